From an optimization exercise on the open Yosys and OpenROAD flow, aimed at small area and a short achievable clock period; shortcuts taken in it are not production practice.
At most, simulation tests tie the RTL to the original design; equivalence was not proved.
Runs are listed by start time; runs that overlapped did not see each other's results, and the first one shown may already differ from the original design.
The series may have gaps, and a smaller design here may also do less where the tests do not look.
For runs 3, 5 and 6, only the layout was checked, not whether the RTL still works.
No activity file was given, so power comes from the tool's default toggle rates.

===== flow/config.mk =====
export PLATFORM = sky130hd
export DESIGN_NAME = mem_issue_queue
export DESIGN_NICKNAME = mem_issue_queue
export VERILOG_FILES = /design/flow/design.v
export SDC_FILE = /design/flow/constraint.sdc
export NUM_CORES = 4
export LEC_CHECK = 0
export CAP_MARGIN = 20
export CORE_MARGIN = 2
export CORE_UTILIZATION = 40
export SLEW_MARGIN = 20

===== flow/constraint.sdc =====
create_clock -name core_clock -period 7.5 [get_ports {clk}]
set_input_delay 1.5000 -clock core_clock [delete_from_list [all_inputs] [get_ports {clk}]]
set_output_delay 1.5000 -clock core_clock [all_outputs]
set_load 0.01 [all_outputs]

===== flow/design.v =====
package iq_pkg;
    localparam int IQ_SIZE = 16;
    localparam int IQ_PTR_W = $clog2(IQ_SIZE);
    localparam int AL_SIZE = 64;
    localparam int AL_TAG_W = $clog2(AL_SIZE);
    localparam int NUM_PR = 64;
    localparam int PR_W = $clog2(NUM_PR);
    localparam int ADDR_W = 32;
    localparam int NUM_LANES = 2;
    localparam int NUM_WB = 4;
    typedef logic [AL_TAG_W-1:0] al_tag_t;
    typedef logic [PR_W-1:0] pr_tag_t;
    typedef logic [IQ_PTR_W-1:0] iq_ptr_t;
    typedef logic [IQ_PTR_W:0] iq_count_t;
    typedef enum logic {
        MEM_READ,
        MEM_WRITE
    } mem_op_e;
    typedef enum logic [2:0] {
        W_BYTE  = 3'b000,
        W_HALF  = 3'b001,
        W_WORD  = 3'b010,
        W_UBYTE = 3'b100,
        W_UHALF = 3'b101
    } mem_width_e;
    typedef struct packed {
        logic [ADDR_W-1:0] pc;
        pr_tag_t rs1;
        pr_tag_t rs2;
        pr_tag_t rd;
        logic uses_rs1;
        logic uses_rs2;
        logic uses_rd;
        logic uses_imm;
        logic [31:0] imm;
        logic is_mem_access;
        logic accesses_csr;
        mem_op_e mem_op;
        mem_width_e width;
        al_tag_t al_addr;
    } iq_entry_t;
    localparam int ENTRY_W = ADDR_W + 3 * PR_W + 4 + 32 + 2 + 1 + 3 + AL_TAG_W;
endpackage
`timescale 1ns/1ps
module iq_alloc (
    input  logic clk,
    input  logic reset,
    input  logic [iq_pkg::NUM_LANES-1:0] i_ren_valid,
    input  logic [iq_pkg::NUM_LANES-1:0][iq_pkg::ENTRY_W-1:0] i_ren_entry,
    input  logic [iq_pkg::NUM_LANES-1:0][1:0] i_ren_src_ready,
    input  logic i_recall,
    input  logic [iq_pkg::IQ_SIZE-1:0] i_valid,
    input  iq_pkg::iq_ptr_t i_new_front,
    output logic o_stall,
    output logic [iq_pkg::NUM_LANES-1:0] o_alloc_we,
    output logic [iq_pkg::NUM_LANES-1:0][iq_pkg::IQ_PTR_W-1:0] o_alloc_slot,
    output logic [iq_pkg::NUM_LANES-1:0][iq_pkg::ENTRY_W-1:0] o_alloc_entry,
    output logic [iq_pkg::NUM_LANES-1:0][1:0] o_alloc_src_ready
);
    iq_pkg::iq_ptr_t front_ptr;
    iq_pkg::iq_ptr_t front_nxt;
    iq_pkg::iq_count_t occupancy;
    iq_pkg::iq_count_t num_in;
    logic [iq_pkg::NUM_LANES-1:0] in_order;
    logic accept;
    iq_pkg::iq_entry_t ren_e0;
    iq_pkg::iq_entry_t ren_e1;
    assign ren_e0 = i_ren_entry[0];
    assign ren_e1 = i_ren_entry[1];
    assign in_order[0] = i_ren_valid[0] && (ren_e0.is_mem_access || ren_e0.accesses_csr);
    assign in_order[1] = i_ren_valid[1] && (ren_e1.is_mem_access || ren_e1.accesses_csr);
    always_comb begin
        occupancy = '0;
        for (int i = 0; i < iq_pkg::IQ_SIZE; i++) begin
            occupancy = occupancy + iq_pkg::iq_count_t'(i_valid[i]);
        end
    end
    assign num_in = iq_pkg::iq_count_t'(in_order[0]) + iq_pkg::iq_count_t'(in_order[1]);
    assign o_stall = (occupancy + num_in) >= iq_pkg::iq_count_t'(iq_pkg::IQ_SIZE);
    assign accept = !o_stall && !i_recall;
    assign front_nxt = front_ptr + 1'b1;
    always_comb begin
        for (int l = 0; l < iq_pkg::NUM_LANES; l++) begin
            o_alloc_we[l] = in_order[l] && accept;
            o_alloc_entry[l] = i_ren_entry[l];
            o_alloc_src_ready[l] = i_ren_src_ready[l];
        end
        o_alloc_slot[0] = front_ptr;
        o_alloc_slot[1] = in_order[0] ? front_nxt : front_ptr;
    end
    always_ff @(posedge clk) begin
        if (reset) begin
            front_ptr <= '0;
        end else if (i_recall) begin
            front_ptr <= i_new_front;
        end else if (accept) begin
            front_ptr <= front_ptr + iq_pkg::iq_ptr_t'(num_in);
        end
    end
endmodule
`timescale 1ns/1ps
module iq_flush (
    input  logic i_recall,
    input  iq_pkg::al_tag_t i_new_front,
    input  iq_pkg::al_tag_t i_old_front,
    input  logic [iq_pkg::IQ_SIZE-1:0] i_valid,
    input  logic [iq_pkg::IQ_SIZE-1:0][iq_pkg::AL_TAG_W-1:0] i_al_addr,
    input  iq_pkg::iq_ptr_t i_back_ptr,
    output logic [iq_pkg::IQ_SIZE-1:0] o_flush_mask,
    output iq_pkg::iq_ptr_t o_new_front
);
    logic wrap;
    logic [iq_pkg::IQ_SIZE-1:0] in_range;
    iq_pkg::iq_count_t live;
    iq_pkg::iq_ptr_t slot;
    assign wrap = i_new_front > i_old_front;
    always_comb begin
        for (int i = 0; i < iq_pkg::IQ_SIZE; i++) begin
            if (wrap) begin
                in_range[i] = (i_al_addr[i] >= i_new_front) || (i_al_addr[i] < i_old_front);
            end else begin
                in_range[i] = (i_al_addr[i] >= i_new_front) && (i_al_addr[i] < i_old_front);
            end
            o_flush_mask[i] = i_recall && i_valid[i] && in_range[i];
        end
    end
    always_comb begin
        live = '0;
        for (int i = 0; i < iq_pkg::IQ_SIZE; i++) begin
            live = live + iq_pkg::iq_count_t'(i_valid[i]);
        end
        o_new_front = i_back_ptr + iq_pkg::iq_ptr_t'(live);
        for (int i = iq_pkg::IQ_SIZE - 1; i >= 0; i--) begin
            slot = i_back_ptr + iq_pkg::iq_ptr_t'(i);
            if (o_flush_mask[slot]) begin
                o_new_front = slot;
            end
        end
    end
endmodule
`timescale 1ns/1ps
module iq_wakeup (
    input  logic clk,
    input  logic reset,
    input  logic [iq_pkg::NUM_LANES-1:0] i_alloc_we,
    input  logic [iq_pkg::NUM_LANES-1:0][iq_pkg::IQ_PTR_W-1:0] i_alloc_slot,
    input  logic [iq_pkg::NUM_LANES-1:0][iq_pkg::ENTRY_W-1:0] i_alloc_entry,
    input  logic [iq_pkg::NUM_LANES-1:0][1:0] i_alloc_src_ready,
    input  logic [iq_pkg::IQ_SIZE-1:0] i_valid,
    input  logic [iq_pkg::NUM_WB-1:0] i_wb_valid,
    input  logic [iq_pkg::NUM_WB-1:0] i_wb_uses_rd,
    input  logic [iq_pkg::NUM_WB-1:0][iq_pkg::PR_W-1:0] i_wb_rd,
    output logic [iq_pkg::IQ_SIZE-1:0] o_entry_ready
);
    iq_pkg::pr_tag_t rs1_tag [iq_pkg::IQ_SIZE];
    iq_pkg::pr_tag_t rs2_tag [iq_pkg::IQ_SIZE];
    logic [iq_pkg::IQ_SIZE-1:0] rs1_rdy;
    logic [iq_pkg::IQ_SIZE-1:0] rs2_rdy;
    function automatic logic wb_hit(input iq_pkg::pr_tag_t tag);
        logic hit;
        hit = 1'b0;
        for (int k = 0; k < iq_pkg::NUM_WB; k++) begin
            hit = hit | (i_wb_valid[k] && i_wb_uses_rd[k] && (i_wb_rd[k] == tag));
        end
        wb_hit = hit;
    endfunction
    iq_pkg::iq_entry_t ae0;
    iq_pkg::iq_entry_t ae1;
    assign ae0 = i_alloc_entry[0];
    assign ae1 = i_alloc_entry[1];
    always_ff @(posedge clk) begin
        if (i_alloc_we[0]) begin
            rs1_tag[i_alloc_slot[0]] <= ae0.rs1;
            rs2_tag[i_alloc_slot[0]] <= ae0.rs2;
        end
        if (i_alloc_we[1]) begin
            rs1_tag[i_alloc_slot[1]] <= ae1.rs1;
            rs2_tag[i_alloc_slot[1]] <= ae1.rs2;
        end
    end
    always_ff @(posedge clk) begin
        if (reset) begin
            rs1_rdy <= '0;
            rs2_rdy <= '0;
        end else begin
            for (int j = 0; j < iq_pkg::IQ_SIZE; j++) begin
                if (i_valid[j] && wb_hit(rs1_tag[j])) begin
                    rs1_rdy[j] <= 1'b1;
                end
                if (i_valid[j] && wb_hit(rs2_tag[j])) begin
                    rs2_rdy[j] <= 1'b1;
                end
            end
            if (i_alloc_we[0]) begin
                rs1_rdy[i_alloc_slot[0]] <= !ae0.uses_rs1 || i_alloc_src_ready[0][0] ||
                    wb_hit(ae0.rs1);
                rs2_rdy[i_alloc_slot[0]] <= !ae0.uses_rs2 || i_alloc_src_ready[0][1] ||
                    wb_hit(ae0.rs2);
            end
            if (i_alloc_we[1]) begin
                rs1_rdy[i_alloc_slot[1]] <= !ae1.uses_rs1 || i_alloc_src_ready[1][0] ||
                    wb_hit(ae1.rs1);
                rs2_rdy[i_alloc_slot[1]] <= !ae1.uses_rs2 || i_alloc_src_ready[1][1] ||
                    wb_hit(ae1.rs2);
            end
        end
    end
    assign o_entry_ready = rs1_rdy & rs2_rdy;
endmodule
`timescale 1ns/1ps
module iq_entries (
    input  logic clk,
    input  logic reset,
    input  logic [iq_pkg::NUM_LANES-1:0] i_alloc_we,
    input  logic [iq_pkg::NUM_LANES-1:0][iq_pkg::IQ_PTR_W-1:0] i_alloc_slot,
    input  logic [iq_pkg::NUM_LANES-1:0][iq_pkg::ENTRY_W-1:0] i_alloc_entry,
    input  logic [iq_pkg::IQ_SIZE-1:0] i_entry_ready,
    input  logic i_recall,
    input  logic [iq_pkg::IQ_SIZE-1:0] i_flush_mask,
    output logic [iq_pkg::IQ_SIZE-1:0] o_valid,
    output logic [iq_pkg::IQ_SIZE-1:0][iq_pkg::AL_TAG_W-1:0] o_al_addr,
    output iq_pkg::iq_ptr_t o_back_ptr,
    output logic [iq_pkg::NUM_LANES-1:0] o_iss_valid,
    output logic [iq_pkg::NUM_LANES-1:0][iq_pkg::ENTRY_W-1:0] o_iss_entry
);
    logic [iq_pkg::ENTRY_W-1:0] entries [iq_pkg::IQ_SIZE];
    logic [iq_pkg::IQ_SIZE-1:0] valid;
    iq_pkg::iq_ptr_t back_ptr;
    iq_pkg::iq_ptr_t back_nxt;
    logic [iq_pkg::NUM_LANES-1:0] can_iss;
    assign back_nxt = back_ptr + 1'b1;
    assign can_iss[0] = valid[back_ptr] && i_entry_ready[back_ptr] && !i_flush_mask[back_ptr];
    assign can_iss[1] = can_iss[0] && valid[back_nxt] && i_entry_ready[back_nxt] &&
                        !i_flush_mask[back_nxt];
    always_ff @(posedge clk) begin
        for (int l = 0; l < iq_pkg::NUM_LANES; l++) begin
            if (i_alloc_we[l]) begin
                entries[i_alloc_slot[l]] <= i_alloc_entry[l];
            end
        end
        if (can_iss[0]) begin
            o_iss_entry[0] <= entries[back_ptr];
        end
        if (can_iss[1]) begin
            o_iss_entry[1] <= entries[back_nxt];
        end
    end
    always_ff @(posedge clk) begin
        if (reset) begin
            valid <= '0;
            back_ptr <= '0;
            o_iss_valid <= '0;
        end else begin
            if (i_recall) begin
                valid <= valid & ~i_flush_mask;
            end
            for (int l = 0; l < iq_pkg::NUM_LANES; l++) begin
                if (i_alloc_we[l]) begin
                    valid[i_alloc_slot[l]] <= 1'b1;
                end
                o_iss_valid[l] <= can_iss[l];
            end
            if (can_iss[1]) begin
                valid[back_ptr] <= 1'b0;
                valid[back_nxt] <= 1'b0;
                back_ptr <= back_ptr + 2'd2;
            end else if (can_iss[0]) begin
                valid[back_ptr] <= 1'b0;
                back_ptr <= back_nxt;
            end
        end
    end
    always_comb begin
        for (int i = 0; i < iq_pkg::IQ_SIZE; i++) begin
            o_al_addr[i] = entries[i][iq_pkg::AL_TAG_W-1:0];
        end
    end
    assign o_valid = valid;
    assign o_back_ptr = back_ptr;
endmodule
`timescale 1ns/1ps
module mem_issue_queue (
    input  logic clk,
    input  logic reset,
    input  logic [1:0] i_ren_valid,
    input  logic [195:0] i_ren_entry,
    input  logic [3:0] i_ren_src_ready,
    input  logic [3:0] i_wb_valid,
    input  logic [3:0] i_wb_uses_rd,
    input  logic [23:0] i_wb_rd,
    input  logic i_recall,
    input  logic [5:0] i_new_front,
    input  logic [5:0] i_old_front,
    output logic o_stall,
    output logic [1:0] o_iss_valid,
    output logic [195:0] o_iss_entry
);
    logic [iq_pkg::IQ_SIZE-1:0] valid;
    logic [iq_pkg::IQ_SIZE-1:0][iq_pkg::AL_TAG_W-1:0] al_addr;
    iq_pkg::iq_ptr_t back_ptr;
    logic [iq_pkg::IQ_SIZE-1:0] flush_mask;
    iq_pkg::iq_ptr_t new_front;
    logic [iq_pkg::IQ_SIZE-1:0] entry_ready;
    logic [iq_pkg::NUM_LANES-1:0] alloc_we;
    logic [iq_pkg::NUM_LANES-1:0][iq_pkg::IQ_PTR_W-1:0] alloc_slot;
    logic [iq_pkg::NUM_LANES-1:0][iq_pkg::ENTRY_W-1:0] alloc_entry;
    logic [iq_pkg::NUM_LANES-1:0][1:0] alloc_src_ready;
    logic [iq_pkg::NUM_LANES-1:0][iq_pkg::ENTRY_W-1:0] iss_entry;
    iq_alloc u_alloc (
        .clk               (clk),
        .reset             (reset),
        .i_ren_valid       (i_ren_valid),
        .i_ren_entry       (i_ren_entry),
        .i_ren_src_ready   (i_ren_src_ready),
        .i_recall          (i_recall),
        .i_valid           (valid),
        .i_new_front       (new_front),
        .o_stall           (o_stall),
        .o_alloc_we        (alloc_we),
        .o_alloc_slot      (alloc_slot),
        .o_alloc_entry     (alloc_entry),
        .o_alloc_src_ready (alloc_src_ready)
    );
    iq_flush u_flush (
        .i_recall     (i_recall),
        .i_new_front  (i_new_front),
        .i_old_front  (i_old_front),
        .i_valid      (valid),
        .i_al_addr    (al_addr),
        .i_back_ptr   (back_ptr),
        .o_flush_mask (flush_mask),
        .o_new_front  (new_front)
    );
    iq_wakeup u_wakeup (
        .clk               (clk),
        .reset             (reset),
        .i_alloc_we        (alloc_we),
        .i_alloc_slot      (alloc_slot),
        .i_alloc_entry     (alloc_entry),
        .i_alloc_src_ready (alloc_src_ready),
        .i_valid           (valid),
        .i_wb_valid        (i_wb_valid),
        .i_wb_uses_rd      (i_wb_uses_rd),
        .i_wb_rd           (i_wb_rd),
        .o_entry_ready     (entry_ready)
    );
    iq_entries u_entries (
        .clk           (clk),
        .reset         (reset),
        .i_alloc_we    (alloc_we),
        .i_alloc_slot  (alloc_slot),
        .i_alloc_entry (alloc_entry),
        .i_entry_ready (entry_ready),
        .i_recall      (i_recall),
        .i_flush_mask  (flush_mask),
        .o_valid       (valid),
        .o_al_addr     (al_addr),
        .o_back_ptr    (back_ptr),
        .o_iss_valid   (o_iss_valid),
        .o_iss_entry   (iss_entry)
    );
    assign o_iss_entry = iss_entry;
endmodule

===== flow/run.sh =====
#!/bin/bash
# synth_recipe.tcl (not shown) runs the flow's synth.tcl, then flattens the netlist and writes it again
# the make line also repeats each setting of config.mk as NAME=value (left out here)
make -C /OpenROAD-flow-scripts/flow DESIGN_CONFIG=/design/flow/config.mk WORK_HOME=/design/flow/orfs CLKGATE_MAP_FILE= SYNTH_SCRIPT=/design/flow/synth_recipe.tcl finish

==> out/metrics.yaml, run 1 <==
p_leak_nw: 43.6
dp_cells: 11900
synth_area_um2: 118000
hpwl_um: 276000
synthArstFlopShare: 0
cts_tree: "done"
crit_required_ns: 6.00
grt_max_degree: 145
synth_ff_type: "edfxtp_1"
drc: 0
arrival_ns: 5.74
antenna_left: 0
timing.final.ws_setup_ns: 0.259
initialDrtViolationCount: 11000
syn_nets: 8672
start_util: 0.401
layout_common_cells: "edfxtp_1 (1764), mux2_2 (1476), mux4_2 (989)"
rsz0062_at_grt: "no"
io_buffer_count: 447
synthTopCellsByArea: "edfxtp_1 (45%), mux4_2 (19%), mux2_2 (14%)"
critical_path_class: "flip-flop to primary output"
power.density_nw_per_um2: 194
synth_top_area_cell: "edfxtp_1"
hold_viol: 0
finalNetCount: 8700
postCtsHoldBufs: 0
synth_cells: 8193
crit_buf_inv: 6
die_h_um: 547
synth_simple_gate_area_frac: 0.0467
cp_top_family: "adder cells"
antenna_found_initial: 77
slowest_stage: "fa_1"
synth_mux_area_frac: 0.333
finalClockSkew_ns: 0.0696
synthAdderAreaFrac: 0.0260
crit_path_start_kind: "flip-flop"
synth-edff-count: 1764
synth-seq-cells: 1822
cts_root_buf: "clkbuf_16"
finalNonFillerCells: 12300
drive_gt1_frac: 0.384
clk_path_buf_depth: 4
core_area_um2: 293000
path_cells: "ha_1, inv_1, fa_1, fa_1, fa_1, fa_1, fa_2, fa_1, inv_2, ha_4, a31oi_4, inv_1, a31oi_1, o211a_1, buf_4, inv_1, buf_4"
wl_per_cell_um: 36.0
min_period_over_period: 0.965
gp_routability_congestion: 0.968
die_w_um: 547
grt_overflow: 0
synth_compound_area_frac: 0.0341
cap_violations: 0
wirelength_um: 444000
cp_max_fo: 7
synth_top_area_frac: 0.450
h-tree-depth: 4
cts_buffers: 211
clkSinkCount: 1822
fmax_mhz: 138
tightest_slew_ns: 1.19
synth_xor_area_frac: 0.0667
worstSkewPairLatency_ns: 0.92
drt_pass1_iterations: 6
setup.worst_path.end_class: "primary output"
ys_warn_count: 4
grtUsageTotal: 0.290
grt_pass1_wl_um: 624000
slew-limit-headroom: 0.201
synth_comb_area_leader: "multiplexers"
final_core_util: 0.459
clkSlewWorstSetupHoldPaths_ns: 0.06
row_count: 199
slew_violations: 0
syn_to_final_growth_pct: 14.3
avgSynthCellArea_um2: 14.4
vias: 81200
crit_top_cell: "fa_1"
ys_seq_area_frac: 0.460
peakVddDrop_mv: 0.175
dieArea_um2: 299000
io_pins: 448
setup_violations: 0
via_per_inst: 6.59
place_ws_ns: 0.754
status: "complete, no violations"
hp-class: "flip-flop to flip-flop"
grt_pass1_vias: 81000
final_common_cell: "edfxtp_1"
synth_cell_types: 100
min_period_ns: 7.24
crit_path_max_incr_delay_ns: 0.57
[where the power goes]
| group | leakage (nW) | switching [W] | total (W) | internal (W) |
|---|---|---|---|---|
| combinational | 24.0 | 0.00240 | 0.00399 | 0.00159 |
| clock | 3.23 | 0.00455 | 0.0103 | 0.00575 |
| sequential | 16.4 | 0.000232 | 0.0118 | 0.0116 |
| total | 43.6 | 0.00718 | 0.0261 | 0.0189 |
[cell type report]
cell class | count | area [um2]
clock inverters | 121 | 1140
diodes | 27 | 67.6
repair buffers | 784 | 8410
clock buffers | 255 | 5510
well taps | 3919 | 4900
multi-input cells | 5310 | 60100
inverters | 92 | 360
fillers | 25900 | 159000
flip-flops and latches | 1822 | 54100
[kinds of logic after synthesis]
| logic type | count (synthesis) |
|---|---|
| XOR/XNOR | 897 |
| flip-flops | 1822 |
| multiplexers | 2491 |
| adder cells (fa/ha/maj) | 239 |
| AND/OR/NAND/NOR | 1120 |
| AO/OA/AOI/OAI | 563 |
| buffers and inverters | 1061 |
[Yosys cell counts, types with 18 or more instances]
cell       number
nand2_1       446
o21ai_0        75
xor2_1        445
mux4_2        989
a21oi_1       134
buf_1         329
dfxtp_1        58
o21a_1         31
mux2_2       1476
nand2b_1       30
o221ai_1       21
edfxtp_1     1764
and2_1         23
a2111oi_0      19
xnor2_1       452
inv_1          89
and3_1         18
nor4_1        148
nor2_1        139
nand4_1       169
a21o_1         19
clkbuf_1      629
mux2i_1        25
nand3_1        65
ha_1          218
o211ai_1       30
nor3_1         24
a211oi_1       39
[worst paths after layout]
path                        from                        end  slack [ns]  depth (start not counted)
max           u_entries.valid[0]                    o_stall        0.26                         17
min          u_wakeup.rs1_rdy[6]        u_wakeup.rs1_rdy[6]        0.56                          2
max reg2reg   u_entries.valid[0]  u_entries.entries[14][40]        0.72                         22
min reg2reg  u_wakeup.rs1_rdy[6]        u_wakeup.rs1_rdy[6]        0.56                          2
[worst register-to-register path, cell delays in order (launching register included)]
cell and delay [ns]:
dfxtp_2 0.35, ha_1 0.30, inv_1 0.08, fa_1 0.43
fa_1 0.52, fa_1 0.43, fa_1 0.46, fa_2 0.38
fa_1 0.57, inv_2 0.07, ha_4 0.27, a31oi_4 0.08
inv_1 0.10, a31oi_1 0.08, o211a_1 0.26, buf_4 0.15
nand2_4 0.14, nor2_1 0.06, buf_4 0.19, and2_1 0.30
nand2_4 0.15, buf_12 0.67, mux2_2 0.53
[routing by layer]
metal | track usage | share of wire | up-vias
li1 | - | - | 32300
met1 | 0.388 | 0.39 | 42800
met2 | 0.449 | 0.46 | 4963
met3 | 0.0718 | 0.11 | 1031
met4 | 0.125 | 0.044 | 72
met5 | 0 | 0.0010 | -
[sequential cells by signal, indices dropped and copies added, names as in the netlist]
signal	flops
u_alloc.front_ptr	4
u_entries.back_ptr	4
u_entries.entries	1568
u_entries.o_iss_entry	196
u_entries.o_iss_valid	2
u_entries.valid	16
u_wakeup.rs1_rdy	16
u_wakeup.rs2_rdy	16
[what timing repair did]
action | 4_1_cts | 5_1_grt
resized for setup | 0 | 1
setup endpoints to repair | 0 | 1
setup buffers | 0 | 1
[stage by stage]
step | hold slack (ns) | cell area [um2] | setup TNS [ns] | total power (W)
2_1_floorplan | 0.507 | 118000 | -54.48 | 0.0143
6_report | 0.563 | 135000 | 0 | 0.0261
5_1_grt | 0.612 | 135000 | 0 | 0.0268
4_1_cts | 0.557 | 135000 | 0 | 0.0262
3_5_place_dp | 0.540 | 128000 | 0 | 0.0159
3_3_place_gp | 0.537 | 128000 | 0 | 0.0158
==> run 2: changes to the inputs <==
==> flow/design.v (replaced) <==
package iq_pkg;
    localparam int IQ_SIZE = 16;
    localparam int IQ_PTR_W = $clog2(IQ_SIZE);
    localparam int AL_SIZE = 64;
    localparam int AL_TAG_W = $clog2(AL_SIZE);
    localparam int NUM_PR = 64;
    localparam int PR_W = $clog2(NUM_PR);
    localparam int ADDR_W = 32;
    localparam int NUM_LANES = 2;
    localparam int NUM_WB = 4;
    typedef logic [AL_TAG_W-1:0] al_tag_t;
    typedef logic [PR_W-1:0] pr_tag_t;
    typedef logic [IQ_PTR_W-1:0] iq_ptr_t;
    typedef logic [IQ_PTR_W:0] iq_count_t;
    typedef enum logic {
        MEM_READ,
        MEM_WRITE
    } mem_op_e;
    typedef enum logic [2:0] {
        W_BYTE  = 3'b000,
        W_HALF  = 3'b001,
        W_WORD  = 3'b010,
        W_UBYTE = 3'b100,
        W_UHALF = 3'b101
    } mem_width_e;
    typedef struct packed {
        logic [ADDR_W-1:0] pc;
        pr_tag_t rs1;
        pr_tag_t rs2;
        pr_tag_t rd;
        logic uses_rs1;
        logic uses_rs2;
        logic uses_rd;
        logic uses_imm;
        logic [31:0] imm;
        logic is_mem_access;
        logic accesses_csr;
        mem_op_e mem_op;
        mem_width_e width;
        al_tag_t al_addr;
    } iq_entry_t;
    localparam int ENTRY_W = ADDR_W + 3 * PR_W + 4 + 32 + 2 + 1 + 3 + AL_TAG_W;
endpackage
`timescale 1ns/1ps
module mem_issue_queue (
    input  logic clk,
    input  logic reset,
    input  logic [1:0] i_ren_valid,
    input  logic [195:0] i_ren_entry,
    input  logic [3:0] i_ren_src_ready,
    input  logic [3:0] i_wb_valid,
    input  logic [3:0] i_wb_uses_rd,
    input  logic [23:0] i_wb_rd,
    input  logic i_recall,
    input  logic [5:0] i_new_front,
    input  logic [5:0] i_old_front,
    output logic o_stall,
    output logic [1:0] o_iss_valid,
    output logic [195:0] o_iss_entry
);
    localparam int EW = iq_pkg::ENTRY_W;
    localparam int N = iq_pkg::IQ_SIZE;
    logic [EW-1:0] e0;
    logic [EW-1:0] e1;
    assign e0 = i_ren_entry[EW-1:0];
    assign e1 = i_ren_entry[2*EW-1:EW];
    logic q0;
    logic q1;
    assign q0 = i_ren_valid[0] & (e0[11] | e0[10]);
    assign q1 = i_ren_valid[1] & (e1[11] | e1[10]);
    logic [3:0] back;
    logic [3:0] back1;
    logic [3:0] front;
    logic [3:0] front1;
    logic [3:0] cnt;
    logic c15;
    logic c14;
    logic acc;
    assign back1 = back + 4'd1;
    assign front1 = front + 4'd1;
    assign cnt = front - back;
    assign c15 = cnt == 4'd15;
    assign c14 = cnt == 4'd14;
    assign o_stall = (c15 & (q0 | q1)) | (c14 & q0 & q1);
    assign acc = !o_stall && !i_recall;
    logic [3:0] wbv;
    assign wbv = i_wb_valid & i_wb_uses_rd;
    function automatic logic wb_hit(input logic [5:0] tag, input logic [3:0] v,
                                    input logic [23:0] rd);
        logic h;
        h = 1'b0;
        for (int k = 0; k < 4; k++) begin
            h = h | (v[k] && (rd[6*k +: 6] == tag));
        end
        wb_hit = h;
    endfunction
    logic [1:0] rin0;
    logic [1:0] rin1;
    assign rin0[0] = !e0[47] || i_ren_src_ready[0] || wb_hit(e0[65:60], wbv, i_wb_rd);
    assign rin0[1] = !e0[46] || i_ren_src_ready[1] || wb_hit(e0[59:54], wbv, i_wb_rd);
    assign rin1[0] = !e1[47] || i_ren_src_ready[2] || wb_hit(e1[65:60], wbv, i_wb_rd);
    assign rin1[1] = !e1[46] || i_ren_src_ready[3] || wb_hit(e1[59:54], wbv, i_wb_rd);
    logic sel_e0;
    logic sel_o0;
    logic [EW-1:0] d_e;
    logic [EW-1:0] d_o;
    logic [1:0] r_e;
    logic [1:0] r_o;
    assign sel_e0 = !front[0] & q0;
    assign sel_o0 = front[0] & q0;
    assign d_e = sel_e0 ? e0 : e1;
    assign d_o = sel_o0 ? e0 : e1;
    assign r_e = sel_e0 ? rin0 : rin1;
    assign r_o = sel_o0 ? rin0 : rin1;
    logic [EW-1:0] mem [N];
    logic [N-1:0] valid;
    logic [N-1:0] rdy1;
    logic [N-1:0] rdy2;
    logic [N-1:0] wen;
    logic [N-1:0] inr;
    logic [N-1:0] fl;
    logic [N-1:0] start;
    logic wrap;
    assign wrap = i_new_front > i_old_front;
    always_comb begin
        for (int i = 0; i < N; i++) begin
            wen[i] = (4'(i) == front) || ((4'(i) == front1) && !c15);
            if (wrap) begin
                inr[i] = (mem[i][5:0] >= i_new_front) || (mem[i][5:0] < i_old_front);
            end else begin
                inr[i] = (mem[i][5:0] >= i_new_front) && (mem[i][5:0] < i_old_front);
            end
            fl[i] = i_recall && valid[i] && inr[i];
        end
        for (int i = 0; i < N; i++) begin
            start[i] = fl[i] && !fl[(i + N - 1) % N];
        end
    end
    logic [3:0] rec_front;
    logic rec_any;
    always_comb begin
        rec_front = '0;
        for (int i = 0; i < N; i++) begin
            rec_front = rec_front | ({4{start[i]}} & 4'(i));
        end
        rec_any = |start;
    end
    logic h0;
    logic h1;
    assign h0 = valid[back] && rdy1[back] && rdy2[back] && !fl[back];
    assign h1 = h0 && valid[back1] && rdy1[back1] && rdy2[back1] && !fl[back1];
    always_ff @(posedge clk) begin
        for (int i = 0; i < N; i++) begin
            if (wen[i]) begin
                mem[i] <= i[0] ? d_o : d_e;
            end
        end
    end
    always_ff @(posedge clk) begin
        for (int i = 0; i < N; i++) begin
            if (wen[i]) begin
                {rdy2[i], rdy1[i]} <= i[0] ? r_o : r_e;
            end else begin
                if (wb_hit(mem[i][65:60], wbv, i_wb_rd)) rdy1[i] <= 1'b1;
                if (wb_hit(mem[i][59:54], wbv, i_wb_rd)) rdy2[i] <= 1'b1;
            end
        end
    end
    always_ff @(posedge clk) begin
        if (reset) begin
            valid <= '0;
            front <= '0;
            back <= '0;
            o_iss_valid <= '0;
        end else begin
            for (int i = 0; i < N; i++) begin
                valid[i] <= (valid[i] && !fl[i] &&
                             !(h0 && (4'(i) == back)) && !(h1 && (4'(i) == back1))) ||
                            (acc && (q0 || q1) && (4'(i) == front)) ||
                            (acc && q0 && q1 && (4'(i) == front1));
            end
            if (i_recall) begin
                if (rec_any) front <= rec_front;
            end else if (acc) begin
                front <= front + 4'(q0) + 4'(q1);
            end
            back <= back + 4'(h0) + 4'(h1);
            o_iss_valid <= {h1, h0};
        end
    end
    logic [7:0] rsel_e;
    logic [7:0] rsel_o;
    logic swp;
    logic [2:0] eidx;
    assign eidx = back[3:1] + 3'(back[0]);
    always_ff @(posedge clk) begin
        for (int k = 0; k < 8; k++) begin
            rsel_e[k] <= eidx == 3'(k);
            rsel_o[k] <= back[3:1] == 3'(k);
        end
        swp <= back[0];
    end
    logic [EW-1:0] rd_e;
    logic [EW-1:0] rd_o;
    always_comb begin
        rd_e = '0;
        rd_o = '0;
        for (int k = 0; k < 8; k++) begin
            rd_e = rd_e | ({EW{rsel_e[k]}} & mem[2*k]);
            rd_o = rd_o | ({EW{rsel_o[k]}} & mem[2*k+1]);
        end
    end
    assign o_iss_entry[EW-1:0] = swp ? rd_o : rd_e;
    assign o_iss_entry[2*EW-1:EW] = swp ? rd_e : rd_o;
endmodule
==> run 2 against run 1 <==
Final cell count decreased by 28%. Sequential share of layout area rose by 14 points. Combinational power rose by 11%. Power down 11%. Via count shrank 33%. Die area down 33%. Sequential cell count down 179. Critical path depth fell by 10. Clock power fell by 22%. Count of clock-buffer cells in the layout fell by 48. Largest power group unchanged.
==> out/metrics.yaml, run 2 <==
status: "complete, no violations"
fmax_mhz: 169
synth_mux_area_frac: 0.0306
cp_top_family: "buffers and inverters"
antenna_found_initial: 8
initialDrtViolationCount: 6067
ys_seq_area_frac: 0.618
postCtsHoldBufs: 0
synth_area_um2: 79100
worstSkewPairLatency_ns: 0.82
regArea_um2: 49000
syn_nets: 6426
syn_to_final_growth_pct: 15.1
crit_path_start_kind: "input pin"
p_leak_nw: 29.1
tns_ns: 0
final_common_cell: "edfxtp_1"
setup_violations: 0
synth_cell_types: 78
synth_ff_type: "edfxtp_1"
cts_tree: "done"
arrival_ns: 4.41
synth_xor_area_frac: 0.0964
ctsResizeCount: 0
ys_warn_count: 2
synthAdderAreaFrac: 0.0323
dieArea_um2: 201000
path_cells: "clkdlybuf4s50_1, o21ai_1, inv_1, nor2_1, o21ai_0, and2_1, clkdlybuf4s50_1"
post-cts-setup-buffer-count: 0
clkSlewWorstSetupHoldPaths_ns: 0.06
grt_overflow: 0
grt.met2_usage: 0.427
hpwl_um: 167000
slowest_stage: "o21ai_1"
min_period_over_period: 0.788
cap_violations: 0
crit_required_ns: 6.00
finalNetCount: 6543
slew_violations: 0
crit_top_cell: "clkdlybuf4s50_1"
layout_common_cells: "edfxtp_1 (1600), a22oi_1 (787), xor2_1 (516)"
start_util: 0.402
synth_cells: 5981
antenna_left: 0
synth_top_area_cell: "edfxtp_1"
slew-limit-headroom: 0.190
met3_usage: 0.0402
rsz0062_at_grt: "no"
row_count: 163
hp-class: "flip-flop to flip-flop"
core_area_um2: 197000
die_h_um: 449
die_w_um: 449
grt_pass1_wl_um: 386000
synth-seq-cells: 1643
synth_compound_area_frac: 0.113
min_period_ns: 5.91
drc: 0
largest_reg_flops: 1568
drt_pass1_iterations: 6
clk_path_buf_depth: 3
hold_viol: 0
avgSynthCellArea_um2: 13.2
synthTopCellsByArea: "edfxtp_1 (61%), a22oi_1 (7.5%), xor2_1 (5.7%)"
num-fill-cells: 17600
io_buffer_count: 447
wl_per_cell_um: 30.6
synth_common_cells: "edfxtp_1 (1600), a22oi_1 (787), xor2_1 (516)"
crit_buf_inv: 3
synth-edff-count: 1600
peakVddDrop_mv: 0.233
power.density_nw_per_um2: 255
crit_path_max_incr_delay_ns: 0.93
use_met1: 0.339
vias: 54400
synth_comb_area_leader: "compound AO/OA/AOI/OAI gates"
gp_routability_congestion: 0.944
wirelength_um: 272000
via_per_inst: 6.13
cp_max_fo: 4
h-tree-depth: 4
busiest_layer: "met2"
synth_simple_gate_area_frac: 0.0768
grt_max_degree: 136
drive_gt1_frac: 0.0982
tightest_slew_ns: 1.21
clkSinkCount: 1643
whs_ns: 0.605
finalClockSkew_ns: 0.0357
io_pins: 448
synth_top_area_frac: 0.607
grtUsageTotal: 0.261
critical_path_class: "input pin to primary output"
yosysMostFrequentCell: "edfxtp_1"
synthArstFlopShare: 0
cts_buffers: 166
grt_pass1_vias: 53200
setup.worst_path.end_class: "primary output"
cts_root_buf: "clkbuf_16"
multi_input_area_um2: 27700
==> run 2: cell count changes after synthesis, sizes merged, moves of 71 or more <==
| cell | before | now |
|---|---|---|
| a21oi | 139 | 273 |
| a22oi | 10 | 787 |
| and4 | 0 | 100 |
| buf | 340 | 156 |
| clkbuf | 629 | 445 |
| edfxtp | 1764 | 1600 |
| mux2 | 1477 | 200 |
| mux4 | 989 | 4 |
| nand2 | 447 | 125 |
| nand4 | 169 | 257 |
| nor2 | 140 | 250 |
| xnor2 | 452 | 355 |
| xor2 | 445 | 516 |
==> run 2: final cells by class <==
type,count,area share
flip-flops and latches,1643,0.538
clock inverters,96,0.00973
inverters,68,0.00360
clock buffers,207,0.0478
repair buffers,550,0.0598
multi-input cells,3669,0.305
well taps,2640,0.0363
diodes,6,0.000165
==> run 2: cells by family after synthesis <==
| family | Yosys count |
|---|---|
| DFF | 1643 |
| buffers and inverters | 669 |
| xor gates and xnor gates | 871 |
| and+or+nand+nor | 1085 |
| adders and majority gates | 204 |
| AOI/OAI and AO/OA | 1297 |
| muxes | 212 |
==> run 2: per-layer routing <==
| layer | share of wire | vias up |
|---|---|---|
| met1 | 0.40 | 27900 |
| met4 | 0.054 | 0 |
| met5 | 0 | - |
| met2 | 0.47 | 2588 |
| li1 | - | 23300 |
| met3 | 0.073 | 602 |
==> run 2: stage by stage <==
step	power, W	area, um2	std cells	setup slack, ns	util
detailed placement	0.0153	85800	8570	1.07	0.435
global placement	0.0153	85800	8570	1.09	0.435
floorplan	0.0131	79100	5981	0.288	-
CTS	0.0233	91000	8873	1.66	0.462
global route	0.0240	91000	8878	1.45	0.462
finish	0.0232	91000	8879	1.59	0.462
==> run 2: tightest hold or removal path, delay by kind of cell, from the launching register on <==
family / cells / cell delay, ns
compound gates: 1 / 0.07
flops: 1 / 0.39
simple gates: 1 / 0.10
==> run 2: final timing paths <==
path | slack [ns] | depth (start not counted) | to | start
max | 1.59 | 7 | o_stall | i_ren_entry[109]
min | 0.60 | 2 | valid[0] | valid[0]
max reg2reg | 2.21 | 13 | back[3] | back[0]
min reg2reg | 0.60 | 2 | valid[0] | valid[0]
==> run 2: report_power, final <==
group	leakage, nW	internal (W)	switching, W	total [W]
combinational	11.6	0.00187	0.00256	0.00443
clock	2.53	0.00451	0.00353	0.00805
sequential	15.0	0.0105	0.000272	0.0107
total	29.1	0.0169	0.00636	0.0232
==> run 3: changes to the inputs <==
--- a/flow/design.v
+++ b/flow/design.v
@@ -79,8 +79,6 @@
     assign back1 = back + 4'd1;
     assign front1 = front + 4'd1;
     assign cnt = front - back;
-    assign c15 = cnt == 4'd15;
-    assign c14 = cnt == 4'd14;
     assign o_stall = (c15 & (q0 | q1)) | (c14 & q0 & q1);
     assign acc = !o_stall && !i_recall;
     logic [3:0] wbv;
@@ -166,11 +164,26 @@
             end
         end
     end
+    logic [3:0] front_n;
+    logic [3:0] back_n;
+    logic [3:0] cnt_n;
+    always_comb begin
+        front_n = front;
+        if (i_recall) begin
+            if (rec_any) front_n = rec_front;
+        end else if (acc) begin
+            front_n = front + 4'(q0) + 4'(q1);
+        end
+        back_n = back + 4'(h0) + 4'(h1);
+        cnt_n = front_n - back_n;
+    end
     always_ff @(posedge clk) begin
         if (reset) begin
             valid <= '0;
             front <= '0;
             back <= '0;
+            c15 <= 1'b0;
+            c14 <= 1'b0;
             o_iss_valid <= '0;
         end else begin
             for (int i = 0; i < N; i++) begin
@@ -179,37 +192,35 @@
                             (acc && (q0 || q1) && (4'(i) == front)) ||
                             (acc && q0 && q1 && (4'(i) == front1));
             end
-            if (i_recall) begin
-                if (rec_any) front <= rec_front;
-            end else if (acc) begin
-                front <= front + 4'(q0) + 4'(q1);
-            end
-            back <= back + 4'(h0) + 4'(h1);
+            front <= front_n;
+            back <= back_n;
+            c15 <= cnt_n == 4'd15;
+            c14 <= cnt_n == 4'd14;
             o_iss_valid <= {h1, h0};
         end
     end
-    logic [7:0] rsel_e;
-    logic [7:0] rsel_o;
-    logic swp;
-    logic [2:0] eidx;
-    assign eidx = back[3:1] + 3'(back[0]);
-    always_ff @(posedge clk) begin
-        for (int k = 0; k < 8; k++) begin
-            rsel_e[k] <= eidx == 3'(k);
-            rsel_o[k] <= back[3:1] == 3'(k);
-        end
-        swp <= back[0];
+    logic [N/2-1:0] rsel_e;
+    logic [N/2-1:0] rsel_o;
+    logic [2:0] eidx_n;
+    assign eidx_n = back_n[3:1] + 3'(back_n[0]);
+    always_ff @(posedge clk) begin
+        for (int k = 0; k < N / 2; k++) begin
+            rsel_e[k] <= eidx_n == 3'(k);
+            rsel_o[k] <= back_n[3:1] == 3'(k);
+        end
     end
     logic [EW-1:0] rd_e;
     logic [EW-1:0] rd_o;
     always_comb begin
         rd_e = '0;
         rd_o = '0;
-        for (int k = 0; k < 8; k++) begin
+        for (int k = 0; k < N / 2; k++) begin
             rd_e = rd_e | ({EW{rsel_e[k]}} & mem[2*k]);
             rd_o = rd_o | ({EW{rsel_o[k]}} & mem[2*k+1]);
         end
     end
-    assign o_iss_entry[EW-1:0] = swp ? rd_o : rd_e;
-    assign o_iss_entry[2*EW-1:EW] = swp ? rd_e : rd_o;
+    always_ff @(posedge clk) begin
+        o_iss_entry[EW-1:0] <= back[0] ? rd_o : rd_e;
+        o_iss_entry[2*EW-1:EW] <= back[0] ? rd_e : rd_o;
+    end
 endmodule
--- a/flow/config.mk
+++ b/flow/config.mk
@@ -8,4 +8,5 @@
 export CAP_MARGIN = 20
 export CORE_MARGIN = 2
 export CORE_UTILIZATION = 40
+export SETUP_SLACK_MARGIN = 3.8
 export SLEW_MARGIN = 20
==> run 3 against run 2 <==
Still clean on timing, DRC and antenna. Worst setup slack improved by 0.081 ns. Sequential power up 22%. Final area rose by 8.2%. Sequential share of layout area down 0.084 points. Critical path type is now input pin to flip-flop. Critical endpoint is now c14. Largest cell class unchanged.
==> out/metrics.yaml, run 3 <==
status: "complete, no violations"
synth-seq-cells: 1840
largest_reg_flops: 1568
drc: 0
grt_pass1_vias: 55700
synthTopCellsByArea: "edfxtp_1 (58%), a22oi_1 (7.1%), dfxtp_1 (5.8%)"
clkSlewWorstSetupHoldPaths_ns: 0.06
cp_top_family: "adder cells"
hp-class: "flip-flop to flip-flop"
synthAdderAreaFrac: 0.0310
crit_buf_inv: 6
finalNetCount: 6860
avgSynthCellArea_um2: 13.5
layout_common_cells: "edfxtp_1 (1600), a22oi_1 (785), xor2_1 (491)"
crit_required_ns: 8.30
peakVddDrop_mv: 0.243
crit_path_max_incr_delay_ns: 0.57
antenna_found_initial: 17
synth_top_area_frac: 0.577
synth_top_area_cell: "edfxtp_1"
min_period_ns: 5.83
arrival_ns: 6.63
syn_to_final_growth_pct: 18.3
setup.worst_path.end_class: "flip-flop"
initialDrtViolationCount: 6408
synth-edff-count: 1600
path_cells: "buf_4, clkinvlp_4, buf_12, buf_6, ha_4, a2111oi_2, o21ai_1, maj3_2, or2_4, mux4_2, a2bb2oi_4, nand3_4, clkinv_4, buf_6, fa_2, ha_4, fa_2, nor3_4, nand2_1, or4_1, mux2_4, a21boi_2"
row_count: 167
drt_pass1_iterations: 8
core_area_um2: 207000
rsz0062_at_grt: "yes"
gp_routability_congestion: 0.932
synth_cell_types: 89
synth_simple_gate_area_frac: 0.0742
fmax_mhz: 171
setup_violations: 0
holdPathStages: 2
slew_violations: 0
p_total_w: 0.0279
synthArstFlopShare: 0
grtUsageTotal: 0.267
cap_violations: 0
final_common_cell: "edfxtp_1"
p_leak_nw: 32.0
cts_buffers: 195
ys_seq_area_frac: 0.635
grt_overflow: 0
synth_comb_area_leader: "compound AO/OA/AOI/OAI gates"
worstSkewPairLatency_ns: 0.86
cp_max_fo: 7
synth_ff_type: "edfxtp_1"
syn_nets: 6610
io_buffer_count: 447
vias: 56900
io_pins: 448
start_util: 0.402
reg2reg_depth: 22
via_per_inst: 6.07
hold_viol: 0
cts_tree: "done"
wl_per_cell_um: 30.8
cts_root_buf: "clkbuf_16"
antenna_left: 0
critical_path_class: "input pin to flip-flop"
postCtsHoldBufs: 0
path_depth: 22
synth_xor_area_frac: 0.0923
synth_common_cells: "edfxtp_1 (1600), a22oi_1 (785), xor2_1 (492)"
wirelength_um: 289000
grt_max_degree: 173
synth_compound_area_frac: 0.108
finalClockSkew_ns: 0.0315
clk_path_buf_depth: 3
tightest_slew_ns: 1.19
place_ws_ns: 0.181
slowest_stage: "fa_2"
die_h_um: 460
tns_ns: 0
yosysMostFrequentCell: "edfxtp_1"
synth_mux_area_frac: 0.0303
crit_path_start_kind: "input pin"
synth_area_um2: 83300
timing.final.ws_setup_ns: 1.67
dieArea_um2: 212000
hpwl_um: 171000
drive_gt1_frac: 0.146
synth_cells: 6164
slew-limit-headroom: 0.204
grt_pass1_wl_um: 408000
h-tree-depth: 4
die_w_um: 460
power.density_nw_per_um2: 284
clkSinkCount: 1840
ys_warn_count: 2
min_period_over_period: 0.778
==> run 3: final timing paths <==
path                       start        to  slack [ns]
setup / recovery  i_old_front[1]       c14        1.67
hold reg to reg         valid[5]  valid[5]        0.62
setup reg to reg         back[1]       c14        1.79
hold / removal          valid[5]  valid[5]        0.62
==> run 3: cell type report <==
cell class | instances | area (um2)
clock inverter | 112 | 1220
clock buffer | 256 | 5310
sequential | 1840 | 52900
antenna | 6 | 15.0
timing repair buffer | 650 | 6270
tap | 2788 | 3490
inverter | 56 | 250
fill | 17900 | 109000
multi-input combinational | 3671 | 29000
==> run 3: kinds of logic (layout without fill, tap and decap cells) <==
logic type / count (synthesis) / after routing
flip-flops: 1840 / 1840
AO/OA/AOI/OAI: 1270 / 1270
AND/OR/NAND/NOR: 1104 / 1104
XOR/XNOR: 877 / 877
buffers and inverters: 653 / 1074
multiplexers: 214 / 214
adder cells (fa/ha/maj): 206 / 206
other: 0 / 6
==> run 3: per-layer routing <==
layer	vias up	wire length [um]	track usage
li1	24100	-	-
met1	29100	122000	0.374
met2	3066	129000	0.410
met3	570	26400	0.0535
met4	16	10800	0.0953
met5	-	101	0
==> run 3: metrics by stage <==
step                cells  area (um2)  utilization  hold slack, ns
floorplan            6164       83600            -           0.482
global placement     8937       90400        0.437           0.604
detailed placement   8937       90400        0.437           0.598
CTS                  9354       97900        0.473           0.610
global route         9374       98500        0.476           0.628
finish               9379       98500        0.476           0.617
==> run 3: where the power goes <==
part,switching [W],internal [W],leakage (nW),total (W)
clock network,0.00417,0.00565,3.17,0.00982
logic,0.00304,0.00201,12.2,0.00505
registers,0.000616,0.0125,16.7,0.0131
==> run 3: timing repair <==
item                                    CTS  global route
pin swaps                                54            26
setup buffers                            48            19
cloned                                    1             0
gates resized for setup                 191            90
endpoints found under the hold margin     0             0
endpoints found under the setup margin  850            71
==> run 3: worst reg2reg max path, stage by stage, from the launching register on <==
cell and delay, ns:
dfxtp_1 0.53, buf_4 0.34, ha_1 0.34, xor2_1 0.47, buf_4 0.29, nand4_1 0.12
o21ai_0 0.10, mux4_2 0.25, nand2_1 0.11, a31oi_1 0.25, a32oi_2 0.11, nor3_4 0.26
nand2_8 0.08, nor2_4 0.09, fa_2 0.48, ha_4 0.19, fa_2 0.33, xor2_1 0.18
nor3_4 0.18, nand2_1 0.08, or4_1 0.48, mux2_4 0.29, a21boi_2 0.13
==> run 4: changes to the inputs <==
==> flow/design.v: back to that of run 2 <==
==> run 4 against run 3 <==
Clock power is 16% lower. Still clean. Fmax up 39%. Non-clock buffer count grew 420. Via count up 4.6%. First-iteration DRC count is 21% higher.
==> out/metrics.yaml, run 4 <==
core_area_um2: 197000
hp-class: "flip-flop to flip-flop"
drive_gt1_frac: 0.305
combPwrFrac: 0.229
grt_overflow: 0
final_core_util: 0.519
largest_reg_flops: 1568
slew-limit-headroom: 0.241
grtUsageTotal: 0.304
grt_pass1_wl_um: 440000
synthArstFlopShare: 0
synth-edff-count: 1600
cp_max_fo: 3
cap_violations: 0
crit_required_ns: 6.00
yosysMostFrequentCell: "edfxtp_1"
synth-seq-cells: 1643
h-tree-depth: 4
critical_path_class: "input pin to primary output"
place_ws_ns: 1.11
layout_common_cells: "edfxtp_1 (1600), xor2_1 (515), a22oi_1 (511)"
num-fill-cells: 16300
cts_root_buf: "clkbuf_16"
row_count: 163
vias: 59500
antenna_left: 0
synth_top_area_frac: 0.607
avgSynthCellArea_um2: 13.2
power_frac_clock: 0.337
wl_per_cell_um: 34.2
drt_pass1_iterations: 6
slew_violations: 0
synthTopCellsByArea: "edfxtp_1 (61%), a22oi_1 (7.5%), xor2_1 (5.7%)"
syn_nets: 6426
switching_share: 0.291
antenna_found_initial: 7
p_seq_frac: 0.434
status: "complete, no violations"
drc: 0
io_pins: 448
die_w_um: 449
io_buffer_count: 447
fmax_mhz: 238
synth_top_area_cell: "edfxtp_1"
grt_max_degree: 100
min_period_ns: 4.20
internal_power_w: 0.0174
synth_ff_type: "edfxtp_1"
rsz0062_at_grt: "yes"
cts_tree: "done"
syn_to_final_growth_pct: 29.2
min_period_over_period: 0.560
crit_path_start_kind: "input pin"
start_util: 0.402
power.density_nw_per_um2: 240
timing.final.ws_setup_ns: 3.30
ys_seq_area_frac: 0.618
p_sw_w: 0.00715
grt_pass1_vias: 57400
cts_buffers: 166
via_per_inst: 6.32
finalNetCount: 7073
ys_warn_count: 2
tightest_slew_ns: 1.14
hold_viol: 0
peakVddDrop_mv: 0.270
arrival_ns: 2.70
dieArea_um2: 201000
gp_routability_congestion: 0.927
finalClockSkew_ns: 0.0405
worstSkewPairLatency_ns: 0.85
tns_ns: 0
die_h_um: 449
synth_cell_types: 78
clkSlewWorstSetupHoldPaths_ns: 0.07
synth_common_cells: "edfxtp_1 (1600), a22oi_1 (787), xor2_1 (516)"
postCtsHoldBufs: 0
setup.worst_path.end_class: "primary output"
clk_path_buf_depth: 3
synth_area_um2: 79100
wirelength_um: 321000
synth_cells: 5981
final_common_cell: "edfxtp_1"
p_leak_nw: 33.6
setup_violations: 0
clkSinkCount: 1643
hpwl_um: 166000
initialDrtViolationCount: 7741
[run 4: cell types whose count changed after synthesis, sizes merged, moves of 10 or more]
cell	delta
o21a	-10
nor2	-16
nor3	-13
buf	-28
clkbuf	+32
xor2	+24
dfxtp	-197
xnor2	-30
a21oi	+20
nor4	+14
inv	+13
[run 4: final timing paths]
check	depth (start not counted)	slack, ns	to	start
max reg2reg	17	3.55	back[3]	back[1]
max	7	3.30	o_stall	i_ren_entry[109]
min reg2reg	2	0.52	front[0]	front[0]
min	2	0.52	front[0]	front[0]
[run 4: cells by family after synthesis]
| kind of cell | synth area share |
|---|---|
| multiplexers | 0.0306 |
| adder cells (fa/ha/maj) | 0.0323 |
| AND/OR/NAND/NOR | 0.0768 |
| XOR/XNOR | 0.0964 |
| flip-flops | 0.618 |
| AO/OA/AOI/OAI | 0.113 |
| buffers and inverters | 0.0321 |
[run 4: through the flow]
stage               instances  hold slack (ns)  power [W]  instance area (um2)
floorplan                5981            0.431     0.0131                79400
global placement         8572            0.560     0.0154                85800
detailed placement       8573            0.553     0.0154                85800
CTS                      9302            0.578     0.0242                99400
global route             9407            0.537     0.0252               102000
finish                   9412            0.521     0.0246               102000
[run 4: worst max-delay path, cell delays in order]
cell	delay, ns
buf_8	0.10
o21ai_4	0.44
inv_2	0.14
nor2_4	0.12
o21ai_2	0.07
and2_4	0.17
buf_6	0.12
[run 4: cell type report]
cell class                      count  area (um2)  area share
Antenna cell                        7        17.5    0.000171
Clock buffer                      216        4490      0.0439
Clock inverter                     89         851     0.00832
Inverter                           68         510     0.00499
Multi-Input combinational cell   3673       31600       0.309
Sequential cell                  1643       49000       0.479
Tap cell                         2640        3300      0.0323
Timing Repair Buffer             1070       12400       0.121
Timing Repair inverter              6        58.8    0.000575
[run 4: routing by layer]
metal | vias to the layer above | routed length, um | GRT usage
li1 | 24400 | - | -
met1 | 30300 | 119000 | 0.387
met2 | 3812 | 146000 | 0.483
met3 | 940 | 33400 | 0.0634
met4 | 2 | 22300 | 0.176
met5 | - | 13 | 0
[run 4: power groups by stage]
stage                     clock network (W)  logic, W  registers, W
after detailed placement                  0   0.00449        0.0109
after global placement                    0   0.00446        0.0109
final                               0.00829   0.00563        0.0107
after CTS                           0.00832   0.00519        0.0107
after floorplan                           0   0.00239        0.0107
after global routing                0.00867   0.00583        0.0107
[run 4: repair_timing]
action	in CTS	in global routing
pin swaps	328	270
setup buffers	357	88
gates cloned	67	14
gates resized for setup	1814	418
setup endpoints to repair	1965	774
==> run 5: changes to the inputs <==
--- a/flow/design.v
+++ b/flow/design.v
@@ -68,19 +68,31 @@
     logic q1;
     assign q0 = i_ren_valid[0] & (e0[11] | e0[10]);
     assign q1 = i_ren_valid[1] & (e1[11] | e1[10]);
+    function automatic logic ge6(input logic [5:0] a, input logic [5:0] b);
+        logic r;
+        r = 1'b1;
+        for (int k = 0; k < 6; k++) begin
+            r = (a[k] & ~b[k]) | (~(a[k] ^ b[k]) & r);
+        end
+        ge6 = r;
+    endfunction
     logic [3:0] back;
     logic [3:0] back1;
+    logic [3:0] back2;
+    logic [3:0] backm2;
     logic [3:0] front;
     logic [3:0] front1;
+    logic [3:0] front2;
     logic [3:0] cnt;
     logic c15;
     logic c14;
     logic acc;
     assign back1 = back + 4'd1;
+    assign back2 = back + 4'd2;
+    assign backm2 = back - 4'd2;
     assign front1 = front + 4'd1;
+    assign front2 = front + 4'd2;
     assign cnt = front - back;
-    assign c15 = cnt == 4'd15;
-    assign c14 = cnt == 4'd14;
     assign o_stall = (c15 & (q0 | q1)) | (c14 & q0 & q1);
     assign acc = !o_stall && !i_recall;
     logic [3:0] wbv;
@@ -121,14 +133,14 @@
     logic [N-1:0] fl;
     logic [N-1:0] start;
     logic wrap;
-    assign wrap = i_new_front > i_old_front;
+    assign wrap = !ge6(i_old_front, i_new_front);
     always_comb begin
         for (int i = 0; i < N; i++) begin
             wen[i] = (4'(i) == front) || ((4'(i) == front1) && !c15);
             if (wrap) begin
-                inr[i] = (mem[i][5:0] >= i_new_front) || (mem[i][5:0] < i_old_front);
+                inr[i] = ge6(mem[i][5:0], i_new_front) || !ge6(mem[i][5:0], i_old_front);
             end else begin
-                inr[i] = (mem[i][5:0] >= i_new_front) && (mem[i][5:0] < i_old_front);
+                inr[i] = ge6(mem[i][5:0], i_new_front) && !ge6(mem[i][5:0], i_old_front);
             end
             fl[i] = i_recall && valid[i] && inr[i];
         end
@@ -166,50 +178,108 @@
             end
         end
     end
+    logic na1;
+    logic na2;
+    logic na0;
+    logic ni0;
+    logic ni1;
+    logic ni2;
+    assign na2 = acc & q0 & q1;
+    assign na1 = acc & (q0 ^ q1);
+    assign na0 = !na1 & !na2;
+    assign ni2 = h1;
+    assign ni1 = h0 & !h1;
+    assign ni0 = !h0;
+    logic e15;
+    logic e14;
+    logic e13;
+    logic e12;
+    logic dz;
+    logic dp1;
+    logic dp2;
+    logic dm1;
+    logic c15_n;
+    logic c14_n;
+    assign e15 = cnt == 4'd15;
+    assign e14 = cnt == 4'd14;
+    assign e13 = cnt == 4'd13;
+    assign e12 = cnt == 4'd12;
+    assign dz = (na0 & ni0) | (na1 & ni1) | (na2 & ni2);
+    assign dp1 = (na1 & ni0) | (na2 & ni1);
+    assign dp2 = na2 & ni0;
+    assign dm1 = (na0 & ni1) | (na1 & ni2);
+    always_comb begin
+        if (i_recall) begin
+            c15_n = e15 & !rec_any & ni0;
+            c14_n = (!rec_any & ((e15 & ni1) | (e14 & ni0))) |
+                    (rec_any & e15 & start[backm2] & ni0);
+        end else begin
+            c15_n = (e15 & dz) | (e14 & dp1) | (e13 & dp2);
+            c14_n = (e15 & dm1) | (e14 & dz) | (e13 & dp1) | (e12 & dp2);
+        end
+    end
+    logic [3:0] front_n;
+    logic [3:0] back_n;
+    always_comb begin
+        front_n = front;
+        if (i_recall) begin
+            if (rec_any) front_n = rec_front;
+        end else if (na2) begin
+            front_n = front2;
+        end else if (na1) begin
+            front_n = front1;
+        end
+        back_n = h1 ? back2 : h0 ? back1 : back;
+    end
     always_ff @(posedge clk) begin
         if (reset) begin
             valid <= '0;
             front <= '0;
             back <= '0;
+            c15 <= 1'b0;
+            c14 <= 1'b0;
             o_iss_valid <= '0;
         end else begin
             for (int i = 0; i < N; i++) begin
                 valid[i] <= (valid[i] && !fl[i] &&
                              !(h0 && (4'(i) == back)) && !(h1 && (4'(i) == back1))) ||
-                            (acc && (q0 || q1) && (4'(i) == front)) ||
-                            (acc && q0 && q1 && (4'(i) == front1));
-            end
-            if (i_recall) begin
-                if (rec_any) front <= rec_front;
-            end else if (acc) begin
-                front <= front + 4'(q0) + 4'(q1);
-            end
-            back <= back + 4'(h0) + 4'(h1);
+                            ((na1 || na2) && (4'(i) == front)) ||
+                            (na2 && (4'(i) == front1));
+            end
+            front <= front_n;
+            back <= back_n;
+            c15 <= c15_n;
+            c14 <= c14_n;
             o_iss_valid <= {h1, h0};
         end
     end
-    logic [7:0] rsel_e;
-    logic [7:0] rsel_o;
-    logic swp;
-    logic [2:0] eidx;
-    assign eidx = back[3:1] + 3'(back[0]);
-    always_ff @(posedge clk) begin
-        for (int k = 0; k < 8; k++) begin
-            rsel_e[k] <= eidx == 3'(k);
-            rsel_o[k] <= back[3:1] == 3'(k);
-        end
-        swp <= back[0];
+    logic [N/2-1:0] rsel_e;
+    logic [N/2-1:0] rsel_o;
+    logic adv_e;
+    logic adv_o;
+    assign adv_e = h1 | (h0 & !back[0]);
+    assign adv_o = h1 | (h0 & back[0]);
+    always_ff @(posedge clk) begin
+        if (reset) begin
+            rsel_e <= 8'd1;
+            rsel_o <= 8'd1;
+        end else begin
+            if (adv_e) rsel_e <= {rsel_e[6:0], rsel_e[7]};
+            if (adv_o) rsel_o <= {rsel_o[6:0], rsel_o[7]};
+        end
     end
     logic [EW-1:0] rd_e;
     logic [EW-1:0] rd_o;
     always_comb begin
         rd_e = '0;
         rd_o = '0;
-        for (int k = 0; k < 8; k++) begin
+        for (int k = 0; k < N / 2; k++) begin
             rd_e = rd_e | ({EW{rsel_e[k]}} & mem[2*k]);
             rd_o = rd_o | ({EW{rsel_o[k]}} & mem[2*k+1]);
         end
     end
-    assign o_iss_entry[EW-1:0] = swp ? rd_o : rd_e;
-    assign o_iss_entry[2*EW-1:EW] = swp ? rd_e : rd_o;
+    always_ff @(posedge clk) begin
+        o_iss_entry[EW-1:0] <= back[0] ? rd_o : rd_e;
+        o_iss_entry[2*EW-1:EW] <= back[0] ? rd_e : rd_o;
+    end
 endmodule
==> run 5 against run 4 <==
Still clean on timing, DRC and antenna. Final cell count about the same. Worst hold slack better by 0.14 ns. Combinational power fell by 16%. Count of clock-buffer cells in the layout rose by 44. Sequential cell count rose by 197. Critical path type is now input pin to flip-flop. Critical endpoint is now c15.
==> out/metrics.yaml, run 5 <==
status: "complete, no violations"
layout_common_cells: "edfxtp_1 (1600), a22oi_1 (785), xnor2_1 (449)"
synth_common_cells: "edfxtp_1 (1600), a22oi_1 (786), clkbuf_1 (465)"
synthTopCellsByArea: "edfxtp_1 (57%), a22oi_1 (7.1%), dfxtp_1 (5.7%)"
yosysMostFrequentCell: "edfxtp_1"
clkSlewWorstSetupHoldPaths_ns: 0.06
crit_required_ns: 8.24
die_w_um: 461
fmax_mhz: 236
grt_max_degree: 103
drt_pass1_iterations: 6
vias: 57600
cts_root_buf: "clkbuf_16"
tightest_slew_ns: 1.13
synthArstFlopShare: 0
cap_violations: 0
finalNetCount: 6894
worstSkewPairLatency_ns: 0.85
arrival_ns: 4.98
gp_routability_congestion: 0.925
synth_area_um2: 83700
grt_pass1_wl_um: 414000
dp_cells: 8956
hp-class: "flip-flop to flip-flop"
finalNonFillerCells: 9410
drc: 0
grtUsageTotal: 0.270
ys_warn_count: 2
final_common_cell: "edfxtp_1"
setup.worst_path.end_class: "flip-flop"
grt_pass1_vias: 56600
wirelength_um: 293000
design_area_um2: 98500
cts_tree: "done"
largest_reg_flops: 1568
die_h_um: 461
drive_gt1_frac: 0.136
antenna_left: 0
dieArea_um2: 213000
postCtsHoldBufs: 0
h-tree-depth: 4
synth_top_area_cell: "edfxtp_1"
ys_seq_area_frac: 0.632
peakVddDrop_mv: 0.264
wl_per_cell_um: 31.2
cp_max_fo: 7
slew-limit-headroom: 0.228
synth-seq-cells: 1840
syn_to_final_growth_pct: 17.7
power.density_nw_per_um2: 272
placed_cell_area_um2: 90300
hold_viol: 0
via_per_inst: 6.12
row_count: 167
io_pins: 448
avgSynthCellArea_um2: 13.4
synth_cells: 6245
clk_path_buf_depth: 3
rsz0062_at_grt: "yes"
clkSinkCount: 1840
cts_buffers: 185
min_period_over_period: 0.565
hpwl_um: 171000
synth_ff_type: "edfxtp_1"
slew_violations: 0
synth-edff-count: 1600
crit_path_start_kind: "input pin"
min_period_ns: 4.24
initialDrtViolationCount: 6558
io_buffer_count: 447
finalClockSkew_ns: 0.0484
critical_path_class: "input pin to flip-flop"
setup_violations: 0
p_leak_nw: 31.7
tns_ns: 0
grt_overflow: 0
synth_cell_types: 84
antenna_found_initial: 13
synth_top_area_frac: 0.574
start_util: 0.403
core_area_um2: 207000
syn_nets: 6680
[run 5: changes by cell type in the layout (fill, tap and decap cells not counted), moves of 102 or more]
cell	change
dfxtp_1	+203
buf_4	-102
a22oi_1	+274
a22oi_2	-275
nor2_1	+122
clkdlybuf4s50_1	+196
buf_2	-196
buf_6	-115
[run 5: path summary, 6_finish.rpt]
path | end | start | depth (start not counted) | slack [ns]
min reg2reg | o_iss_entry[178] | mem[13][80] | 4 | 0.66
min | o_iss_entry[178] | mem[13][80] | 4 | 0.66
max reg2reg | c15 | back[0] | 13 | 3.50
max | c15 | i_new_front[1] | 14 | 3.26
[run 5: cell type report]
type	instances	area, um2
Inverter	40	262
Sequential cell	1840	52900
Multi-Input combinational cell	3758	29300
Tap cell	2788	3490
Fill cell	18000	109000
Antenna cell	3	7.51
Timing Repair Buffer	634	6280
Clock buffer	260	5280
Clock inverter	87	998
[run 5: metal layers]
metal | vias up | track usage | routed length, um
met3 | 656 | 0.0481 | 26400
li1 | 24500 | - | -
met4 | 12 | 0.118 | 14000
met5 | - | 0 | 83
met1 | 29300 | 0.365 | 119000
met2 | 3099 | 0.426 | 134000
[run 5: metrics by stage]
stage	hold WS [ns]	setup slack [ns]	total power, W	utilization
2_1_floorplan	0.552	2.83	0.0149	-
3_3_place_gp	0.629	1.18	0.0173	0.435
3_5_place_dp	0.640	1.11	0.0173	0.435
4_1_cts	0.659	3.27	0.0269	0.473
5_1_grt	0.723	3.22	0.0277	0.475
6_report	0.664	3.26	0.0268	0.475
[run 5: where the power goes]
part | internal [W] | switching, W | leakage, nW
sequential | 0.0121 | 0.000526 | 16.7
clock | 0.00541 | 0.00405 | 3.05
combinational | 0.00197 | 0.00274 | 11.9
[run 5: logic make-up after synthesis]
| family | share of synthesized area |
|---|---|
| AND/OR/NAND/NOR | 0.0741 |
| multiplexers | 0.0310 |
| buffers and inverters | 0.0294 |
| flip-flops | 0.632 |
| AO/OA/AOI/OAI | 0.113 |
| adder cells (fa/ha/maj) | 0.0296 |
| XOR/XNOR | 0.0915 |
[run 5: timing repair]
item	4_1_cts	5_1_grt
resized for setup	248	79
pin swaps	68	41
cloned	3	1
endpoints found under the setup margin	276	346
setup buffers	86	14
[run 5: critical path, stage by stage]
cell and delay (ns):
buf_8 0.08, clkinvlp_4 0.23, buf_4 0.23, ha_1 0.30, a2111oi_2 0.35, o31ai_2 0.17, maj3_1 0.40, and3_2 0.31
nand2_1 0.14, nor4b_2 0.27, nand3_2 0.15, o32a_1 0.33, or4_1 0.42, o31ai_1 0.08
==> run 6: changes to the inputs <==
==> flow/flow/run.sh (new file) <==
#!/bin/bash
# The standard layout, with plain buffers (buf_2) on the ports instead of the
# delay cells buffer_ports picks on its own. make's output goes to make.log.
set -euo pipefail
bash standard.sh 'BUFFER_PORTS_ARGS=-buffer_cell sky130_fd_sc_hd__buf_2' finish > make.log 2>&1
==> flow/standard.sh (new file) <==
#!/bin/bash
# synth_recipe.tcl (not shown) runs the flow's synth.tcl, then flattens the netlist and writes it again
# the make line also repeats each setting of config.mk as NAME=value (left out here)
make -C /OpenROAD-flow-scripts/flow DESIGN_CONFIG=/design/flow/config.mk WORK_HOME=/design/flow/orfs CLKGATE_MAP_FILE= SYNTH_SCRIPT=/design/flow/synth_recipe.tcl "${@:-finish}"
removed: flow/run.sh
==> run 6 against run 5 <==
Still clean on timing, DRC and antenna. Worst setup slack got worse by 0.064 ns. Non-clock buffer count increased by 2. Power down 4.1%. Die area did not move. First-iteration DRC count down 2.3%. Sequential share of layout area grew 1.3 points. Area after synthesis unchanged. Critical path depth increased by 1. Worst hold slack worse by 0.018 ns. Count of clock-buffer cells in the layout decreased by 6. Critical endpoint unchanged. Largest power group unchanged.
==> out/metrics.yaml, run 6 <==
cap_violations: 0
rsz0062_at_grt: "yes"
grt_overflow: 0
clk_path_buf_depth: 3
slew_violations: 0
r2r_end: "c15"
regToRegStartpoint: "back[1]"
yosysMostFrequentCell: "edfxtp_1"
cts_root_buf: "clkbuf_16"
power_frac_clock: 0.344
wirelength_um: 293000
cp_max_fo: 6
timing.final.ws_setup_ns: 3.20
synth-edff-count: 1600
tns_ns: 0
p_seq_frac: 0.491
fmax_mhz: 233
reg2reg_depth: 15
setup_violations: 0
cts_tree: "done"
synth_top_area_frac: 0.574
grt_pass1_wl_um: 413000
synthTopCellsByArea: "edfxtp_1 (57%), a22oi_1 (7.1%), dfxtp_1 (5.7%)"
min_from: "mem[13][78]"
die_h_um: 461
syn_nets: 6680
grt_pass1_vias: 56700
clkSinkCount: 1840
synth_cell_types: 84
hpwl_um: 171000
synth_top_area_cell: "edfxtp_1"
clkSlewWorstSetupHoldPaths_ns: 0.06
peakVddDrop_mv: 0.256
crit_required_ns: 8.22
combPwrFrac: 0.165
min_period_ns: 4.30
postCtsHoldBufs: 0
p_leak_nw: 31.4
cts_buffers: 183
core_area_um2: 207000
min_period_over_period: 0.573
avgSynthCellArea_um2: 13.4
initialDrtViolationCount: 6408
grt_max_degree: 103
internal_power_w: 0.0186
h-tree-depth: 4
slew-limit-headroom: 0.219
tightest_slew_ns: 1.17
antenna_found_initial: 24
synth-seq-cells: 1840
io_buffer_count: 447
critical_path_class: "input pin to flip-flop"
crit_path_start_kind: "input pin"
switching_share: 0.278
dp_cells: 8947
finalNonFillerCells: 9403
dieArea_um2: 213000
via_per_inst: 6.13
start_util: 0.403
hold_viol: 0
row_count: 167
ys_warn_count: 2
crit_start: "i_new_front[2]"
arrival_ns: 5.02
io_pins: 448
worstSkewPairLatency_ns: 0.84
power.density_nw_per_um2: 267
gp_routability_congestion: 0.925
syn_to_final_growth_pct: 15.0
rrSetupSlack_ns: 3.47
synthArstFlopShare: 0
largest_reg_flops: 1568
holdPathEnd: "o_iss_entry[176]"
status: "complete, no violations"
vias: 57700
ys_seq_area_frac: 0.632
hp-class: "flip-flop to flip-flop"
synth_area_um2: 83700
grtUsageTotal: 0.268
synth_cells: 6245
drc: 0
synth_common_cells: "edfxtp_1 (1600), a22oi_1 (786), clkbuf_1 (465)"
holdPathStages: 4
drive_gt1_frac: 0.195
place_ws_ns: 1.39
layout_common_cells: "edfxtp_1 (1600), a22oi_1 (786), xnor2_1 (450)"
finalClockSkew_ns: 0.0359
finalNetCount: 6895
setup.worst_path.end_class: "flip-flop"
die_w_um: 461
p_sw_w: 0.00714
final_common_cell: "edfxtp_1"
antenna_left: 0
drt_pass1_iterations: 8
synth_ff_type: "edfxtp_1"
wl_per_cell_um: 31.1
-- run 6: cell types whose count changed in the layout (fill, tap and decap cells not counted), sizes merged, moves of 2 or more --
cell / delta
buf: +411
clkdlybuf4s50: -403
bufinv: -8
clkbuf: -7
diode: +6
inv: -3
clkdlybuf4s15: -2
clkinv: +2
dlygate4sd2: -2
-- run 6: layout make-up --
class | instances | area (um2)
fillers | 18200 | 111000
flip-flops and latches | 1840 | 52900
multi-input cells | 3759 | 29500
clock buffers | 254 | 5020
repair buffers | 636 | 4320
well taps | 2788 | 3490
clock inverters | 77 | 729
inverters | 40 | 234
diodes | 9 | 22.5
-- run 6: power by group through the flow --
stage | Clock (W) | Sequential [W] | Combinational (W)
floorplan | 0 | 0.0128 | 0.00210
global placement | 0 | 0.0128 | 0.00392
detailed placement | 0 | 0.0128 | 0.00395
CTS | 0.00896 | 0.0126 | 0.00415
global route | 0.00936 | 0.0127 | 0.00452
finish | 0.00886 | 0.0126 | 0.00424
-- run 6: critical path, cell delays in order --
cell and delay [ns]:
buf_4 0.10, clkinvlp_4 0.08, buf_12 0.15, buf_4 0.13, ha_1 0.20, a2111oi_1 0.51, o31ai_2 0.18, maj3_1 0.41
and3_1 0.31, nand2_1 0.17, nor4b_2 0.34, nand3_2 0.15, o32a_1 0.32, or4_1 0.39, o31ai_1 0.07
-- run 6: cells by family (layout without fill, tap and decap cells) --
kind of cell,Yosys count,after routing,synth area share
compound gates,1347,1349,0.113
xor+xnor,874,874,0.0915
fa+ha+maj,200,200,0.0296
buf+inv,649,1007,0.0294
flops,1840,1840,0.632
mux,226,226,0.0310
other cells,0,9,0
simple gates,1109,1110,0.0741
-- run 6: through the flow --
stage | utilization | total power (W) | area, um2 | hold WS [ns]
finish | 0.464 | 0.0257 | 96200 | 0.645
global route | 0.464 | 0.0265 | 96200 | 0.695
CTS | 0.461 | 0.0257 | 95600 | 0.654
detailed placement | 0.425 | 0.0168 | 88100 | 0.644
global placement | 0.425 | 0.0167 | 88100 | 0.625
floorplan | - | 0.0149 | 83800 | 0.552
-- run 6: routing by layer --
metal | track usage | vias to the layer above | wire length, um
li1 | - | 24500 | -
met2 | 0.419 | 3059 | 132000
met5 | 0 | - | 111
met3 | 0.0513 | 690 | 25400
met1 | 0.362 | 29400 | 121000
met4 | 0.117 | 20 | 13900
-- run 6: worst max-delay path by stage --
| stage | end | cells past startpoint | slack [ns] |
|---|---|---|---|
| 3_3_place_gp | valid[7] | 14 | 1.36 |
| 2_1_floorplan | c15 | 14 | 2.83 |
| 5_1_grt | c15 | 15 | 3.12 |
| 4_1_cts | c15 | 15 | 3.33 |
| 3_5_place_dp | valid[7] | 14 | 1.39 |
| 6_report | c15 | 15 | 3.20 |
-- run 6: what timing repair did --
item                       4_1_cts  5_1_grt
gates resized for setup        217       77
hold endpoints to repair         0        0
cloned                           4        2
pin swaps                       51       39
setup buffers                   81       29
setup endpoints to repair      407      365
==> run 7: changes to the inputs <==
--- a/flow/design.v
+++ b/flow/design.v
@@ -42,6 +42,20 @@
     localparam int ENTRY_W = ADDR_W + 3 * PR_W + 4 + 32 + 2 + 1 + 3 + AL_TAG_W;
 endpackage
 `timescale 1ns/1ps
+module iq_stall (
+    input  logic [1:0] i_ren_valid,
+    input  logic [3:0] i_kind,   
+    input  logic i_c15,
+    input  logic i_c14,
+    output logic o_stall
+);
+    logic q0;
+    logic q1;
+    assign q0 = i_ren_valid[0] & (i_kind[1] | i_kind[0]);
+    assign q1 = i_ren_valid[1] & (i_kind[3] | i_kind[2]);
+    assign o_stall = (i_c15 & (q0 | q1)) | (i_c14 & q0 & q1);
+endmodule
+`timescale 1ns/1ps
 module mem_issue_queue (
     input  logic clk,
     input  logic reset,
@@ -79,7 +93,6 @@
     logic [3:0] back;
     logic [3:0] back1;
     logic [3:0] back2;
-    logic [3:0] backm2;
     logic [3:0] front;
     logic [3:0] front1;
     logic [3:0] front2;
@@ -89,12 +102,19 @@
     logic acc;
     assign back1 = back + 4'd1;
     assign back2 = back + 4'd2;
-    assign backm2 = back - 4'd2;
     assign front1 = front + 4'd1;
     assign front2 = front + 4'd2;
     assign cnt = front - back;
-    assign o_stall = (c15 & (q0 | q1)) | (c14 & q0 & q1);
-    assign acc = !o_stall && !i_recall;
+    logic stall;
+    assign stall = (c15 & (q0 | q1)) | (c14 & q0 & q1);
+    assign acc = !stall && !i_recall;
+    iq_stall u_stall (
+        .i_ren_valid (i_ren_valid),
+        .i_kind      ({e1[11], e1[10], e0[11], e0[10]}),
+        .i_c15       (c15),
+        .i_c14       (c14),
+        .o_stall     (o_stall)
+    );
     logic [3:0] wbv;
     assign wbv = i_wb_valid & i_wb_uses_rd;
     function automatic logic wb_hit(input logic [5:0] tag, input logic [3:0] v,
@@ -148,14 +168,20 @@
             start[i] = fl[i] && !fl[(i + N - 1) % N];
         end
     end
+    logic [3:0] frontm1;
+    logic [3:0] frontm2;
+    logic fl_y;
+    logic fl_y2;
+    assign frontm1 = front - 4'd1;
+    assign frontm2 = front - 4'd2;
+    assign fl_y = fl[frontm1];
+    assign fl_y2 = fl[frontm2];
     logic [3:0] rec_front;
-    logic rec_any;
     always_comb begin
         rec_front = '0;
         for (int i = 0; i < N; i++) begin
             rec_front = rec_front | ({4{start[i]}} & 4'(i));
         end
-        rec_any = |start;
     end
     logic h0;
     logic h1;
@@ -210,9 +236,9 @@
     assign dm1 = (na0 & ni1) | (na1 & ni2);
     always_comb begin
         if (i_recall) begin
-            c15_n = e15 & !rec_any & ni0;
-            c14_n = (!rec_any & ((e15 & ni1) | (e14 & ni0))) |
-                    (rec_any & e15 & start[backm2] & ni0);
+            c15_n = e15 & !fl_y & ni0;
+            c14_n = (!fl_y & ((e15 & ni1) | (e14 & ni0))) |
+                    (e15 & fl_y & !fl_y2 & ni0);
         end else begin
             c15_n = (e15 & dz) | (e14 & dp1) | (e13 & dp2);
             c14_n = (e15 & dm1) | (e14 & dz) | (e13 & dp1) | (e12 & dp2);
@@ -223,7 +249,7 @@
     always_comb begin
         front_n = front;
         if (i_recall) begin
-            if (rec_any) front_n = rec_front;
+            if (fl_y) front_n = rec_front;
         end else if (na2) begin
             front_n = front2;
         end else if (na1) begin
--- a/flow/config.mk
+++ b/flow/config.mk
@@ -10,3 +10,4 @@
 export CORE_UTILIZATION = 40
 export SETUP_SLACK_MARGIN = 3.8
 export SLEW_MARGIN = 20
+export SYNTH_HIERARCHICAL = 1
==> run 7 against run 6 <==
Sequential share of layout area fell by 0.38 points. Worst hold slack worse by 0.10 ns. First-iteration DRC count fell by 7.5%. Final cell count rose by 1.0%. Final area increased by 0.71%. Register-to-register slack improved by 0.19 ns. Clock power up 4.3%. Largest cell class unchanged. Die area is 0.27% higher. Area after synthesis increased by 0.28%. Global-route usage is 0.17 points higher. Critical path depth is 1 higher. Highest routed layer unchanged. Count of clock-buffer cells in the layout shrank 8. Still clean.
==> out/metrics.yaml, run 7 <==
reg2reg_depth: 16
cp_max_fo: 8
min_period_over_period: 0.541
synthAdderAreaFrac: 0.0295
grtUsageTotal: 0.270
hpwl_um: 172000
tightest_slew_ns: 1.18
finalNetCount: 6959
ys_warn_count: 8
placed_cell_area_um2: 88500
avgSynthCellArea_um2: 13.3
rsz0062_at_grt: "yes"
synth-seq-cells: 1840
synth_top_area_cell: "edfxtp_1"
arrival_ns: 4.81
synthArstFlopShare: 0
drive_gt1_frac: 0.202
clkSinkCount: 1840
start_util: 0.402
setup_violations: 0
synth_common_cells: "edfxtp_1 (1600), a22oi_1 (788), clkbuf_1 (486)"
synth_comb_area_leader: "compound AO/OA/AOI/OAI gates"
clkSlewWorstSetupHoldPaths_ns: 0.07
layout_common_cells: "edfxtp_1 (1600), a22oi_1 (786), xnor2_1 (448)"
cap_violations: 0
busiest_layer: "met2"
power.density_nw_per_um2: 363
hp-class: "flip-flop to flip-flop"
rrSetupSlack_ns: 3.66
worstSkewPairLatency_ns: 0.84
die_w_um: 462
clk_path_buf_depth: 3
grt_pass1_vias: 57300
synth_mux_area_frac: 0.0308
grt_overflow: 0
finalClockSkew_ns: 0.0605
min_from: "valid[10]"
r2r_end: "valid[8]"
design_area_um2: 96900
cts_tree: "done"
crit_path_start_kind: "input pin"
num-fill-cells: 18400
synth_ff_type: "edfxtp_1"
final_common_cell: "edfxtp_1"
ys_seq_area_frac: 0.630
min_period_ns: 4.06
setup.worst_path.end_class: "flip-flop"
synth_xor_area_frac: 0.0913
crit_required_ns: 8.25
synth_cells: 6288
dieArea_um2: 213000
synth_area_um2: 83900
yosysMostFrequentCell: "edfxtp_1"
row_count: 168
grt_max_degree: 103
grt.met2_usage: 0.435
largest_reg_flops: 1568
synth_top_area_frac: 0.573
gp_routability_congestion: 0.932
slew-limit-headroom: 0.211
drc: 0
tns_ns: 0
io_pins: 448
drt_pass1_iterations: 6
synth-edff-count: 1600
regToRegStartpoint: "back[1]"
p_leak_nw: 31.9
h-tree-depth: 4
syn_to_final_growth_pct: 15.5
via_per_inst: 6.15
grt_pass1_wl_um: 416000
antenna_left: 0
synth_compound_area_frac: 0.114
met3_usage: 0.0471
holdPathStages: 2
peakVddDrop_mv: 0.338
cts_buffers: 183
slew_violations: 0
postCtsHoldBufs: 0
die_h_um: 462
use_met1: 0.350
antenna_found_initial: 36
initialDrtViolationCount: 5925
io_buffer_count: 447
holdPathEnd: "valid[10]"
wl_per_cell_um: 31.1
synthTopCellsByArea: "edfxtp_1 (57%), a22oi_1 (7.1%), dfxtp_1 (5.7%)"
cts_root_buf: "clkbuf_16"
critical_path_class: "input pin to flip-flop"
syn_nets: 6724
wirelength_um: 295000
core_area_um2: 209000
vias: 58400
status: "complete, no violations"
synth_cell_types: 89
synth_simple_gate_area_frac: 0.0747
fmax_mhz: 246
hold_viol: 0
-- run 7: kinds of logic (layout without fill, tap and decap cells) --
logic type	Yosys count	after routing
simple gates	1122	1122
compound gates	1365	1367
fa+ha+maj	199	199
flops	1840	1840
mux	228	228
xor+xnor	875	875
buf+inv	659	1052
other cells	0	11
-- run 7: how the worst max path moves through the flow --
stage / from / end / slack, ns / depth (start not counted)
5_1_grt: i_old_front[1] / c15 / 3.42 / 16
2_1_floorplan: front[1] / rdy2[5] / 2.88 / 6
3_5_place_dp: i_new_front[4] / valid[0] / 1.58 / 15
4_1_cts: i_new_front[2] / valid[11] / 3.61 / 19
3_3_place_gp: i_new_front[4] / back[2] / 1.68 / 15
6_report: i_old_front[1] / c15 / 3.44 / 16
-- run 7: area by class of cell --
class	count	area [um2]	area share
clock inverters	99	960	0.00991
repair buffers	669	4530	0.0468
multi-input cells	3791	29600	0.306
well taps	2805	3510	0.0362
diodes	11	27.5	0.000284
inverters	38	185	0.00191
clock buffers	246	5120	0.0529
flip-flops and latches	1840	52900	0.546
-- run 7: power by group --
group	internal, W	switching (W)	leakage (nW)
clock network	0.00525	0.00399	2.99
logic	0.00323	0.00691	12.2
registers	0.0145	0.00136	16.6
-- run 7: timing repair --
item | 4_1_cts | 5_1_grt
setup buffers | 98 | 18
setup endpoints to repair | 389 | 369
gates cloned | 4 | 2
endpoints found under the hold margin | 0 | 0
pin swaps | 59 | 65
gates resized for setup | 178 | 62
-- run 7: metal layers --
| metal | wire [um] | vias up | share of wire |
|---|---|---|---|
| li1 | - | 24600 | - |
| met1 | 117000 | 29900 | 0.40 |
| met2 | 138000 | 3090 | 0.47 |
| met3 | 23400 | 771 | 0.079 |
| met4 | 16200 | 22 | 0.055 |
| met5 | 140 | - | 0.00047 |
-- run 7: worst max-delay path: stages --
cell and delay (ns):
buf_8 0.08, clkinvlp_4 0.11, buf_12 0.15, ha_1 0.28, a2111oi_1 0.44, o31ai_2 0.17, a21oi_1 0.15, o211ai_1 0.17
a221o_1 0.40, o211ai_1 0.36, nor3_4 0.11, buf_6 0.15, buf_12 0.12, buf_16 0.13, or3_1 0.38, o211ai_1 0.09
-- run 7: stage by stage --
step                 util  worst slack, ns  total power, W  hold slack (ns)  cells
detailed placement  0.424             1.58          0.0256            0.538   9021
finish              0.464             3.44          0.0352            0.541   9499
CTS                 0.461             3.61          0.0351            0.546   9468
global placement    0.424             1.68          0.0254            0.543   9021
floorplan               -             2.88          0.0212            0.460   6288
global route        0.464             3.42          0.0365            0.567   9495
-- run 7: modules after synthesis, one instance, submodules excluded --
module           cells  times used  cell area (um2)  flops+latches
mem_issue_queue   6283           1            83900           1840
iq_stall             5           1             26.3              0
==> run 8: changes to the inputs <==
--- a/flow/config.mk
+++ b/flow/config.mk
@@ -7,7 +7,7 @@
 export LEC_CHECK = 0
 export CAP_MARGIN = 20
 export CORE_MARGIN = 2
-export CORE_UTILIZATION = 40
+export CORE_UTILIZATION = 60
 export SETUP_SLACK_MARGIN = 3.8
 export SLEW_MARGIN = 20
 export SYNTH_HIERARCHICAL = 1
==> run 8 against run 7 <==
Combinational power about the same. Power down 1.5%. Synthesized cell count unchanged. Sequential cell count unchanged. Largest cell class unchanged. Area after synthesis unchanged. Via count down 0.51%. Register-to-register slack worse by 0.08 ns. Critical path type unchanged. Worst hold slack worse by 0.010 ns.
==> out/metrics.yaml, run 8 <==
status: "complete, no violations"
crit_required_ns: 8.23
synth_simple_gate_area_frac: 0.0747
wl_per_cell_um: 32.0
critical_path_class: "input pin to flip-flop"
worstSkewPairLatency_ns: 0.83
synth_top_area_cell: "edfxtp_1"
holdPathStages: 2
syn_to_final_growth_pct: 13.4
synth_compound_area_frac: 0.114
regToRegStartpoint: "back[1]"
crit_path_max_incr_delay_ns: 0.34
ys_warn_count: 8
synth_cell_types: 89
clk_path_buf_depth: 3
antenna_left: 0
dieArea_um2: 143000
cts_tree: "done"
row_count: 137
setup.worst_path.end_class: "flip-flop"
synth-edff-count: 1600
die_w_um: 378
cts_root_buf: "clkbuf_16"
switching_share: 0.343
fmax_mhz: 242
start_util: 0.603
finalClockSkew_ns: 0.0491
power.density_nw_per_um2: 364
crit_buf_inv: 6
synth_ff_type: "edfxtp_1"
grt_pass1_wl_um: 390000
drt_pass1_iterations: 6
multi_input_area_um2: 29500
io_pins: 448
gp_routability_congestion: 0.939
min_period_over_period: 0.551
hp-class: "flip-flop to flip-flop"
synth_top_area_frac: 0.573
dp_cells: 8064
avgSynthCellArea_um2: 13.3
synth_xor_area_frac: 0.0913
cp_top_family: "compound AO/OA/AOI/OAI gates"
p_seq_frac: 0.454
hpwl_um: 153000
initialDrtViolationCount: 6728
tns_ns: 0
synth_area_um2: 83900
synth_common_cells: "edfxtp_1 (1600), a22oi_1 (788), clkbuf_1 (486)"
grtUsageTotal: 0.377
slew_violations: 0
clkSinkCount: 1840
cts_buffers: 183
layout_common_cells: "edfxtp_1 (1600), a22oi_1 (788), xnor2_1 (448)"
rrSetupSlack_ns: 3.58
postCtsHoldBufs: 0
internal_power_w: 0.0228
slowest_stage: "a311o_1"
synthAdderAreaFrac: 0.0295
final_core_util: 0.684
drc: 0
finalNetCount: 6917
drive_gt1_frac: 0.193
core_area_um2: 139000
power_frac_clock: 0.262
clkSlewWorstSetupHoldPaths_ns: 0.07
combPwrFrac: 0.284
setup_violations: 0
peakVddDrop_mv: 0.558
rsz0062_at_grt: "yes"
final_common_cell: "edfxtp_1"
reg2reg_depth: 13
synth_mux_area_frac: 0.0308
syn_nets: 6724
vias: 58100
p_sw_w: 0.0119
grt_overflow: 0
ys_seq_area_frac: 0.630
arrival_ns: 4.86
hold_viol: 0
h-tree-depth: 4
cap_violations: 0
via_per_inst: 6.81
synthTopCellsByArea: "edfxtp_1 (57%), a22oi_1 (7.1%), dfxtp_1 (5.7%)"
crit_path_start_kind: "input pin"
io_buffer_count: 447
holdPathEnd: "valid[10]"
synth-seq-cells: 1840
regArea_um2: 52900
min_from: "valid[10]"
die_h_um: 378
synthArstFlopShare: 0
slew-limit-headroom: 0.238
cp_max_fo: 7
synth_cells: 6288
antenna_found_initial: 27
whs_ns: 0.531
wirelength_um: 273000
r2r_end: "rsel_e[1]"
finalNonFillerCells: 8529
grt_pass1_vias: 56300
yosysMostFrequentCell: "edfxtp_1"
tightest_slew_ns: 1.14
min_period_ns: 4.13
path_cells: "buf_4, clkinvlp_4, buf_4, buf_6, ha_1, nor4_1, o21ai_1, a31o_2, maj3_2, o32a_1, o41ai_4, nor3_4, buf_6, buf_12, and2_4, a311o_1, a21oi_1"
p_leak_nw: 31.5
grt_max_degree: 187
synth_comb_area_leader: "compound AO/OA/AOI/OAI gates"
largest_reg_flops: 1568
num-fill-cells: 9904
[run 8: cell families (layout without fill, tap and decap cells)]
family                   Yosys count  count (layout)
buffers and inverters            659            1011
AO/OA/AOI/OAI                   1365            1366
flip-flops                      1840            1840
multiplexers                     228             228
XOR/XNOR                         875             875
adder cells (fa/ha/maj)          199             199
AND/OR/NAND/NOR                 1122            1123
other                              0              11
[run 8: through the flow]
| step | cell area [um2] | total power [W] | worst slack (ns) |
|---|---|---|---|
| 2_1_floorplan | 84000 | 0.0212 | 2.88 |
| 4_1_cts | 94600 | 0.0344 | 3.55 |
| 3_5_place_dp | 87100 | 0.0251 | 1.59 |
| 3_3_place_gp | 87100 | 0.0249 | 1.65 |
| 5_1_grt | 95200 | 0.0359 | 3.30 |
| 6_report | 95200 | 0.0347 | 3.37 |
[run 8: how the worst max path moves through the flow]
stage	slack, ns	endpoint	start	cells after the start
6_report	3.37	valid[4]	i_old_front[1]	17
4_1_cts	3.55	rsel_e[4]	i_new_front[2]	17
3_3_place_gp	1.65	valid[0]	i_new_front[4]	15
5_1_grt	3.30	valid[3]	i_old_front[1]	19
3_5_place_dp	1.59	valid[4]	i_new_front[4]	15
2_1_floorplan	2.88	rdy2[5]	front[1]	6
[run 8: Yosys stat by module (local to each module, per instance)]
module	cells inside	cell area [um2]	flops+latches
mem_issue_queue	6283	83900	1840
iq_stall	5	26.3	0
[run 8: cell type report]
| cell class | count | share of cell area |
|---|---|---|
| sequential | 1840 | 0.556 |
| multi-input combinational | 3791 | 0.310 |
| clock buffer | 256 | 0.0535 |
| timing repair buffer | 627 | 0.0433 |
| tap | 1876 | 0.0247 |
| clock inverter | 90 | 0.00990 |
| inverter | 38 | 0.00197 |
| antenna | 11 | 0.000289 |
[run 8: worst register-to-register path: stages (launching register included)]
cell and delay (ns):
dfxtp_2 0.64, clkinvlp_4 0.28, ha_4 0.47, mux4_2 0.36
a22oi_1 0.44, o311ai_0 0.24, nor3_1 0.20, nand3_1 0.15
nor3_4 0.19, buf_12 0.16, buf_4 0.16, o21a_4 0.23
mux2i_1 0.20, nor2_1 0.07
[run 8: metal layers]
layer / track usage / vias to the layer above / share of wire / wire (um)
li1: - / 24600 / - / -
met1: 0.506 / 29300 / 0.39 / 105000
met2: 0.598 / 3452 / 0.46 / 126000
met3: 0.0806 / 748 / 0.10 / 28400
met4: 0.163 / 20 / 0.047 / 12900
met5: 0 / - / 0.00045 / 124
[run 8: power by group through the flow]
stage,combinational [W],sequential [W],clock (W)
final,0.00984,0.0157,0.00909
after global routing,0.0105,0.0159,0.00955
after CTS,0.00955,0.0157,0.00915
after detailed placement,0.00920,0.0159,0
after global placement,0.00909,0.0159,0
after floorplan,0.00557,0.0156,0
[run 8: what timing repair did]
item / CTS / global route
setup endpoints to repair: 233 / 214
resized for setup: 150 / 75
cloned: 3 / 1
pin swaps: 81 / 53
setup buffers: 89 / 15
==> run 9: changes to the inputs <==
--- a/flow/config.mk
+++ b/flow/config.mk
@@ -7,7 +7,7 @@
 export LEC_CHECK = 0
 export CAP_MARGIN = 20
 export CORE_MARGIN = 2
-export CORE_UTILIZATION = 60
-export SETUP_SLACK_MARGIN = 3.8
+export CORE_UTILIZATION = 40
+export SETUP_SLACK_MARGIN = 4.2
 export SLEW_MARGIN = 20
 export SYNTH_HIERARCHICAL = 1
==> run 9 against run 8 <==
Core utilization is 22 points lower. Sequential power is essentially flat. Via count rose by 1.2%. Fmax down 2.2%. Final cell count rose by 11%. Non-clock buffer count is 49 higher. Worst setup slack lost 0.091 ns. Worst hold slack improved by 0.030 ns. Register-to-register slack got worse by 0.17 ns. First-iteration DRC count shrank 11%. Largest cell class unchanged.
==> out/metrics.yaml, run 9 <==
antenna_found_initial: 31
synth_area_um2: 83900
crit_path_start_kind: "input pin"
worstSkewPairLatency_ns: 0.86
synth-edff-count: 1600
gp_routability_congestion: 0.920
synth_ff_type: "edfxtp_1"
wirelength_um: 297000
io_pins: 448
synth-seq-cells: 1840
min_from: "valid[10]"
grt_pass1_vias: 57400
slew_violations: 0
min_period_ns: 4.22
hp-class: "flip-flop to flip-flop"
regToRegStartpoint: "back[1]"
tns_ns: 0
grt_pass1_wl_um: 419000
slowest_stage: "or3_4"
setup_violations: 0
syn_nets: 6724
synth_mux_area_frac: 0.0308
drc: 0
finalClockSkew_ns: 0.0408
synth_top_area_cell: "edfxtp_1"
dieArea_um2: 213000
drive_gt1_frac: 0.207
drt-met1-wl_um: 118000
crit_top_cell: "buf_6"
crit_path_max_incr_delay_ns: 0.43
holdPathEnd: "valid[10]"
synthTopCellsByArea: "edfxtp_1 (57%), a22oi_1 (7.1%), dfxtp_1 (5.7%)"
setup.worst_path.end_class: "flip-flop"
drt_pass1_iterations: 7
largest_reg_flops: 1568
die_h_um: 462
rsz0062_at_grt: "yes"
synth_common_cells: "edfxtp_1 (1600), a22oi_1 (788), clkbuf_1 (486)"
io_buffer_count: 447
cap_violations: 0
synth_cells: 6288
syn_to_final_growth_pct: 16.2
die_w_um: 462
clkSinkCount: 1840
hpwl_um: 171000
hold_viol: 0
num-fill-cells: 18400
crit_required_ns: 8.18
critical_path_class: "input pin to flip-flop"
final_common_cell: "edfxtp_1"
ys_seq_area_frac: 0.630
synthArstFlopShare: 0
ys_warn_count: 8
clkSlewWorstSetupHoldPaths_ns: 0.06
grtUsageTotal: 0.271
finalNetCount: 6968
cts_tree: "done"
arrival_ns: 4.90
power.density_nw_per_um2: 363
antenna_left: 0
rrSetupSlack_ns: 3.41
layout_common_cells: "edfxtp_1 (1600), a22oi_1 (785), xnor2_1 (445)"
top_layer_used: "met5"
synth_compound_area_frac: 0.114
start_util: 0.402
wl_met3_um: 26000
timing.final.ws_setup_ns: 3.28
h-tree-depth: 4
p_leak_nw: 32.0
postCtsHoldBufs: 0
yosysMostFrequentCell: "edfxtp_1"
via_per_inst: 6.18
final_core_util: 0.467
path_cells: "buf_6, clkinvlp_4, buf_6, ha_4, nand2_4, o21ai_4, a41oi_4, buf_6, maj3_2, a31oi_2, a2111oi_2, or3_4, nor3_4, buf_12, buf_12, buf_6, o21a_4, mux2i_1, nor2_1"
tightest_slew_ns: 1.23
slew-limit-headroom: 0.181
fmax_mhz: 237
holdPathStages: 2
grt_max_degree: 103
place_ws_ns: 1.53
initialDrtViolationCount: 6009
r2r_end: "rsel_e[4]"
reg2reg_depth: 15
synth_xor_area_frac: 0.0913
cts_buffers: 183
synth_simple_gate_area_frac: 0.0747
core_area_um2: 209000
synth_cell_types: 89
row_count: 168
cp_max_fo: 8
avgSynthCellArea_um2: 13.3
cts_root_buf: "clkbuf_16"
min_period_over_period: 0.563
synth_top_area_frac: 0.573
grt_overflow: 0
synthAdderAreaFrac: 0.0295
wl_per_cell_um: 31.2
wl_met2_um: 136000
status: "complete, no violations"
vias: 58800
synth_comb_area_leader: "compound AO/OA/AOI/OAI gates"
peakVddDrop_mv: 0.338
clk_path_buf_depth: 3
[run 9: timing repair]
| action | 4_1_cts | 5_1_grt |
|---|---|---|
| gates resized for setup | 263 | 74 |
| pin swaps | 108 | 61 |
| setup endpoints to repair | 1327 | 178 |
| setup buffers | 117 | 15 |
| gates cloned | 8 | 1 |
[run 9: worst max-delay path, delay by kind of cell]
family / cells / cell delay, ns
simple gates: 4 / 0.76
buf+inv: 7 / 0.81
mux: 1 / 0.21
compound gates: 5 / 0.97
fa+ha+maj: 2 / 0.64
[run 9: logic make-up (layout without fill, tap and decap cells)]
group	Yosys count	count (layout)
xor+xnor	875	875
mux	228	228
buf+inv	659	1058
fa+ha+maj	199	199
simple gates	1122	1124
compound gates	1365	1367
other cells	0	8
flops	1840	1840
[run 9: how the worst max path moves through the flow]
stage / from / end / slack (ns)
6_report: i_new_front[2] / rsel_e[4] / 3.28
5_1_grt: i_new_front[2] / rsel_e[4] / 3.23
4_1_cts: i_new_front[4] / valid[8] / 3.53
2_1_floorplan: i_new_front[4] / c14 / 3.02
3_5_place_dp: i_new_front[2] / back[2] / 1.53
3_3_place_gp: i_new_front[2] / back[2] / 1.52
[run 9: routing by layer]
metal	global-route usage	vias up
met2	0.430	3205
li1	-	24700
met1	0.358	30000
met4	0.132	34
met3	0.0505	798
met5	0	-
[run 9: layout make-up]
type | instances | area (um2) | area share
Timing Repair Buffer | 676 | 4820 | 0.0494
Inverter | 38 | 191 | 0.00196
Clock buffer | 248 | 5050 | 0.0518
Multi-Input combinational cell | 3793 | 30000 | 0.307
Sequential cell | 1840 | 52900 | 0.543
Antenna cell | 8 | 20.0 | 0.000205
Tap cell | 2805 | 3510 | 0.0360
Clock inverter | 96 | 1030 | 0.0106
[run 9: report_power, final]
| group | leakage (nW) | switching (W) | internal [W] | total [W] |
|---|---|---|---|---|
| Sequential | 16.6 | 0.00141 | 0.0145 | 0.0159 |
| Clock | 2.94 | 0.00407 | 0.00516 | 0.00924 |
| Combinational | 12.4 | 0.00693 | 0.00336 | 0.0103 |
[run 9: modules after synthesis (local to each module, per instance)]
module	flip-flops and latches	cell area [um2]
mem_issue_queue	1840	83900
iq_stall	0	26.3
[run 9: metrics by stage]
stage               instances  area (um2)  hold WS, ns  power [W]
floorplan                6288       84400        0.460     0.0212
global placement         9011       88500        0.536     0.0254
detailed placement       9011       88500        0.533     0.0255
CTS                      9480       97000        0.542     0.0353
global route             9498       97500        0.581     0.0367
finish                   9504       97500        0.561     0.0354
==> run 10: changes to the inputs <==
--- a/flow/design.v
+++ b/flow/design.v
@@ -183,10 +183,26 @@
             rec_front = rec_front | ({4{start[i]}} & 4'(i));
         end
     end
+    logic [N/2-1:0] rsel_e;
+    logic [N/2-1:0] rsel_o;
     logic h0;
     logic h1;
     assign h0 = valid[back] && rdy1[back] && rdy2[back] && !fl[back];
     assign h1 = h0 && valid[back1] && rdy1[back1] && rdy2[back1] && !fl[back1];
+    logic [N-1:0] bo;
+    logic [N-1:0] go;
+    logic [N-1:0] iss_clr;
+    always_comb begin
+        for (int k = 0; k < N / 2; k++) begin
+            bo[2*k] = rsel_o[k] & !back[0];
+            bo[2*k+1] = rsel_o[k] & back[0];
+        end
+        go = valid & rdy1 & rdy2 & ~fl;
+        for (int i = 0; i < N; i++) begin
+            iss_clr[i] = (bo[i] & go[i]) |
+                         (bo[(i + N - 1) % N] & go[(i + N - 1) % N] & go[i]);
+        end
+    end
     always_ff @(posedge clk) begin
         for (int i = 0; i < N; i++) begin
             if (wen[i]) begin
@@ -268,7 +284,7 @@
         end else begin
             for (int i = 0; i < N; i++) begin
                 valid[i] <= (valid[i] && !fl[i] &&
-                             !(h0 && (4'(i) == back)) && !(h1 && (4'(i) == back1))) ||
+                             !iss_clr[i]) ||
                             ((na1 || na2) && (4'(i) == front)) ||
                             (na2 && (4'(i) == front1));
             end
@@ -279,8 +295,6 @@
             o_iss_valid <= {h1, h0};
         end
     end
-    logic [N/2-1:0] rsel_e;
-    logic [N/2-1:0] rsel_o;
     logic adv_e;
     logic adv_o;
     assign adv_e = h1 | (h0 & !back[0]);
--- a/flow/config.mk
+++ b/flow/config.mk
@@ -8,6 +8,6 @@
 export CAP_MARGIN = 20
 export CORE_MARGIN = 2
 export CORE_UTILIZATION = 40
-export SETUP_SLACK_MARGIN = 4.2
+export SETUP_SLACK_MARGIN = 3.8
 export SLEW_MARGIN = 20
 export SYNTH_HIERARCHICAL = 1
==> run 10 against run 9 <==
Via count barely moved. Sequential cell count unchanged. Worst hold slack worse by 0.0011 ns. Fmax up 2.5%. Final area down 0.93%. Critical path depth decreased by 3. Register-to-register slack gained 0.13 ns. Core utilization fell by 0.064 points. Global-route usage grew 0.15 points.
==> out/metrics.yaml, run 10 <==
io_buffer_count: 447
h-tree-depth: 4
synthTopCellsByArea: "edfxtp_1 (58%), a22oi_1 (7.1%), dfxtp_1 (5.8%)"
avgSynthCellArea_um2: 13.0
finalNetCount: 7063
crit_required_ns: 8.27
start_util: 0.403
dieArea_um2: 212000
synthArstFlopShare: 0
final_common_cell: "edfxtp_1"
path_cells: "buf_6, clkinvlp_4, buf_6, buf_4, buf_4, ha_1, a211o_1, nor3_2, o22ai_1, buf_4, or3_4, a32oi_4, and2_4, a211oi_2, o311ai_1, a32o_1"
p_sw_w: 0.0125
ys_seq_area_frac: 0.633
synth_cell_types: 83
setup_violations: 0
wirelength_um: 297000
synth_ff_type: "edfxtp_1"
status: "complete, no violations"
syn_nets: 6847
largest_reg_flops: 1568
wl_per_cell_um: 30.9
min_period_ns: 4.12
drc: 0
crit_top_cell: "buf_4"
tightest_slew_ns: 1.22
power_frac_clock: 0.280
num-fill-cells: 18300
fmax_mhz: 243
switching_share: 0.349
ys_warn_count: 8
syn_to_final_growth_pct: 15.8
cp_top_family: "compound AO/OA/AOI/OAI gates"
reg2reg_depth: 14
cts_root_buf: "clkbuf_16"
cap_violations: 0
slew_violations: 0
combPwrFrac: 0.278
antenna_found_initial: 16
grt_overflow: 0
row_count: 167
worstSkewPairLatency_ns: 0.87
clk_path_buf_depth: 3
synth-edff-count: 1600
p_seq_frac: 0.442
hp-class: "flip-flop to flip-flop"
postCtsHoldBufs: 0
crit_path_max_incr_delay_ns: 0.34
rrSetupSlack_ns: 3.54
gp_routability_congestion: 0.950
min_period_over_period: 0.550
grt.met2_usage: 0.433
initialDrtViolationCount: 6362
cp_max_fo: 5
clkSinkCount: 1840
placed_cell_area_um2: 88000
synth_area_um2: 83400
synth_cells: 6415
rsz0062_at_grt: "yes"
grtUsageTotal: 0.273
met3_usage: 0.0439
grt_pass1_wl_um: 418000
holdPathEnd: "valid[4]"
crit_path_start_kind: "input pin"
io_pins: 448
design_area_um2: 96600
holdPathStages: 2
whs_ns: 0.560
die_w_um: 461
slowest_stage: "or3_4"
vias: 58800
busiest_layer: "met2"
drive_gt1_frac: 0.181
synth_top_area_frac: 0.576
regToRegStartpoint: "back[0]"
hpwl_um: 173000
slew-limit-headroom: 0.184
yosysMostFrequentCell: "edfxtp_1"
min_from: "valid[4]"
critical_path_class: "input pin to flip-flop"
cts_buffers: 193
r2r_end: "rsel_e[4]"
grt_max_degree: 103
drt_pass1_iterations: 5
die_h_um: 461
via_per_inst: 6.13
layout_common_cells: "edfxtp_1 (1600), a22oi_1 (785), xor2_1 (470)"
crit_buf_inv: 6
synth-seq-cells: 1840
core_area_um2: 207000
cts_tree: "done"
internal_power_w: 0.0233
tns_ns: 0
peakVddDrop_mv: 0.447
antenna_left: 0
hold_viol: 0
p_leak_nw: 32.4
use_met1: 0.364
clkSlewWorstSetupHoldPaths_ns: 0.06
synth_top_area_cell: "edfxtp_1"
setup.worst_path.end_class: "flip-flop"
grt_pass1_vias: 57400
power.density_nw_per_um2: 370
synth_common_cells: "edfxtp_1 (1600), a22oi_1 (785), clkbuf_1 (483)"
arrival_ns: 4.89
finalClockSkew_ns: 0.0762
[run 10: routing by layer]
metal  part of all wire  routed length (um)
met5            0.00031                  93
met4              0.053               15800
met3              0.084               24800
met2               0.46              137000
met1               0.40              120000
[run 10: kinds of logic after synthesis]
group,share of synthesized area
DFF,0.633
and+or+nand+nor,0.0856
AOI/OAI and AO/OA,0.112
xor gates and xnor gates,0.0922
buffers and inverters,0.0302
adders and majority gates,0.0288
muxes,0.0176
[run 10: worst max path at each step]
stage | startpoint | end | slack, ns | cells after the start
2_1_floorplan | i_new_front[2] | rsel_o[0] | 2.80 | 15
3_3_place_gp | i_new_front[4] | c14 | 1.61 | 14
3_5_place_dp | i_new_front[4] | c14 | 1.66 | 14
4_1_cts | i_new_front[2] | c14 | 3.48 | 15
5_1_grt | i_old_front[2] | c14 | 3.24 | 15
6_report | i_old_front[4] | c14 | 3.38 | 16
[run 10: power by group through the flow]
stage	registers, W	logic (W)	clock network, W
after floorplan	0.0155	0.00549	0
after global placement	0.0159	0.00923	0
after detailed placement	0.0160	0.00934	0
after CTS	0.0158	0.00971	0.0101
after global routing	0.0160	0.0106	0.0105
final	0.0158	0.00995	0.00999
[run 10: layout make-up]
class,count,area (um2),share of cell area
tap,2788,3490,0.0361
antenna,6,15.0,0.000155
clock buffer,260,5420,0.0561
timing repair buffer,630,4100,0.0424
sequential,1840,52900,0.548
clock inverter,106,1280,0.0132
multi-input combinational,3918,29200,0.302
inverter,48,244,0.00253
[run 10: worst reg2reg max path, stage by stage (launching register included)]
cell,delay [ns]
dfxtp_4,0.57
ha_2,0.35
xor2_1,0.16
buf_4,0.27
mux4_2,0.53
o22ai_1,0.16
a21oi_1,0.13
a41oi_2,0.22
o41ai_2,0.10
or4_4,0.50
and2_4,0.22
buf_12,0.14
a21oi_4,0.22
mux2i_1,0.22
nor2_1,0.06
[run 10: what timing repair did]
action | 4_1_cts | 5_1_grt
endpoints found under the setup margin | 442 | 62
gates resized for setup | 165 | 66
pin swaps | 50 | 42
hold endpoints to repair | 0 | 0
setup buffers | 74 | 14
cloned | 6 | 0
[run 10: Yosys stat by module (local to each module, per instance)]
module,flip-flops and latches,area (um2)
mem_issue_queue,1840,83400
iq_stall,0,26.3
[run 10: through the flow]
stage               setup WS (ns)  utilization  std cells  power [W]
floorplan                    2.80            -       6415     0.0210
global placement             1.61        0.424       9130     0.0252
detailed placement           1.66        0.424       9130     0.0253
CTS                          3.48        0.464       9576     0.0356
global route                 3.24        0.466       9594     0.0371
finish                       3.38        0.466       9596     0.0357
==> run 11: changes to the inputs <==
--- a/flow/design.v
+++ b/flow/design.v
@@ -187,16 +187,37 @@
     logic [N/2-1:0] rsel_o;
     logic h0;
     logic h1;
-    assign h0 = valid[back] && rdy1[back] && rdy2[back] && !fl[back];
-    assign h1 = h0 && valid[back1] && rdy1[back1] && rdy2[back1] && !fl[back1];
     logic [N-1:0] bo;
-    logic [N-1:0] go;
-    logic [N-1:0] iss_clr;
     always_comb begin
         for (int k = 0; k < N / 2; k++) begin
             bo[2*k] = rsel_o[k] & !back[0];
             bo[2*k+1] = rsel_o[k] & back[0];
         end
+    end
+    logic [5:0] tag_b0;
+    logic [5:0] tag_b1;
+    logic inr_b0;
+    logic inr_b1;
+    always_comb begin
+        tag_b0 = '0;
+        tag_b1 = '0;
+        for (int i = 0; i < N; i++) begin
+            tag_b0 = tag_b0 | ({6{bo[i]}} & mem[i][5:0]);
+            tag_b1 = tag_b1 | ({6{bo[(i + N - 1) % N]}} & mem[i][5:0]);
+        end
+        if (wrap) begin
+            inr_b0 = ge6(tag_b0, i_new_front) || !ge6(tag_b0, i_old_front);
+            inr_b1 = ge6(tag_b1, i_new_front) || !ge6(tag_b1, i_old_front);
+        end else begin
+            inr_b0 = ge6(tag_b0, i_new_front) && !ge6(tag_b0, i_old_front);
+            inr_b1 = ge6(tag_b1, i_new_front) && !ge6(tag_b1, i_old_front);
+        end
+    end
+    assign h0 = valid[back] && rdy1[back] && rdy2[back] && !(i_recall && inr_b0);
+    assign h1 = h0 && valid[back1] && rdy1[back1] && rdy2[back1] && !(i_recall && inr_b1);
+    logic [N-1:0] go;
+    logic [N-1:0] iss_clr;
+    always_comb begin
         go = valid & rdy1 & rdy2 & ~fl;
         for (int i = 0; i < N; i++) begin
             iss_clr[i] = (bo[i] & go[i]) |
==> run 11 against run 10 <==
Power is 15% lower. Clock skew is 0.0021 ns higher. Area after synthesis is 1.0% higher. Synthesized cell count is 1.8% lower. Register-to-register slack better by 0.24 ns. Sequential cell count stayed put. Final cell count is 0.84% lower. Non-clock buffer count is 13 higher. Fmax is 7.8% higher. Core utilization is 0.16 points lower. Highest routed layer unchanged.
==> out/metrics.yaml, run 11 <==
layout_common_cells: "edfxtp_1 (1600), a22oi_1 (797), xnor2_1 (466)"
core_area_um2: 210000
design_area_um2: 97400
crit_buf_inv: 2
switching_share: 0.308
worstSkewPairLatency_ns: 0.89
wirelength_um: 304000
io_pins: 448
synthAdderAreaFrac: 0.0316
slew_violations: 0
path_cells: "buf_2, o21ai_2, o21ai_4, buf_6"
synth_common_cells: "edfxtp_1 (1600), a22oi_1 (797), xnor2_1 (467)"
clk_path_buf_depth: 3
place_ws_ns: 1.81
postCtsHoldBufs: 0
syn_nets: 6753
cts_tree: "done"
via_per_inst: 6.20
wl_per_cell_um: 32.0
finalNetCount: 6983
synth_compound_area_frac: 0.118
min_period_ns: 3.82
hp-class: "flip-flop to flip-flop"
grt_overflow: 0
ys_warn_count: 8
avgSynthCellArea_um2: 13.4
num-fill-cells: 18500
syn_to_final_growth_pct: 15.5
p_leak_nw: 32.1
yosysMostFrequentCell: "edfxtp_1"
power.density_nw_per_um2: 313
dieArea_um2: 214000
synth_cells: 6301
setup.worst_path.end_class: "primary output"
slew-limit-headroom: 0.187
cts_buffers: 192
synthArstFlopShare: 0
arrival_ns: 2.32
synth_xor_area_frac: 0.0909
power_frac_clock: 0.325
synth_top_area_cell: "edfxtp_1"
final_common_cell: "edfxtp_1"
start_util: 0.402
grt_pass1_vias: 57600
status: "complete, no violations"
antenna_found_initial: 25
vias: 59000
hold_viol: 0
largest_reg_flops: 1568
row_count: 168
drt_pass1_iterations: 8
initialDrtViolationCount: 7492
combPwrFrac: 0.217
min_period_over_period: 0.510
clkSlewWorstSetupHoldPaths_ns: 0.06
synth-seq-cells: 1840
synth_comb_area_leader: "compound AO/OA/AOI/OAI gates"
fmax_mhz: 262
p_seq_frac: 0.458
h-tree-depth: 4
slowest_stage: "o21ai_4"
gp_routability_congestion: 0.915
hpwl_um: 176000
crit_path_max_incr_delay_ns: 0.33
cp_top_family: "compound AO/OA/AOI/OAI gates"
synth_cell_types: 95
rsz0062_at_grt: "yes"
cts_root_buf: "clkbuf_16"
drive_gt1_frac: 0.192
placed_cell_area_um2: 88900
timing.final.ws_setup_ns: 3.68
synth_area_um2: 84300
clkSinkCount: 1840
antenna_left: 0
tns_ns: 0
grtUsageTotal: 0.273
finalClockSkew_ns: 0.0783
crit_required_ns: 6.00
grt_max_degree: 103
die_w_um: 463
cp_max_fo: 2
peakVddDrop_mv: 0.275
setup_violations: 0
synth_ff_type: "edfxtp_1"
io_buffer_count: 447
grt_pass1_wl_um: 426000
die_h_um: 463
internal_power_w: 0.0211
drc: 0
tightest_slew_ns: 1.22
critical_path_class: "input pin to primary output"
p_sw_w: 0.00940
synth-edff-count: 1600
ys_seq_area_frac: 0.627
synthTopCellsByArea: "edfxtp_1 (57%), a22oi_1 (7.1%), dfxtp_1 (5.7%)"
synth_mux_area_frac: 0.0324
cap_violations: 0
crit_path_start_kind: "input pin"
synth_top_area_frac: 0.570
synth_simple_gate_area_frac: 0.0696
[run 11: changes by cell type in the layout (fill, tap and decap cells not counted), sizes merged, moves of 14 or more]
cell / before / now
xnor2: 408 / 467
mux2: 99 / 197
nor4: 140 / 117
a21oi: 263 / 278
o21a: 19 / 47
a41oi: 19 / 5
ha: 182 / 202
nand2: 426 / 138
xor2: 470 / 408
a2111oi: 12 / 29
[run 11: layer usage]
| metal | up-vias | global-route usage | wire, um |
|---|---|---|---|
| met4 | 20 | 0.118 | 13800 |
| met1 | 30000 | 0.373 | 125000 |
| met2 | 3531 | 0.416 | 134000 |
| met5 | - | 0 | 130 |
| met3 | 711 | 0.0637 | 31300 |
| li1 | 24700 | - | - |
[run 11: final cells by class]
| class | count | area (um2) | share of cell area |
|---|---|---|---|
| flip-flops and latches | 1840 | 52900 | 0.544 |
| multi-input cells | 3798 | 29500 | 0.303 |
| clock buffers | 266 | 5380 | 0.0552 |
| repair buffers | 643 | 4490 | 0.0462 |
| well taps | 2805 | 3510 | 0.0361 |
| clock inverters | 97 | 1260 | 0.0129 |
| inverters | 54 | 273 | 0.00280 |
| diodes | 10 | 25.0 | 0.000257 |
| repair inverters | 2 | 17.5 | 0.000180 |
[run 11: worst paths after layout]
check / cells after the start / start / slack [ns] / end
worst max-delay path: 4 / i_ren_valid[1] / 3.68 / o_stall
worst min-delay path: 2 / valid[0] / 0.59 / valid[0]
worst max register to register: 13 / front[0] / 3.78 / c14
worst min register to register: 2 / valid[0] / 0.59 / valid[0]
[run 11: cells by family (layout without fill, tap and decap cells)]
| family | after synthesis | count (layout) |
|---|---|---|
| other | 0 | 10 |
| DFF | 1840 | 1840 |
| buffers and inverters | 664 | 1062 |
| AOI/OAI and AO/OA | 1417 | 1418 |
| xor gates and xnor gates | 875 | 875 |
| muxes | 235 | 235 |
| and+or+nand+nor | 1056 | 1056 |
| adders and majority gates | 214 | 214 |
[run 11: worst register-to-register path: stages (launching register included)]
cell and delay, ns:
dfxtp_1 0.62, clkinvlp_4 0.47, ha_1 0.35, fa_1 0.44
nand2_1 0.09, nor3_1 0.05, o21ai_0 0.29, a21boi_0 0.48
or2_2 0.24, nor2_1 0.06, nand3b_1 0.16, a211oi_2 0.06
mux2i_1 0.16, o41ai_1 0.09
[run 11: per-stage QoR]
step	hold slack (ns)	util	power [W]	instances
final	0.594	0.465	0.0305	9515
after global routing	0.604	0.464	0.0316	9511
after CTS	0.574	0.460	0.0304	9450
after detailed placement	0.562	0.424	0.0204	9048
after global placement	0.559	0.424	0.0204	9048
after floorplan	0.479	-	0.0176	6301
[run 11: power groups by stage]
| stage | sequential (W) | clock (W) | combinational (W) |
|---|---|---|---|
| finish | 0.0140 | 0.00993 | 0.00662 |
| CTS | 0.0140 | 0.0100 | 0.00644 |
| global placement | 0.0141 | 0 | 0.00622 |
| global route | 0.0141 | 0.0104 | 0.00705 |
| detailed placement | 0.0142 | 0 | 0.00628 |
| floorplan | 0.0141 | 0 | 0.00348 |
[run 11: repair_timing]
| action | CTS | global route |
|---|---|---|
| endpoints found under the setup margin | 433 | 556 |
| gates resized for setup | 83 | 103 |
| gates cloned | 4 | 5 |
| setup buffers | 35 | 50 |
| pin swaps | 10 | 37 |
[run 11: Yosys stat by module (local to each module, per instance)]
module	cells inside	area [um2]	flops+latches
mem_issue_queue	6296	84300	1840
iq_stall	5	26.3	0
==> run 12: changes to the inputs <==
--- a/flow/config.mk
+++ b/flow/config.mk
@@ -8,6 +8,6 @@
 export CAP_MARGIN = 20
 export CORE_MARGIN = 2
 export CORE_UTILIZATION = 40
-export SETUP_SLACK_MARGIN = 3.8
+export SETUP_SLACK_MARGIN = 4.0
 export SLEW_MARGIN = 20
 export SYNTH_HIERARCHICAL = 1
==> run 12 against run 11 <==
Highest routed layer unchanged. Die area did not move. Critical path type unchanged. Still clean on timing, DRC and antenna. Critical path depth rose by 1. Core utilization rose by 0.47 points. Final area rose by 1.0%. Register-to-register slack improved by 0.10 ns.
==> out/metrics.yaml, run 12 <==
finalNetCount: 7011
hold_viol: 0
synth_top_area_frac: 0.570
regArea_um2: 52900
cts_root_buf: "clkbuf_16"
yosysMostFrequentCell: "edfxtp_1"
power.density_nw_per_um2: 311
slew-limit-headroom: 0.237
synth-seq-cells: 1840
peakVddDrop_mv: 0.317
status: "complete, no violations"
finalNonFillerCells: 9540
postCtsHoldBufs: 0
synth_top_area_cell: "edfxtp_1"
syn_to_final_growth_pct: 16.7
ys_warn_count: 8
arrival_ns: 2.30
hp-class: "flip-flop to flip-flop"
cts_tree: "done"
synth_ff_type: "edfxtp_1"
synth-edff-count: 1600
grt_overflow: 0
grt_max_degree: 103
avgSynthCellArea_um2: 13.4
setup.worst_path.end_class: "primary output"
p_leak_nw: 32.4
dieArea_um2: 214000
wl_per_cell_um: 31.8
place_ws_ns: 2.08
cts_buffers: 195
antenna_left: 0
fmax_mhz: 263
final_common_cell: "edfxtp_1"
grtUsageTotal: 0.273
rsz0062_at_grt: "yes"
num-fill-cells: 18400
die_h_um: 463
placed_cell_area_um2: 88900
drc: 0
die_w_um: 463
path_cells: "buf_12, o21a_1, a21oi_2, o21ai_4, buf_6"
cap_violations: 0
tightest_slew_ns: 1.14
syn_nets: 6753
row_count: 168
core_area_um2: 210000
critical_path_class: "input pin to primary output"
crit_path_max_incr_delay_ns: 0.28
design_area_um2: 98300
clk_path_buf_depth: 3
min_period_over_period: 0.507
finalClockSkew_ns: 0.0653
h-tree-depth: 4
synthArstFlopShare: 0
crit_required_ns: 6.00
ys_seq_area_frac: 0.627
antenna_found_initial: 23
grt_pass1_vias: 57300
io_pins: 448
clkSlewWorstSetupHoldPaths_ns: 0.06
clkSinkCount: 1840
setup_violations: 0
drt_pass1_iterations: 7
multi_input_area_um2: 30100
dp_cells: 9044
largest_reg_flops: 1568
io_buffer_count: 447
cp_max_fo: 3
synth_cell_types: 95
synth_common_cells: "edfxtp_1 (1600), a22oi_1 (797), xnor2_1 (467)"
initialDrtViolationCount: 7506
start_util: 0.402
synthTopCellsByArea: "edfxtp_1 (57%), a22oi_1 (7.1%), dfxtp_1 (5.7%)"
rrSetupSlack_ns: 3.88
wirelength_um: 303000
timing.final.ws_setup_ns: 3.70
via_per_inst: 6.20
drive_gt1_frac: 0.208
grt_pass1_wl_um: 427000
crit_path_start_kind: "input pin"
synth_area_um2: 84300
synth_cells: 6301
tns_ns: 0
slowest_stage: "o21ai_4"
gp_routability_congestion: 0.935
vias: 59100
min_period_ns: 3.80
slew_violations: 0
hpwl_um: 176000
worstSkewPairLatency_ns: 0.87
layout_common_cells: "edfxtp_1 (1600), a22oi_1 (797), xnor2_1 (465)"
==> run 12: worst paths after layout <==
path              cells after the start             from        end
setup / recovery                      5  i_ren_entry[11]    o_stall
hold / removal                        2         valid[2]   valid[2]
setup reg to reg                     18        mem[3][2]  rsel_e[3]
hold reg to reg                       2         valid[2]   valid[2]
==> run 12: repair_timing <==
item | 4_1_cts | 5_1_grt
setup buffers | 72 | 41
gates resized for setup | 174 | 180
endpoints found under the setup margin | 1124 | 758
cloned | 6 | 3
pin swaps | 36 | 90
hold endpoints to repair | 0 | 0
==> run 12: cell families (layout without fill, tap and decap cells) <==
logic type,count (synthesis),after routing,share of synthesized area
AOI/OAI and AO/OA,1417,1417,0.118
DFF,1840,1840,0.627
xor gates and xnor gates,875,875,0.0909
other,0,5,0
muxes,235,235,0.0324
adders and majority gates,214,214,0.0316
and+or+nand+nor,1056,1056,0.0696
buffers and inverters,664,1093,0.0301
==> run 12: metrics by stage <==
stage / hold WS, ns / power, W / util
floorplan: 0.479 / 0.0175 / -
global route: 0.608 / 0.0316 / 0.469
global placement: 0.537 / 0.0204 / 0.424
CTS: 0.566 / 0.0305 / 0.463
finish: 0.587 / 0.0306 / 0.469
detailed placement: 0.544 / 0.0205 / 0.424
==> run 12: cell type report <==
type / count / area share
clock inverters: 114 / 0.0123
repair buffers: 670 / 0.0504
clock buffers: 254 / 0.0539
multi-input cells: 3797 / 0.306
inverters: 54 / 0.00290
flip-flops and latches: 1840 / 0.538
repair inverters: 1 / 0.0000891
well taps: 2805 / 0.0357
diodes: 5 / 0.000127
==> run 12: power by group <==
part,internal (W),switching (W),total [W]
sequential,0.0131,0.000853,0.0140
combinational,0.00236,0.00451,0.00687
clock,0.00554,0.00418,0.00972
total,0.0210,0.00955,0.0306
==> run 12: Yosys stat by module (local to each module, per instance) <==
module           copies in the design  cell area, um2
mem_issue_queue                     1           84300
iq_stall                            1            26.3
==> run 12: worst max-delay path: cells and delay by family <==
family / cells / cell delay, ns
buffers and inverters: 2 / 0.26
AO/OA/AOI/OAI: 3 / 0.53
==> run 12: metal layers <==
| metal | vias up | share of wire | track usage |
|---|---|---|---|
| li1 | 24800 | - | - |
| met1 | 30200 | 0.42 | 0.380 |
| met2 | 3431 | 0.44 | 0.417 |
| met3 | 673 | 0.096 | 0.0552 |
| met4 | 14 | 0.043 | 0.108 |
| met5 | - | 0.00032 | 0 |
==> run 13: changes to the inputs <==
--- a/flow/config.mk
+++ b/flow/config.mk
@@ -7,7 +7,7 @@
 export LEC_CHECK = 0
 export CAP_MARGIN = 20
 export CORE_MARGIN = 2
-export CORE_UTILIZATION = 40
+export CORE_UTILIZATION = 55
 export SETUP_SLACK_MARGIN = 4.0
 export SLEW_MARGIN = 20
 export SYNTH_HIERARCHICAL = 1
==> run 13 against run 12 <==
First-iteration DRC count shrank 9.4%. Final cell count down 8.6%. Synthesized cell count unchanged. Worst setup slack better by 0.11 ns. Area after synthesis stayed put. Sequential cell count stayed put. Combinational power shrank 4.2%. Power fell by 2.9%. Via count decreased by 1.1%. Core utilization grew 16 points. Sequential share of layout area grew 1.2 points. Register-to-register slack about the same. Largest cell class unchanged.
==> out/metrics.yaml, run 13 <==
via_per_inst: 6.71
power.density_nw_per_um2: 309
worstSkewPairLatency_ns: 0.86
grt_pass1_vias: 56800
synth-edff-count: 1600
slew_violations: 0
tightest_slew_ns: 1.18
synth_compound_area_frac: 0.118
finalNetCount: 6984
finalClockSkew_ns: 0.0462
wl_per_cell_um: 33.1
io_buffer_count: 447
io_pins: 448
syn_to_final_growth_pct: 14.0
core_area_um2: 152000
grt_overflow: 0
rsz0062_at_grt: "yes"
slowest_stage: "nor3_4"
drc: 0
grtUsageTotal: 0.363
crit_start: "i_new_front[2]"
synth_xor_area_frac: 0.0909
path_depth: 15
drt_pass1_iterations: 10
largest_reg_flops: 1568
rrSetupSlack_ns: 3.89
synth_ff_type: "edfxtp_1"
crit_required_ns: 8.24
slew-limit-headroom: 0.213
synthArstFlopShare: 0
tns_ns: 0
synth_comb_area_leader: "compound AO/OA/AOI/OAI gates"
clkSinkCount: 1840
clkSlewWorstSetupHoldPaths_ns: 0.06
path_cells: "buf_6, clkinvlp_4, buf_12, buf_16, ha_1, o21a_1, o21ai_0, o21bai_2, a221oi_2, or2_1, a221o_1, a31oi_4, nor3_4, mux2_4, nor3_2"
peakVddDrop_mv: 0.315
yosysMostFrequentCell: "edfxtp_1"
crit_path_end: "front[1]"
crit_path_max_incr_delay_ns: 0.36
antenna_left: 0
final_core_util: 0.632
antenna_found_initial: 10
setup.worst_path.end_class: "flip-flop"
dieArea_um2: 156000
final_common_cell: "edfxtp_1"
min_period_over_period: 0.491
gp_routability_congestion: 0.927
synth_common_cells: "edfxtp_1 (1600), a22oi_1 (797), xnor2_1 (467)"
fmax_mhz: 271
ys_warn_count: 8
layout_common_cells: "edfxtp_1 (1600), a22oi_1 (797), xnor2_1 (467)"
wirelength_um: 289000
synthTopCellsByArea: "edfxtp_1 (57%), a22oi_1 (7.1%), dfxtp_1 (5.7%)"
avgSynthCellArea_um2: 13.4
hpwl_um: 171000
cts_tree: "done"
syn_nets: 6753
synth_mux_area_frac: 0.0324
cts_buffers: 186
clk_path_buf_depth: 3
die_h_um: 395
cp_max_fo: 6
synth_simple_gate_area_frac: 0.0696
ys_seq_area_frac: 0.627
synth_top_area_cell: "edfxtp_1"
setup_violations: 0
synth-seq-cells: 1840
critical_path_class: "input pin to flip-flop"
status: "complete, no violations"
start_util: 0.554
synthAdderAreaFrac: 0.0316
p_total_w: 0.0297
cap_violations: 0
row_count: 143
cp_top_family: "compound AO/OA/AOI/OAI gates"
die_w_um: 395
grt_max_degree: 103
crit_buf_inv: 4
drive_gt1_frac: 0.197
num-fill-cells: 11500
arrival_ns: 4.42
regToRegStartpoint: "mem[3][3]"
vias: 58500
synth_cells: 6301
p_leak_nw: 32.0
synth_cell_types: 95
synth_top_area_frac: 0.570
hp-class: "flip-flop to flip-flop"
hold_viol: 0
h-tree-depth: 4
reg2reg_depth: 15
grt_pass1_wl_um: 410000
min_period_ns: 3.68
cts_root_buf: "clkbuf_16"
crit_path_start_kind: "input pin"
r2r_end: "c14"
initialDrtViolationCount: 6802
synth_area_um2: 84300
-- run 13: cell counts after synthesis --
No cell type changed its count.
-- run 13: per-stage QoR --
stage,cells,instance area [um2],hold WS (ns),setup WS [ns]
final,8720,96100,0.577,3.82
after floorplan,6301,84500,0.479,3.44
after global placement,8281,88000,0.561,1.90
after global routing,8719,96100,0.607,3.71
after CTS,8695,95700,0.583,3.72
after detailed placement,8281,88000,0.565,1.94
-- run 13: how the worst min path moves through the flow --
stage | from | to | cells after the start
after detailed placement | valid[2] | valid[2] | 2
after CTS | valid[2] | valid[2] | 2
after global placement | valid[2] | valid[2] | 2
after global routing | valid[2] | valid[2] | 2
after floorplan | valid[2] | valid[2] | 2
final | valid[2] | valid[2] | 2
-- run 13: cells by family (layout without fill, tap and decap cells) --
kind of cell / Yosys count / after routing
buffers and inverters: 664 / 1046
adders and majority gates: 214 / 214
DFF: 1840 / 1840
AOI/OAI and AO/OA: 1417 / 1421
other: 0 / 3
xor gates and xnor gates: 875 / 875
and+or+nand+nor: 1056 / 1056
muxes: 235 / 235
-- run 13: report_power, final --
group | total, W | switching, W | internal (W)
Clock | 0.00916 | 0.00403 | 0.00513
Combinational | 0.00658 | 0.00432 | 0.00226
Sequential | 0.0139 | 0.000807 | 0.0131
Total | 0.0297 | 0.00916 | 0.0205
-- run 13: routing by layer --
layer  wire length [um]  vias up  track usage
li1                   -    24700            -
met1             115000    29800        0.494
met2             134000     3318        0.572
met3              26500      668       0.0674
met4              13600       10        0.158
met5                 68        -            0
-- run 13: per-module statistics from Yosys, one instance, submodules excluded --
module / copies in the design / cell area [um2] / flops+latches
iq_stall: 1 / 26.3 / 0
mem_issue_queue: 1 / 84300 / 1840
-- run 13: cell type report --
class | instances | area, um2 | area share
multi-input combinational | 3801 | 29800 | 0.310
clock inverter | 77 | 836 | 0.00870
antenna | 3 | 7.51 | 0.0000781
tap | 2030 | 2540 | 0.0264
clock buffer | 266 | 5260 | 0.0547
timing repair buffer | 649 | 4510 | 0.0469
inverter | 54 | 259 | 0.00269
sequential | 1840 | 52900 | 0.551
-- run 13: repair_timing --
action                                  CTS  global route
setup buffers                            63            21
cloned                                    8             1
endpoints found under the setup margin  879           559
gates resized for setup                 188            63
pin swaps                                47            30
endpoints found under the hold margin     0             0
hold buffers                              0             0
-- run 13: worst register-to-register path: stages (launching register included) --
cell and delay, ns:
edfxtp_1 0.43, a222oi_1 0.34, nand3_1 0.26, a21oi_2 0.28, and2_4 0.21, a21oi_4 0.06, ha_4 0.25, o21a_1 0.18
o21a_1 0.21, a2111oi_4 0.37, a211oi_2 0.09, buf_6 0.16, or3_1 0.35, a21oi_1 0.15, mux2i_1 0.10, o41ai_1 0.07
==> run 14: changes to the inputs <==
==> flow/flow/run.sh (replaced) <==
#!/bin/bash
# The standard layout, with plain buffers (buf_1) on the ports instead of the
# delay cells buffer_ports picks on its own. make's output goes to make.log.
set -euo pipefail
bash standard.sh 'BUFFER_PORTS_ARGS=-buffer_cell sky130_fd_sc_hd__buf_1' finish > make.log 2>&1
--- a/flow/config.mk
+++ b/flow/config.mk
@@ -7,7 +7,7 @@
 export LEC_CHECK = 0
 export CAP_MARGIN = 20
 export CORE_MARGIN = 2
-export CORE_UTILIZATION = 55
+export CORE_UTILIZATION = 40
 export SETUP_SLACK_MARGIN = 4.0
 export SLEW_MARGIN = 20
 export SYNTH_HIERARCHICAL = 1
==> run 14 against run 13 <==
Global-route usage fell by 8.8 points. Clock skew rose by 0.030 ns. Worst hold slack got worse by 0.0042 ns. Routed wire length rose by 5.6%. Sequential cell count did not move. Register-to-register slack got worse by 0.10 ns. Clock power rose by 6.2%. Final area rose by 2.5%. Largest power group unchanged.
==> out/metrics.yaml, run 14 <==
status: "complete, no violations"
fmax_mhz: 261
crit_path_start_kind: "input pin"
grt.met2_usage: 0.422
io_pins: 448
synthTopCellsByArea: "edfxtp_1 (57%), a22oi_1 (7.1%), dfxtp_1 (5.7%)"
synth-seq-cells: 1840
cp_max_fo: 4
hold_viol: 0
wl_per_cell_um: 31.8
setup_violations: 0
critical_path_class: "input pin to primary output"
core_area_um2: 210000
grt_overflow: 0
drc: 0
layout_common_cells: "edfxtp_1 (1600), a22oi_1 (797), xnor2_1 (466)"
crit_path_max_incr_delay_ns: 0.35
cap_violations: 0
use_met1: 0.380
p_leak_nw: 31.6
io_buffer_count: 447
die_h_um: 463
finalClockSkew_ns: 0.0767
combPwrFrac: 0.218
die_w_um: 463
hpwl_um: 181000
multi_input_area_um2: 30400
start_util: 0.402
antenna_left: 0
grtUsageTotal: 0.275
dieArea_um2: 214000
cts_root_buf: "clkbuf_16"
arrival_ns: 2.33
vias: 59500
cts_buffers: 192
syn_to_final_growth_pct: 16.9
num-fill-cells: 18300
largest_reg_flops: 1568
hp-class: "flip-flop to flip-flop"
internal_power_w: 0.0208
synth_top_area_cell: "edfxtp_1"
regArea_um2: 52900
tightest_slew_ns: 1.24
grt_max_degree: 87
synth_area_um2: 84300
crit_buf_inv: 2
slew_violations: 0
peakVddDrop_mv: 0.255
min_period_over_period: 0.510
h-tree-depth: 4
antenna_found_initial: 19
slew-limit-headroom: 0.171
cp_top_family: "compound AO/OA/AOI/OAI gates"
synth_common_cells: "edfxtp_1 (1600), a22oi_1 (797), xnor2_1 (467)"
power.density_nw_per_um2: 308
wirelength_um: 305000
grt_pass1_wl_um: 428000
clkSlewWorstSetupHoldPaths_ns: 0.06
min_period_ns: 3.83
gp_routability_congestion: 0.912
switching_share: 0.314
setup.worst_path.end_class: "primary output"
via_per_inst: 6.20
synth_top_area_frac: 0.570
synth_ff_type: "edfxtp_1"
drt_pass1_iterations: 7
busiest_layer: "met2"
p_seq_frac: 0.462
ys_warn_count: 8
path_cells: "buf_1, o21ai_2, o21ai_4, buf_6"
initialDrtViolationCount: 7649
synth-edff-count: 1600
design_area_um2: 98500
slowest_stage: "o21ai_4"
synth_cells: 6301
finalNonFillerCells: 9592
p_sw_w: 0.00953
row_count: 168
met3_usage: 0.0525
clk_path_buf_depth: 3
avgSynthCellArea_um2: 13.4
final_common_cell: "edfxtp_1"
crit_required_ns: 6.00
finalNetCount: 7061
power_frac_clock: 0.320
cts_tree: "done"
grt_pass1_vias: 57700
drive_gt1_frac: 0.157
rsz0062_at_grt: "yes"
syn_nets: 6753
clkSinkCount: 1840
synthArstFlopShare: 0
ys_seq_area_frac: 0.627
synth_cell_types: 95
worstSkewPairLatency_ns: 0.89
tns_ns: 0
yosysMostFrequentCell: "edfxtp_1"
placed_cell_area_um2: 88400
dp_cells: 9063
[run 14: cell counts after synthesis]
No cell type changed its count.
[run 14: worst reg2reg max path: stages, from the launching register on]
cell      delay [ns]
edfxtp_1        0.40
a222oi_1        0.46
nand3_1         0.23
a21oi_2         0.19
and2_4          0.19
a21oi_4         0.05
ha_4            0.31
o21a_1          0.12
o21a_1          0.18
buf_4           0.13
o221ai_2        0.11
a211oi_4        0.46
buf_6           0.19
o21bai_4        0.09
buf_12          0.19
buf_6           0.12
a21oi_2         0.12
nor2_1          0.05
[run 14: Yosys stat by module, one instance, submodules excluded]
module           flip-flops and latches  copies in the design
mem_issue_queue                    1840                     1
iq_stall                              0                     1
[run 14: cells by family (layout without fill, tap and decap cells)]
group	Yosys count	count (layout)	share of synthesized area
xor+xnor	875	875	0.0909
fa+ha+maj	214	214	0.0316
compound gates	1417	1420	0.118
other cells	0	9	0
buf+inv	664	1138	0.0301
flops	1840	1840	0.627
simple gates	1056	1056	0.0696
mux	235	235	0.0324
[run 14: what timing repair did]
item	4_1_cts	5_1_grt
pin swaps	43	88
gates resized for setup	219	175
setup buffers	102	41
setup endpoints to repair	1880	881
hold buffers	0	0
cloned	10	4
hold endpoints to repair	0	0
[run 14: final cells by class]
class	instances	share of cell area
Clock buffer	259	0.0546
Sequential cell	1840	0.537
Timing Repair inverter	2	0.000178
Multi-Input combinational cell	3800	0.309
Clock inverter	104	0.0120
Tap cell	2805	0.0356
Timing Repair Buffer	719	0.0485
Inverter	54	0.00269
Antenna cell	9	0.000229
[run 14: metrics by stage]
step                hold WS, ns  total power [W]  setup slack [ns]  utilization
global placement          0.552           0.0202              1.79        0.422
finish                    0.573           0.0304              3.67        0.470
detailed placement        0.557           0.0203              1.87        0.422
floorplan                 0.479           0.0175              3.44            -
CTS                       0.576           0.0303              3.70        0.464
global route              0.609           0.0314              3.69        0.470
[run 14: worst paths after layout]
check,from,to,slack [ns],cells past startpoint
max reg2reg,mem[3][3],rsel_o[5],3.79,17
min,valid[2],valid[2],0.57,2
max,i_ren_entry[108],o_stall,3.67,4
min reg2reg,valid[2],valid[2],0.57,2
[run 14: layer usage]
layer  part of all wire  vias to the layer above  wire length (um)
met4              0.047                       14             14400
met3              0.098                      750             29900
met5            0.00036                        -               111
met2               0.44                     3552            136000
li1                   -                    24900                 -
met1               0.41                    30300            125000
[run 14: power by group through the flow]
| stage | logic, W | clock network [W] | registers [W] |
|---|---|---|---|
| 6_report | 0.00663 | 0.00973 | 0.0140 |
| 5_1_grt | 0.00703 | 0.0103 | 0.0141 |
| 4_1_cts | 0.00641 | 0.00985 | 0.0140 |
| 3_5_place_dp | 0.00610 | 0 | 0.0142 |
| 3_3_place_gp | 0.00604 | 0 | 0.0142 |
| 2_1_floorplan | 0.00350 | 0 | 0.0140 |
==> run 15: changes to the inputs <==
==> flow/flow/run.sh (replaced) <==
#!/bin/bash
# The standard layout, with plain buffers (buf_2) on the ports instead of the
# delay cells buffer_ports picks on its own. make's output goes to make.log.
set -euo pipefail
bash standard.sh 'BUFFER_PORTS_ARGS=-buffer_cell sky130_fd_sc_hd__buf_2' finish > make.log 2>&1
--- a/flow/config.mk
+++ b/flow/config.mk
@@ -7,7 +7,7 @@
 export LEC_CHECK = 0
 export CAP_MARGIN = 20
 export CORE_MARGIN = 2
-export CORE_UTILIZATION = 40
+export CORE_UTILIZATION = 65
 export SETUP_SLACK_MARGIN = 4.0
 export SLEW_MARGIN = 20
 export SYNTH_HIERARCHICAL = 1
==> run 15 against run 14 <==
Routed wire length fell by 6.7%. Largest cell class unchanged. Highest routed layer unchanged. Final area is 1.7% lower. Sequential share of layout area grew 0.96 points.
==> out/metrics.yaml, run 15 <==
min_period_ns: 3.76
whs_ns: 0.561
clk_path_buf_depth: 3
antenna_found_initial: 18
cp_max_fo: 4
die_h_um: 364
finalNonFillerCells: 8474
crit_path_start_kind: "input pin"
rsz0062_at_grt: "yes"
largest_reg_flops: 1568
crit_path_max_incr_delay_ns: 0.31
critical_path_class: "input pin to primary output"
cts_buffers: 176
setup_violations: 0
power.density_nw_per_um2: 306
cts_root_buf: "clkbuf_16"
holdPathStages: 2
worstSkewPairLatency_ns: 0.83
num-fill-cells: 8204
antenna_left: 0
ys_seq_area_frac: 0.627
synth-edff-count: 1600
cts_tree: "done"
fmax_mhz: 266
row_count: 132
die_w_um: 364
synth_top_area_cell: "edfxtp_1"
synth_common_cells: "edfxtp_1 (1600), a22oi_1 (797), xnor2_1 (467)"
setup.worst_path.end_class: "primary output"
dieArea_um2: 133000
grt_overflow: 0
avgSynthCellArea_um2: 13.4
status: "complete, no violations"
wirelength_um: 285000
cap_violations: 0
peakVddDrop_mv: 0.308
cp_top_family: "compound AO/OA/AOI/OAI gates"
initialDrtViolationCount: 9123
grtUsageTotal: 0.421
clkSinkCount: 1840
h-tree-depth: 4
arrival_ns: 2.26
hp-class: "flip-flop to flip-flop"
postCtsHoldBufs: 0
dp_cells: 7978
synth_cells: 6301
crit_buf_inv: 2
gp_routability_congestion: 0.939
grt_pass1_wl_um: 401000
grt_max_degree: 120
io_buffer_count: 447
finalClockSkew_ns: 0.0528
clkSlewWorstSetupHoldPaths_ns: 0.06
drt_pass1_iterations: 10
synth-seq-cells: 1840
vias: 60300
synth_cell_types: 95
synthTopCellsByArea: "edfxtp_1 (57%), a22oi_1 (7.1%), dfxtp_1 (5.7%)"
yosysMostFrequentCell: "edfxtp_1"
crit_start: "i_ren_entry[108]"
hpwl_um: 160000
tns_ns: 0
slowest_stage: "o21ai_2"
synth_area_um2: 84300
syn_nets: 6753
p_leak_nw: 32.2
reg2reg_depth: 15
ys_warn_count: 8
syn_to_final_growth_pct: 14.8
via_per_inst: 7.11
synth_ff_type: "edfxtp_1"
min_from: "back[1]"
final_common_cell: "edfxtp_1"
path_cells: "buf_2, o21ai_2, o21ai_4, buf_6"
hold_viol: 0
path_depth: 4
core_area_um2: 129000
io_pins: 448
start_util: 0.653
synth_top_area_frac: 0.570
slew_violations: 0
grt_pass1_vias: 58300
drc: 0
synthArstFlopShare: 0
tightest_slew_ns: 1.11
min_period_over_period: 0.501
finalNetCount: 7022
layout_common_cells: "edfxtp_1 (1600), a22oi_1 (797), xnor2_1 (466)"
wl_per_cell_um: 33.6
slew-limit-headroom: 0.262
regToRegStartpoint: "mem[3][3]"
crit_required_ns: 6.00
drive_gt1_frac: 0.211
[run 15: where the power goes]
part / switching [W] / internal [W]
Sequential: 0.000841 / 0.0131
Combinational: 0.00434 / 0.00234
Clock: 0.00393 / 0.00508
Total: 0.00911 / 0.0206
[run 15: through the flow]
step | total power [W] | area [um2] | utilization | setup WS (ns)
6_report | 0.0297 | 96800 | 0.749 | 3.74
4_1_cts | 0.0293 | 95900 | 0.742 | 3.77
5_1_grt | 0.0306 | 96800 | 0.749 | 3.56
3_5_place_dp | 0.0202 | 87500 | 0.677 | 1.91
2_1_floorplan | 0.0175 | 84500 | - | 3.44
3_3_place_gp | 0.0200 | 87500 | 0.677 | 1.93
[run 15: worst paths after layout]
check | to | slack, ns
setup / recovery | o_stall | 3.74
hold / removal | back[1] | 0.56
setup reg to reg | rsel_o[3] | 3.88
hold reg to reg | back[1] | 0.56
[run 15: worst register-to-register path, stage by stage (launching register included)]
cell	delay [ns]
edfxtp_1	0.39
a222oi_1	0.42
nand3_2	0.25
a21oi_2	0.20
and2_4	0.19
a21oi_4	0.05
ha_1	0.23
a2111oi_0	0.42
a21oi_1	0.21
a211oi_4	0.34
buf_6	0.18
o21bai_4	0.08
buf_6	0.15
clkbuf_16	0.15
a21oi_1	0.16
nor2_1	0.05
[run 15: cell type report]
cell class / count / area (um2) / area share
diodes: 6 / 15.0 / 0.000155
clock buffers: 231 / 4790 / 0.0495
clock inverters: 103 / 1130 / 0.0116
inverters: 54 / 265 / 0.00274
multi-input cells: 3800 / 30500 / 0.315
flip-flops and latches: 1840 / 52900 / 0.547
well taps: 1742 / 2180 / 0.0225
repair buffers: 697 / 5040 / 0.0521
repair inverters: 1 / 7.51 / 0.0000776
[run 15: layer usage]
| metal | wire [um] | track usage | vias up |
|---|---|---|---|
| met5 | 125 | 0 | - |
| met4 | 19200 | 0.239 | 20 |
| met3 | 37100 | 0.113 | 1081 |
| met2 | 127000 | 0.638 | 4664 |
| met1 | 101000 | 0.555 | 29700 |
| li1 | - | - | 24800 |
[run 15: cell families (layout without fill, tap and decap cells)]
logic type / after synthesis / in the layout / synth area share
buffers and inverters: 664 / 1086 / 0.0301
AOI/OAI and AO/OA: 1417 / 1419 / 0.118
adders and majority gates: 214 / 214 / 0.0316
xor gates and xnor gates: 875 / 875 / 0.0909
other: 0 / 6 / 0
DFF: 1840 / 1840 / 0.627
muxes: 235 / 235 / 0.0324
and+or+nand+nor: 1056 / 1057 / 0.0696
[run 15: repair_timing]
item,CTS,global route
pin swaps,74,88
resized for setup,229,132
setup endpoints to repair,430,465
setup buffers,120,28
cloned,5,3
[run 15: per-module statistics from Yosys, one instance, submodules excluded]
| module | area, um2 | copies in the design | cells |
|---|---|---|---|
| mem_issue_queue | 84300 | 1 | 6296 |
| iq_stall | 26.3 | 1 | 5 |
==> run 16: changes to the inputs <==
--- a/flow/config.mk
+++ b/flow/config.mk
@@ -7,7 +7,7 @@
 export LEC_CHECK = 0
 export CAP_MARGIN = 20
 export CORE_MARGIN = 2
-export CORE_UTILIZATION = 65
-export SETUP_SLACK_MARGIN = 4.0
+export CORE_UTILIZATION = 55
+export SETUP_SLACK_MARGIN = 4.2
 export SLEW_MARGIN = 20
 export SYNTH_HIERARCHICAL = 1
==> run 16 against run 15 <==
Critical path type is now flip-flop to flip-flop. Worst hold slack better by 0.018 ns. Highest routed layer unchanged. Final cell count rose by 3.5%. Routed wire length rose by 1.8%.
==> out/metrics.yaml, run 16 <==
status: "complete, no violations"
synth_top_area_cell: "edfxtp_1"
core_area_um2: 152000
grt_pass1_vias: 57000
die_w_um: 395
slew-limit-headroom: 0.219
synth_ff_type: "edfxtp_1"
drt_pass1_iterations: 11
p_total_w: 0.0301
start_util: 0.554
slowest_stage: "edfxtp_1"
peakVddDrop_mv: 0.298
setup.worst_path.end_class: "flip-flop"
cts_root_buf: "clkbuf_16"
cap_violations: 0
worstSkewPairLatency_ns: 0.86
p_seq_frac: 0.463
critical_path_class: "flip-flop to flip-flop"
via_per_inst: 6.68
grt_overflow: 0
setup_violations: 0
internal_power_w: 0.0209
num-fill-cells: 11400
combPwrFrac: 0.221
syn_to_final_growth_pct: 15.5
power.density_nw_per_um2: 309
gp_routability_congestion: 0.927
synth-seq-cells: 1840
io_buffer_count: 447
finalClockSkew_ns: 0.0630
h-tree-depth: 4
clkSinkCount: 1840
power_frac_clock: 0.316
p_sw_w: 0.00923
synthArstFlopShare: 0
io_pins: 448
path_cells: "a222oi_1, nand3_1, a21oi_2, and2_4, a21oi_4, ha_4, o21a_1, o21a_1, a2111oi_4, a211oi_2, buf_6, o21bai_4, buf_12, mux2i_1, nor2_1"
grt_pass1_wl_um: 412000
cp_top_family: "compound AO/OA/AOI/OAI gates"
drc: 0
tns_ns: 0
crit_buf_inv: 2
finalNetCount: 7024
avgSynthCellArea_um2: 13.4
tightest_slew_ns: 1.17
hpwl_um: 170000
clkSlewWorstSetupHoldPaths_ns: 0.07
cp_max_fo: 12
layout_common_cells: "edfxtp_1 (1600), a22oi_1 (797), xnor2_1 (466)"
p_leak_nw: 32.3
antenna_left: 0
wirelength_um: 290000
clk_path_buf_depth: 3
synth_top_area_frac: 0.570
rsz0062_at_grt: "yes"
whs_ns: 0.579
antenna_found_initial: 15
vias: 58600
ys_seq_area_frac: 0.627
synth_area_um2: 84300
largest_reg_flops: 1568
initialDrtViolationCount: 6023
hp-class: "flip-flop to flip-flop"
min_period_over_period: 0.499
final_common_cell: "edfxtp_1"
synth_cells: 6301
crit_required_ns: 8.16
yosysMostFrequentCell: "edfxtp_1"
min_period_ns: 3.74
arrival_ns: 4.41
hold_viol: 0
synth_cell_types: 95
drive_gt1_frac: 0.210
ys_warn_count: 8
cts_buffers: 187
crit_path_start_kind: "flip-flop"
crit_top_cell: "o21a_1"
grtUsageTotal: 0.364
crit_path_max_incr_delay_ns: 0.45
switching_share: 0.306
synth_common_cells: "edfxtp_1 (1600), a22oi_1 (797), xnor2_1 (467)"
dieArea_um2: 156000
syn_nets: 6753
synthTopCellsByArea: "edfxtp_1 (57%), a22oi_1 (7.1%), dfxtp_1 (5.7%)"
cts_tree: "done"
slew_violations: 0
grt_max_degree: 103
final_core_util: 0.640
fmax_mhz: 267
die_h_um: 395
row_count: 143
synth-edff-count: 1600
wl_per_cell_um: 33.0
==> run 16: cell families (layout without fill, tap and decap cells) <==
group / count (synthesis) / after routing / share of synthesized area
XOR/XNOR: 875 / 875 / 0.0909
AND/OR/NAND/NOR: 1056 / 1057 / 0.0696
AO/OA/AOI/OAI: 1417 / 1420 / 0.118
other: 0 / 9 / 0
adder cells (fa/ha/maj): 214 / 214 / 0.0316
multiplexers: 235 / 235 / 0.0324
flip-flops: 1840 / 1840 / 0.627
buffers and inverters: 664 / 1093 / 0.0301
==> run 16: layout make-up <==
type / instances / area, um2 / area share
Timing Repair inverter: 1 / 8.76 / 0.0000900
Inverter: 54 / 269 / 0.00276
Multi-Input combinational cell: 3801 / 30300 / 0.312
Clock buffer: 260 / 5210 / 0.0535
Clock inverter: 91 / 1150 / 0.0118
Tap cell: 2030 / 2540 / 0.0261
Sequential cell: 1840 / 52900 / 0.544
Timing Repair Buffer: 687 / 4900 / 0.0503
Antenna cell: 9 / 22.5 / 0.000231
==> run 16: worst reg2reg max path, cell delays in order (launching register included) <==
cell	delay, ns
edfxtp_1	0.45
a222oi_1	0.44
nand3_1	0.26
a21oi_2	0.26
and2_4	0.21
a21oi_4	0.06
ha_4	0.25
o21a_1	0.17
o21a_1	0.22
a2111oi_4	0.37
a211oi_2	0.09
buf_6	0.16
o21bai_4	0.19
buf_12	0.16
mux2i_1	0.20
nor2_1	0.05
==> run 16: worst paths after layout <==
kind,startpoint,endpoint,slack [ns],cells past startpoint
setup / recovery,mem[5][3],rsel_o[6],3.76,15
hold / removal,valid[5],valid[5],0.58,2
setup reg to reg,mem[5][3],rsel_o[6],3.76,15
hold reg to reg,valid[5],valid[5],0.58,2
==> run 16: layer usage <==
metal | vias to the layer above | share of wire | GRT usage
met4 | 10 | 0.047 | 0.158
met1 | 29900 | 0.39 | 0.488
met5 | - | 0.00022 | 0
li1 | 24800 | - | -
met2 | 3232 | 0.47 | 0.576
met3 | 686 | 0.095 | 0.0745
==> run 16: power by group through the flow <==
stage | Clock (W) | Combinational [W] | Sequential [W]
after floorplan | 0 | 0.00350 | 0.0140
after global placement | 0 | 0.00608 | 0.0141
after detailed placement | 0 | 0.00613 | 0.0141
after CTS | 0.00960 | 0.00644 | 0.0139
after global routing | 0.0100 | 0.00706 | 0.0141
final | 0.00951 | 0.00666 | 0.0139
==> run 16: modules after synthesis, one instance, submodules excluded <==
module,area (um2),flops+latches,cells inside,times used
mem_issue_queue,84300,1840,6296,1
iq_stall,26.3,0,5,1
==> run 16: metrics by stage <==
stage	setup WS, ns	std cells	area (um2)
floorplan	3.44	6301	84500
global placement	1.84	8271	87900
detailed placement	1.83	8272	87900
CTS	3.85	8726	96300
global route	3.65	8768	97300
finish	3.76	8773	97300
==> run 16: timing repair <==
| item | 4_1_cts | 5_1_grt |
|---|---|---|
| setup buffers | 94 | 38 |
| setup endpoints to repair | 1532 | 458 |
| cloned | 9 | 0 |
| hold buffers | 0 | 0 |
| pin swaps | 67 | 84 |
| hold endpoints to repair | 0 | 0 |
| resized for setup | 238 | 139 |

-- port drivers added, routing unchanged --
No port has a modelled driver above. Below, the same layouts with a new extraction and two added sets of constraints.
Step 1 (the two cells are an assumption about what drives the block):
set clk [get_ports {clk}]
set_driving_cell -lib_cell sky130_fd_sc_hd__clkbuf_16 $clk
set_driving_cell -lib_cell sky130_fd_sc_hd__buf_2 [delete_from_list [all_inputs] $clk]
Step 2 adds t to the input delays and takes it off the output delays; t is the mean of the earliest and latest rising clock arrival at the registers after step 1. Input paths then give back, and output paths get back, about the clock's delay inside the block.
a / b / c = ideal ports / drivers / drivers and shift; a / b = the first two.
run	t (ns)	slack for setup (ns)	worst slew at a driven data input, ns	cell pins on the clock port's net
run 1	0.992	0.259 / 0.150 / 0.605	0.27	1
run 2	0.887	1.587 / 1.564 / 0.929	0.19	1
run 3	0.936	1.668 / 1.720 / 0.784	0.16	1
run 4	0.909	3.303 / 3.264 / 2.497	0.17	1
run 5	0.909	3.264 / 3.292 / 2.383	0.14	1
run 6	0.907	3.200 / 3.258 / 2.351	0.27	1
run 7	0.907	3.440 / 3.464 / 2.556	0.25	1
run 8	0.883	3.366 / 3.414 / 2.530	0.14	1
run 9	0.927	3.275 / 3.323 / 2.396	0.17	1
run 10	0.922	3.378 / 3.431 / 2.509	0.19	1
run 11	0.944	3.677 / 3.591 / 2.838	0.18	1
run 12	0.935	3.701 / 3.618 / 2.881	0.16	1
run 13	0.923	3.816 / 3.740 / 2.908	0.15	1
run 14	0.932	3.673 / 3.516 / 2.949	0.17	1
run 15	0.889	3.743 / 3.629 / 2.980	0.17	1
run 16	0.923	3.757 / 3.748 / 2.959	0.18	1
After both steps every run listed still meets setup and hold. The setup slack of run 13, which loses most, moves by -0.076 ns with the drivers and by -0.908 ns with both steps.
